This is an optimization exercise on Yosys and OpenROAD, whose aim is small area, a short achievable clock period and few clock cycles per item, not a production implementation. At most, simulation tests tie the RTL to the original design; equivalence was not proved. Runs are listed by start time; runs that overlapped did not see each other's results, and the first one shown may already differ from the original design. Some runs may be left out. An edit can pass the tests and still lose a function that they never use. For runs 3 to 9, 12, 16, 17 and 22, only the layout was checked, not whether the RTL still works.

### run.sh
#!/bin/bash
# synth_recipe.tcl (not shown) runs the flow's synth.tcl, then flattens the netlist and writes it again
# the make line also repeats each setting of config.mk as NAME=value (left out here)
make -C /OpenROAD-flow-scripts/flow DESIGN_CONFIG=/design/flow/config.mk WORK_HOME=/design/flow/orfs CLKGATE_MAP_FILE= SYNTH_SCRIPT=/design/flow/synth_recipe.tcl finish
### config.mk
export PLATFORM = sky130hd
export DESIGN_NAME = exec_cluster
export DESIGN_NICKNAME = exec_cluster
export VERILOG_FILES = /design/flow/design.v
export SDC_FILE = /design/flow/constraint.sdc
export NUM_CORES = 4
export LEC_CHECK = 0
export CAP_MARGIN = 20
export CORE_MARGIN = 2
export CORE_UTILIZATION = 40
export PLACE_DENSITY = 0.6
export SLEW_MARGIN = 20
### constraint.sdc
create_clock -name core_clock -period 8.0 [get_ports {clk}]
set_input_delay 1.6000 -clock core_clock [delete_from_list [all_inputs] [get_ports {clk}]]
set_output_delay 1.6000 -clock core_clock [all_outputs]
set_load 0.01 [all_outputs]
### design.v
`timescale 1ns/10ps
`default_nettype none
package exec_pkg;
  localparam int WINDOW_MAX = 16;   
  typedef logic [$clog2(WINDOW_MAX)-1:0] tag_t;
  typedef enum logic [3:0] {
    ALU_ADD  = 4'd0,
    ALU_SUB  = 4'd1,
    ALU_SLL  = 4'd2,
    ALU_SLT  = 4'd3,
    ALU_SLTU = 4'd4,
    ALU_XOR  = 4'd5,
    ALU_SRL  = 4'd6,
    ALU_SRA  = 4'd7,
    ALU_OR   = 4'd8,
    ALU_AND  = 4'd9
  } alu_op_e;
  typedef enum logic [2:0] {
    MD_MUL    = 3'b000,
    MD_MULH   = 3'b001,
    MD_MULHSU = 3'b010,
    MD_MULHU  = 3'b011,
    MD_DIV    = 3'b100,
    MD_DIVU   = 3'b101,
    MD_REM    = 3'b110,
    MD_REMU   = 3'b111
  } md_op_e;
  typedef struct packed {
    logic [6:0]  funct7;
    logic [2:0]  funct3;
    logic [31:0] a;
    logic [31:0] b;
  } issue_t;
  typedef struct packed {
    tag_t        tag;
    alu_op_e     op;
    logic [31:0] a;
    logic [31:0] b;
  } alu_req_t;
  typedef struct packed {
    tag_t        tag;
    md_op_e      op;
    logic [31:0] a;
    logic [31:0] b;
  } md_req_t;
  typedef struct packed {
    tag_t        tag;
    logic [31:0] value;
  } result_t;
endpackage
`default_nettype wire
`timescale 1ns/10ps
`default_nettype none
module credit_fifo #(
  parameter int DEPTH = 4,
  parameter int WIDTH = 32
) (
  input  logic  clk,
  input  logic  rst_n,
  input  logic  push,
  input  logic [WIDTH-1:0] push_data,
  input  logic  pop,
  output logic [WIDTH-1:0] pop_data,
  output logic  empty,
  output logic  full
);
  localparam int AW = (DEPTH > 1) ? $clog2(DEPTH) : 1;
  localparam int CW = $clog2(DEPTH + 1);
  logic [WIDTH-1:0] mem [DEPTH];
  logic [AW-1:0] wr_ptr;
  logic [AW-1:0] rd_ptr;
  logic [CW-1:0] count;
  assign empty    = (count == '0);
  assign full     = (count == CW'(DEPTH));
  assign pop_data = mem[rd_ptr];   
  always_ff @(posedge clk) begin
    if (!rst_n) begin
      wr_ptr <= '0;
      rd_ptr <= '0;
      count  <= '0;
    end else begin
      if (push) begin
        wr_ptr <= (wr_ptr == AW'(DEPTH - 1)) ? '0 : wr_ptr + 1'b1;
      end
      if (pop) begin
        rd_ptr <= (rd_ptr == AW'(DEPTH - 1)) ? '0 : rd_ptr + 1'b1;
      end
      count <= count + CW'(push) - CW'(pop);
    end
  end
  always_ff @(posedge clk) begin
    if (push) begin
      mem[wr_ptr] <= push_data;
    end
  end
endmodule
`default_nettype wire
`timescale 1ns/10ps
`default_nettype none
module issue_router #(
  parameter int IN_DEPTH = 4,
  parameter int WINDOW   = 8
) (
  input  logic     clk,
  input  logic     rst_n,
  input  logic     in_valid,
  input  exec_pkg::issue_t   in_op,
  output logic     in_credit,
  input  logic     slot_free,
  output logic     alloc,
  output exec_pkg::tag_t     alloc_tag,
  output logic     alu_push,
  output exec_pkg::alu_req_t alu_req,
  input  logic     alu_full,
  output logic     md_push,
  output exec_pkg::md_req_t  md_req,
  input  logic     md_full
);
  exec_pkg::issue_t  head;
  logic    empty;
  logic    full;
  logic    is_md;
  logic    dispatch;
  exec_pkg::alu_op_e alu_op;
  exec_pkg::tag_t    next_tag;
  credit_fifo #(.DEPTH(IN_DEPTH), .WIDTH(74)) u_issue_q (
    .clk      (clk),
    .rst_n    (rst_n),
    .push     (in_valid),
    .push_data(in_op),
    .pop      (dispatch),
    .pop_data (head),
    .empty    (empty),
    .full     (full)
  );
  assign is_md = (head.funct7 == 7'b0000001);
  always_comb begin
    alu_op = exec_pkg::ALU_ADD;
    case (head.funct3)
      3'b000: alu_op = (head.funct7 == 7'b0100000) ? exec_pkg::ALU_SUB : exec_pkg::ALU_ADD;
      3'b001: alu_op = exec_pkg::ALU_SLL;
      3'b010: alu_op = exec_pkg::ALU_SLT;
      3'b011: alu_op = exec_pkg::ALU_SLTU;
      3'b100: alu_op = exec_pkg::ALU_XOR;
      3'b101: alu_op = (head.funct7 == 7'b0100000) ? exec_pkg::ALU_SRA : exec_pkg::ALU_SRL;
      3'b110: alu_op = exec_pkg::ALU_OR;
      3'b111: alu_op = exec_pkg::ALU_AND;
      default: alu_op = exec_pkg::ALU_ADD;
    endcase
  end
  assign dispatch  = !empty && slot_free && !(is_md ? md_full : alu_full);
  assign alloc     = dispatch;
  assign alloc_tag = next_tag;
  assign alu_push  = dispatch && !is_md;
  assign md_push   = dispatch && is_md;
  assign alu_req   = {next_tag, alu_op, head.a, head.b};
  assign md_req    = {next_tag, head.funct3, head.a, head.b};
  always_ff @(posedge clk) begin
    if (!rst_n) begin
      next_tag  <= '0;
      in_credit <= 1'b0;
    end else begin
      in_credit <= dispatch;   
      if (dispatch) begin
        next_tag <= (next_tag == 4'(WINDOW - 1)) ? '0 : next_tag + 1'b1;
      end
    end
  end
endmodule
`default_nettype wire
`timescale 1ns/10ps
`default_nettype none
module alu_lane #(
  parameter int LANE_DEPTH = 4
) (
  input  logic     clk,
  input  logic     rst_n,
  input  logic     push,
  input  exec_pkg::alu_req_t req,
  output logic     full,
  output logic     res_valid,
  output exec_pkg::result_t  res
);
  exec_pkg::alu_req_t    head;
  logic        empty;
  logic        pop;
  logic [4:0]  shamt;
  logic [31:0] value;
  credit_fifo #(.DEPTH(LANE_DEPTH), .WIDTH(72)) u_alu_q (
    .clk      (clk),
    .rst_n    (rst_n),
    .push     (push),
    .push_data(req),
    .pop      (pop),
    .pop_data (head),
    .empty    (empty),
    .full     (full)
  );
  assign pop   = !empty;   
  assign shamt = head.b[4:0];
  always_comb begin
    value = '0;
    case (head.op)
      exec_pkg::ALU_ADD:  value = head.a + head.b;
      exec_pkg::ALU_SUB:  value = head.a - head.b;
      exec_pkg::ALU_SLL:  value = head.a << shamt;
      exec_pkg::ALU_SLT:  value = {31'b0, $signed(head.a) < $signed(head.b)};
      exec_pkg::ALU_SLTU: value = {31'b0, head.a < head.b};
      exec_pkg::ALU_XOR:  value = head.a ^ head.b;
      exec_pkg::ALU_SRL:  value = head.a >> shamt;
      exec_pkg::ALU_SRA:  value = $signed(head.a) >>> shamt;   
      exec_pkg::ALU_OR:   value = head.a | head.b;
      exec_pkg::ALU_AND:  value = head.a & head.b;
      default:  value = '0;
    endcase
  end
  always_ff @(posedge clk) begin
    if (!rst_n) begin
      res_valid <= 1'b0;
    end else begin
      res_valid <= pop;
    end
  end
  always_ff @(posedge clk) begin
    if (pop) begin
      res <= {head.tag, value};
    end
  end
endmodule
`default_nettype wire
`timescale 1ns/10ps
`default_nettype none
module muldiv_lane #(
  parameter int LANE_DEPTH = 4
) (
  input  logic    clk,
  input  logic    rst_n,
  input  logic    push,
  input  exec_pkg::md_req_t req,
  output logic    full,
  output logic    res_valid,
  output exec_pkg::result_t res
);
  exec_pkg::md_req_t     head;
  logic        empty;
  logic        pop;
  logic        busy;
  logic [4:0]  step_cnt;
  logic        last_step;
  exec_pkg::md_op_e      op_q;
  exec_pkg::tag_t        tag_q;
  logic        div_q;      
  logic        neg_q;      
  logic        neg_r;      
  logic [31:0] m_q;        
  logic [31:0] hi_q;
  logic [31:0] lo_q;
  logic        a_neg;
  logic        b_neg;
  logic [31:0] a_mag;
  logic [31:0] b_mag;
  logic [32:0] sum;
  logic [32:0] diff;
  logic [31:0] hi_nx;
  logic [31:0] lo_nx;
  logic [63:0] prod_s;
  logic [31:0] value;
  credit_fifo #(.DEPTH(LANE_DEPTH), .WIDTH(71)) u_md_q (
    .clk      (clk),
    .rst_n    (rst_n),
    .push     (push),
    .push_data(req),
    .pop      (pop),
    .pop_data (head),
    .empty    (empty),
    .full     (full)
  );
  assign pop       = !busy && !empty;
  assign last_step = busy && (step_cnt == 5'd31);
  assign a_neg = head.a[31] && (head.op == exec_pkg::MD_MULH || head.op == exec_pkg::MD_MULHSU ||
                                head.op == exec_pkg::MD_DIV || head.op == exec_pkg::MD_REM);
  assign b_neg = head.b[31] && (head.op == exec_pkg::MD_MULH || head.op == exec_pkg::MD_DIV ||
                                head.op == exec_pkg::MD_REM);
  assign a_mag = a_neg ? -head.a : head.a;
  assign b_mag = b_neg ? -head.b : head.b;
  assign sum  = {1'b0, hi_q} + {1'b0, m_q};
  assign diff = {hi_q, lo_q[31]} - {1'b0, m_q};   
  always_comb begin
    if (div_q) begin
      if (!diff[32]) begin
        hi_nx = diff[31:0];
        lo_nx = {lo_q[30:0], 1'b1};
      end else begin
        hi_nx = {hi_q[30:0], lo_q[31]};
        lo_nx = {lo_q[30:0], 1'b0};
      end
    end else if (lo_q[0]) begin
      {hi_nx, lo_nx} = {sum, lo_q[31:1]};   
    end else begin
      {hi_nx, lo_nx} = {1'b0, hi_q, lo_q[31:1]};
    end
  end
  always_comb begin
    prod_s = neg_q ? -{hi_nx, lo_nx} : {hi_nx, lo_nx};
    case (op_q)
      exec_pkg::MD_MUL:                       value = prod_s[31:0];
      exec_pkg::MD_MULH, exec_pkg::MD_MULHSU, exec_pkg::MD_MULHU: value = prod_s[63:32];
      exec_pkg::MD_DIV, exec_pkg::MD_DIVU:              value = neg_q ? -lo_nx : lo_nx;
      default:                      value = neg_r ? -hi_nx : hi_nx;
    endcase
  end
  always_ff @(posedge clk) begin
    if (!rst_n) begin
      busy      <= 1'b0;
      step_cnt  <= '0;
      res_valid <= 1'b0;
    end else begin
      res_valid <= last_step;
      if (pop) begin
        busy     <= 1'b1;
        step_cnt <= '0;
      end else if (busy) begin
        step_cnt <= step_cnt + 1'b1;
        if (last_step) busy <= 1'b0;
      end
    end
  end
  always_ff @(posedge clk) begin
    if (pop) begin
      op_q  <= head.op;
      tag_q <= head.tag;
      div_q <= head.op[2];
      neg_q <= (a_neg ^ b_neg) && !(head.op[2] && (head.b == '0));
      neg_r <= a_neg;
      m_q   <= head.op[2] ? b_mag : a_mag;
      lo_q  <= head.op[2] ? a_mag : b_mag;
      hi_q  <= '0;
    end else if (busy) begin
      hi_q <= hi_nx;
      lo_q <= lo_nx;
    end
    if (last_step) begin
      res <= {tag_q, value};
    end
  end
endmodule
`default_nettype wire
`timescale 1ns/10ps
`default_nettype none
module retire_merge #(
  parameter int WINDOW = 8
) (
  input  logic    clk,
  input  logic    rst_n,
  input  logic    alloc,
  input  exec_pkg::tag_t    alloc_tag,
  output logic    slot_free,
  input  logic    alu_valid,
  input  exec_pkg::result_t alu_res,
  input  logic    md_valid,
  input  exec_pkg::result_t md_res,
  input  logic    out_credit,
  output logic    out_valid,
  output exec_pkg::result_t out_res
);
  localparam int IW = $clog2(WINDOW);
  logic [WINDOW-1:0] busy;
  logic [WINDOW-1:0] done;
  logic [31:0]       values [WINDOW];
  logic [IW-1:0]     head;
  logic [IW-1:0]     alloc_cnt;    
  logic [31:0]       credit_cnt;
  logic              emit;
  assign slot_free = !busy[alloc_cnt];
  assign emit      = busy[head] && done[head] && (credit_cnt != '0);
  assign out_valid = emit;
  assign out_res   = {4'(head), values[head]};
  always_ff @(posedge clk) begin
    if (!rst_n) begin
      busy       <= '0;
      done       <= '0;
      head       <= '0;
      alloc_cnt  <= '0;
      credit_cnt <= '0;
    end else begin
      credit_cnt <= credit_cnt + 32'(out_credit) - 32'(emit);
      if (alloc) begin
        busy[alloc_tag[IW-1:0]] <= 1'b1;
        done[alloc_tag[IW-1:0]] <= 1'b0;
        alloc_cnt <= alloc_cnt + 1'b1;
      end
      if (alu_valid) done[alu_res.tag[IW-1:0]] <= 1'b1;
      if (md_valid) done[md_res.tag[IW-1:0]] <= 1'b1;
      if (emit) begin
        busy[head] <= 1'b0;
        done[head] <= 1'b0;
        head       <= head + 1'b1;   
      end
    end
  end
  always_ff @(posedge clk) begin
    if (alu_valid) begin
      values[alu_res.tag[IW-1:0]] <= alu_res.value;
    end
    if (md_valid) begin
      values[md_res.tag[IW-1:0]] <= md_res.value;
    end
  end
endmodule
`default_nettype wire
`timescale 1ns/10ps
`default_nettype none
module exec_cluster #(
  parameter int IN_DEPTH   = 4,
  parameter int LANE_DEPTH = 4,
  parameter int WINDOW     = 8
) (
  input  logic    clk,
  input  logic    rst_n,
  input  logic        in_valid,
  input  logic [6:0]  in_funct7,
  input  logic [2:0]  in_funct3,
  input  logic [31:0] in_a,
  input  logic [31:0] in_b,
  output logic        in_credit,
  input  logic        out_credit,
  output logic        out_valid,
  output logic [3:0]  out_tag,
  output logic [31:0] out_value
);
  exec_pkg::issue_t   in_op;
  exec_pkg::result_t  out_res;
  assign in_op     = {in_funct7, in_funct3, in_a, in_b};
  assign out_tag   = out_res.tag;
  assign out_value = out_res.value;
  logic     slot_free;
  logic     alloc;
  exec_pkg::tag_t     alloc_tag;
  logic     alu_push;
  exec_pkg::alu_req_t alu_req;
  logic     alu_full;
  logic     md_push;
  exec_pkg::md_req_t  md_req;
  logic     md_full;
  logic     alu_valid;
  exec_pkg::result_t  alu_res;
  logic     md_valid;
  exec_pkg::result_t  md_res;
  issue_router #(.IN_DEPTH(IN_DEPTH), .WINDOW(WINDOW)) u_router (
    .clk      (clk),
    .rst_n    (rst_n),
    .in_valid (in_valid),
    .in_op    (in_op),
    .in_credit(in_credit),
    .slot_free(slot_free),
    .alloc    (alloc),
    .alloc_tag(alloc_tag),
    .alu_push (alu_push),
    .alu_req  (alu_req),
    .alu_full (alu_full),
    .md_push  (md_push),
    .md_req   (md_req),
    .md_full  (md_full)
  );
  alu_lane #(.LANE_DEPTH(LANE_DEPTH)) u_alu (
    .clk      (clk),
    .rst_n    (rst_n),
    .push     (alu_push),
    .req      (alu_req),
    .full     (alu_full),
    .res_valid(alu_valid),
    .res      (alu_res)
  );
  muldiv_lane #(.LANE_DEPTH(LANE_DEPTH)) u_muldiv (
    .clk      (clk),
    .rst_n    (rst_n),
    .push     (md_push),
    .req      (md_req),
    .full     (md_full),
    .res_valid(md_valid),
    .res      (md_res)
  );
  retire_merge #(.WINDOW(WINDOW)) u_merge (
    .clk       (clk),
    .rst_n     (rst_n),
    .alloc     (alloc),
    .alloc_tag (alloc_tag),
    .slot_free (slot_free),
    .alu_valid (alu_valid),
    .alu_res   (alu_res),
    .md_valid  (md_valid),
    .md_res    (md_res),
    .out_credit(out_credit),
    .out_valid (out_valid),
    .out_res   (out_res)
  );
endmodule
`default_nettype wire
==> qor.csv, run 1 <==
stage,metric,value,unit
layout,finish.utilization,45.19,%
timing,finalSetupTns,0,ps
logic_synthesis,synthFlopType,edfxtp_1,
floorplanning,ios,116,
layout,drive_gt1_share,17.60,%
clocking,cts_made_buffers,149,
global_routing,grt_util_all_layers,22.27,%
floorplanning,core_area,181100,µm²
timing,relSlewSlack,25.80,%
clocking,clk_latency,810,ps
clocking,cts_tree,built,
layout,syn_to_final_growth,11.95,%
status,status,"complete, no violations",
logic_synthesis,ys_types,112,
worst_setup_path,end_kind,flop,
timing,rsz0062_at_grt,no,
clocking,clockBufferDepth,3,
timing,fmax,164.9,MHz
timing,tightest_slew,1101,ps
logic_synthesis,ys_ff_latch,1387,
floorplanning,dieHeight,431.5,µm
routing,ant_nets,0,
logic_synthesis,synth-async-reset-ratio,0,%
timing,fin_crit,6065,ps
routing,via_per_inst,5.824,
routing,drc,0,
logic_synthesis,syn_avg_cell_area,12.99,µm²
placement,io_buffer_count,114,
logic_synthesis,seq_area_frac_synth,55.20,%
timing,finalSetupViolCount,0,
worst_setup_path,cp_max_fo,34,
clocking,cts.sinks,1387,
routing,routedWlPerCell,25.62,µm
global_routing,grt_max_degree,99,
layout,num-nets-final,6010,
layout,nFillCells,16323,
global_routing,grt_pass1_vias,46796,
layout,layout_common_cells,"1258 x edfxtp_1, 374 x nor2_1, 356 x a21oi_1",
clocking,cts_resized,0,
placement,gp_congestion,0.9765,
timing,slew_viol_final,0,
worst_setup_path,cp.arrival,6600,ps
timing,hold_viol,0,
floorplanning,placementRows,156,
logic_synthesis,synth_fp_nets,5968,
logic_synthesis,yosys_warnings,7,
worst_setup_path,worstPathRequired,8540,ps
logic_synthesis,synthCells,5629,
clocking,ctsHoldBuffers,0,
run,cap_violations,0,
global_routing,antenna_found_initial,4,
global_routing,overflow,0,
global_routing,grt_pass1_wl,310700,µm
clocking,clk_pin_slew_worst_paths,60,ps
clocking,h-tree-depth,4,
layout,layout_commonest_cell,edfxtp_1,
min_path,hold_path.class,reg2reg,
routing,firstDrtPassIters,6,
clocking,clock-root-buffer,clkbuf_16,
logic_synthesis,synth_edf_count,1258,
floorplanning,start_util,40.36,%
placement,dp_hpwl,146800,µm
timing,fin_crit_sh,75.81,%
timing,skew,48.05,ps
logic_synthesis,netlist_area,73110,µm²
routing,totalWireLength,209000,µm
clocking,postCtsSetupBuffers,0,
floorplanning,die-area,186200,µm²
worst_setup_path,cp-start-kind,flop,
routing,vias,47509,
worst_setup_path,criticalPathCategory,reg2reg,
routing,drtIter0Drc,4798,
floorplanning,fp.dieW,431.5,µm
## sequential cells by signal, indices dropped and copies added, names as in the netlist, 3 cells and up, named ones only
signal                    cells
u_merge.values              256
u_merge.busy                  8
u_muldiv.res                 35
u_muldiv.lo_q                32
u_muldiv.hi_q                32
u_muldiv.m_q                 32
u_router.u_issue_q.mem      296
u_muldiv.u_md_q.count         3
u_router.u_issue_q.count      3
u_merge.done                  8
u_merge.head                  3
u_merge.credit_cnt           32
u_router.next_tag             4
u_muldiv.step_cnt             5
u_alu.res                    35
u_muldiv.u_md_q.mem         280
u_alu.u_alu_q.mem           284
u_alu.u_alu_q.count           3
u_muldiv.tag_q                3
u_merge.alloc_cnt             3
## cells by family (layout without fill, tap and decap cells)
group                    after synthesis  count (layout)  share of synthesized area (%)
buffers and inverters                562             717                          3.009
multiplexers                         735             735                          15.23
flip-flops                          1387            1387                          55.20
AND/OR/NAND/NOR                     1231            1231                          8.286
AO/OA/AOI/OAI                       1215            1215                          10.86
adder cells (fa/ha/maj)              261             261                          4.549
XOR/XNOR                             237             237                          2.865
other                                  1               4                       0.005129
## layout make-up
cell class              instances  area [µm²]  area share [%]
flip-flops and latches       1387       40390           49.35
clock buffers                 171        3821           4.669
diodes                          3       7.507        0.009172
well taps                    2370        2965           3.623
repair buffers                207        1847           2.256
clock inverters                93        1161           1.419
multi-input cells            3680       30730           37.55
inverters                     246       923.4           1.128
## per-stage QoR
stage,std cells,area [µm²],worst slack [ps],hold WS (ps)
2_1_floorplan,5629,73110,2428,400.3
3_3_place_gp,7890,76840,1716,410.8
3_5_place_dp,7890,76860,2031,405.4
4_1_cts,8154,81840,2005,419.4
5_1_grt,8155,81840,1567,428.0
6_report,8157,81850,1935,417.5
## synthesized netlist by cell type (all sizes together), types with 88 or more instances
master  instances  share of area [%]
nor3          122               0.88
clkbuf        228                1.2
mux2i         155                2.1
xor2           97                1.2
xnor2         140                1.7
o21ai         282                1.9
mux4          271                8.3
mux2          309                4.8
a21oi         357                2.5
edfxtp       1258                 52
nand2         292                1.5
nor2          375                1.9
buf            88               0.58
dfxtp         129                3.5
ha            253                4.3
inv           241                1.2
## final timing paths
kind                                   startpoint          endpoint  slack, ps  cells past startpoint
worst min register to register  u_muldiv.tag_q[1]  u_muldiv.res[33]        420                      0
worst max-delay path                         flop     u_alu.res[29]       1940                     15
worst min-delay path            u_muldiv.tag_q[1]  u_muldiv.res[33]        420                      0
worst max register to register               flop     u_alu.res[29]       1940                     15
## per-layer routing
metal	GRT usage, %	share of wire (%)	up-vias	wire [µm]
li1	-	-	21729	-
met1	31.38	44	24028	92750
met2	35.25	47	1465	97690
met3	3.507	5.7	283	11950
met4	7.165	3.1	4	6562
met5	0	0.013	-	27
## worst max-delay path: stages (launching register included)
cell and delay [ps]:
dfxtp_4 710, buf_4 670, mux4_2 680, ha_1 290, or3_1 430, a211oi_1 380
o21ai_0 230, a41oi_1 370, o21ai_0 280, a211oi_1 410, nor2_1 130, o41ai_1 410
a211oi_1 140, a311oi_1 330, xor2_1 160, o21ai_0 90
Testbench counts, summed over its fixed seeds: cycles 27,883, items 4,800.
Power of run 1 is not shown: the default activity estimate is doubtful for this run.
==> run 2: changes to the inputs <==
==> design.v (replaced) <==
`timescale 1ns/10ps
package exec_pkg;
  localparam int WINDOW = 4;
endpackage
`timescale 1ns/10ps
`timescale 1ns/10ps
`timescale 1ns/10ps
`default_nettype none
module alu_lane (
  input  logic        md,
  input  logic        alt,
  input  logic [2:0]  f3,
  input  logic [31:0] a,
  input  logic [31:0] b,
  output logic [31:0] y
);
  logic        sub;
  logic [32:0] sum;
  logic        lt_u;
  logic        lt_s;
  logic [31:0] sh_in;
  logic [31:0] sh_out;
  logic [31:0] sh_res;
  logic        fill;
  assign sub  = (f3 == 3'b000) ? alt : 1'b1;
  assign sum  = {1'b0, a} + {1'b0, sub ? ~b : b} + {32'b0, sub};
  assign lt_u = ~sum[32];
  assign lt_s = (a[31] ^ b[31]) ? a[31] : sum[31];
  always_comb begin
    for (int i = 0; i < 32; i++) sh_in[i] = f3[2] ? a[i] : a[31-i];
  end
  assign fill   = alt & a[31] & f3[2];
  assign sh_out = 32'($signed({fill, sh_in}) >>> b[4:0]);
  always_comb begin
    for (int i = 0; i < 32; i++) sh_res[i] = f3[2] ? sh_out[i] : sh_out[31-i];
  end
  always_comb begin
    if (md) y = a;
    else begin
      case (f3)
        3'b000: y = sum[31:0];
        3'b001: y = sh_res;
        3'b010: y = {31'b0, lt_s};
        3'b011: y = {31'b0, lt_u};
        3'b100: y = a ^ b;
        3'b101: y = sh_res;
        3'b110: y = a | b;
        default: y = a & b;
      endcase
    end
  end
endmodule
`default_nettype wire
`timescale 1ns/10ps
`default_nettype none
module muldiv_lane (
  input  logic        clk,
  input  logic        rst_n,
  input  logic        start,
  input  logic [2:0]  ld_op,
  input  logic [31:0] ld_a,
  input  logic [31:0] ld_b,
  input  logic [1:0]  ld_slot,
  output logic        free,
  output logic        fix,
  output logic [1:0]  fix_slot,
  output logic [31:0] fix_value
);
  localparam logic [1:0] S_IDLE = 2'd0, S_DPREP = 2'd1, S_STEP = 2'd2, S_FIX = 2'd3;
  logic [1:0]  state;
  logic [2:0]  op_q;
  logic        neg_q;
  logic [4:0]  cnt;
  logic [2:0]  m_q;       
  logic [1:0]  slot_q;
  logic [31:0] X;         
  logic [31:0] Y;         
  logic [31:0] Z;         
  function automatic logic [3:0] nibs(input logic [31:0] w);
    nibs = 4'd0;
    for (int i = 0; i < 8; i++) if (w[4*i +: 4] != 4'd0) nibs = 4'(i + 1);
  endfunction
  function automatic logic [5:0] blen(input logic [31:0] w);
    blen = 6'd0;
    for (int i = 0; i < 32; i++) if (w[i]) blen = 6'(i + 1);
  endfunction
  logic        is_mul;
  logic        a_sgn, b_sgn, a_neg, b_neg;
  logic [31:0] ua, ub, am, bm;
  logic [3:0]  na, nb, nmin;
  logic        swap;
  assign is_mul = ~ld_op[2];
  assign a_sgn  = (ld_op != 3'd3) && (ld_op != 3'd5) && (ld_op != 3'd7);
  assign b_sgn  = (ld_op == 3'd0) || (ld_op == 3'd1) || (ld_op == 3'd4) || (ld_op == 3'd6);
  assign a_neg  = a_sgn & ld_a[31];
  assign b_neg  = b_sgn & ld_b[31];
  assign ua     = a_neg ? ~ld_a : ld_a;
  assign ub     = b_neg ? ~ld_b : ld_b;
  assign am     = a_neg ? (ua + 32'd1) : ld_a;
  assign bm     = b_neg ? (ub + 32'd1) : ld_b;
  assign na     = nibs(a_neg ? {ua[30:0], 1'b1} : ua);
  assign nb     = nibs(b_neg ? {ub[30:0], 1'b1} : ub);
  assign swap   = (na < nb);
  assign nmin   = swap ? na : nb;
  logic [5:0]  bx, bz;
  logic [5:0]  sdiff;
  logic        zdiv, qzero;
  assign bx    = blen(X);
  assign bz    = blen(Z);
  assign sdiff = bx - bz;
  assign zdiv  = (Z == 32'd0);
  assign qzero = (bx < bz);
  logic [35:0] macc;
  logic [32:0] diff;
  assign macc = {4'd0, X} + Z * {32'd0, Y[3:0]};
  assign diff = {1'b0, X} - {1'b0, Z};
  logic        mul_q;
  logic [4:0]  sal;
  logic [63:0] fin;
  logic [31:0] v;
  logic [31:0] lomask;
  logic        lowz;
  logic        cin;
  assign mul_q  = ~op_q[2];
  assign sal    = mul_q ? {m_q, 2'b00} : 5'd0;
  assign fin    = {(op_q == 3'd0) ? X : 32'd0,
                   (op_q == 3'd0) ? Y : ((mul_q | op_q[1]) ? X : Y)};
  assign v      = 32'(fin >> sal);
  assign lomask = ~(32'hffff_ffff << sal);
  assign lowz   = (Y == 32'd0) && ((X & lomask) == 32'd0);
  assign cin    = (mul_q && op_q != 3'd0) ? lowz : 1'b1;
  assign free      = (state == S_IDLE) || (state == S_FIX);
  assign fix       = (state == S_FIX);
  assign fix_slot  = slot_q;
  assign fix_value = neg_q ? (~v + {31'd0, cin}) : v;
  always_ff @(posedge clk) begin
    if (!rst_n) begin
      state <= S_IDLE;
    end else if (free) begin
      state <= start ? (is_mul ? S_STEP : S_DPREP) : S_IDLE;
    end else if (state == S_DPREP) begin
      state <= (zdiv || qzero) ? S_FIX : S_STEP;
    end else if (state == S_STEP) begin
      if (cnt == 5'd0) state <= S_FIX;
    end
  end
  always_ff @(posedge clk) begin
    if (free) begin
      if (start) begin
        op_q   <= ld_op;
        slot_q <= ld_slot;
        if (is_mul) begin
          neg_q <= a_neg ^ b_neg;
          X     <= 32'd0;
          Y     <= swap ? am : bm;
          Z     <= swap ? bm : am;
          cnt   <= (nmin == 4'd0) ? 5'd0 : 5'(nmin - 4'd1);
          m_q   <= (nmin == 4'd0) ? 3'd7 : 3'(4'd8 - nmin);
        end else begin
          neg_q <= ld_op[1] ? a_neg : ((a_neg ^ b_neg) && (ld_b != 32'd0));
          X     <= am;
          Y     <= 32'd0;
          Z     <= bm;
        end
      end
    end else if (state == S_DPREP) begin
      if (zdiv) begin
        Y <= 32'hffff_ffff;
      end else if (!qzero) begin
        Z   <= Z << sdiff[4:0];
        cnt <= sdiff[4:0];
      end
    end else if (state == S_STEP) begin
      cnt <= cnt - 5'd1;
      if (mul_q) begin
        X <= macc[35:4];
        Y <= {macc[3:0], Y[31:4]};
      end else begin
        if (!diff[32]) X <= diff[31:0];
        Y <= {Y[30:0], ~diff[32]};
        Z <= {1'b0, Z[31:1]};
      end
    end
  end
endmodule
`default_nettype wire
`timescale 1ns/10ps
`timescale 1ns/10ps
`default_nettype none
module exec_cluster (
  input  logic        clk,
  input  logic        rst_n,
  input  logic        in_valid,
  input  logic [6:0]  in_funct7,
  input  logic [2:0]  in_funct3,
  input  logic [31:0] in_a,
  input  logic [31:0] in_b,
  output logic        in_credit,
  input  logic        out_credit,
  output logic        out_valid,
  output logic [3:0]  out_tag,
  output logic [31:0] out_value
);
  logic        ir_v;
  logic        ir_md;
  logic        ir_alt;
  logic [2:0]  ir_f3;
  logic [31:0] ir_a;
  logic [31:0] ir_b;
  always_ff @(posedge clk) begin
    if (!rst_n) ir_v <= 1'b0;
    else        ir_v <= in_valid;
  end
  always_ff @(posedge clk) begin
    ir_md  <= (in_funct7 == 7'b0000001);
    ir_alt <= (in_funct7 == 7'b0100000);
    ir_f3  <= in_funct3;
    ir_a   <= in_a;
    ir_b   <= in_b;
  end
  logic [31:0] s_lo [4];    
  logic [31:0] s_hi [4];    
  logic [2:0]  s_op [4];    
  logic [3:0]  s_done;
  logic [3:0]  s_wait;      
  logic [1:0]  wr_ptr;
  logic [2:0]  rd_ptr;      
  logic [4:0]  cred;
  logic [31:0] alu_y;
  alu_lane u_alu (
    .md (ir_md),
    .alt(ir_alt),
    .f3 (ir_f3),
    .a  (ir_a),
    .b  (ir_b),
    .y  (alu_y)
  );
  logic        md_free;
  logic        md_fix;
  logic [1:0]  md_fix_slot;
  logic [31:0] md_value;
  logic        md_start;
  logic        any_wait;
  logic [1:0]  wait_idx;
  logic        ir_start;
  logic [2:0]  ld_op;
  logic [31:0] ld_a;
  logic [31:0] ld_b;
  logic [1:0]  ld_slot;
  always_comb begin
    any_wait = 1'b0;
    wait_idx = rd_ptr[1:0];
    for (int k = 3; k >= 0; k--) begin
      if (s_wait[2'(rd_ptr[1:0] + 2'(k))]) begin
        any_wait = 1'b1;
        wait_idx = 2'(rd_ptr[1:0] + 2'(k));
      end
    end
  end
  assign ir_start = md_free && !any_wait && ir_v && ir_md;
  assign md_start = md_free && (any_wait || (ir_v && ir_md));
  assign ld_op    = any_wait ? s_op[wait_idx] : ir_f3;
  assign ld_a     = any_wait ? s_lo[wait_idx] : ir_a;
  assign ld_b     = any_wait ? s_hi[wait_idx] : ir_b;
  assign ld_slot  = any_wait ? wait_idx : wr_ptr;
  muldiv_lane u_md (
    .clk      (clk),
    .rst_n    (rst_n),
    .start    (md_start),
    .ld_op    (ld_op),
    .ld_a     (ld_a),
    .ld_b     (ld_b),
    .ld_slot  (ld_slot),
    .free     (md_free),
    .fix      (md_fix),
    .fix_slot (md_fix_slot),
    .fix_value(md_value)
  );
  logic emit;
  assign emit      = s_done[rd_ptr[1:0]] && (cred != 5'd0);
  assign out_valid = emit;
  assign in_credit = emit;
  assign out_tag   = {1'b0, rd_ptr};
  assign out_value = s_lo[rd_ptr[1:0]];
  always_ff @(posedge clk) begin
    if (!rst_n) begin
      wr_ptr <= 2'd0;
      rd_ptr <= 3'd0;
      cred   <= 5'd0;
      s_done <= 4'd0;
      s_wait <= 4'd0;
    end else begin
      cred <= cred + 5'(out_credit) - 5'(emit);
      if (ir_v) wr_ptr <= wr_ptr + 2'd1;
      if (emit) rd_ptr <= rd_ptr + 3'd1;
      for (int i = 0; i < 4; i++) begin
        if (emit && rd_ptr[1:0] == 2'(i)) s_done[i] <= 1'b0;
        if (md_start && any_wait && wait_idx == 2'(i)) s_wait[i] <= 1'b0;
        if (ir_v && wr_ptr == 2'(i)) begin
          s_done[i] <= !ir_md;
          s_wait[i] <= ir_md && !ir_start;
        end
        if (md_fix && md_fix_slot == 2'(i)) s_done[i] <= 1'b1;
      end
    end
  end
  always_ff @(posedge clk) begin
    for (int i = 0; i < 4; i++) begin
      if (ir_v && wr_ptr == 2'(i)) begin
        s_lo[i] <= alu_y;
        s_hi[i] <= ir_b;
        s_op[i] <= ir_f3;
      end else if (md_fix && md_fix_slot == 2'(i)) begin
        s_lo[i] <= md_value;
      end
    end
  end
endmodule
`default_nettype wire
==> qor.csv, run 2 <==
stage,metric,value,unit
logic_synthesis,synthTopCellsByArea,"edfxtp_1 26%, ha_1 6.2%, mux2i_1 6.1%",
placement,gp_congestion,1.031,
timing,slew_viol_final,0,
global_routing,grt_pass1_vias,37740,
floorplanning,placementRows,120,
worst_setup_path,cp_max_fo,50,
logic_synthesis,synth_edf_count,378,
global_routing,grt_util_all_layers,30.05,%
placement,dp_hpwl,126800,µm
timing,finalSetupTns,0,ps
logic_synthesis,synthCells,4793,
routing,firstDrtPassIters,10,
layout,num-nets-final,5173,
global_routing,grt_pass1_wl,251800,µm
clocking,clock-root-buffer,clkbuf_16,
timing,relSlewSlack,18.07,%
timing,fmax,138.8,MHz
placement,io_buffer_count,114,
clocking,ctsHoldBuffers,0,
logic_synthesis,syn_avg_cell_area,8.977,µm²
worst_setup_path,cp.arrival,7610,ps
logic_synthesis,synthTopCellsByCount,"479 x nand2_1, 407 x nor2_1, 378 x edfxtp_1",
status,status,"complete, no violations",
timing,fin_crit_sh,90.03,%
worst_setup_path,r2r_cells,24,
worst_setup_path,cp-start-kind,flop,
logic_synthesis,yosysMostFrequentCell,nand2_1,
timing,finalSetupViolCount,0,
global_routing,grt_use_met1,39.33,%
timing,fin_crit,7202,ps
timing,rsz0062_at_grt,no,
clocking,cts.sinks,468,
clocking,h-tree-depth,2,
global_routing,gr-max-usage-layer,met2,
timing,skew,39.47,ps
floorplanning,ios,116,
min_path,hold-path-endpoint,rd_ptr[2],
logic_synthesis,ys_ff_latch,468,
worst_setup_path,r2r_end,u_md.cnt[1],
floorplanning,fp.dieW,332.0,µm
floorplanning,dieHeight,332.0,µm
logic_synthesis,netlist_area,43030,µm²
logic_synthesis,seq_area_frac_synth,30.57,%
global_routing,grt_max_degree,69,
layout,top_regs,"s_hi: 128 flops, s_lo: 128 flops",
worst_setup_path,end_kind,flop,
layout,layout_commonest_cell,nand2_1,
global_routing,use_met2,47.38,%
clocking,clockBufferDepth,3,
worst_setup_path,r2r-start,rd_ptr[1],
routing,vias,40230,
global_routing,overflow,0,
worst_setup_path,cpMaxStageDelayCell,o21ai_4,
worst_setup_path,cp_cell_sequence,"inv_1, ha_1, nand2b_1, a31o_2, o21ai_4, buf_12, mux2i_1, a221oi_1, nand4_1, nor2_1, o21ai_0, o21ai_0, nand2_1, ha_1, o21ai_0, or2_1, a21oi_4, buf_4, nor2_1, a31oi_1, ha_1, nand2b_1, or3_1, a32o_1",
clocking,cts_made_buffers,55,
routing,drtIter0Drc,5658,
logic_synthesis,synth-async-reset-ratio,0,%
global_routing,use_met3,5.313,%
min_path,hp-start,rd_ptr[2],
logic_synthesis,yosysTopAreaCell,edfxtp_1,
floorplanning,core_area,106900,µm²
floorplanning,start_util,40.25,%
logic_synthesis,synth.top_cell.area_share,26.38,%
routing,ant_nets,0,
routing,via_per_inst,6.448,
logic_synthesis,ys_types,113,
layout,syn_to_final_growth,10.76,%
clocking,clk_latency,670,ps
logic_synthesis,synth_fp_nets,5179,
routing,routedWlPerCell,27.41,µm
floorplanning,die-area,110200,µm²
worst_setup_path,rrSetupSlack,800,ps
global_routing,antenna_found_initial,5,
layout,layout_common_cells,"478 x nand2_1, 403 x nor2_1, 378 x edfxtp_1",
timing,hold_viol,0,
logic_synthesis,synthFlopType,edfxtp_1,
logic_synthesis,yosys_warnings,6,
clocking,cts_resized,0,
routing,totalWireLength,171000,µm
min_path,hold_path.class,reg2reg,
run,cap_violations,0,
clocking,cts_tree,built,
layout,drive_gt1_share,9.683,%
routing,drc,0,
worst_setup_path,cp_slowest_stage_delay,790,ps
clocking,postCtsSetupBuffers,0,
worst_setup_path,worstPathRequired,8410,ps
clocking,clk_pin_slew_worst_paths,60,ps
worst_setup_path,criticalPathCategory,reg2reg,
timing,tightest_slew,1219,ps
min_path,hold_depth,2,
## run 2: final cells by class
| cell class | instances | area, µm² |
|---|---|---|
| clock inverter | 36 | 322.8 |
| fill | 10462 | 59240 |
| clock buffer | 67 | 1483 |
| sequential | 468 | 13160 |
| inverter | 292 | 1096 |
| tap | 1403 | 1755 |
| multi-input combinational | 3694 | 27440 |
| antenna | 3 | 7.507 |
| timing repair buffer | 276 | 2395 |
## run 2: per-layer routing
layer | wire length [µm] | part of all wire [%]
met1 | 66480 | 39
met2 | 76180 | 45
met3 | 17770 | 10
met4 | 10550 | 6.2
met5 | 32 | 0.019
## run 2: cell families (layout without fill, tap and decap cells)
logic type | after synthesis | after routing | share of synthesized area (%)
mux | 396 | 396 | 11.53
other cells | 1 | 4 | 0.008715
fa+ha+maj | 308 | 308 | 10.61
compound gates | 1379 | 1379 | 21.97
buf+inv | 631 | 671 | 5.915
simple gates | 1393 | 1393 | 14.98
flops | 468 | 468 | 30.57
xor+xnor | 217 | 217 | 4.417
## run 2: how the worst max path moves through the flow
| stage | startpoint | endpoint | slack (ps) | cells past startpoint |
|---|---|---|---|---|
| after floorplan | rd_ptr[1] | u_md.cnt[1] | 1220 | 27 |
| after global placement | rd_ptr[0] | u_md.cnt[1] | 1040 | 24 |
| after detailed placement | rd_ptr[0] | u_md.cnt[1] | 940 | 24 |
| after CTS | rd_ptr[1] | u_md.cnt[1] | 930 | 24 |
| after global routing | rd_ptr[1] | u_md.cnt[1] | 280 | 24 |
| final | rd_ptr[1] | u_md.cnt[1] | 800 | 24 |
## run 2: worst max-delay path, delay by kind of cell (launching register included)
family,cells,cell delay (ps)
adders and majority gates,3,990
muxes,1,130
DFF,1,330
buffers and inverters,3,750
and+or+nand+nor,8,1620
AOI/OAI and AO/OA,9,3060
## run 2: metrics by stage
stage	cells	utilization (%)	hold slack, ps	cell area, µm²	setup slack (ps)
2_1_floorplan	4793	-	457.9	43030	1217
3_3_place_gp	6133	42.89	502.2	45850	1036
3_5_place_dp	6133	42.89	506.6	45850	938.0
4_1_cts	6236	44.58	523.2	47650	926.6
5_1_grt	6236	44.58	559.2	47650	282.3
6_report	6239	44.58	524.0	47660	797.6
Testbench counts for the RTL of run 2, summed over its fixed seeds: cycles 8,462, items 4,800.
Power of run 2 is not shown: the default activity estimate is doubtful for this run.
==> run 3: changes to the inputs <==
--- a/design.v
+++ b/design.v
@@ -66,121 +66,165 @@
   output logic [1:0]  fix_slot,
   output logic [31:0] fix_value
 );
-  localparam logic [1:0] S_IDLE = 2'd0, S_DPREP = 2'd1, S_STEP = 2'd2, S_FIX = 2'd3;
-  logic [1:0]  state;
+  localparam logic [2:0] S_IDLE = 3'd0, S_NEG = 3'd1, S_DPREP = 3'd2, S_STEP = 3'd3, S_FIX = 3'd4;
+  logic [2:0]  state;
   logic [2:0]  op_q;
-  logic        neg_q;
+  logic        neg_q;     
+  logic        aneg_q;
+  logic        bneg_q;
+  logic [1:0]  win_q;     
   logic [4:0]  cnt;
-  logic [2:0]  m_q;       
   logic [1:0]  slot_q;
-  logic [31:0] X;         
-  logic [31:0] Y;         
-  logic [31:0] Z;         
-  function automatic logic [3:0] nibs(input logic [31:0] w);
-    nibs = 4'd0;
-    for (int i = 0; i < 8; i++) if (w[4*i +: 4] != 4'd0) nibs = 4'(i + 1);
-  endfunction
+  logic        yprev;
+  logic [32:0] X;         
+  logic [35:0] L;         
+  logic [32:0] Z;         
   function automatic logic [5:0] blen(input logic [31:0] w);
     blen = 6'd0;
     for (int i = 0; i < 32; i++) if (w[i]) blen = 6'(i + 1);
   endfunction
-  logic        is_mul;
-  logic        a_sgn, b_sgn, a_neg, b_neg;
-  logic [31:0] ua, ub, am, bm;
-  logic [3:0]  na, nb, nmin;
+  logic        ld_mul;
+  logic        a_sgn, b_sgn, ea, eb;
+  logic        a4, a20, b4, b20;
+  logic [1:0]  ca, cb;
   logic        swap;
-  assign is_mul = ~ld_op[2];
+  logic [32:0] mult, mcand;
+  assign ld_mul = ~ld_op[2];
   assign a_sgn  = (ld_op != 3'd3) && (ld_op != 3'd5) && (ld_op != 3'd7);
   assign b_sgn  = (ld_op == 3'd0) || (ld_op == 3'd1) || (ld_op == 3'd4) || (ld_op == 3'd6);
-  assign a_neg  = a_sgn & ld_a[31];
-  assign b_neg  = b_sgn & ld_b[31];
-  assign ua     = a_neg ? ~ld_a : ld_a;
-  assign ub     = b_neg ? ~ld_b : ld_b;
-  assign am     = a_neg ? (ua + 32'd1) : ld_a;
-  assign bm     = b_neg ? (ub + 32'd1) : ld_b;
-  assign na     = nibs(a_neg ? {ua[30:0], 1'b1} : ua);
-  assign nb     = nibs(b_neg ? {ub[30:0], 1'b1} : ub);
-  assign swap   = (na < nb);
-  assign nmin   = swap ? na : nb;
+  assign ea     = a_sgn & ld_a[31];
+  assign eb     = b_sgn & ld_b[31];
+  assign a4     = (ld_a[31:3]  == {29{ea}});
+  assign a20    = (ld_a[31:19] == {13{ea}});
+  assign b4     = (ld_b[31:3]  == {29{eb}});
+  assign b20    = (ld_b[31:19] == {13{eb}});
+  assign ca     = a4 ? 2'd0 : (a20 ? 2'd1 : 2'd2);
+  assign cb     = b4 ? 2'd0 : (b20 ? 2'd1 : 2'd2);
+  assign swap   = (ca < cb);
+  assign mult   = swap ? {ea, ld_a} : {eb, ld_b};
+  assign mcand  = swap ? {eb, ld_b} : {ea, ld_a};
+  logic [31:0] nsrc;
+  logic [31:0] nx, nz;
+  assign nsrc = (state == S_FIX && !op_q[1]) ? L[31:0] : X[31:0];
+  assign nx   = ~nsrc + 32'd1;
+  assign nz   = ~Z[31:0] + 32'd1;
   logic [5:0]  bx, bz;
   logic [5:0]  sdiff;
   logic        zdiv, qzero;
-  assign bx    = blen(X);
-  assign bz    = blen(Z);
+  assign bx    = blen(X[31:0]);
+  assign bz    = blen(Z[31:0]);
   assign sdiff = bx - bz;
-  assign zdiv  = (Z == 32'd0);
+  assign zdiv  = (Z[31:0] == 32'd0);
   assign qzero = (bx < bz);
-  logic [35:0] macc;
-  logic [32:0] diff;
-  assign macc = {4'd0, X} + Z * {32'd0, Y[3:0]};
-  assign diff = {1'b0, X} - {1'b0, Z};
-  logic        mul_q;
-  logic [4:0]  sal;
-  logic [63:0] fin;
-  logic [31:0] v;
-  logic [31:0] lomask;
-  logic        lowz;
-  logic        cin;
-  assign mul_q  = ~op_q[2];
-  assign sal    = mul_q ? {m_q, 2'b00} : 5'd0;
-  assign fin    = {(op_q == 3'd0) ? X : 32'd0,
-                   (op_q == 3'd0) ? Y : ((mul_q | op_q[1]) ? X : Y)};
-  assign v      = 32'(fin >> sal);
-  assign lomask = ~(32'hffff_ffff << sal);
-  assign lowz   = (Y == 32'd0) && ((X & lomask) == 32'd0);
-  assign cin    = (mul_q && op_q != 3'd0) ? lowz : 1'b1;
+  logic        is_mul_q;
+  logic        one0, two0, neg0, one1, two1, neg1;
+  logic [36:0] zs, m0, m1, r0, r1, sum;
+  logic        ge;
+  assign is_mul_q = ~op_q[2];
+  always_comb begin
+    if (is_mul_q) begin
+      one0 = L[0] ^ yprev;
+      two0 = (L[1] & ~L[0] & ~yprev) | (~L[1] & L[0] & yprev);
+      neg0 = L[1] & ~(L[0] & yprev);
+      one1 = L[2] ^ L[1];
+      two1 = (L[3] & ~L[2] & ~L[1]) | (~L[3] & L[2] & L[1]);
+      neg1 = L[3] & ~(L[2] & L[1]);
+    end else begin
+      one0 = 1'b1; two0 = 1'b0; neg0 = 1'b1;
+      one1 = 1'b0; two1 = 1'b0; neg1 = 1'b0;
+    end
+  end
+  assign zs  = {{4{Z[32]}}, Z};
+  assign m0  = one0 ? zs : (two0 ? {zs[35:0], 1'b0} : 37'd0);
+  assign m1  = one1 ? zs : (two1 ? {zs[35:0], 1'b0} : 37'd0);
+  assign r0  = neg0 ? ~m0 : m0;
+  assign r1  = neg1 ? ~m1 : m1;
+  assign sum = {{4{X[32]}}, X} + r0 + {r1[34:0], 2'b00} + {36'd0, neg0} + {34'd0, neg1, 2'b00};
+  assign ge  = ~sum[36];
+  logic [31:0] mwin;
+  logic        hi;
+  assign hi = (op_q != 3'd0);
+  always_comb begin
+    case ({win_q, hi})
+      3'b100:  mwin = L[31:0];                        
+      3'b010:  mwin = {X[11:0], L[35:16]};            
+      3'b000,
+      3'b101:  mwin = {X[27:0], L[35:32]};            
+      3'b011:  mwin = {{11{X[32]}}, X[32:12]};        
+      default: mwin = {{27{X[32]}}, X[32:28]};        
+    endcase
+  end
   assign free      = (state == S_IDLE) || (state == S_FIX);
   assign fix       = (state == S_FIX);
   assign fix_slot  = slot_q;
-  assign fix_value = neg_q ? (~v + {31'd0, cin}) : v;
+  assign fix_value = is_mul_q ? mwin : (neg_q ? nx : nsrc);
   always_ff @(posedge clk) begin
     if (!rst_n) begin
       state <= S_IDLE;
-    end else if (free) begin
-      state <= start ? (is_mul ? S_STEP : S_DPREP) : S_IDLE;
-    end else if (state == S_DPREP) begin
-      state <= (zdiv || qzero) ? S_FIX : S_STEP;
-    end else if (state == S_STEP) begin
-      if (cnt == 5'd0) state <= S_FIX;
+    end else begin
+      case (state)
+        S_NEG:   state <= S_DPREP;
+        S_DPREP: state <= (zdiv || qzero) ? S_FIX : S_STEP;
+        S_STEP:  if (cnt == 5'd0) state <= S_FIX;
+        default: begin
+          if (start) begin
+            if (ld_mul) state <= S_STEP;
+            else        state <= (ea | eb) ? S_NEG : S_DPREP;
+          end else begin
+            state <= S_IDLE;
+          end
+        end
+      endcase
     end
   end
   always_ff @(posedge clk) begin
-    if (free) begin
-      if (start) begin
-        op_q   <= ld_op;
-        slot_q <= ld_slot;
-        if (is_mul) begin
-          neg_q <= a_neg ^ b_neg;
-          X     <= 32'd0;
-          Y     <= swap ? am : bm;
-          Z     <= swap ? bm : am;
-          cnt   <= (nmin == 4'd0) ? 5'd0 : 5'(nmin - 4'd1);
-          m_q   <= (nmin == 4'd0) ? 3'd7 : 3'(4'd8 - nmin);
+    case (state)
+      S_NEG: begin
+        if (aneg_q) X[31:0] <= nx;
+        if (bneg_q) Z[31:0] <= nz;
+      end
+      S_DPREP: begin
+        if (zdiv) begin
+          L[31:0] <= 32'hffff_ffff;
+        end else if (!qzero) begin
+          Z[31:0] <= Z[31:0] << sdiff[4:0];
+          cnt     <= sdiff[4:0];
+        end
+      end
+      S_STEP: begin
+        cnt <= cnt - 5'd1;
+        if (is_mul_q) begin
+          X     <= sum[36:4];
+          L     <= {sum[3:0], L[35:4]};
+          yprev <= L[3];
         end else begin
-          neg_q <= ld_op[1] ? a_neg : ((a_neg ^ b_neg) && (ld_b != 32'd0));
-          X     <= am;
-          Y     <= 32'd0;
-          Z     <= bm;
+          if (ge) X <= {1'b0, sum[31:0]};
+          L <= {L[34:0], ge};
+          Z <= {1'b0, Z[32:1]};
         end
       end
-    end else if (state == S_DPREP) begin
-      if (zdiv) begin
-        Y <= 32'hffff_ffff;
-      end else if (!qzero) begin
-        Z   <= Z << sdiff[4:0];
-        cnt <= sdiff[4:0];
-      end
-    end else if (state == S_STEP) begin
-      cnt <= cnt - 5'd1;
-      if (mul_q) begin
-        X <= macc[35:4];
-        Y <= {macc[3:0], Y[31:4]};
-      end else begin
-        if (!diff[32]) X <= diff[31:0];
-        Y <= {Y[30:0], ~diff[32]};
-        Z <= {1'b0, Z[31:1]};
+      default: begin
+        if (start) begin
+          op_q   <= ld_op;
+          slot_q <= ld_slot;
+          if (ld_mul) begin
+            X     <= 33'd0;
+            L     <= {{3{mult[32]}}, mult};
+            Z     <= mcand;
+            yprev <= 1'b0;
+            win_q <= swap ? ca : cb;
+            cnt   <= (swap ? ca : cb) == 2'd0 ? 5'd0 : ((swap ? ca : cb) == 2'd1 ? 5'd4 : 5'd8);
+          end else begin
+            X      <= {1'b0, ld_a};
+            L      <= 36'd0;
+            Z      <= {1'b0, ld_b};
+            aneg_q <= ea;
+            bneg_q <= eb;
+            neg_q  <= ld_op[1] ? ea : ((ea ^ eb) && (ld_b != 32'd0));
+          end
+        end
       end
-    end
+    endcase
   end
 endmodule
 `default_nettype wire
@@ -247,16 +291,36 @@
   logic [31:0] ld_a;
   logic [31:0] ld_b;
   logic [1:0]  ld_slot;
+  logic [3:0]  s_wait_n;
+  logic [2:0]  rd_ptr_n;
+  logic        emit;
+  logic        any_wait_n;
+  logic [1:0]  wait_idx_n;
   always_comb begin
-    any_wait = 1'b0;
-    wait_idx = rd_ptr[1:0];
+    for (int i = 0; i < 4; i++) begin
+      s_wait_n[i] = s_wait[i];
+      if (md_start && any_wait && wait_idx == 2'(i)) s_wait_n[i] = 1'b0;
+      if (ir_v && wr_ptr == 2'(i)) s_wait_n[i] = ir_md && !ir_start;
+    end
+    rd_ptr_n   = rd_ptr + 3'(emit);
+    any_wait_n = 1'b0;
+    wait_idx_n = rd_ptr_n[1:0];
     for (int k = 3; k >= 0; k--) begin
-      if (s_wait[2'(rd_ptr[1:0] + 2'(k))]) begin
-        any_wait = 1'b1;
-        wait_idx = 2'(rd_ptr[1:0] + 2'(k));
+      if (s_wait_n[2'(rd_ptr_n[1:0] + 2'(k))]) begin
+        any_wait_n = 1'b1;
+        wait_idx_n = 2'(rd_ptr_n[1:0] + 2'(k));
       end
     end
   end
+  always_ff @(posedge clk) begin
+    if (!rst_n) begin
+      any_wait <= 1'b0;
+      wait_idx <= 2'd0;
+    end else begin
+      any_wait <= any_wait_n;
+      wait_idx <= wait_idx_n;
+    end
+  end
   assign ir_start = md_free && !any_wait && ir_v && ir_md;
   assign md_start = md_free && (any_wait || (ir_v && ir_md));
   assign ld_op    = any_wait ? s_op[wait_idx] : ir_f3;
@@ -276,7 +340,6 @@
     .fix_slot (md_fix_slot),
     .fix_value(md_value)
   );
-  logic emit;
   assign emit      = s_done[rd_ptr[1:0]] && (cred != 5'd0);
   assign out_valid = emit;
   assign in_credit = emit;
@@ -290,15 +353,14 @@
       s_done <= 4'd0;
       s_wait <= 4'd0;
     end else begin
+      s_wait <= s_wait_n;
       cred <= cred + 5'(out_credit) - 5'(emit);
       if (ir_v) wr_ptr <= wr_ptr + 2'd1;
       if (emit) rd_ptr <= rd_ptr + 3'd1;
       for (int i = 0; i < 4; i++) begin
         if (emit && rd_ptr[1:0] == 2'(i)) s_done[i] <= 1'b0;
-        if (md_start && any_wait && wait_idx == 2'(i)) s_wait[i] <= 1'b0;
         if (ir_v && wr_ptr == 2'(i)) begin
           s_done[i] <= !ir_md;
-          s_wait[i] <= ir_md && !ir_start;
         end
         if (md_fix && md_fix_slot == 2'(i)) s_done[i] <= 1'b1;
       end
--- a/config.mk
+++ b/config.mk
@@ -9,4 +9,6 @@
 export CORE_MARGIN = 2
 export CORE_UTILIZATION = 40
 export PLACE_DENSITY = 0.6
+export SETUP_SLACK_MARGIN = 4
 export SLEW_MARGIN = 20
+export TNS_END_PERCENT = 100
==> qor.csv, run 3 <==
stage,metric,value,unit
status,status,"complete, but fails checks",
status,violatedChecks,"max-capacitance violations, max-slew violations",
logic_synthesis,syn_avg_cell_area,9.568,µm²
worst_setup_path,cp_cell_sequence,"nor3b_2, a21oi_2, nor3_4, buf_6, a22oi_1, xnor2_1, fa_2, ha_1, ha_4, a21o_1, a21o_1, a21o_1, or4bb_4, o31ai_4, o21ai_2, o311ai_2, mux2i_2, nor2b_2, a22oi_2, buf_6, buf_16",
clocking,clk_latency,660,ps
layout,drive_gt1_share,28.99,%
worst_setup_path,cp_top_family,compound AO/OA/AOI/OAI gates,
placement,dp_hpwl,121000,µm
clocking,clk_pin_slew_worst_paths,60,ps
logic_synthesis,synthTopCellsByArea,"edfxtp_1 29%, mux2i_1 7.1%, mux4_2 6.7%",
floorplanning,placementRows,115,
worst_setup_path,worstPathRequired,8350,ps
placement,gp_congestion,1.037,
layout,layout_common_cells,"386 x edfxtp_1, 382 x nand2_1, 294 x buf_4",
global_routing,grt_max_degree,59,
timing,rsz0062_at_grt,yes,
worst_setup_path,end_kind,flop,
timing,slew_viol_final,4,
routing,drc,0,
layout,num-nets-final,4738,
layout,nFillCells,8614,
clocking,clock-root-buffer,clkbuf_16,
floorplanning,fp.dieW,317.7,µm
timing,finalSetupViolCount,0,
timing,fmax,177.3,MHz
logic_synthesis,ys_types,93,
worst_setup_path,cpMaxStageDelayCell,or4bb_4,
layout,syn_to_final_growth,30.52,%
timing,tightest_slew,1705,ps
routing,totalWireLength,183800,µm
layout,layout_commonest_cell,edfxtp_1,
worst_setup_path,cp.arrival,5990,ps
logic_synthesis,seq_area_frac_synth,34.22,%
worst_setup_path,path_buf_inv,3,
global_routing,grt_util_all_layers,34.33,%
global_routing,grt_pass1_wl,256000,µm
clocking,clockBufferDepth,3,
min_path,hold_path.class,reg2reg,
worst_setup_path,cp-start-kind,flop,
clocking,h-tree-depth,2,
timing,fin_crit_sh,70.49,%
clocking,ctsHoldBuffers,0,
timing,fin_crit,5639,ps
placement,io_buffer_count,114,
floorplanning,ios,116,
logic_synthesis,synth.top_cell.area_share,29.44,%
routing,via_per_inst,6.681,
layout,n_antenna_cell,0,
logic_synthesis,synthCells,4115,
floorplanning,start_util,40.18,%
layout,top_regs,"s_hi: 128 flops, s_lo: 128 flops, u_md.L: 36 flops",
worst_setup_path,cp_slowest_stage_delay,530,ps
timing,finalSetupTns,0,ps
floorplanning,dieHeight,317.7,µm
clocking,cts_tree,built,
worst_setup_path,cp_common_cell,a21o_1,
routing,firstDrtPassIters,6,
routing,drtIter0Drc,5631,
routing,vias,38471,
logic_synthesis,synthTopCellsByCount,"401 x nand2_1, 386 x edfxtp_1, 280 x mux2i_1",
logic_synthesis,ys_ff_latch,480,
floorplanning,die-area,101000,µm²
logic_synthesis,synth_edf_count,386,
timing,hold_viol,0,
worst_setup_path,criticalPathCategory,reg2reg,
logic_synthesis,yosysTopAreaCell,edfxtp_1,
worst_setup_path,cp_max_fo,16,
logic_synthesis,synth-async-reset-ratio,0,%
clocking,cts.sinks,480,
min_path,hp-start,s_done[3],
run,cap_violations,1,
routing,ant_nets,0,
timing,relSlewSlack,-14.90,%
routing,routedWlPerCell,31.92,µm
worst_setup_path,r2r-start,u_md.L[1],
logic_synthesis,synthFlopType,edfxtp_1,
global_routing,overflow,0,
global_routing,grt_pass1_vias,35755,
logic_synthesis,netlist_area,39370,µm²
worst_setup_path,critPathLaunch,u_md.L[1],
clocking,cts_made_buffers,54,
floorplanning,core_area,97990,µm²
timing,skew,26.38,ps
logic_synthesis,yosys_warnings,6,
logic_synthesis,yosysMostFrequentCell,nand2_1,
global_routing,antenna_found_initial,2,
logic_synthesis,synth_fp_nets,4427,
==> run 3: changes by cell type after synthesis, sizes merged, moves of 39 or more <==
cell	previous run	this run
nor2	408	272
inv	288	173
a22oi	24	105
nand2	479	401
a211oi	112	36
a21oi	327	254
fa	95	38
mux4	72	118
and2	64	22
o31ai	55	15
o221ai	19	58
==> run 3: worst paths after layout <==
kind	slack [ps]	cells after the start	to
setup / recovery	2360	21	u_md.X[0]
hold reg to reg	540	2	s_done[3]
hold / removal	540	2	s_done[3]
setup reg to reg	2360	21	u_md.X[0]
==> run 3: repair_timing <==
item | in CTS | in global routing
cloned | 16 | 12
endpoints found under the hold margin | 0 | 0
setup buffers | 200 | 123
pin swaps | 192 | 246
gates resized for setup | 566 | 422
setup endpoints to repair | 343 | 326
==> run 3: cell families (layout without fill, tap and decap cells) <==
family / Yosys count / count (layout) / synth area share [%]
compound gates: 1185 / 1185 / 19.79
other cells: 1 / 1 / 0.009524
mux: 444 / 444 / 15.24
simple gates: 1015 / 1019 / 11.77
buf+inv: 495 / 847 / 5.008
flops: 480 / 480 / 34.22
fa+ha+maj: 234 / 234 / 8.160
xor+xnor: 261 / 261 / 5.806
==> run 3: stage by stage <==
stage | std cells | hold WS [ps] | instance area, µm² | util, % | setup WS [ps]
global placement | 5304 | 496.3 | 42020 | 42.88 | 1225
finish | 5758 | 539.5 | 51390 | 52.44 | 2361
global route | 5758 | 570.7 | 51390 | 52.44 | 2186
CTS | 5623 | 523.5 | 48280 | 49.27 | 2525
detailed placement | 5306 | 509.2 | 42040 | 42.90 | 1145
floorplan | 4115 | 474.5 | 39780 | - | 1818
==> run 3: metal layers <==
layer / up-vias / part of all wire [%] / GRT usage (%)
met5: - / 0.014 / 0
met4: 4 / 8.7 / 22.69
met3: 706 / 11 / 7.025
met2: 2831 / 44 / 52.74
met1: 18730 / 36 / 43.83
li1: 16200 / - / -
==> run 3: worst reg2reg max path, stage by stage (launching register included) <==
cell and delay, ps:
edfxtp_1 510, nor3b_2 290, a21oi_2 100, nor3_4 240, buf_6 180, a22oi_1 80
xnor2_1 280, fa_2 490, ha_1 230, ha_4 190, a21o_1 180, a21o_1 170
a21o_1 170, or4bb_4 530, o31ai_4 310, o21ai_2 130, o311ai_2 330, mux2i_2 350
nor2b_2 90, a22oi_2 170, buf_6 170, buf_16 170
==> run 3: area by class of cell <==
| type | instances | area [µm²] | area share, % |
|---|---|---|---|
| Timing Repair Buffer | 569 | 5877 | 11.44 |
| Clock buffer | 74 | 1546 | 3.009 |
| Clock inverter | 27 | 256.5 | 0.4991 |
| Timing Repair inverter | 1 | 5.005 | 0.009739 |
| Inverter | 176 | 715.7 | 1.393 |
| Multi-Input combinational cell | 3144 | 27860 | 54.22 |
| Tap cell | 1287 | 1610 | 3.134 |
| Sequential cell | 480 | 13520 | 26.30 |
Power of run 3 is not shown: the default activity estimate is doubtful for this run.
==> run 4: changes to the inputs <==
--- a/design.v
+++ b/design.v
@@ -16,6 +16,7 @@
 );
   logic        sub;
   logic [32:0] sum;
+  logic [33:0] s2;
   logic        lt_u;
   logic        lt_s;
   logic [31:0] sh_in;
@@ -23,7 +24,8 @@
   logic [31:0] sh_res;
   logic        fill;
   assign sub  = (f3 == 3'b000) ? alt : 1'b1;
-  assign sum  = {1'b0, a} + {1'b0, sub ? ~b : b} + {32'b0, sub};
+  assign s2 = {1'b0, a, 1'b1} + {1'b0, b ^ {32{sub}}, sub};
+  assign sum = s2[33:1];
   assign lt_u = ~sum[32];
   assign lt_s = (a[31] ^ b[31]) ? a[31] : sum[31];
   always_comb begin
@@ -66,7 +68,7 @@
   output logic [1:0]  fix_slot,
   output logic [31:0] fix_value
 );
-  localparam logic [2:0] S_IDLE = 3'd0, S_NEG = 3'd1, S_DPREP = 3'd2, S_STEP = 3'd3, S_FIX = 3'd4;
+  localparam logic [2:0] S_IDLE = 3'd0, S_NEG = 3'd1, S_DPREP = 3'd2, S_STEP = 3'd3, S_NEGR = 3'd4, S_FIX = 3'd5;
   logic [2:0]  state;
   logic [2:0]  op_q;
   logic        neg_q;     
@@ -76,6 +78,7 @@
   logic [4:0]  cnt;
   logic [1:0]  slot_q;
   logic        yprev;
+  logic [5:0]  bsel;      
   logic [32:0] X;         
   logic [35:0] L;         
   logic [32:0] Z;         
@@ -105,7 +108,7 @@
   assign mcand  = swap ? {eb, ld_b} : {ea, ld_a};
   logic [31:0] nsrc;
   logic [31:0] nx, nz;
-  assign nsrc = (state == S_FIX && !op_q[1]) ? L[31:0] : X[31:0];
+  assign nsrc = (state == S_NEGR && !op_q[1]) ? L[31:0] : X[31:0];
   assign nx   = ~nsrc + 32'd1;
   assign nz   = ~Z[31:0] + 32'd1;
   logic [5:0]  bx, bz;
@@ -121,19 +124,16 @@
   logic [36:0] zs, m0, m1, r0, r1, sum;
   logic        ge;
   assign is_mul_q = ~op_q[2];
-  always_comb begin
-    if (is_mul_q) begin
-      one0 = L[0] ^ yprev;
-      two0 = (L[1] & ~L[0] & ~yprev) | (~L[1] & L[0] & yprev);
-      neg0 = L[1] & ~(L[0] & yprev);
-      one1 = L[2] ^ L[1];
-      two1 = (L[3] & ~L[2] & ~L[1]) | (~L[3] & L[2] & L[1]);
-      neg1 = L[3] & ~(L[2] & L[1]);
-    end else begin
-      one0 = 1'b1; two0 = 1'b0; neg0 = 1'b1;
-      one1 = 1'b0; two1 = 1'b0; neg1 = 1'b0;
-    end
-  end
+  function automatic logic [5:0] booth2(input logic [4:0] w);
+    booth2[5] = w[1] ^ w[0];
+    booth2[4] = (w[2] & ~w[1] & ~w[0]) | (~w[2] & w[1] & w[0]);
+    booth2[3] = w[2] & ~(w[1] & w[0]);
+    booth2[2] = w[3] ^ w[2];
+    booth2[1] = (w[4] & ~w[3] & ~w[2]) | (~w[4] & w[3] & w[2]);
+    booth2[0] = w[4] & ~(w[3] & w[2]);
+  endfunction
+  localparam logic [5:0] DIV_SEL = 6'b101000;
+  assign {one0, two0, neg0, one1, two1, neg1} = bsel;
   assign zs  = {{4{Z[32]}}, Z};
   assign m0  = one0 ? zs : (two0 ? {zs[35:0], 1'b0} : 37'd0);
   assign m1  = one1 ? zs : (two1 ? {zs[35:0], 1'b0} : 37'd0);
@@ -157,15 +157,16 @@
   assign free      = (state == S_IDLE) || (state == S_FIX);
   assign fix       = (state == S_FIX);
   assign fix_slot  = slot_q;
-  assign fix_value = is_mul_q ? mwin : (neg_q ? nx : nsrc);
+  assign fix_value = is_mul_q ? mwin : (op_q[1] ? X[31:0] : L[31:0]);
   always_ff @(posedge clk) begin
     if (!rst_n) begin
       state <= S_IDLE;
     end else begin
       case (state)
         S_NEG:   state <= S_DPREP;
-        S_DPREP: state <= (zdiv || qzero) ? S_FIX : S_STEP;
-        S_STEP:  if (cnt == 5'd0) state <= S_FIX;
+        S_DPREP: state <= (zdiv || qzero) ? (neg_q ? S_NEGR : S_FIX) : S_STEP;
+        S_STEP:  if (cnt == 5'd0) state <= (!is_mul_q && neg_q) ? S_NEGR : S_FIX;
+        S_NEGR:  state <= S_FIX;
         default: begin
           if (start) begin
             if (ld_mul) state <= S_STEP;
@@ -191,12 +192,17 @@
           cnt     <= sdiff[4:0];
         end
       end
+      S_NEGR: begin
+        if (op_q[1]) X[31:0] <= nx;
+        else         L[31:0] <= nx;
+      end
       S_STEP: begin
         cnt <= cnt - 5'd1;
         if (is_mul_q) begin
           X     <= sum[36:4];
           L     <= {sum[3:0], L[35:4]};
           yprev <= L[3];
+          bsel  <= booth2(L[7:3]);
         end else begin
           if (ge) X <= {1'b0, sum[31:0]};
           L <= {L[34:0], ge};
@@ -212,12 +218,14 @@
             L     <= {{3{mult[32]}}, mult};
             Z     <= mcand;
             yprev <= 1'b0;
+            bsel  <= booth2({mult[3:0], 1'b0});
             win_q <= swap ? ca : cb;
             cnt   <= (swap ? ca : cb) == 2'd0 ? 5'd0 : ((swap ? ca : cb) == 2'd1 ? 5'd4 : 5'd8);
           end else begin
             X      <= {1'b0, ld_a};
             L      <= 36'd0;
             Z      <= {1'b0, ld_b};
+            bsel   <= DIV_SEL;
             aneg_q <= ea;
             bneg_q <= eb;
             neg_q  <= ld_op[1] ? ea : ((ea ^ eb) && (ld_b != 32'd0));
@@ -340,11 +348,13 @@
     .fix_slot (md_fix_slot),
     .fix_value(md_value)
   );
-  assign emit      = s_done[rd_ptr[1:0]] && (cred != 5'd0);
+  logic head_fix;
+  assign head_fix  = md_fix && (md_fix_slot == rd_ptr[1:0]);
+  assign emit      = (s_done[rd_ptr[1:0]] || head_fix) && (cred != 5'd0);
   assign out_valid = emit;
   assign in_credit = emit;
   assign out_tag   = {1'b0, rd_ptr};
-  assign out_value = s_lo[rd_ptr[1:0]];
+  assign out_value = head_fix ? md_value : s_lo[rd_ptr[1:0]];
   always_ff @(posedge clk) begin
     if (!rst_n) begin
       wr_ptr <= 2'd0;
@@ -358,11 +368,9 @@
       if (ir_v) wr_ptr <= wr_ptr + 2'd1;
       if (emit) rd_ptr <= rd_ptr + 3'd1;
       for (int i = 0; i < 4; i++) begin
-        if (emit && rd_ptr[1:0] == 2'(i)) s_done[i] <= 1'b0;
-        if (ir_v && wr_ptr == 2'(i)) begin
-          s_done[i] <= !ir_md;
-        end
         if (md_fix && md_fix_slot == 2'(i)) s_done[i] <= 1'b1;
+        if (emit && rd_ptr[1:0] == 2'(i)) s_done[i] <= 1'b0;
+        if (ir_v && wr_ptr == 2'(i)) s_done[i] <= !ir_md;
       end
     end
   end
--- a/config.mk
+++ b/config.mk
@@ -5,10 +5,9 @@
 export SDC_FILE = /design/flow/constraint.sdc
 export NUM_CORES = 4
 export LEC_CHECK = 0
+export ABC_AREA = 1
 export CAP_MARGIN = 20
 export CORE_MARGIN = 2
 export CORE_UTILIZATION = 40
 export PLACE_DENSITY = 0.6
-export SETUP_SLACK_MARGIN = 4
 export SLEW_MARGIN = 20
-export TNS_END_PERCENT = 100
==> qor.csv, run 4 <==
stage,metric,value,unit
timing,rsz0062_at_grt,no,
worst_setup_path,end_kind,output port,
layout,finish.utilization,44.74,%
logic_synthesis,ys_ff_latch,485,
logic_synthesis,netlist_area,39740,µm²
routing,totalWireLength,180500,µm
floorplanning,ios,116,
timing,tightest_slew,1249,ps
logic_synthesis,synth_edf_count,391,
layout,n_antenna_cell,0,
logic_synthesis,seq_area_frac_synth,34.28,%
timing,skew,93.59,ps
clocking,cts_tree,built,
worst_setup_path,cp_max_fo,56,
global_routing,grt_pass1_wl,260300,µm
placement,io_buffer_count,114,
clocking,clock-root-buffer,clkbuf_16,
worst_setup_path,r2r-start,u_md.X[1],
logic_synthesis,synthTopCellsByArea,"edfxtp_1 30%, nand2_1 12%, o21ai_0 9.5%",
routing,firstDrtPassIters,8,
placement,placed_cell_area,42000,µm²
layout,layout_commonest_cell,nand2_1,
global_routing,gr-max-usage-layer,met2,
logic_synthesis,yosysMostFrequentCell,nand2_1,
layout,finish.instance_area,44030,µm²
layout,top_regs,"s_hi: 128 flops, s_lo: 128 flops, u_md.L: 36 flops",
logic_synthesis,synth.top_cell.area_share,29.55,%
timing,fin_crit,6583,ps
clocking,cts_made_buffers,58,
min_path,hp-start,rd_ptr[2],
logic_synthesis,ys_types,77,
timing,fmax,151.9,MHz
min_path,hold-path-endpoint,rd_ptr[2],
layout,num-nets-final,5681,
global_routing,grt_pass1_vias,37649,
placement,dp.cells,6593,
clocking,clk_latency,730,ps
global_routing,grt_max_degree,70,
timing,finalSetupTns,0,ps
worst_setup_path,r2r_end,u_md.Z[27],
floorplanning,die-area,101900,µm²
global_routing,use_met2,52.97,%
logic_synthesis,synthFlopType,edfxtp_1,
floorplanning,core_area,98420,µm²
routing,drc,0,
logic_synthesis,synth-async-reset-ratio,0,%
placement,gp_congestion,1.047,
routing,ant_nets,0,
global_routing,antenna_found_initial,2,
worst_setup_path,r2r_cells,45,
timing,slew_viol_final,0,
floorplanning,dieHeight,319.2,µm
worst_setup_path,cp-start-kind,flop,
logic_synthesis,syn_avg_cell_area,7.351,µm²
layout,syn_to_final_growth,10.80,%
logic_synthesis,yosysTopAreaCell,edfxtp_1,
routing,vias,41148,
clocking,cts.sinks,485,
worst_setup_path,worstPathRequired,6400,ps
layout,final_cells,6704,
global_routing,use_met3,6.465,%
floorplanning,start_util,40.38,%
logic_synthesis,synth_fp_nets,5720,
timing,hold_viol,0,
timing,relSlewSlack,15.85,%
layout,drive_gt1_share,5.686,%
routing,routedWlPerCell,26.92,µm
global_routing,overflow,0,
worst_setup_path,rrSetupSlack,1830,ps
logic_synthesis,synthTopCellsByCount,"1314 x nand2_1, 752 x o21ai_0, 526 x inv_1",
run,cap_violations,0,
floorplanning,placementRows,115,
worst_setup_path,critPathLaunch,u_md.op_q[1],
clocking,h-tree-depth,2,
routing,drtIter0Drc,5498,
clocking,cts_resized,0,
layout,layout_common_cells,"1313 x nand2_1, 744 x o21ai_0, 519 x inv_1",
logic_synthesis,yosys_warnings,6,
timing,finalSetupViolCount,0,
min_path,hold_path.class,reg2reg,
clocking,ctsHoldBuffers,0,
clocking,clk_pin_slew_worst_paths,60,ps
clocking,postCtsSetupBuffers,0,
timing,fin_crit_sh,82.29,%
floorplanning,fp.dieW,319.2,µm
global_routing,grt_util_all_layers,34.33,%
logic_synthesis,synthCells,5406,
global_routing,grt_use_met1,44.13,%
clocking,clockBufferDepth,3,
worst_setup_path,criticalPathCategory,reg2out,
min_path,hold_depth,2,
placement,dp_hpwl,134200,µm
routing,via_per_inst,6.138,
status,status,"complete, no violations",
worst_setup_path,cp.arrival,4980,ps
[run 4: metal layers]
metal / share of wire (%) / vias to the layer above
li1: - / 18608
met4: 7.6 / 2
met1: 38 / 19488
met2: 44 / 2522
met3: 10 / 528
met5: 0.0078 / -
[run 4: cell type report]
| class | count | area (µm²) |
|---|---|---|
| fill | 10155 | 54390 |
| multi-input combinational | 4057 | 22770 |
| sequential | 485 | 13630 |
| inverter | 553 | 2081 |
| timing repair buffer | 212 | 1914 |
| clock buffer | 78 | 1650 |
| tap | 1287 | 1610 |
| clock inverter | 32 | 377.9 |
[run 4: how the worst max path moves through the flow]
stage | to | slack [ps] | depth (start not counted)
detailed placement | u_md.X[4] | 2000 | 25
CTS | out_value[13] | 1530 | 11
global route | out_value[13] | 1270 | 11
global placement | u_md.Z[29] | 2140 | 42
floorplan | u_md.Z[0] | 1120 | 39
finish | out_value[1] | 1420 | 12
[run 4: cells by family (layout without fill, tap and decap cells)]
group	Yosys count	count (layout)	synth area share, %
multiplexers	44	44	1.108
flip-flops	485	485	34.28
AND/OR/NAND/NOR	2007	2007	20.87
AO/OA/AOI/OAI	1611	1611	23.43
XOR/XNOR	158	158	3.501
adder cells (fa/ha/maj)	236	236	8.148
buffers and inverters	864	875	8.652
other	1	1	0.009436
[run 4: worst max-delay path, cell delays in order (launching register included)]
cell,delay [ps]
edfxtp_1,360
buf_4,310
nor3_1,240
inv_1,90
nand2_1,80
nand2_1,70
nor2_1,390
clkinv_1,510
buf_4,370
o211ai_1,240
a32oi_1,230
o21ai_0,680
clkdlybuf4s50_1,680
[run 4: stage by stage]
step | setup WS, ps | hold slack, ps
6_report | 1417 | 476.0
5_1_grt | 1273 | 508.5
4_1_cts | 1534 | 490.2
3_5_place_dp | 2003 | 475.9
3_3_place_gp | 2140 | 452.8
2_1_floorplan | 1117 | 454.8
Power of run 4 is not shown: the default activity estimate is doubtful for this run.
==> run 5: changes to the inputs <==
--- a/config.mk
+++ b/config.mk
@@ -10,4 +10,5 @@
 export CORE_MARGIN = 2
 export CORE_UTILIZATION = 40
 export PLACE_DENSITY = 0.6
+export SETUP_SLACK_MARGIN = 2
 export SLEW_MARGIN = 20
==> qor.csv, run 5 <==
stage,metric,value,unit
status,status,"complete, no violations",
worst_setup_path,cp_slowest_stage_delay,600,ps
logic_synthesis,ys_ff_latch,485,
logic_synthesis,synthCells,5406,
worst_setup_path,cpMaxStageDelayCell,clkdlybuf4s50_1,
placement,placed_cell_area,42040,µm²
layout,top_regs,"s_hi: 128 flops, s_lo: 128 flops, u_md.L: 36 flops",
routing,drtIter0Drc,5558,
logic_synthesis,syn_avg_cell_area,7.351,µm²
clocking,cts.sinks,485,
floorplanning,fp.dieW,319.2,µm
floorplanning,ios,116,
worst_setup_path,worstPathRequired,6400,ps
worst_setup_path,cp.arrival,4360,ps
layout,num-nets-final,5700,
clocking,clock-root-buffer,clkbuf_16,
logic_synthesis,synth.top_cell.area_share,29.55,%
timing,finalSetupTns,0,ps
global_routing,grt_pass1_wl,255900,µm
worst_setup_path,cp_max_fo,16,
floorplanning,start_util,40.38,%
global_routing,grt_pass1_vias,37320,
timing,fmax,167.8,MHz
floorplanning,dieHeight,319.2,µm
timing,rsz0062_at_grt,yes,
worst_setup_path,r2r-start,ir_f3[2],
layout,layout_commonest_cell,nand2_1,
clocking,h-tree-depth,2,
global_routing,overflow,0,
global_routing,antenna_found_initial,3,
timing,tightest_slew,1306,ps
timing,fin_crit,5959,ps
worst_setup_path,end_kind,output port,
worst_setup_path,cp-start-kind,flop,
worst_setup_path,cp_cell_sequence,"inv_1, nand2_1, nor2_1, inv_1, nor2_1, inv_1, nand2_1, nor2_1, a32o_1, o21ai_0, clkdlybuf4s50_1",
timing,relSlewSlack,12.37,%
logic_synthesis,synthTopCellsByArea,"edfxtp_1 30%, nand2_1 12%, o21ai_0 9.5%",
timing,finalSetupViolCount,0,
layout,finish.instance_area,44110,µm²
floorplanning,core_area,98420,µm²
clocking,clk_pin_slew_worst_paths,70,ps
clocking,ctsHoldBuffers,0,
logic_synthesis,yosysMostFrequentCell,nand2_1,
layout,nFillCells,10098,
routing,routedWlPerCell,26.58,µm
routing,totalWireLength,178600,µm
global_routing,grt_max_degree,87,
clocking,clk_latency,710,ps
clocking,cts_made_buffers,56,
layout,multi_input_area,22810,µm²
clocking,cts_tree,built,
floorplanning,die-area,101900,µm²
run,cap_violations,0,
timing,hold_viol,0,
layout,layout_common_cells,"1311 x nand2_1, 743 x o21ai_0, 518 x inv_1",
clocking,clockBufferDepth,3,
logic_synthesis,synthTopCellsByCount,"1314 x nand2_1, 752 x o21ai_0, 526 x inv_1",
timing,fin_crit_sh,74.48,%
layout,syn_to_final_growth,11.01,%
routing,via_per_inst,6.108,
layout,seqCellArea,13630,µm²
logic_synthesis,synth_edf_count,391,
layout,drive_gt1_share,6.295,%
logic_synthesis,synth_fp_nets,5720,
routing,drc,0,
placement,gp_congestion,1.069,
min_path,hp-start,rd_ptr[2],
timing,slew_viol_final,0,
timing,skew,71.34,ps
layout,n_antenna_cell,0,
logic_synthesis,seq_area_frac_synth,34.28,%
routing,ant_nets,0,
logic_synthesis,yosys_warnings,6,
logic_synthesis,netlist_area,39740,µm²
routing,firstDrtPassIters,6,
logic_synthesis,yosysTopAreaCell,edfxtp_1,
placement,dp_hpwl,133100,µm
logic_synthesis,synthFlopType,edfxtp_1,
min_path,hold_path.class,reg2reg,
worst_setup_path,criticalPathCategory,reg2out,
routing,vias,41048,
placement,io_buffer_count,114,
global_routing,grt_util_all_layers,33.68,%
worst_setup_path,critPathLaunch,u_md.win_q[1],
logic_synthesis,ys_types,77,
floorplanning,placementRows,115,
logic_synthesis,synth-async-reset-ratio,0,%
## run 5: area by class of cell
type	instances	share of cell area, %
clock buffer	64	3.341
clock inverter	41	0.9643
inverter	553	4.779
multi-input combinational	4057	51.71
sequential	485	30.89
tap	1287	3.650
timing repair buffer	232	4.660
timing repair inverter	1	0.01134
## run 5: layer usage
metal  GRT usage, %  vias up  wire length, µm
li1               -    18632                -
met1          43.78    19279            68610
met2          51.77     2636            77800
met3          5.233      497            18370
met4          22.48        4            13840
met5              0        -               25
## run 5: repair_timing
action	4_1_cts	5_1_grt
gates cloned	0	1
pin swaps	0	2
setup endpoints to repair	1	71
setup buffers	0	15
resized for setup	1	20
## run 5: final timing paths
check	to	slack, ps	cells past startpoint
setup / recovery	out_value[24]	2040	11
hold / removal	rd_ptr[2]	480	2
setup reg to reg	s_lo[3][30]	2400	21
hold reg to reg	rd_ptr[2]	480	2
## run 5: cell families after synthesis
| group | Yosys count | share of synthesized area [%] |
|---|---|---|
| and+or+nand+nor | 2007 | 20.87 |
| DFF | 485 | 34.28 |
| muxes | 44 | 1.108 |
| AOI/OAI and AO/OA | 1611 | 23.43 |
| other | 1 | 0.009436 |
| adders and majority gates | 236 | 8.148 |
| buffers and inverters | 864 | 8.652 |
| xor gates and xnor gates | 158 | 3.501 |
## run 5: worst max-delay path: cells and delay by family, from the launching register on
family,cells,cell delay [ps]
AO/OA/AOI/OAI,2,670
buffers and inverters,4,1390
flip-flops,1,520
AND/OR/NAND/NOR,5,1120
## run 5: through the flow
stage                     hold slack [ps]  utilization (%)  setup WS, ps  cells
after detailed placement            465.7            42.71          2101   6599
final                               478.0            44.82          2041   6720
after CTS                           479.1            44.65          2066   6704
after global routing                521.6            44.82          1963   6720
after global placement              452.2            42.70          2046   6597
after floorplan                     454.8                -          2471   5406
Power of run 5 is not shown: the default activity estimate is doubtful for this run.
==> run 6: changes to the inputs <==
==> design.v (replaced) <==
`timescale 1ns/10ps
package exec_pkg;
  localparam int WINDOW = 4;
endpackage
`timescale 1ns/10ps
`timescale 1ns/10ps
`timescale 1ns/10ps
`default_nettype none
module alu_lane (
  input  logic        sub,       
  input  logic        left,      
  input  logic        arith,     
  input  logic        sel_add,
  input  logic        sel_sh,
  input  logic        sel_slt,
  input  logic        sel_sltu,
  input  logic        sel_xor,
  input  logic        sel_or,
  input  logic        sel_and,
  input  logic        sel_a,
  input  logic [31:0] a,
  input  logic [31:0] b,
  output logic [31:0] y
);
  logic [33:0] s2;
  logic [32:0] sum;
  logic        lt_u;
  logic        lt_s;
  logic [31:0] sh_in;
  logic [31:0] sh_out;
  logic [31:0] sh_res;
  logic        fill;
  assign s2   = {1'b0, a, 1'b1} + {1'b0, b ^ {32{sub}}, sub};
  assign sum  = s2[33:1];
  assign lt_u = ~sum[32];
  assign lt_s = (a[31] ^ b[31]) ? a[31] : sum[31];
  always_comb begin
    for (int i = 0; i < 32; i++) sh_in[i] = left ? a[31-i] : a[i];
  end
  assign fill   = arith & a[31];
  assign sh_out = 32'($signed({fill, sh_in}) >>> b[4:0]);
  always_comb begin
    for (int i = 0; i < 32; i++) sh_res[i] = left ? sh_out[31-i] : sh_out[i];
  end
  assign y = ({32{sel_add}} & sum[31:0])
           | ({32{sel_sh}}  & sh_res)
           | {31'b0, (sel_slt & lt_s) | (sel_sltu & lt_u)}
           | ({32{sel_xor}} & (a ^ b))
           | ({32{sel_or}}  & (a | b))
           | ({32{sel_and}} & (a & b))
           | ({32{sel_a}}   & a);
endmodule
`default_nettype wire
`timescale 1ns/10ps
`default_nettype none
module muldiv_lane (
  input  logic        clk,
  input  logic        rst_n,
  input  logic        start,
  input  logic [2:0]  ld_op,
  input  logic [31:0] ld_a,
  input  logic [31:0] ld_b,
  input  logic [1:0]  ld_slot,
  input  logic        ack,
  output logic        free,
  output logic [1:0]  slot_q,
  output logic        fix_n,      
  output logic [1:0]  slot_n,     
  output logic [5:0]  msel_n,     
  output logic [31:0] m0,         
  output logic [31:0] m1,
  output logic [31:0] m2,
  output logic [31:0] m3,
  output logic [31:0] m4,
  output logic [31:0] m5
);
  localparam logic [2:0] S_IDLE = 3'd0, S_NEG = 3'd1, S_DPREP = 3'd2, S_STEP = 3'd3,
                         S_NEGR = 3'd4, S_FIX = 3'd5;
  logic [2:0]  state, state_n;
  logic [2:0]  op_q;
  logic        neg_q;     
  logic        aneg_q;
  logic        bneg_q;
  logic [5:0]  msel;      
  logic [4:0]  cnt;
  logic [5:0]  bsel;      
  logic [32:0] X;         
  logic [35:0] L;         
  logic [32:0] Z;         
  function automatic logic [5:0] blen(input logic [31:0] w);
    blen = 6'd0;
    for (int i = 0; i < 32; i++) if (w[i]) blen = 6'(i + 1);
  endfunction
  function automatic logic [5:0] booth2(input logic [4:0] w);
    booth2[5] = w[1] ^ w[0];
    booth2[4] = (w[2] & ~w[1] & ~w[0]) | (~w[2] & w[1] & w[0]);
    booth2[3] = w[2] & ~(w[1] & w[0]);
    booth2[2] = w[3] ^ w[2];
    booth2[1] = (w[4] & ~w[3] & ~w[2]) | (~w[4] & w[3] & w[2]);
    booth2[0] = w[4] & ~(w[3] & w[2]);
  endfunction
  localparam logic [5:0] DIV_SEL = 6'b101000;
  logic        ld_mul;
  logic        a_sgn, b_sgn, ea, eb;
  logic        a4, a20, b4, b20;
  logic [1:0]  ca, cb, cm;
  logic        swap;
  logic        ld_hi;
  logic [32:0] mult, mcand;
  logic [5:0]  msel_ld;
  assign ld_mul = ~ld_op[2];
  assign a_sgn  = (ld_op != 3'd3) && (ld_op != 3'd5) && (ld_op != 3'd7);
  assign b_sgn  = (ld_op == 3'd0) || (ld_op == 3'd1) || (ld_op == 3'd4) || (ld_op == 3'd6);
  assign ea     = a_sgn & ld_a[31];
  assign eb     = b_sgn & ld_b[31];
  assign a4     = (ld_a[31:3]  == {29{ea}});
  assign a20    = (ld_a[31:19] == {13{ea}});
  assign b4     = (ld_b[31:3]  == {29{eb}});
  assign b20    = (ld_b[31:19] == {13{eb}});
  assign ca     = a4 ? 2'd0 : (a20 ? 2'd1 : 2'd2);
  assign cb     = b4 ? 2'd0 : (b20 ? 2'd1 : 2'd2);
  assign swap   = (ca < cb);
  assign cm     = swap ? ca : cb;
  assign mult   = swap ? {ea, ld_a} : {eb, ld_b};
  assign mcand  = swap ? {eb, ld_b} : {ea, ld_a};
  assign ld_hi  = (ld_op[1:0] != 2'd0);
  always_comb begin
    msel_ld = 6'd0;
    if (!ld_mul)            msel_ld[ld_op[1] ? 5 : 0] = 1'b1;
    else if (cm == 2'd0)    msel_ld[ld_hi ? 4 : 2] = 1'b1;
    else if (cm == 2'd1)    msel_ld[ld_hi ? 3 : 1] = 1'b1;
    else                    msel_ld[ld_hi ? 2 : 0] = 1'b1;
  end
  logic [31:0] nsrc;
  logic [31:0] nx, nz;
  assign nsrc = (state == S_NEGR && !op_q[1]) ? L[31:0] : X[31:0];
  assign nx   = ~nsrc + 32'd1;
  assign nz   = ~Z[31:0] + 32'd1;
  logic [5:0]  bx, bz;
  logic [5:0]  sdiff;
  logic        zdiv, qzero;
  assign bx    = blen(X[31:0]);
  assign bz    = blen(Z[31:0]);
  assign sdiff = bx - bz;
  assign zdiv  = (Z[31:0] == 32'd0);
  assign qzero = (bx < bz);
  logic        is_mul_q;
  logic        one0, two0, neg0, one1, two1, neg1;
  logic [36:0] zs, bm0, bm1, r0, r1, ca_in, cb_in, cc_in, cs, cy;
  logic [37:0] s2;
  logic [36:0] sum;
  logic        ge;
  assign is_mul_q = ~op_q[2];
  assign {one0, two0, neg0, one1, two1, neg1} = bsel;
  assign zs    = {{4{Z[32]}}, Z};
  assign bm0   = ({37{one0}} & zs) | ({37{two0}} & {zs[35:0], 1'b0});
  assign bm1   = ({37{one1}} & zs) | ({37{two1}} & {zs[35:0], 1'b0});
  assign r0    = bm0 ^ {37{neg0}};
  assign r1    = bm1 ^ {37{neg1}};
  assign ca_in = {{4{X[32]}}, X};
  assign cb_in = r0;
  assign cc_in = {r1[34:0], neg1, neg1};
  assign cs    = ca_in ^ cb_in ^ cc_in;
  assign cy    = (ca_in & cb_in) | (ca_in & cc_in) | (cb_in & cc_in);
  assign s2    = {cs, 1'b1} + {cy[35:0], neg1, neg0};
  assign sum   = s2[37:1];
  assign ge    = ~sum[36];
  assign m0 = L[31:0];                        
  assign m1 = {X[11:0], L[35:16]};            
  assign m2 = {X[27:0], L[35:32]};            
  assign m3 = {{11{X[32]}}, X[32:12]};        
  assign m4 = {{27{X[32]}}, X[32:28]};        
  assign m5 = X[31:0];                        
  logic [2:0] ld_state;
  assign ld_state = ld_mul ? S_STEP : ((ea | eb) ? S_NEG : S_DPREP);
  assign free     = (state == S_IDLE) || (state == S_FIX && ack);
  always_comb begin
    case (state)
      S_NEG:   state_n = S_DPREP;
      S_DPREP: state_n = (zdiv || qzero) ? (neg_q ? S_NEGR : S_FIX) : S_STEP;
      S_STEP:  state_n = (cnt != 5'd0) ? S_STEP : ((!is_mul_q && neg_q) ? S_NEGR : S_FIX);
      S_NEGR:  state_n = S_FIX;
      S_FIX:   state_n = !ack ? S_FIX : (start ? ld_state : S_IDLE);
      default: state_n = start ? ld_state : S_IDLE;
    endcase
    if (!rst_n) state_n = S_IDLE;
  end
  assign fix_n  = (state_n == S_FIX);
  assign slot_n = (free && start) ? ld_slot : slot_q;
  assign msel_n = (free && start) ? msel_ld : msel;
  always_ff @(posedge clk) begin
    state <= state_n;
  end
  always_ff @(posedge clk) begin
    case (state)
      S_NEG: begin
        if (aneg_q) X[31:0] <= nx;
        if (bneg_q) Z[31:0] <= nz;
      end
      S_DPREP: begin
        if (zdiv) begin
          L[31:0] <= 32'hffff_ffff;
        end else if (!qzero) begin
          Z[31:0] <= Z[31:0] << sdiff[4:0];
          cnt     <= sdiff[4:0];
        end
      end
      S_NEGR: begin
        if (op_q[1]) X[31:0] <= nx;
        else         L[31:0] <= nx;
      end
      S_STEP: begin
        cnt <= cnt - 5'd1;
        if (is_mul_q) begin
          X    <= sum[36:4];
          L    <= {sum[3:0], L[35:4]};
          bsel <= booth2(L[7:3]);
        end else begin
          if (ge) X <= {1'b0, sum[31:0]};
          L <= {L[34:0], ge};
          Z <= {1'b0, Z[32:1]};
        end
      end
      default: begin
        if (free && start) begin
          op_q   <= ld_op;
          slot_q <= ld_slot;
          msel   <= msel_ld;
          if (ld_mul) begin
            X    <= 33'd0;
            L    <= {{3{mult[32]}}, mult};
            Z    <= mcand;
            bsel <= booth2({mult[3:0], 1'b0});
            cnt  <= (cm == 2'd0) ? 5'd0 : ((cm == 2'd1) ? 5'd4 : 5'd8);
          end else begin
            X      <= {1'b0, ld_a};
            L      <= 36'd0;
            Z      <= {1'b0, ld_b};
            bsel   <= DIV_SEL;
            aneg_q <= ea;
            bneg_q <= eb;
            neg_q  <= ld_op[1] ? ea : ((ea ^ eb) && (ld_b != 32'd0));
          end
        end
      end
    endcase
  end
endmodule
`default_nettype wire
`timescale 1ns/10ps
`timescale 1ns/10ps
`default_nettype none
module exec_cluster (
  input  logic        clk,
  input  logic        rst_n,
  input  logic        in_valid,
  input  logic [6:0]  in_funct7,
  input  logic [2:0]  in_funct3,
  input  logic [31:0] in_a,
  input  logic [31:0] in_b,
  output logic        in_credit,
  input  logic        out_credit,
  output logic        out_valid,
  output logic [3:0]  out_tag,
  output logic [31:0] out_value
);
  logic        ir_v;
  logic        ir_md;
  logic [2:0]  ir_f3;
  logic [31:0] ir_a;
  logic [31:0] ir_b;
  logic        ir_sub, ir_left, ir_arith;
  logic        ir_add, ir_sh, ir_slt, ir_sltu, ir_xor, ir_or, ir_and;
  logic        d_md, d_alt;
  assign d_md  = (in_funct7 == 7'b0000001);
  assign d_alt = (in_funct7 == 7'b0100000);
  always_ff @(posedge clk) begin
    if (!rst_n) ir_v <= 1'b0;
    else        ir_v <= in_valid;
  end
  always_ff @(posedge clk) begin
    ir_md    <= d_md;
    ir_f3    <= in_funct3;
    ir_a     <= in_a;
    ir_b     <= in_b;
    ir_sub   <= (in_funct3 == 3'd0) ? d_alt : 1'b1;
    ir_left  <= (in_funct3 == 3'd1);
    ir_arith <= d_alt && (in_funct3 == 3'd5);
    ir_add   <= !d_md && (in_funct3 == 3'd0);
    ir_sh    <= !d_md && (in_funct3 == 3'd1 || in_funct3 == 3'd5);
    ir_slt   <= !d_md && (in_funct3 == 3'd2);
    ir_sltu  <= !d_md && (in_funct3 == 3'd3);
    ir_xor   <= !d_md && (in_funct3 == 3'd4);
    ir_or    <= !d_md && (in_funct3 == 3'd6);
    ir_and   <= !d_md && (in_funct3 == 3'd7);
  end
  logic [31:0] s_lo [4];    
  logic [31:0] s_hi [4];    
  logic [2:0]  s_op [4];    
  logic [3:0]  s_done;
  logic [3:0]  s_wait;      
  logic [1:0]  wr_ptr;
  logic [2:0]  rd_ptr;      
  logic [4:0]  cred;
  logic [3:0]  osel;        
  logic [5:0]  omd;         
  logic [31:0] alu_y;
  alu_lane u_alu (
    .sub     (ir_sub),
    .left    (ir_left),
    .arith   (ir_arith),
    .sel_add (ir_add),
    .sel_sh  (ir_sh),
    .sel_slt (ir_slt),
    .sel_sltu(ir_sltu),
    .sel_xor (ir_xor),
    .sel_or  (ir_or),
    .sel_and (ir_and),
    .sel_a   (ir_md),
    .a       (ir_a),
    .b       (ir_b),
    .y       (alu_y)
  );
  logic        md_free;
  logic [1:0]  md_slot;
  logic        md_fix_n;
  logic [1:0]  md_slot_n;
  logic [5:0]  md_msel_n;
  logic [31:0] mw [6];
  logic        md_start;
  logic        any_wait;
  logic [1:0]  wait_idx;
  logic        ir_start;
  logic [2:0]  ld_op;
  logic [31:0] ld_a;
  logic [31:0] ld_b;
  logic [1:0]  ld_slot;
  logic        head_fix;
  logic        emit;
  assign ir_start = md_free && !any_wait && ir_v && ir_md;
  assign md_start = md_free && (any_wait || (ir_v && ir_md));
  assign ld_op    = any_wait ? s_op[wait_idx] : ir_f3;
  assign ld_a     = any_wait ? s_lo[wait_idx] : ir_a;
  assign ld_b     = any_wait ? s_hi[wait_idx] : ir_b;
  assign ld_slot  = any_wait ? wait_idx : wr_ptr;
  muldiv_lane u_md (
    .clk    (clk),
    .rst_n  (rst_n),
    .start  (md_start),
    .ld_op  (ld_op),
    .ld_a   (ld_a),
    .ld_b   (ld_b),
    .ld_slot(ld_slot),
    .ack    (emit && head_fix),
    .free   (md_free),
    .slot_q (md_slot),
    .fix_n  (md_fix_n),
    .slot_n (md_slot_n),
    .msel_n (md_msel_n),
    .m0     (mw[0]),
    .m1     (mw[1]),
    .m2     (mw[2]),
    .m3     (mw[3]),
    .m4     (mw[4]),
    .m5     (mw[5])
  );
  logic [3:0]  s_wait_n;
  logic [2:0]  rd_ptr_n;
  logic        any_wait_n;
  logic [1:0]  wait_idx_n;
  logic        head_fix_n;
  always_comb begin
    for (int i = 0; i < 4; i++) begin
      s_wait_n[i] = s_wait[i];
      if (md_start && any_wait && wait_idx == 2'(i)) s_wait_n[i] = 1'b0;
      if (ir_v && wr_ptr == 2'(i)) s_wait_n[i] = ir_md && !ir_start;
    end
    rd_ptr_n   = rd_ptr + 3'(emit);
    any_wait_n = 1'b0;
    wait_idx_n = rd_ptr_n[1:0];
    for (int k = 3; k >= 0; k--) begin
      if (s_wait_n[2'(rd_ptr_n[1:0] + 2'(k))]) begin
        any_wait_n = 1'b1;
        wait_idx_n = 2'(rd_ptr_n[1:0] + 2'(k));
      end
    end
    head_fix_n = md_fix_n && (md_slot_n == rd_ptr_n[1:0]);
  end
  assign head_fix  = |omd;
  assign emit      = (s_done[rd_ptr[1:0]] || head_fix) && (cred != 5'd0);
  assign out_valid = emit;
  assign in_credit = emit;
  assign out_tag   = {1'b0, rd_ptr};
  always_comb begin
    out_value = 32'd0;
    for (int i = 0; i < 4; i++) out_value = out_value | ({32{osel[i]}} & s_lo[i]);
    for (int k = 0; k < 6; k++) out_value = out_value | ({32{omd[k]}} & mw[k]);
  end
  always_ff @(posedge clk) begin
    if (!rst_n) begin
      wr_ptr   <= 2'd0;
      rd_ptr   <= 3'd0;
      cred     <= 5'd0;
      s_done   <= 4'd0;
      s_wait   <= 4'd0;
      any_wait <= 1'b0;
      wait_idx <= 2'd0;
      osel     <= 4'b0001;
      omd      <= 6'd0;
    end else begin
      s_wait   <= s_wait_n;
      any_wait <= any_wait_n;
      wait_idx <= wait_idx_n;
      rd_ptr   <= rd_ptr_n;
      cred     <= cred + 5'(out_credit) - 5'(emit);
      if (ir_v) wr_ptr <= wr_ptr + 2'd1;
      for (int i = 0; i < 4; i++) begin
        osel[i] <= !head_fix_n && (rd_ptr_n[1:0] == 2'(i));
        if (emit && rd_ptr[1:0] == 2'(i)) s_done[i] <= 1'b0;
        if (ir_v && wr_ptr == 2'(i)) s_done[i] <= !ir_md;
      end
      omd <= {6{head_fix_n}} & md_msel_n;
    end
  end
  always_ff @(posedge clk) begin
    for (int i = 0; i < 4; i++) begin
      if (ir_v && wr_ptr == 2'(i)) begin
        s_lo[i] <= alu_y;
        s_hi[i] <= ir_b;
        s_op[i] <= ir_f3;
      end
    end
  end
endmodule
`default_nettype wire
==> qor.csv, run 6 <==
stage,metric,value,unit
floorplanning,start_util,40.22,%
clocking,cts_made_buffers,58,
worst_setup_path,rrSetupSlack,2180,ps
routing,ant_nets,0,
global_routing,antenna_found_initial,3,
floorplanning,die-area,95880,µm²
global_routing,overflow,0,
routing,totalWireLength,173300,µm
global_routing,grt_pass1_vias,34507,
layout,num-nets-final,5106,
worst_setup_path,cp.arrival,6210,ps
timing,fin_crit_sh,72.81,%
placement,gp_congestion,1.062,
logic_synthesis,ys_ff_latch,507,
timing,tightest_slew,1183,ps
routing,drc,0,
routing,drtIter0Drc,5204,
min_path,hp-start,s_done[1],
worst_setup_path,cp_slowest_stage_delay,500,ps
global_routing,grt_util_all_layers,35.16,%
worst_setup_path,cp-start-kind,flop,
floorplanning,core_area,92910,µm²
worst_setup_path,r2r_cells,20,
logic_synthesis,synthFlopType,edfxtp_1,
run,cap_violations,0,
placement,io_buffer_count,114,
worst_setup_path,cp_cell_sequence,"inv_2, buf_4, o21ai_0, o211ai_1, nand2_1, o21ai_1, buf_4, nand2_1, nor2_1, nand3_1, o21ai_2, inv_1, ha_1, nand2_4, nand2_4, nand2_2, buf_4, inv_2, o211ai_1, o2111ai_1",
floorplanning,placementRows,112,
layout,final_cells,6126,
global_routing,grt_pass1_wl,245000,µm
timing,skew,50.18,ps
logic_synthesis,synthCells,4775,
worst_setup_path,criticalPathCategory,reg2reg,
timing,slew_viol_final,0,
layout,n_antenna_cell,0,
routing,routedWlPerCell,28.30,µm
logic_synthesis,synthTopCellsByArea,"edfxtp_1 32%, nand2_1 11%, dfxtp_1 6.1%",
worst_setup_path,worstPathRequired,8390,ps
clocking,h-tree-depth,2,
worst_setup_path,r2r_end,u_md.Z[27],
worst_setup_path,cp_max_fo,52,
routing,via_per_inst,6.123,
status,status,"complete, no violations",
floorplanning,fp.dieW,309.7,µm
clocking,clk_latency,670,ps
worst_setup_path,end_kind,flop,
timing,fmax,171.7,MHz
clocking,cts.sinks,507,
layout,top_regs,"s_hi: 128 flops, s_lo: 128 flops, u_md.L: 36 flops",
logic_synthesis,ys_types,70,
logic_synthesis,netlist_area,37370,µm²
clocking,clockBufferDepth,3,
floorplanning,ios,116,
logic_synthesis,yosys_warnings,10,
timing,rsz0062_at_grt,yes,
timing,relSlewSlack,20.29,%
placement,dp_hpwl,131300,µm
logic_synthesis,syn_avg_cell_area,7.826,µm²
min_path,hold_path.class,reg2reg,
layout,layout_common_cells,"1078 x nand2_1, 455 x inv_1, 444 x o21ai_0",
layout,layout_commonest_cell,nand2_1,
floorplanning,dieHeight,309.7,µm
global_routing,grt_max_degree,97,
timing,finalSetupViolCount,0,
worst_setup_path,cp_common_cell,buf_4,
timing,setup_slack,2175,ps
min_path,hold-path-endpoint,s_done[1],
placement,post-place-ws,1816,ps
min_path,hold_depth,2,
placement,dp.cells,5988,
logic_synthesis,synth.top_cell.area_share,31.66,%
worst_setup_path,cpMaxStageDelayCell,nand2_2,
layout,syn_to_final_growth,12.51,%
logic_synthesis,synthTopCellsByCount,"1079 x nand2_1, 467 x inv_1, 448 x o21ai_0",
logic_synthesis,seq_area_frac_synth,37.72,%
logic_synthesis,synth_fp_nets,5059,
worst_setup_path,cp_top_family,buffers and inverters,
layout,finish.utilization,45.25,%
timing,finalSetupTns,0,ps
routing,vias,37512,
clocking,cts_tree,built,
clocking,ctsHoldBuffers,0,
worst_setup_path,r2r-start,wait_idx[0],
logic_synthesis,yosysMostFrequentCell,nand2_1,
routing,firstDrtPassIters,6,
worst_setup_path,path_buf_inv,6,
logic_synthesis,synth_edf_count,394,
layout,drive_gt1_share,6.876,%
clocking,clock-root-buffer,clkbuf_16,
timing,fin_crit,5825,ps
clocking,clk_pin_slew_worst_paths,60,ps
timing,hold_viol,0,
logic_synthesis,yosysTopAreaCell,edfxtp_1,
logic_synthesis,synth-async-reset-ratio,0,%
-- run 6: metrics by stage --
| stage | cell area [µm²] | hold slack, ps |
|---|---|---|
| floorplan | 37370 | 441.7 |
| global placement | 39760 | 471.5 |
| detailed placement | 39760 | 470.9 |
| CTS | 41760 | 489.3 |
| global route | 42040 | 507.1 |
| finish | 42040 | 490.5 |
-- run 6: cell type report --
| class | instances | area (µm²) |
|---|---|---|
| Fill cell | 9435 | 50870 |
| Multi-Input combinational cell | 3516 | 20410 |
| Sequential cell | 507 | 14100 |
| Timing Repair Buffer | 228 | 2008 |
| Inverter | 504 | 1937 |
| Clock buffer | 78 | 1625 |
| Tap cell | 1254 | 1569 |
| Clock inverter | 32 | 349.1 |
| Timing Repair inverter | 7 | 40.04 |
-- run 6: worst max-delay path by stage --
stage | start | end | slack [ps] | cells past startpoint
2_1_floorplan | u_md.Z[0] | u_md.Z[0] | 2340 | 39
3_3_place_gp | u_md.bsel[2] | u_md.X[24] | 1800 | 20
3_5_place_dp | u_md.bsel[2] | u_md.X[24] | 1820 | 20
4_1_cts | u_md.bsel[2] | u_md.X[6] | 2030 | 20
5_1_grt | u_md.X[3] | u_md.Z[30] | 1980 | 41
6_report | wait_idx[0] | u_md.Z[27] | 2180 | 20
-- run 6: what timing repair did --
action	CTS	global route
gates resized for setup	5	24
endpoints found under the setup margin	32	70
setup buffers	0	20
pin swaps	0	1
gates cloned	0	7
-- run 6: kinds of logic after synthesis --
kind of cell / Yosys count / share of synthesized area [%]
flops: 507 / 37.72
buf+inv: 752 / 7.969
simple gates: 1793 / 19.75
fa+ha+maj: 206 / 7.661
compound gates: 1288 / 21.34
xor+xnor: 166 / 3.891
mux: 62 / 1.661
other cells: 1 / 0.01004
-- run 6: per-layer routing --
metal	vias to the layer above	wire length, µm	GRT usage, %
met5	-	26	0
met4	4	11450	19.62
met3	476	17040	6.018
met2	2365	76670	54.83
met1	17831	68150	46.24
li1	16836	-	-
-- run 6: worst reg2reg max path, stage by stage, from the launching register on --
cell and delay (ps):
dfxtp_1 370, inv_2 490, buf_4 380, o21ai_0 160, o211ai_1 100, nand2_1 70
o21ai_1 270, buf_4 270, nand2_1 60, nor2_1 120, nand3_1 390, o21ai_2 300
inv_1 90, ha_1 340, nand2_4 110, nand2_4 290, nand2_2 510, buf_4 440
inv_2 200, o211ai_1 410, o2111ai_1 170
Power of run 6 is not shown: the default activity estimate is doubtful for this run.
==> run 7: changes to the inputs <==
--- a/config.mk
+++ b/config.mk
@@ -5,7 +5,6 @@
 export SDC_FILE = /design/flow/constraint.sdc
 export NUM_CORES = 4
 export LEC_CHECK = 0
-export ABC_AREA = 1
 export CAP_MARGIN = 20
 export CORE_MARGIN = 2
 export CORE_UTILIZATION = 40
==> qor.csv, run 7 <==
stage,metric,value,unit
status,status,"complete, no violations",
floorplanning,dieHeight,315.1,µm
worst_setup_path,r2r_cells,21,
min_path,hold-path-endpoint,s_op[3][1],
clocking,cts_tree,built,
clocking,clk_pin_slew_worst_paths,60,ps
logic_synthesis,synthTopCellsByArea,"edfxtp_1 31%, mux2i_1 6.5%, dfxtp_1 5.8%",
logic_synthesis,yosys_warnings,10,
min_path,hp-start,ir_f3[1],
layout,layout_common_cells,"394 x edfxtp_1, 359 x nand2_1, 250 x mux2i_1",
logic_synthesis,yosysTopAreaCell,edfxtp_1,
clocking,cts.sinks,507,
worst_setup_path,r2r-start,u_md.X[1],
floorplanning,placementRows,114,
routing,via_per_inst,6.660,
layout,drive_gt1_share,9.629,%
global_routing,grt_util_all_layers,31.40,%
layout,finish.instance_area,42840,µm²
timing,fmax,173.2,MHz
routing,totalWireLength,160400,µm
floorplanning,die-area,99260,µm²
routing,drc,0,
clocking,clock-root-buffer,clkbuf_16,
timing,finalSetupTns,0,ps
timing,setup_slack,2227,ps
placement,post-place-ws,1869,ps
layout,n_antenna_cell,0,
global_routing,overflow,0,
timing,hold_viol,0,
floorplanning,core_area,96280,µm²
routing,drtIter0Drc,4892,
min_path,hold_path.class,reg2reg,
timing,fin_crit,5773,ps
logic_synthesis,synthTopCellsByCount,"394 x edfxtp_1, 359 x nand2_1, 253 x mux2i_1",
placement,gp_congestion,1.035,
floorplanning,ios,116,
worst_setup_path,worstPathRequired,8510,ps
clocking,cts_made_buffers,54,
logic_synthesis,syn_avg_cell_area,9.722,µm²
logic_synthesis,synthCells,3981,
routing,vias,35058,
routing,firstDrtPassIters,7,
placement,io_buffer_count,114,
logic_synthesis,synth_fp_nets,4265,
clocking,h-tree-depth,2,
logic_synthesis,synth.top_cell.area_share,30.57,%
logic_synthesis,synth_edf_count,394,
layout,final_cells,5264,
worst_setup_path,rrSetupSlack,2230,ps
worst_setup_path,cp_max_fo,10,
logic_synthesis,seq_area_frac_synth,36.41,%
timing,fin_crit_sh,72.17,%
floorplanning,start_util,40.20,%
layout,syn_to_final_growth,10.70,%
layout,seqCellArea,14110,µm²
layout,multi_input_area,22810,µm²
routing,ant_nets,0,
timing,tightest_slew,1243,ps
global_routing,antenna_found_initial,5,
worst_setup_path,r2r_end,osel[1],
logic_synthesis,synthFlopType,edfxtp_1,
timing,rsz0062_at_grt,no,
placement,dp_hpwl,117100,µm
layout,nFillCells,9158,
logic_synthesis,yosysMostFrequentCell,edfxtp_1,
clocking,clockBufferDepth,3,
layout,layout_commonest_cell,edfxtp_1,
worst_setup_path,cp.arrival,6290,ps
min_path,hold_depth,0,
worst_setup_path,end_kind,flop,
logic_synthesis,ys_types,94,
global_routing,grt_pass1_vias,32497,
placement,placed_cell_area,40900,µm²
timing,skew,33.01,ps
global_routing,grt_max_degree,76,
global_routing,grt_pass1_wl,228900,µm
worst_setup_path,cp-start-kind,flop,
logic_synthesis,synth-async-reset-ratio,0,%
worst_setup_path,criticalPathCategory,reg2reg,
logic_synthesis,netlist_area,38700,µm²
placement,dp.cells,5151,
worst_setup_path,critPathLaunch,u_md.X[1],
floorplanning,fp.dieW,315.1,µm
timing,finalSetupViolCount,0,
layout,top_regs,"s_hi: 128 flops, s_lo: 128 flops, u_md.L: 36 flops",
routing,routedWlPerCell,30.47,µm
layout,num-nets-final,4226,
timing,slew_viol_final,0,
logic_synthesis,ys_ff_latch,507,
timing,relSlewSlack,16.22,%
clocking,clk_latency,650,ps
run,cap_violations,0,
run 7: final cells by class:
cell class	count	share of cell area (%)
clock buffer	63	3.361
clock inverter	39	0.8819
inverter	149	1.314
multi-input combinational	3015	53.24
sequential	507	32.94
tap	1276	3.726
timing repair buffer	215	4.532
run 7: per-layer routing:
layer / share of wire [%] / vias to the layer above / GRT usage [%] / routed length, µm
li1: - / 15069 / - / -
met3: 11 / 523 / 7.203 / 17970
met4: 7.0 / 4 / 18.17 / 11170
met5: 0.017 / - / 0 / 27
met1: 39 / 17071 / 41.17 / 61880
met2: 43 / 2391 / 47.49 / 69340
run 7: timing repair:
item / in CTS / in global routing
hold buffers: 0 / 0
gates resized for setup: 0 / 2
endpoints found under the setup margin: 33 / 41
endpoints found under the hold margin: 0 / 0
setup buffers: 3 / 5
pin swaps: 0 / 1
gates cloned: 0 / 2
run 7: worst max-delay path: stages (launching register included):
cell and delay [ps]:
edfxtp_1 530, inv_1 130, a21oi_1 170, o21bai_1 80
a21oi_1 160, o21bai_1 80, a21oi_1 170, o21bai_1 90
a21oi_1 170, a221oi_1 150, o31ai_1 600, ha_2 280
inv_1 60, fa_1 490, a21o_1 200, a21oi_1 240
o21bai_1 100, a21oi_1 440, o21ai_0 370, a31oi_1 350
nand4b_1 420, and3_1 370
run 7: how the worst max path moves through the flow:
stage,endpoint
CTS,u_md.Z[5]
global route,u_md.Z[22]
global placement,u_md.Z[5]
finish,osel[1]
detailed placement,u_md.Z[5]
floorplan,u_md.X[0]
run 7: through the flow:
step	util, %	hold WS (ps)
after floorplan	-	456.3
after global placement	42.48	499.9
after detailed placement	42.48	506.4
after CTS	44.41	520.3
after global routing	44.50	540.2
final	44.50	509.2
run 7: cells by family after synthesis:
| family | after synthesis | synth area share (%) |
|---|---|---|
| muxes | 391 | 13.14 |
| other | 1 | 0.009689 |
| DFF | 507 | 36.41 |
| AOI/OAI and AO/OA | 1123 | 19.69 |
| adders and majority gates | 206 | 7.397 |
| buffers and inverters | 461 | 4.927 |
| xor gates and xnor gates | 244 | 5.522 |
| and+or+nand+nor | 1048 | 12.90 |
Power of run 7 is not shown: the default activity estimate is doubtful for this run.
==> run 8: changes to the inputs <==
--- a/design.v
+++ b/design.v
@@ -79,8 +79,6 @@
   logic [2:0]  state, state_n;
   logic [2:0]  op_q;
   logic        neg_q;     
-  logic        aneg_q;
-  logic        bneg_q;
   logic [5:0]  msel;      
   logic [4:0]  cnt;
   logic [5:0]  bsel;      
@@ -99,7 +97,7 @@
     booth2[1] = (w[4] & ~w[3] & ~w[2]) | (~w[4] & w[3] & w[2]);
     booth2[0] = w[4] & ~(w[3] & w[2]);
   endfunction
-  localparam logic [5:0] DIV_SEL = 6'b101000;
+  localparam logic [5:0] DIV_SEL = 6'b100000;
   logic        ld_mul;
   logic        a_sgn, b_sgn, ea, eb;
   logic        a4, a20, b4, b20;
@@ -132,15 +130,14 @@
     else                    msel_ld[ld_hi ? 2 : 0] = 1'b1;
   end
   logic [31:0] nsrc;
-  logic [31:0] nx, nz;
+  logic [31:0] nx;
   assign nsrc = (state == S_NEGR && !op_q[1]) ? L[31:0] : X[31:0];
   assign nx   = ~nsrc + 32'd1;
-  assign nz   = ~Z[31:0] + 32'd1;
   logic [5:0]  bx, bz;
   logic [5:0]  sdiff;
   logic        zdiv, qzero;
   assign bx    = blen(X[31:0]);
-  assign bz    = blen(Z[31:0]);
+  assign bz    = blen(Z[32] ? {~Z[31:1], 1'b1} : Z[31:0]);
   assign sdiff = bx - bz;
   assign zdiv  = (Z[31:0] == 32'd0);
   assign qzero = (bx < bz);
@@ -172,7 +169,7 @@
   assign m4 = {{27{X[32]}}, X[32:28]};        
   assign m5 = X[31:0];                        
   logic [2:0] ld_state;
-  assign ld_state = ld_mul ? S_STEP : ((ea | eb) ? S_NEG : S_DPREP);
+  assign ld_state = ld_mul ? S_STEP : (ea ? S_NEG : S_DPREP);
   assign free     = (state == S_IDLE) || (state == S_FIX && ack);
   always_comb begin
     case (state)
@@ -194,14 +191,13 @@
   always_ff @(posedge clk) begin
     case (state)
       S_NEG: begin
-        if (aneg_q) X[31:0] <= nx;
-        if (bneg_q) Z[31:0] <= nz;
+        X[31:0] <= nx;
       end
       S_DPREP: begin
         if (zdiv) begin
           L[31:0] <= 32'hffff_ffff;
         end else if (!qzero) begin
-          Z[31:0] <= Z[31:0] << sdiff[4:0];
+          Z       <= Z << sdiff[4:0];
           cnt     <= sdiff[4:0];
         end
       end
@@ -218,7 +214,7 @@
         end else begin
           if (ge) X <= {1'b0, sum[31:0]};
           L <= {L[34:0], ge};
-          Z <= {1'b0, Z[32:1]};
+          Z <= {Z[32], Z[32:1]};
         end
       end
       default: begin
@@ -235,10 +231,8 @@
           end else begin
             X      <= {1'b0, ld_a};
             L      <= 36'd0;
-            Z      <= {1'b0, ld_b};
-            bsel   <= DIV_SEL;
-            aneg_q <= ea;
-            bneg_q <= eb;
+            Z      <= {eb, ld_b};
+            bsel   <= DIV_SEL | {2'b00, ~eb, 3'b000};
             neg_q  <= ld_op[1] ? ea : ((ea ^ eb) && (ld_b != 32'd0));
           end
         end
--- a/config.mk
+++ b/config.mk
@@ -5,9 +5,10 @@
 export SDC_FILE = /design/flow/constraint.sdc
 export NUM_CORES = 4
 export LEC_CHECK = 0
+export ABC_AREA = 1
 export CAP_MARGIN = 20
 export CORE_MARGIN = 2
 export CORE_UTILIZATION = 40
 export PLACE_DENSITY = 0.6
-export SETUP_SLACK_MARGIN = 2
+export SETUP_SLACK_MARGIN = 3.5
 export SLEW_MARGIN = 20
==> qor.csv, run 8 <==
stage,metric,value,unit
worst_setup_path,cp_max_fo,16,
clocking,clock-root-buffer,clkbuf_16,
worst_setup_path,worstPathRequired,8390,ps
logic_synthesis,synth_edf_count,392,
worst_setup_path,cp_common_cell,nand2_1,
logic_synthesis,netlist_area,36670,µm²
logic_synthesis,synth.top_cell.area_share,32.10,%
routing,drc,0,
logic_synthesis,muxShareOfSynthArea,1.720,%
timing,finalSetupTns,0,ps
placement,gp_congestion,1.067,
logic_synthesis,yosysTopAreaCell,edfxtp_1,
clocking,clk_pin_slew_worst_paths,60,ps
logic_synthesis,syn_avg_cell_area,8.173,µm²
timing,fin_crit,4997,ps
status,status,"complete, no violations",
global_routing,grt_pass1_wl,241500,µm
timing,hold_viol,0,
routing,highest_layer,met5,
logic_synthesis,synthCells,4487,
routing,vias,37620,
logic_synthesis,synth_fp_nets,4768,
layout,layout_common_cells,"906 x nand2_1, 412 x inv_1, 392 x edfxtp_1",
logic_synthesis,synth_xor_area_share,4.825,%
logic_synthesis,synth_comb_area_leader,compound AO/OA/AOI/OAI gates,
worst_setup_path,cp-start-kind,flop,
worst_setup_path,end_kind,flop,
logic_synthesis,yosys_warnings,10,
timing,skew,43.45,ps
logic_synthesis,synthTopCellsByCount,"963 x nand2_1, 460 x inv_1, 410 x o21ai_0",
logic_synthesis,yosysMostFrequentCell,nand2_1,
layout,syn_to_final_growth,26.92,%
timing,tightest_slew,1169,ps
min_path,hp-start,s_done[0],
logic_synthesis,ys_ff_latch,505,
timing,rsz0062_at_grt,yes,
floorplanning,dieHeight,306.8,µm
run,cap_violations,0,
routing,routedWlPerCell,28.61,µm
logic_synthesis,ys_types,73,
routing,totalWireLength,172600,µm
timing,finalSetupViolCount,0,
logic_synthesis,synth-async-reset-ratio,0,%
routing,met2WireLength,74880,µm
clocking,h-tree-depth,2,
logic_synthesis,synthFlopType,edfxtp_1,
routing,firstDrtPassIters,8,
routing,met1_length,65170,µm
logic_synthesis,seq_area_frac_synth,38.27,%
floorplanning,ios,116,
layout,layout_commonest_cell,nand2_1,
global_routing,antenna_found_initial,10,
floorplanning,placementRows,111,
timing,fmax,200.1,MHz
logic_synthesis,synthTopCellsByArea,"edfxtp_1 32%, nand2_1 9.9%, dfxtp_1 6.2%",
placement,dp_hpwl,122100,µm
global_routing,overflow,0,
worst_setup_path,r2r-start,u_md.Z[32],
timing,relSlewSlack,22.07,%
layout,num-nets-final,5076,
min_path,hold_path.class,reg2reg,
placement,io_buffer_count,114,
clocking,cts_made_buffers,56,
clocking,clk_latency,670,ps
clocking,cts.sinks,505,
clocking,clockBufferDepth,3,
worst_setup_path,critPathLaunch,u_md.Z[32],
floorplanning,fp.dieW,306.8,µm
floorplanning,core_area,91250,µm²
logic_synthesis,yosys.area_share.simple,17.21,%
worst_setup_path,cp_slowest_stage_delay,530,ps
worst_setup_path,cpMaxStageDelayCell,edfxtp_1,
layout,drive_gt1_share,20.26,%
worst_setup_path,cp.arrival,5390,ps
floorplanning,start_util,40.19,%
routing,drtIter0Drc,5189,
routing,wl_met3,18860,µm
layout,nFillCells,8475,
timing,fin_crit_sh,62.46,%
routing,via_per_inst,6.237,
timing,slew_viol_final,0,
clocking,cts_tree,built,
global_routing,grt_pass1_vias,34934,
routing,ant_nets,0,
floorplanning,die-area,94110,µm²
logic_synthesis,synth-compound-area-share,22.30,%
layout,top_regs,"s_hi: 128 flops, s_lo: 128 flops, u_md.L: 36 flops",
global_routing,grt_max_degree,98,
logic_synthesis,synth_adder_area_share,7.704,%
worst_setup_path,criticalPathCategory,reg2reg,
global_routing,grt_util_all_layers,35.00,%
## run 8: changes by cell type after synthesis, sizes merged, moves of 72 or more
| cell | delta |
|---|---|
| a221oi | +84 |
| a22oi | -137 |
| inv | +331 |
| mux2i | -191 |
| mux4 | -88 |
| nand2 | +613 |
| nand3 | +76 |
| o21ai | +234 |
| o22ai | +72 |
| xnor2 | -106 |
## run 8: timing repair
action | in CTS | in global routing
setup endpoints to repair | 246 | 228
pin swaps | 101 | 132
hold endpoints to repair | 0 | 0
gates cloned | 26 | 5
setup buffers | 185 | 86
gates resized for setup | 441 | 304
hold buffers | 0 | 0
## run 8: layout make-up
class	instances	area, µm²	area share [%]
timing repair inverter	15	103.9	0.2231
tap	1186	1484	3.188
timing repair buffer	474	4726	10.15
clock inverter	41	432.9	0.9302
multi-input combinational	3255	22160	47.60
inverter	488	2061	4.428
antenna	3	7.507	0.01613
sequential	505	14060	30.22
clock buffer	65	1506	3.237
## run 8: path summary, 6_finish.rpt
check,endpoint,slack (ps),depth (start not counted)
setup / recovery,u_md.Z[31],3000,41
hold / removal,s_done[0],480,2
setup reg to reg,u_md.Z[31],3000,41
hold reg to reg,s_done[0],480,2
## run 8: per-stage QoR
stage          utilization, %  cells  area (µm²)  worst slack (ps)  hold WS [ps]
2_1_floorplan               -   4487       36760              3482         441.7
3_3_place_gp            42.66   5621       38920              1801         470.5
3_5_place_dp            42.66   5621       38920              1716         466.0
4_1_cts                 48.60   5938       44350              3054         476.1
5_1_grt                 51.00   6030       46540              2663         508.9
6_report                51.01   6032       46540              3003         480.2
## run 8: per-layer routing
layer / vias to the layer above / global-route usage [%]
met5: - / 0
met4: 12 / 22.17
met3: 589 / 8.070
met2: 2447 / 53.70
met1: 18057 / 44.48
li1: 16515 / -
## run 8: worst max-delay path, delay by kind of cell (launching register included)
kind	cells	cell delay, ps
compound gates	10	1420
xor+xnor	1	160
simple gates	21	1180
buf+inv	7	890
fa+ha+maj	2	540
flops	1	530
## run 8: kinds of logic after synthesis
| kind of cell | count (synthesis) |
|---|---|
| other | 1 |
| DFF | 505 |
| and+or+nand+nor | 1500 |
| buffers and inverters | 732 |
| AOI/OAI and AO/OA | 1281 |
| adders and majority gates | 203 |
| muxes | 63 |
| xor gates and xnor gates | 202 |
Power of run 8 is not shown: the default activity estimate is doubtful for this run.
==> run 9: changes to the inputs <==
--- a/config.mk
+++ b/config.mk
@@ -5,7 +5,6 @@
 export SDC_FILE = /design/flow/constraint.sdc
 export NUM_CORES = 4
 export LEC_CHECK = 0
-export ABC_AREA = 1
 export CAP_MARGIN = 20
 export CORE_MARGIN = 2
 export CORE_UTILIZATION = 40
==> qor.csv, run 9 <==
stage,metric,value,unit
logic_synthesis,synth_fp_nets,4117,
floorplanning,placementRows,112,
layout,final_cells,5352,
timing,fin_crit,5014,ps
global_routing,grt_util_all_layers,32.34,%
worst_setup_path,cpMaxStageDelayCell,fa_2,
routing,totalWireLength,160200,µm
logic_synthesis,synthTopCellsByArea,"edfxtp_1 31%, mux2i_1 6.6%, dfxtp_1 6.0%",
run,cap_violations,0,
logic_synthesis,ys_types,87,
clocking,cts_tree,built,
timing,tightest_slew,1282,ps
logic_synthesis,syn_avg_cell_area,9.757,µm²
placement,dp_hpwl,107900,µm
clocking,clk_pin_slew_worst_paths,70,ps
timing,finalSetupViolCount,0,
clocking,clock-root-buffer,clkbuf_16,
worst_setup_path,end_kind,flop,
layout,layout_common_cells,"396 x nand2_1, 392 x edfxtp_1, 255 x buf_4",
timing,rsz0062_at_grt,yes,
logic_synthesis,yosysTopAreaCell,edfxtp_1,
routing,via_per_inst,6.527,
logic_synthesis,synth-async-reset-ratio,0,%
routing,ant_nets,0,
worst_setup_path,cp_slowest_stage_delay,570,ps
worst_setup_path,worstPathRequired,8380,ps
min_path,hold_depth,2,
layout,top_regs,"s_hi: 128 flops, s_lo: 128 flops, u_md.L: 36 flops",
min_path,hold_path.class,reg2reg,
placement,gp_congestion,1.040,
layout,drive_gt1_share,19.26,%
logic_synthesis,netlist_area,37430,µm²
layout,syn_to_final_growth,21.72,%
logic_synthesis,synthFlopType,edfxtp_1,
status,status,"complete, no violations",
worst_setup_path,criticalPathCategory,reg2reg,
clocking,clockBufferDepth,3,
routing,vias,34931,
timing,skew,37.14,ps
worst_setup_path,cp_cell_sequence,"or3_1, a221oi_2, nor3_1, a21oi_1, o21ai_1, nand3_1, o21ai_2, a21oi_2, nor3_2, o31ai_1, a21oi_1, o22ai_2, ha_4, inv_4, fa_2, buf_12, buf_6, mux4_2, mux2i_2, mux2i_1, a21oi_1, nor2_1, a211oi_2, a21oi_1",
placement,io_buffer_count,114,
timing,relSlewSlack,12.09,%
timing,slew_viol_final,0,
timing,hold_viol,0,
worst_setup_path,cp_common_cell,a21oi_1,
clocking,h-tree-depth,2,
logic_synthesis,synthCells,3836,
layout,num-nets-final,4326,
floorplanning,die-area,96030,µm²
clocking,cts.sinks,505,
logic_synthesis,yosysMostFrequentCell,nand2_1,
logic_synthesis,seq_area_frac_synth,37.49,%
logic_synthesis,synth_edf_count,392,
global_routing,grt_pass1_wl,225800,µm
routing,firstDrtPassIters,7,
floorplanning,dieHeight,309.9,µm
logic_synthesis,synthTopCellsByCount,"403 x nand2_1, 392 x edfxtp_1, 254 x a21oi_1",
logic_synthesis,ys_ff_latch,505,
floorplanning,core_area,93050,µm²
worst_setup_path,r2r_cells,24,
worst_setup_path,cp.arrival,5390,ps
routing,drc,0,
global_routing,overflow,0,
placement,dp.cells,4980,
global_routing,grt_max_degree,56,
timing,hold_slack,516.1,ps
worst_setup_path,cp-start-kind,flop,
global_routing,grt_pass1_vias,31763,
worst_setup_path,cp_max_fo,5,
layout,layout_commonest_cell,nand2_1,
floorplanning,ios,116,
floorplanning,fp.dieW,309.9,µm
logic_synthesis,synth.top_cell.area_share,31.45,%
routing,routedWlPerCell,29.93,µm
timing,finalSetupTns,0,ps
timing,fmax,199.4,MHz
clocking,clk_latency,660,ps
global_routing,antenna_found_initial,10,
routing,drtIter0Drc,5084,
timing,fin_crit_sh,62.67,%
logic_synthesis,yosys_warnings,10,
clocking,cts_made_buffers,56,
floorplanning,start_util,40.22,%
-- run 9: layer usage --
| layer | track usage [%] | share of wire, % | vias to the layer above | routed length (µm) |
|---|---|---|---|---|
| li1 | - | - | 14959 | - |
| met1 | 40.70 | 37 | 16887 | 58760 |
| met2 | 47.46 | 43 | 2427 | 68420 |
| met3 | 10.30 | 12 | 648 | 19710 |
| met4 | 21.41 | 8.2 | 10 | 13140 |
| met5 | 1.264 | 0.10 | - | 167 |
-- run 9: area by class of cell --
class,instances,area (µm²)
diodes,7,17.52
clock buffers,69,1450
clock inverters,35,380.4
fillers,8662,47490
inverters,145,563.0
multi-input cells,2884,23020
flip-flops and latches,505,14070
well taps,1254,1569
repair buffers,453,4497
-- run 9: logic make-up after synthesis --
family / after synthesis / share of synthesized area [%]
fa+ha+maj: 203 / 7.548
compound gates: 1089 / 19.40
xor+xnor: 215 / 5.031
simple gates: 1004 / 12.51
mux: 369 / 13.32
other cells: 1 / 0.01002
buf+inv: 450 / 4.683
flops: 505 / 37.49
-- run 9: repair_timing --
| item | 4_1_cts | 5_1_grt |
|---|---|---|
| pin swaps | 24 | 96 |
| hold buffers | 0 | 0 |
| cloned | 6 | 8 |
| endpoints found under the setup margin | 240 | 223 |
| setup buffers | 148 | 99 |
| gates resized for setup | 101 | 201 |
-- run 9: path summary, 6_finish.rpt --
path,to,startpoint,slack (ps)
worst max-delay path,u_md.Z[25],u_md.Z[5],2990
worst min-delay path,rd_ptr[2],rd_ptr[2],520
worst max register to register,u_md.Z[25],u_md.Z[5],2990
worst min register to register,rd_ptr[2],rd_ptr[2],520
-- run 9: per-stage QoR --
| stage | utilization [%] | setup slack (ps) | cell area (µm²) |
|---|---|---|---|
| finish | 48.96 | 2986 | 45560 |
| global route | 48.94 | 2756 | 45540 |
| CTS | 46.89 | 3121 | 43630 |
| detailed placement | 42.82 | 2051 | 39850 |
| global placement | 42.82 | 2075 | 39840 |
| floorplan | - | 3133 | 37720 |
-- run 9: critical path: cells and delay by family, from the launching register on --
kind,cells,cell delay [ps]
muxes,3,920
and+or+nand+nor,5,720
DFF,1,470
adders and majority gates,2,740
AOI/OAI and AO/OA,11,1590
buffers and inverters,3,280
Power of run 9 is not shown: the default activity estimate is doubtful for this run.
==> run 10: changes to the inputs <==
--- a/design.v
+++ b/design.v
@@ -66,22 +66,23 @@
   output logic [1:0]  slot_q,
   output logic        fix_n,      
   output logic [1:0]  slot_n,     
-  output logic [5:0]  msel_n,     
+  output logic [6:0]  msel_n,     
   output logic [31:0] m0,         
   output logic [31:0] m1,
   output logic [31:0] m2,
   output logic [31:0] m3,
   output logic [31:0] m4,
-  output logic [31:0] m5
+  output logic [31:0] m5,
+  output logic [31:0] m6
 );
   localparam logic [2:0] S_IDLE = 3'd0, S_NEG = 3'd1, S_DPREP = 3'd2, S_STEP = 3'd3,
                          S_NEGR = 3'd4, S_FIX = 3'd5;
   logic [2:0]  state, state_n;
   logic [2:0]  op_q;
   logic        neg_q;     
-  logic [5:0]  msel;      
+  logic [6:0]  msel;      
   logic [4:0]  cnt;
-  logic [5:0]  bsel;      
+  logic [8:0]  bsel;      
   logic [32:0] X;         
   logic [35:0] L;         
   logic [32:0] Z;         
@@ -89,43 +90,43 @@
     blen = 6'd0;
     for (int i = 0; i < 32; i++) if (w[i]) blen = 6'(i + 1);
   endfunction
-  function automatic logic [5:0] booth2(input logic [4:0] w);
-    booth2[5] = w[1] ^ w[0];
-    booth2[4] = (w[2] & ~w[1] & ~w[0]) | (~w[2] & w[1] & w[0]);
-    booth2[3] = w[2] & ~(w[1] & w[0]);
-    booth2[2] = w[3] ^ w[2];
-    booth2[1] = (w[4] & ~w[3] & ~w[2]) | (~w[4] & w[3] & w[2]);
-    booth2[0] = w[4] & ~(w[3] & w[2]);
+  function automatic logic [2:0] booth1(input logic [2:0] w);
+    booth1[2] = w[1] ^ w[0];
+    booth1[1] = (w[2] & ~w[1] & ~w[0]) | (~w[2] & w[1] & w[0]);
+    booth1[0] = w[2] & ~(w[1] & w[0]);
   endfunction
-  localparam logic [5:0] DIV_SEL = 6'b100000;
+  function automatic logic [8:0] booth3(input logic [6:0] w);
+    booth3 = {booth1(w[2:0]), booth1(w[4:2]), booth1(w[6:4])};
+  endfunction
+  localparam logic [8:0] DIV_SEL = 9'b100_000_000;
   logic        ld_mul;
   logic        a_sgn, b_sgn, ea, eb;
-  logic        a4, a20, b4, b20;
+  logic        a6, a18, b6, b18;
   logic [1:0]  ca, cb, cm;
   logic        swap;
   logic        ld_hi;
   logic [32:0] mult, mcand;
-  logic [5:0]  msel_ld;
+  logic [6:0]  msel_ld;
   assign ld_mul = ~ld_op[2];
   assign a_sgn  = (ld_op != 3'd3) && (ld_op != 3'd5) && (ld_op != 3'd7);
   assign b_sgn  = (ld_op == 3'd0) || (ld_op == 3'd1) || (ld_op == 3'd4) || (ld_op == 3'd6);
   assign ea     = a_sgn & ld_a[31];
   assign eb     = b_sgn & ld_b[31];
-  assign a4     = (ld_a[31:3]  == {29{ea}});
-  assign a20    = (ld_a[31:19] == {13{ea}});
-  assign b4     = (ld_b[31:3]  == {29{eb}});
-  assign b20    = (ld_b[31:19] == {13{eb}});
-  assign ca     = a4 ? 2'd0 : (a20 ? 2'd1 : 2'd2);
-  assign cb     = b4 ? 2'd0 : (b20 ? 2'd1 : 2'd2);
+  assign a6     = (ld_a[31:5]  == {27{ea}});
+  assign a18    = (ld_a[31:17] == {15{ea}});
+  assign b6     = (ld_b[31:5]  == {27{eb}});
+  assign b18    = (ld_b[31:17] == {15{eb}});
+  assign ca     = a6 ? 2'd0 : (a18 ? 2'd1 : 2'd2);
+  assign cb     = b6 ? 2'd0 : (b18 ? 2'd1 : 2'd2);
   assign swap   = (ca < cb);
   assign cm     = swap ? ca : cb;
   assign mult   = swap ? {ea, ld_a} : {eb, ld_b};
   assign mcand  = swap ? {eb, ld_b} : {ea, ld_a};
   assign ld_hi  = (ld_op[1:0] != 2'd0);
   always_comb begin
-    msel_ld = 6'd0;
+    msel_ld = 7'd0;
     if (!ld_mul)            msel_ld[ld_op[1] ? 5 : 0] = 1'b1;
-    else if (cm == 2'd0)    msel_ld[ld_hi ? 4 : 2] = 1'b1;
+    else if (cm == 2'd0)    msel_ld[ld_hi ? 4 : 6] = 1'b1;
     else if (cm == 2'd1)    msel_ld[ld_hi ? 3 : 1] = 1'b1;
     else                    msel_ld[ld_hi ? 2 : 0] = 1'b1;
   end
@@ -142,39 +143,45 @@
   assign zdiv  = (Z[31:0] == 32'd0);
   assign qzero = (bx < bz);
   logic        is_mul_q;
-  logic        one0, two0, neg0, one1, two1, neg1;
-  logic [36:0] zs, bm0, bm1, r0, r1, ca_in, cb_in, cc_in, cs, cy;
-  logic [37:0] s2;
-  logic [36:0] sum;
+  logic        one0, two0, neg0, one1, two1, neg1, one2, two2, neg2;
+  logic [39:0] zs, bm0, bm1, bm2, r0, r1, r2, oa, ob, oc, od, s1, c1, s2, c2;
+  logic [40:0] s3;
+  logic [39:0] sum;
   logic        ge;
   assign is_mul_q = ~op_q[2];
-  assign {one0, two0, neg0, one1, two1, neg1} = bsel;
-  assign zs    = {{4{Z[32]}}, Z};
-  assign bm0   = ({37{one0}} & zs) | ({37{two0}} & {zs[35:0], 1'b0});
-  assign bm1   = ({37{one1}} & zs) | ({37{two1}} & {zs[35:0], 1'b0});
-  assign r0    = bm0 ^ {37{neg0}};
-  assign r1    = bm1 ^ {37{neg1}};
-  assign ca_in = {{4{X[32]}}, X};
-  assign cb_in = r0;
-  assign cc_in = {r1[34:0], neg1, neg1};
-  assign cs    = ca_in ^ cb_in ^ cc_in;
-  assign cy    = (ca_in & cb_in) | (ca_in & cc_in) | (cb_in & cc_in);
-  assign s2    = {cs, 1'b1} + {cy[35:0], neg1, neg0};
-  assign sum   = s2[37:1];
-  assign ge    = ~sum[36];
+  assign {one0, two0, neg0, one1, two1, neg1, one2, two2, neg2} = bsel;
+  assign zs  = {{7{Z[32]}}, Z};
+  assign bm0 = ({40{one0}} & zs) | ({40{two0}} & {zs[38:0], 1'b0});
+  assign bm1 = ({40{one1}} & zs) | ({40{two1}} & {zs[38:0], 1'b0});
+  assign bm2 = ({40{one2}} & zs) | ({40{two2}} & {zs[38:0], 1'b0});
+  assign r0  = bm0 ^ {40{neg0}};
+  assign r1  = bm1 ^ {40{neg1}};
+  assign r2  = bm2 ^ {40{neg2}};
+  assign oa  = {{7{X[32]}}, X};
+  assign ob  = r0;
+  assign oc  = {r1[37:0], neg2, neg2};
+  assign od  = {r2[35:0], neg2, neg1, neg2, neg2};
+  assign s1  = oa ^ ob ^ oc;
+  assign c1  = {((oa[38:0] & ob[38:0]) | (oa[38:0] & oc[38:0]) | (ob[38:0] & oc[38:0])), neg2};
+  assign s2  = s1 ^ c1 ^ od;
+  assign c2  = {((s1[38:0] & c1[38:0]) | (s1[38:0] & od[38:0]) | (c1[38:0] & od[38:0])), neg2};
+  assign s3  = {s2, 1'b1} + {c2, neg0};
+  assign sum = s3[40:1];
+  assign ge  = ~sum[39];
   assign m0 = L[31:0];                        
-  assign m1 = {X[11:0], L[35:16]};            
+  assign m1 = {X[13:0], L[35:18]};            
   assign m2 = {X[27:0], L[35:32]};            
-  assign m3 = {{11{X[32]}}, X[32:12]};        
-  assign m4 = {{27{X[32]}}, X[32:28]};        
+  assign m3 = {{13{X[32]}}, X[32:14]};        
+  assign m4 = {{25{X[32]}}, X[32:26]};        
   assign m5 = X[31:0];                        
+  assign m6 = {X[25:0], L[35:30]};            
   logic [2:0] ld_state;
   assign ld_state = ld_mul ? S_STEP : (ea ? S_NEG : S_DPREP);
   assign free     = (state == S_IDLE) || (state == S_FIX && ack);
   always_comb begin
     case (state)
       S_NEG:   state_n = S_DPREP;
-      S_DPREP: state_n = (zdiv || qzero) ? (neg_q ? S_NEGR : S_FIX) : S_STEP;
+      S_DPREP: state_n = S_STEP;
       S_STEP:  state_n = (cnt != 5'd0) ? S_STEP : ((!is_mul_q && neg_q) ? S_NEGR : S_FIX);
       S_NEGR:  state_n = S_FIX;
       S_FIX:   state_n = !ack ? S_FIX : (start ? ld_state : S_IDLE);
@@ -194,11 +201,12 @@
         X[31:0] <= nx;
       end
       S_DPREP: begin
-        if (zdiv) begin
-          L[31:0] <= 32'hffff_ffff;
-        end else if (!qzero) begin
-          Z       <= Z << sdiff[4:0];
-          cnt     <= sdiff[4:0];
+        if (zdiv) L[31:0] <= 32'hffff_ffff;
+        if (zdiv || qzero) begin
+          cnt <= 5'd0;
+        end else begin
+          Z   <= Z << sdiff[4:0];
+          cnt <= sdiff[4:0];
         end
       end
       S_NEGR: begin
@@ -208,9 +216,9 @@
       S_STEP: begin
         cnt <= cnt - 5'd1;
         if (is_mul_q) begin
-          X    <= sum[36:4];
-          L    <= {sum[3:0], L[35:4]};
-          bsel <= booth2(L[7:3]);
+          X    <= sum[38:6];
+          L    <= {sum[5:0], L[35:6]};
+          bsel <= booth3(L[11:5]);
         end else begin
           if (ge) X <= {1'b0, sum[31:0]};
           L <= {L[34:0], ge};
@@ -226,13 +234,13 @@
             X    <= 33'd0;
             L    <= {{3{mult[32]}}, mult};
             Z    <= mcand;
-            bsel <= booth2({mult[3:0], 1'b0});
-            cnt  <= (cm == 2'd0) ? 5'd0 : ((cm == 2'd1) ? 5'd4 : 5'd8);
+            bsel <= booth3({mult[5:0], 1'b0});
+            cnt  <= (cm == 2'd0) ? 5'd0 : ((cm == 2'd1) ? 5'd2 : 5'd5);
           end else begin
             X      <= {1'b0, ld_a};
             L      <= 36'd0;
             Z      <= {eb, ld_b};
-            bsel   <= DIV_SEL | {2'b00, ~eb, 3'b000};
+            bsel   <= DIV_SEL | {2'b00, ~eb, 6'b000000};
             neg_q  <= ld_op[1] ? ea : ((ea ^ eb) && (ld_b != 32'd0));
           end
         end
@@ -297,7 +305,7 @@
   logic [2:0]  rd_ptr;      
   logic [4:0]  cred;
   logic [3:0]  osel;        
-  logic [5:0]  omd;         
+  logic [6:0]  omd;         
   logic [31:0] alu_y;
   alu_lane u_alu (
     .sub     (ir_sub),
@@ -319,11 +327,12 @@
   logic [1:0]  md_slot;
   logic        md_fix_n;
   logic [1:0]  md_slot_n;
-  logic [5:0]  md_msel_n;
-  logic [31:0] mw [6];
+  logic [6:0]  md_msel_n;
+  logic [31:0] mw [7];
   logic        md_start;
   logic        any_wait;
   logic [1:0]  wait_idx;
+  logic [3:0]  wsel;        
   logic        ir_start;
   logic [2:0]  ld_op;
   logic [31:0] ld_a;
@@ -333,9 +342,16 @@
   logic        emit;
   assign ir_start = md_free && !any_wait && ir_v && ir_md;
   assign md_start = md_free && (any_wait || (ir_v && ir_md));
-  assign ld_op    = any_wait ? s_op[wait_idx] : ir_f3;
-  assign ld_a     = any_wait ? s_lo[wait_idx] : ir_a;
-  assign ld_b     = any_wait ? s_hi[wait_idx] : ir_b;
+  always_comb begin
+    ld_op = {3{!any_wait}} & ir_f3;
+    ld_a  = {32{!any_wait}} & ir_a;
+    ld_b  = {32{!any_wait}} & ir_b;
+    for (int i = 0; i < 4; i++) begin
+      ld_op = ld_op | ({3{wsel[i]}} & s_op[i]);
+      ld_a  = ld_a  | ({32{wsel[i]}} & s_lo[i]);
+      ld_b  = ld_b  | ({32{wsel[i]}} & s_hi[i]);
+    end
+  end
   assign ld_slot  = any_wait ? wait_idx : wr_ptr;
   muldiv_lane u_md (
     .clk    (clk),
@@ -356,7 +372,8 @@
     .m2     (mw[2]),
     .m3     (mw[3]),
     .m4     (mw[4]),
-    .m5     (mw[5])
+    .m5     (mw[5]),
+    .m6     (mw[6])
   );
   logic [3:0]  s_wait_n;
   logic [2:0]  rd_ptr_n;
@@ -388,7 +405,7 @@
   always_comb begin
     out_value = 32'd0;
     for (int i = 0; i < 4; i++) out_value = out_value | ({32{osel[i]}} & s_lo[i]);
-    for (int k = 0; k < 6; k++) out_value = out_value | ({32{omd[k]}} & mw[k]);
+    for (int k = 0; k < 7; k++) out_value = out_value | ({32{omd[k]}} & mw[k]);
   end
   always_ff @(posedge clk) begin
     if (!rst_n) begin
@@ -399,12 +416,14 @@
       s_wait   <= 4'd0;
       any_wait <= 1'b0;
       wait_idx <= 2'd0;
+      wsel     <= 4'd0;
       osel     <= 4'b0001;
-      omd      <= 6'd0;
+      omd      <= 7'd0;
     end else begin
       s_wait   <= s_wait_n;
       any_wait <= any_wait_n;
       wait_idx <= wait_idx_n;
+      for (int i = 0; i < 4; i++) wsel[i] <= any_wait_n && (wait_idx_n == 2'(i));
       rd_ptr   <= rd_ptr_n;
       cred     <= cred + 5'(out_credit) - 5'(emit);
       if (ir_v) wr_ptr <= wr_ptr + 2'd1;
@@ -413,7 +432,7 @@
         if (emit && rd_ptr[1:0] == 2'(i)) s_done[i] <= 1'b0;
         if (ir_v && wr_ptr == 2'(i)) s_done[i] <= !ir_md;
       end
-      omd <= {6{head_fix_n}} & md_msel_n;
+      omd <= {7{head_fix_n}} & md_msel_n;
     end
   end
   always_ff @(posedge clk) begin
==> qor.csv, run 10 <==
stage,metric,value,unit
timing,hold_viol,0,
placement,io_buffer_count,114,
global_routing,grt_util_all_layers,32.02,%
clocking,cts_made_buffers,59,
timing,finalSetupViolCount,0,
status,status,"complete, no violations",
global_routing,grt_max_degree,63,
layout,num-nets-final,4594,
logic_synthesis,yosys_warnings,10,
logic_synthesis,syn_avg_cell_area,9.531,µm²
worst_setup_path,end_kind,flop,
routing,ant_nets,0,
routing,routedWlPerCell,29.88,µm
min_path,hp-start,ir_f3[1],
layout,nFillCells,8729,
timing,fin_crit_sh,68.73,%
timing,finalSetupTns,0,ps
worst_setup_path,cp_max_fo,9,
logic_synthesis,synth-async-reset-ratio,0,%
worst_setup_path,cp-start-kind,flop,
worst_setup_path,r2r-start,u_md.X[9],
floorplanning,start_util,40.47,%
logic_synthesis,yosysMostFrequentCell,nand2_1,
routing,vias,36962,
logic_synthesis,synthTopCellsByCount,"421 x nand2_1, 396 x edfxtp_1, 276 x clkbuf_1",
global_routing,overflow,0,
clocking,clock-root-buffer,clkbuf_16,
layout,multi_input_area,24370,µm²
worst_setup_path,worstPathRequired,8370,ps
logic_synthesis,yosysTopAreaCell,edfxtp_1,
placement,dp_hpwl,111300,µm
floorplanning,fp.dieW,314.5,µm
timing,relSlewSlack,19.63,%
clocking,clk_latency,700,ps
routing,drc,0,
clocking,cts_tree,built,
clocking,clk_pin_slew_worst_paths,60,ps
floorplanning,die-area,98900,µm²
clocking,h-tree-depth,2,
layout,syn_to_final_growth,23.86,%
run,cap_violations,0,
worst_setup_path,criticalPathCategory,reg2reg,
worst_setup_path,r2r_cells,16,
logic_synthesis,netlist_area,38560,µm²
global_routing,antenna_found_initial,5,
worst_setup_path,cp.arrival,5870,ps
logic_synthesis,seq_area_frac_synth,36.96,%
worst_setup_path,rrSetupSlack,2500,ps
timing,tightest_slew,1201,ps
routing,drtIter0Drc,5431,
global_routing,grt_pass1_wl,235100,µm
layout,top_regs,"s_hi: 128 flops, s_lo: 128 flops, u_md.L: 36 flops",
layout,seqCellArea,14290,µm²
min_path,hold_path.class,reg2reg,
logic_synthesis,synth_fp_nets,4369,
logic_synthesis,synthFlopType,edfxtp_1,
timing,rsz0062_at_grt,yes,
placement,gp_congestion,1.051,
floorplanning,ios,116,
logic_synthesis,ys_types,83,
logic_synthesis,synth_edf_count,396,
global_routing,grt_pass1_vias,34409,
timing,skew,46.92,ps
clocking,cts.sinks,514,
timing,fin_crit,5498,ps
logic_synthesis,synth.top_cell.area_share,30.84,%
floorplanning,core_area,95290,µm²
layout,layout_common_cells,"407 x nand2_1, 396 x edfxtp_1, 310 x buf_4",
routing,firstDrtPassIters,12,
routing,via_per_inst,6.613,
worst_setup_path,critPathLaunch,u_md.X[9],
timing,fmax,181.9,MHz
worst_setup_path,endpoint,u_md.X[23],
layout,layout_commonest_cell,nand2_1,
logic_synthesis,ys_ff_latch,514,
floorplanning,dieHeight,314.5,µm
logic_synthesis,synthCells,4046,
clocking,clockBufferDepth,3,
logic_synthesis,synthTopCellsByArea,"edfxtp_1 31%, dfxtp_1 6.1%, ha_1 5.5%",
layout,drive_gt1_share,20.36,%
worst_setup_path,r2r_end,u_md.X[23],
routing,totalWireLength,167000,µm
timing,slew_viol_final,0,
clocking,ctsHoldBuffers,0,
floorplanning,placementRows,113,
run 10: metal layers:
metal / vias up / part of all wire, % / global-route usage (%)
li1: 15719 / - / -
met1: 17894 / 37 / 40.46
met2: 2662 / 44 / 49.57
met3: 679 / 12 / 8.834
met4: 8 / 7.2 / 17.59
met5: - / 0.043 / 0
run 10: final cells by class:
class / instances / share of cell area (%)
Clock buffer: 72 / 3.434
Clock inverter: 40 / 0.7912
Tap cell: 1265 / 3.314
Antenna cell: 2 / 0.01048
Timing Repair Buffer: 505 / 10.10
Timing Repair inverter: 1 / 0.01572
Multi-Input combinational cell: 3017 / 51.03
Inverter: 173 / 1.375
Sequential cell: 514 / 29.93
run 10: cells by family after synthesis:
family	count (synthesis)	synth area share, %
simple gates	995	11.84
fa+ha+maj	245	9.390
xor+xnor	266	6.042
other cells	1	0.009725
buf+inv	517	5.149
compound gates	1254	22.57
flops	514	36.96
mux	254	8.037
run 10: critical path, stage by stage, from the launching register on:
cell,delay (ps)
edfxtp_1,1050
fa_1,590
fa_1,520
ha_4,300
inv_1,40
o21bai_1,170
a21o_1,160
a21oi_2,60
o211ai_1,140
a21oi_2,110
buf_6,150
o311ai_4,350
and2_4,240
a21oi_4,70
xnor2_4,170
a222oi_1,910
o21ai_1,130
run 10: worst min path at each step:
stage | end | slack (ps) | depth (start not counted)
3_5_place_dp | omd[4] | 500 | 2
5_1_grt | s_op[0][1] | 550 | 0
4_1_cts | s_op[0][1] | 540 | 0
2_1_floorplan | s_op[0][0] | 460 | 0
6_report | s_op[0][1] | 540 | 0
3_3_place_gp | s_op[0][1] | 520 | 0
run 10: stage by stage:
stage | util (%) | hold WS [ps] | setup WS (ps) | instances | cell area (µm²)
2_1_floorplan | - | 461.2 | 3022 | 4046 | 38900
4_1_cts | 48.10 | 542.1 | 2998 | 5468 | 45840
3_3_place_gp | 42.91 | 520.8 | 1933 | 5166 | 40890
5_1_grt | 50.11 | 554.9 | 2345 | 5587 | 47760
6_report | 50.12 | 536.1 | 2502 | 5589 | 47760
3_5_place_dp | 42.91 | 501.9 | 1850 | 5166 | 40890
run 10: what timing repair did:
item	in CTS	in global routing
cloned	8	4
setup buffers	182	115
endpoints found under the hold margin	0	0
pin swaps	115	94
resized for setup	270	177
endpoints found under the setup margin	233	220
Testbench counts for the RTL of run 10, summed over its fixed seeds: cycles 7,612, items 4,800.
Power of run 10 is not shown: the default activity estimate is doubtful for this run.
==> run 11: changes to the inputs <==
--- a/config.mk
+++ b/config.mk
@@ -9,5 +9,5 @@
 export CORE_MARGIN = 2
 export CORE_UTILIZATION = 40
 export PLACE_DENSITY = 0.6
-export SETUP_SLACK_MARGIN = 3.5
+export SETUP_SLACK_MARGIN = 3.0
 export SLEW_MARGIN = 20
==> qor.csv, run 11 <==
stage,metric,value,unit
worst_setup_path,endpoint,u_md.Z[31],
worst_setup_path,r2r_end,u_md.Z[31],
layout,layout_commonest_cell,nand2_1,
worst_setup_path,cp.arrival,5730,ps
floorplanning,start_util,40.47,%
floorplanning,fp.dieW,314.5,µm
floorplanning,core_area,95290,µm²
routing,routedWlPerCell,30.25,µm
timing,finalSetupTns,0,ps
worst_setup_path,cpMaxStageDelayCell,edfxtp_1,
clocking,h-tree-depth,2,
layout,top_regs,"s_hi: 128 flops, s_lo: 128 flops, u_md.L: 36 flops",
layout,layout_common_cells,"415 x nand2_1, 396 x edfxtp_1, 221 x a21oi_1",
floorplanning,ios,116,
worst_setup_path,criticalPathCategory,reg2reg,
timing,relSlewSlack,12.11,%
logic_synthesis,synthFlopType,edfxtp_1,
timing,fin_crit,5359,ps
logic_synthesis,yosys_warnings,10,
placement,gp_congestion,1.010,
global_routing,use_met2,48.97,%
worst_setup_path,cp_top_family,compound AO/OA/AOI/OAI gates,
global_routing,overflow,0,
layout,finish.utilization,48.33,%
placement,io_buffer_count,114,
worst_setup_path,critPathLaunch,u_md.X[4],
logic_synthesis,ys_types,83,
timing,finalSetupViolCount,0,
status,status,"complete, no violations",
logic_synthesis,synthTopCellsByArea,"edfxtp_1 31%, dfxtp_1 6.1%, ha_1 5.5%",
worst_setup_path,r2r-start,u_md.X[4],
timing,hold_viol,0,
global_routing,grt_pass1_wl,234900,µm
clocking,clockBufferDepth,3,
worst_setup_path,cp_cell_sequence,"nor3_1, nor3_1, nor3_1, o31ai_1, a21boi_0, nor3_1, o31ai_1, nand2_1, nand2_1, nand2_1, a21o_1, fa_2, buf_12, clkinvlp_4, buf_4, a211oi_2, a21oi_2, mux2i_2, mux2i_2, a21oi_1, nor2_1, a211oi_1, a21oi_1",
worst_setup_path,cp-start-kind,flop,
logic_synthesis,synthTopCellsByCount,"421 x nand2_1, 396 x edfxtp_1, 276 x clkbuf_1",
floorplanning,die-area,98900,µm²
worst_setup_path,end_kind,flop,
logic_synthesis,synth-async-reset-ratio,0,%
layout,nFillCells,8888,
worst_setup_path,crit_cells,23,
clocking,clk_pin_slew_worst_paths,70,ps
clocking,clock-root-buffer,clkbuf_16,
routing,drtIter0Drc,6210,
worst_setup_path,cp_slowest_stage_delay,750,ps
layout,drive_gt1_share,16.17,%
timing,fmax,186.6,MHz
global_routing,grt_util_all_layers,32.16,%
logic_synthesis,synth_edf_count,396,
logic_synthesis,netlist_area,38560,µm²
timing,skew,41.49,ps
logic_synthesis,synth.top_cell.area_share,30.84,%
run,cap_violations,0,
logic_synthesis,ys_ff_latch,514,
logic_synthesis,yosysTopAreaCell,edfxtp_1,
worst_setup_path,path_buf_inv,3,
global_routing,grt_max_degree,77,
timing,slew_viol_final,0,
min_path,hold_path.class,reg2reg,
floorplanning,dieHeight,314.5,µm
routing,ant_nets,0,
timing,fin_crit_sh,66.99,%
global_routing,gr-max-usage-layer,met2,
worst_setup_path,r2r_cells,23,
logic_synthesis,seq_area_frac_synth,36.96,%
worst_setup_path,worstPathRequired,8370,ps
timing,tightest_slew,1313,ps
timing,setup_slack,2641,ps
global_routing,use_met3,9.209,%
global_routing,grt_pass1_vias,33451,
floorplanning,placementRows,113,
routing,drc,0,
global_routing,antenna_found_initial,11,
global_routing,grt_use_met1,41.63,%
logic_synthesis,syn_avg_cell_area,9.531,µm²
layout,num-nets-final,4473,
clocking,cts.sinks,514,
worst_setup_path,rrSetupSlack,2640,ps
placement,dp_hpwl,113200,µm
layout,syn_to_final_growth,19.44,%
clocking,ctsHoldBuffers,0,
placement,post-place-ws,1809,ps
timing,rsz0062_at_grt,yes,
worst_setup_path,cp_max_fo,9,
routing,vias,36628,
min_path,hp-start,u_md.msel[4],
routing,via_per_inst,6.696,
logic_synthesis,synth_fp_nets,4369,
clocking,cts_tree,built,
clocking,cts_made_buffers,57,
logic_synthesis,synthCells,4046,
routing,firstDrtPassIters,13,
logic_synthesis,yosysMostFrequentCell,nand2_1,
clocking,clk_latency,660,ps
routing,totalWireLength,165500,µm
worst_setup_path,cp_common_cell,nor3_1,
## run 11: worst min-delay path by stage
stage	cells after the start	end
after floorplan	0	s_op[0][0]
after global placement	2	omd[4]
after detailed placement	2	omd[4]
after CTS	2	omd[4]
after global routing	0	s_op[2][1]
final	2	omd[4]
## run 11: metrics by stage
step	hold WS, ps	area, µm²	instances
global placement	497.5	40960	5185
floorplan	461.2	38810	4046
detailed placement	500.3	40980	5187
finish	521.2	46060	5470
CTS	527.0	44550	5397
global route	557.3	46050	5465
## run 11: area by class of cell
class	instances	area (µm²)	share of cell area [%]
Inverter	173	653.1	1.418
Timing Repair inverter	1	7.507	0.01630
Clock buffer	76	1713	3.719
Multi-Input combinational cell	3017	23740	51.55
Timing Repair Buffer	386	3587	7.788
Tap cell	1265	1583	3.436
Antenna cell	6	15.01	0.03260
Sequential cell	514	14280	31.01
Clock inverter	32	474.2	1.030
## run 11: worst reg2reg max path, cell delays in order (launching register included)
cell and delay (ps):
edfxtp_1 750, nor3_1 310, nor3_1 70, nor3_1 240
o31ai_1 100, a21boi_0 210, nor3_1 60, o31ai_1 260
nand2_1 120, nand2_1 110, nand2_1 150, a21o_1 270
fa_2 710, buf_12 170, clkinvlp_4 180, buf_4 200
a211oi_2 230, a21oi_2 80, mux2i_2 230, mux2i_2 130
a21oi_1 150, nor2_1 50, a211oi_1 220, a21oi_1 60
## run 11: timing repair
action                                  4_1_cts  5_1_grt
cloned                                        3        3
pin swaps                                    46      102
endpoints found under the setup margin      150      161
setup buffers                                99       55
gates resized for setup                      88      196
## run 11: kinds of logic after synthesis
family	share of synthesized area, %
fa+ha+maj	9.390
compound gates	22.57
buf+inv	5.149
other cells	0.009725
flops	36.96
xor+xnor	6.042
simple gates	11.84
mux	8.037
## run 11: per-layer routing
metal / vias up / wire, µm
met3: 706 / 21190
met1: 17693 / 61540
met4: 10 / 10570
li1: 15493 / -
met2: 2726 / 72120
met5: - / 54
Power of run 11 is not shown: the default activity estimate is doubtful for this run.
==> run 12: changes to the inputs <==
--- a/design.v
+++ b/design.v
@@ -20,7 +20,11 @@
   input  logic        sel_a,
   input  logic [31:0] a,
   input  logic [31:0] b,
-  output logic [31:0] y
+  input  logic        xsh,
+  input  logic [31:0] xv,
+  input  logic [4:0]  xamt,
+  output logic [31:0] y,
+  output logic [31:0] xy
 );
   logic [33:0] s2;
   logic [32:0] sum;
@@ -30,18 +34,25 @@
   logic [31:0] sh_out;
   logic [31:0] sh_res;
   logic        fill;
+  logic        sl;
+  logic [31:0] sv;
+  logic [4:0]  samt;
   assign s2   = {1'b0, a, 1'b1} + {1'b0, b ^ {32{sub}}, sub};
   assign sum  = s2[33:1];
   assign lt_u = ~sum[32];
   assign lt_s = (a[31] ^ b[31]) ? a[31] : sum[31];
+  assign sl   = left | xsh;
+  assign sv   = xsh ? xv : a;
+  assign samt = xsh ? xamt : b[4:0];
   always_comb begin
-    for (int i = 0; i < 32; i++) sh_in[i] = left ? a[31-i] : a[i];
+    for (int i = 0; i < 32; i++) sh_in[i] = sl ? sv[31-i] : sv[i];
   end
-  assign fill   = arith & a[31];
-  assign sh_out = 32'($signed({fill, sh_in}) >>> b[4:0]);
+  assign fill   = arith & a[31] & ~xsh;
+  assign sh_out = 32'($signed({fill, sh_in}) >>> samt);
   always_comb begin
-    for (int i = 0; i < 32; i++) sh_res[i] = left ? sh_out[31-i] : sh_out[i];
+    for (int i = 0; i < 32; i++) sh_res[i] = sl ? sh_out[31-i] : sh_out[i];
   end
+  assign xy = sh_res;
   assign y = ({32{sel_add}} & sum[31:0])
            | ({32{sel_sh}}  & sh_res)
            | {31'b0, (sel_slt & lt_s) | (sel_sltu & lt_u)}
@@ -62,6 +73,11 @@
   input  logic [31:0] ld_b,
   input  logic [1:0]  ld_slot,
   input  logic        ack,
+  input  logic        sh_free,    
+  input  logic [31:0] sh_y,       
+  output logic        sh_req,     
+  output logic [4:0]  sh_amt,
+  output logic [31:0] sh_v,
   output logic        free,
   output logic [1:0]  slot_q,
   output logic        fix_n,      
@@ -142,6 +158,9 @@
   assign sdiff = bx - bz;
   assign zdiv  = (Z[31:0] == 32'd0);
   assign qzero = (bx < bz);
+  assign sh_req = (state == S_DPREP);
+  assign sh_v   = Z[31:0];
+  assign sh_amt = (zdiv || qzero) ? 5'd0 : sdiff[4:0];
   logic        is_mul_q;
   logic        one0, two0, neg0, one1, two1, neg1, one2, two2, neg2;
   logic [39:0] zs, bm0, bm1, bm2, r0, r1, r2, oa, ob, oc, od, s1, c1, s2, c2;
@@ -181,7 +200,7 @@
   always_comb begin
     case (state)
       S_NEG:   state_n = S_DPREP;
-      S_DPREP: state_n = S_STEP;
+      S_DPREP: state_n = sh_free ? S_STEP : S_DPREP;
       S_STEP:  state_n = (cnt != 5'd0) ? S_STEP : ((!is_mul_q && neg_q) ? S_NEGR : S_FIX);
       S_NEGR:  state_n = S_FIX;
       S_FIX:   state_n = !ack ? S_FIX : (start ? ld_state : S_IDLE);
@@ -201,12 +220,10 @@
         X[31:0] <= nx;
       end
       S_DPREP: begin
-        if (zdiv) L[31:0] <= 32'hffff_ffff;
-        if (zdiv || qzero) begin
-          cnt <= 5'd0;
-        end else begin
-          Z   <= Z << sdiff[4:0];
-          cnt <= sdiff[4:0];
+        if (sh_free) begin
+          if (zdiv) L[31:0] <= 32'hffff_ffff;
+          Z[31:0] <= sh_y;
+          cnt     <= sh_amt;
         end
       end
       S_NEGR: begin
@@ -307,6 +324,12 @@
   logic [3:0]  osel;        
   logic [6:0]  omd;         
   logic [31:0] alu_y;
+  logic        md_sh_req;
+  logic [4:0]  md_sh_amt;
+  logic [31:0] md_sh_v;
+  logic [31:0] sh_y;
+  logic        sh_free;
+  assign sh_free = !(ir_v && ir_sh);
   alu_lane u_alu (
     .sub     (ir_sub),
     .left    (ir_left),
@@ -321,7 +344,11 @@
     .sel_a   (ir_md),
     .a       (ir_a),
     .b       (ir_b),
-    .y       (alu_y)
+    .xsh     (md_sh_req && sh_free),
+    .xv      (md_sh_v),
+    .xamt    (md_sh_amt),
+    .y       (alu_y),
+    .xy      (sh_y)
   );
   logic        md_free;
   logic [1:0]  md_slot;
@@ -362,6 +389,11 @@
     .ld_b   (ld_b),
     .ld_slot(ld_slot),
     .ack    (emit && head_fix),
+    .sh_free(sh_free),
+    .sh_y   (sh_y),
+    .sh_req (md_sh_req),
+    .sh_amt (md_sh_amt),
+    .sh_v   (md_sh_v),
     .free   (md_free),
     .slot_q (md_slot),
     .fix_n  (md_fix_n),
==> qor.csv, run 12 <==
stage,metric,value,unit
placement,dp.cells,5122,
floorplanning,fp.dieW,311.5,µm
global_routing,grt_util_all_layers,36.54,%
floorplanning,ios,116,
floorplanning,start_util,40.47,%
clocking,cts_made_buffers,56,
layout,top_regs,"s_hi: 128 flops, s_lo: 128 flops, u_md.L: 36 flops",
logic_synthesis,yosys_warnings,10,
logic_synthesis,yosys.area_share.simple,12.21,%
clocking,clk_latency,690,ps
global_routing,overflow,0,
worst_setup_path,worstPathRequired,8470,ps
logic_synthesis,muxShareOfSynthArea,6.152,%
logic_synthesis,synth.top_cell.area_share,31.43,%
global_routing,antenna_found_initial,12,
routing,routedWlPerCell,33.87,µm
placement,post-place-ws,1137,ps
logic_synthesis,synthCells,3950,
logic_synthesis,seq_area_frac_synth,37.68,%
logic_synthesis,synthTopCellsByCount,"396 x edfxtp_1, 312 x nand2_1, 254 x clkbuf_1",
min_path,hold-path-endpoint,s_done[1],
clocking,clock-root-buffer,clkbuf_16,
logic_synthesis,synth-compound-area-share,23.52,%
timing,setup_slack,1752,ps
logic_synthesis,synthTopCellsByArea,"edfxtp_1 31%, dfxtp_1 6.2%, ha_1 5.7%",
worst_setup_path,end_kind,flop,
run,cap_violations,0,
logic_synthesis,yosysTopAreaCell,edfxtp_1,
routing,firstDrtPassIters,12,
global_routing,grt_pass1_vias,34375,
worst_setup_path,cp_max_fo,10,
logic_synthesis,ys_types,99,
global_routing,grt_max_degree,52,
placement,io_buffer_count,114,
routing,totalWireLength,185100,µm
logic_synthesis,netlist_area,37830,µm²
layout,layout_commonest_cell,edfxtp_1,
routing,ant_nets,0,
layout,final_cells,5465,
floorplanning,core_area,93470,µm²
worst_setup_path,cp_cell_sequence,"o21bai_1, a21oi_1, o21bai_1, a21oi_1, o21ai_1, a21oi_1, o21ai_1, a221o_2, ha_4, fa_2, nor2b_2, o21ai_2, a21oi_2, o21ai_2, a2111o_2, buf_12, nand2_8, mux2i_4, mux2i_2, mux4_2, o21a_4, mux2i_4, mux2i_1, o21ai_1",
layout,nFillCells,8527,
worst_setup_path,cp.arrival,6720,ps
worst_setup_path,r2r-start,u_md.X[11],
routing,vias,37047,
placement,dp_hpwl,129000,µm
worst_setup_path,path_buf_inv,1,
worst_setup_path,cp_slowest_stage_delay,820,ps
clocking,cts_tree,built,
clocking,cts.sinks,514,
timing,rsz0062_at_grt,yes,
logic_synthesis,synth_fp_nets,4273,
logic_synthesis,synth_comb_area_leader,compound AO/OA/AOI/OAI gates,
worst_setup_path,rrSetupSlack,1750,ps
clocking,h-tree-depth,2,
timing,fin_crit_sh,78.10,%
logic_synthesis,synth_adder_area_share,9.598,%
floorplanning,die-area,97050,µm²
timing,slew_viol_final,0,
timing,finalSetupTns,0,ps
min_path,hp-start,s_done[1],
min_path,hold_depth,2,
clocking,clk_pin_slew_worst_paths,70,ps
timing,tightest_slew,1325,ps
routing,via_per_inst,6.779,
worst_setup_path,r2r_cells,24,
logic_synthesis,synth_edf_count,396,
layout,layout_common_cells,"396 x edfxtp_1, 299 x nand2_1, 275 x buf_4",
clocking,ctsHoldBuffers,0,
layout,drive_gt1_share,20.60,%
worst_setup_path,crit_cells,24,
logic_synthesis,ys_ff_latch,514,
logic_synthesis,synth-async-reset-ratio,0,%
worst_setup_path,criticalPathCategory,reg2reg,
logic_synthesis,syn_avg_cell_area,9.578,µm²
worst_setup_path,cpMaxStageDelayCell,edfxtp_1,
timing,fin_crit,6248,ps
min_path,hold_path.class,reg2reg,
timing,fmax,160.1,MHz
timing,hold_viol,0,
logic_synthesis,synth_xor_area_share,5.672,%
worst_setup_path,r2r_end,u_md.Z[6],
worst_setup_path,cp_top_family,compound AO/OA/AOI/OAI gates,
placement,gp_congestion,1.050,
logic_synthesis,yosysMostFrequentCell,edfxtp_1,
timing,finalSetupViolCount,0,
floorplanning,dieHeight,311.5,µm
status,status,"complete, no violations",
timing,hold_slack,506.7,ps
clocking,clockBufferDepth,3,
layout,syn_to_final_growth,24.60,%
global_routing,grt_pass1_wl,256300,µm
worst_setup_path,cp-start-kind,flop,
timing,relSlewSlack,11.57,%
logic_synthesis,synthFlopType,edfxtp_1,
routing,drtIter0Drc,6383,
layout,num-nets-final,4487,
timing,skew,77.60,ps
routing,drc,0,
floorplanning,placementRows,112,
==> run 12: per-stage QoR <==
step / instance area (µm²) / util, %
2_1_floorplan: 38280 / -
3_3_place_gp: 40600 / 43.44
3_5_place_dp: 40600 / 43.44
4_1_cts: 45510 / 48.69
5_1_grt: 47130 / 50.43
6_report: 47140 / 50.43
==> run 12: worst reg2reg max path: stages, from the launching register on <==
cell and delay, ps:
edfxtp_1 820, o21bai_1 350, a21oi_1 150, o21bai_1 70, a21oi_1 160, o21ai_1 80
a21oi_1 170, o21ai_1 80, a221o_2 460, ha_4 200, fa_2 350, nor2b_2 140
o21ai_2 70, a21oi_2 190, o21ai_2 130, a2111o_2 500, buf_12 170, nand2_8 140
mux2i_4 320, mux2i_2 140, mux4_2 480, o21a_4 250, mux2i_4 340, mux2i_1 130
o21ai_1 140
==> run 12: per-layer routing <==
layer	track usage [%]	share of wire, %	vias up
met1	44.07	35	17788
li1	-	-	15439
met5	0.7411	0.10	-
met2	50.98	40	2995
met3	15.57	15	811
met4	28.25	10	14
==> run 12: area by class of cell <==
class / count / area (µm²) / share of cell area (%)
inverters: 166 / 633.1 / 1.343
diodes: 3 / 7.507 / 0.01593
clock inverters: 31 / 506.7 / 1.075
repair buffers: 479 / 4554 / 9.662
well taps: 1254 / 1569 / 3.329
clock buffers: 71 / 1488 / 3.156
multi-input cells: 2947 / 24100 / 51.12
flip-flops and latches: 514 / 14280 / 30.30
==> run 12: cell families after synthesis <==
| family | Yosys count |
|---|---|
| AOI/OAI and AO/OA | 1249 |
| muxes | 221 |
| other | 1 |
| xor gates and xnor gates | 245 |
| DFF | 514 |
| buffers and inverters | 494 |
| adders and majority gates | 246 |
| and+or+nand+nor | 980 |
==> run 12: repair_timing <==
item	4_1_cts	5_1_grt
endpoints found under the setup margin	268	259
setup buffers	156	69
pin swaps	119	156
gates resized for setup	303	191
cloned	8	3
==> run 12: worst max-delay path by stage <==
stage	endpoint	slack (ps)	from
floorplan	s_lo[0][11]	2430	u_md.Z[1]
global placement	s_lo[1][31]	1140	u_md.Z[32]
detailed placement	s_lo[1][31]	1140	u_md.Z[32]
CTS	s_lo[3][20]	1980	u_md.Z[32]
global route	s_lo[1][28]	1620	u_md.Z[32]
finish	u_md.Z[6]	1750	u_md.X[11]
Power of run 12 is left out: the tool's default activity adds up to more than one toggle a clock period on the data nets, which glitch-free logic cannot reach.
==> run 13: changes to the inputs <==
==> design.v: back to that of run 10 <==
--- a/config.mk
+++ b/config.mk
@@ -7,7 +7,7 @@
 export LEC_CHECK = 0
 export CAP_MARGIN = 20
 export CORE_MARGIN = 2
-export CORE_UTILIZATION = 40
-export PLACE_DENSITY = 0.6
+export CORE_UTILIZATION = 60
+export PLACE_DENSITY = 0.75
 export SETUP_SLACK_MARGIN = 3.0
 export SLEW_MARGIN = 20
==> qor.csv, run 13 <==
stage,metric,value,unit
layout,syn_to_final_growth,16.22,%
global_routing,overflow,0,
clocking,cts.sinks,514,
logic_synthesis,netlist_area,38560,µm²
min_path,hp-start,u_md.msel[4],
logic_synthesis,synth.top_cell.area_share,30.84,%
min_path,hold-path-endpoint,omd[4],
layout,layout_commonest_cell,nand2_1,
routing,via_per_inst,7.379,
routing,vias,37074,
routing,ant_nets,0,
worst_setup_path,cp_slowest_stage_delay,560,ps
logic_synthesis,yosysTopAreaCell,edfxtp_1,
clocking,clockBufferDepth,3,
global_routing,antenna_found_initial,11,
routing,routedWlPerCell,30.94,µm
timing,finalSetupViolCount,0,
placement,dp_hpwl,102800,µm
routing,wl_met3,23910,µm
layout,num-nets-final,4448,
logic_synthesis,synthTopCellsByCount,"421 x nand2_1, 396 x edfxtp_1, 276 x clkbuf_1",
floorplanning,placementRows,92,
routing,totalWireLength,155400,µm
logic_synthesis,synth_edf_count,396,
clocking,clock-root-buffer,clkbuf_16,
clocking,ctsHoldBuffers,0,
logic_synthesis,ys_ff_latch,514,
logic_synthesis,synthCells,4046,
timing,finalSetupTns,0,ps
routing,firstDrtPassIters,13,
status,status,"complete, no violations",
floorplanning,dieHeight,257.5,µm
timing,slew_viol_final,0,
timing,rsz0062_at_grt,yes,
floorplanning,start_util,60.91,%
worst_setup_path,end_kind,flop,
placement,gp_congestion,1.085,
run,cap_violations,0,
timing,tightest_slew,1266,ps
clocking,cts_made_buffers,54,
logic_synthesis,syn_avg_cell_area,9.531,µm²
timing,fin_crit_sh,68.61,%
worst_setup_path,rrSetupSlack,2510,ps
global_routing,grt_pass1_vias,34190,
floorplanning,die-area,66310,µm²
min_path,hold_path.class,reg2reg,
logic_synthesis,yosysMostFrequentCell,nand2_1,
logic_synthesis,synth-async-reset-ratio,0,%
min_path,hold_depth,2,
routing,met1_length,51150,µm
clocking,cts_tree,built,
timing,fin_crit,5489,ps
worst_setup_path,r2r_cells,16,
worst_setup_path,r2r_end,u_md.X[19],
logic_synthesis,ys_types,83,
logic_synthesis,yosys_warnings,10,
logic_synthesis,synth_fp_nets,4369,
clocking,clk_latency,660,ps
worst_setup_path,criticalPathCategory,reg2reg,
layout,layout_common_cells,"416 x nand2_1, 396 x edfxtp_1, 232 x o21ai_0",
worst_setup_path,cp-start-kind,flop,
worst_setup_path,cp.arrival,5820,ps
routing,met2WireLength,65190,µm
timing,relSlewSlack,15.59,%
global_routing,grt_util_all_layers,45.21,%
logic_synthesis,synthTopCellsByArea,"edfxtp_1 31%, dfxtp_1 6.1%, ha_1 5.5%",
routing,drtIter0Drc,7654,
clocking,clk_pin_slew_worst_paths,60,ps
timing,fmax,182.2,MHz
worst_setup_path,cp_max_fo,12,
timing,hold_viol,0,
layout,drive_gt1_share,14.91,%
global_routing,grt_max_degree,68,
floorplanning,fp.dieW,257.5,µm
routing,drc,0,
clocking,h-tree-depth,2,
worst_setup_path,cpMaxStageDelayCell,or4_4,
logic_synthesis,seq_area_frac_synth,36.96,%
layout,top_regs,"s_hi: 128 flops, s_lo: 128 flops, u_md.L: 36 flops",
timing,hold_slack,535.5,ps
worst_setup_path,r2r-start,u_md.bsel[4],
timing,skew,53.58,ps
layout,nFillCells,4725,
worst_setup_path,cp_cell_sequence,"buf_4, buf_4, a22oi_1, xnor2_1, fa_1, fa_1, ha_2, nand2_1, or4_4, o311ai_4, and2_4, a21oi_4, o31ai_4, nand2_4, a21oi_4, clkbuf_16",
routing,highest_layer,met5,
global_routing,grt_pass1_wl,224000,µm
placement,io_buffer_count,114,
logic_synthesis,synthFlopType,edfxtp_1,
floorplanning,ios,116,
worst_setup_path,worstPathRequired,8330,ps
floorplanning,core_area,63310,µm²
run 13: final cells by class:
class	count	area (µm²)	area share, %
inverter	173	660.6	1.474
timing repair buffer	364	3386	7.555
clock buffer	76	1495	3.336
antenna	7	17.52	0.03909
clock inverter	26	305.3	0.6812
multi-input combinational	3018	23610	52.68
tap	846	1059	2.362
sequential	514	14280	31.87
run 13: metrics by stage:
| step | cells | util [%] | cell area (µm²) | setup WS (ps) |
|---|---|---|---|---|
| after floorplan | 4046 | - | 38810 | 3001 |
| final | 5024 | 70.78 | 44810 | 2511 |
| after global placement | 4752 | 63.71 | 40330 | 1978 |
| after detailed placement | 4752 | 63.71 | 40330 | 1917 |
| after global routing | 5017 | 70.76 | 44800 | 2488 |
| after CTS | 4944 | 68.34 | 43270 | 2960 |
run 13: layer usage:
metal / up-vias / GRT usage, %
met2: 3418 / 66.58
met5: - / 0
met3: 986 / 15.97
met1: 17246 / 55.50
met4: 10 / 31.57
li1: 15414 / -
run 13: cell families after synthesis:
| family | after synthesis | synth area share, % |
|---|---|---|
| adder cells (fa/ha/maj) | 245 | 9.390 |
| multiplexers | 254 | 8.037 |
| flip-flops | 514 | 36.96 |
| XOR/XNOR | 266 | 6.042 |
| AND/OR/NAND/NOR | 995 | 11.84 |
| AO/OA/AOI/OAI | 1254 | 22.57 |
| buffers and inverters | 517 | 5.149 |
| other | 1 | 0.009725 |
run 13: worst max-delay path by stage:
| stage | slack [ps] | endpoint | start | cells after the start |
|---|---|---|---|---|
| 6_report | 2510 | u_md.X[19] | u_md.bsel[4] | 16 |
| 3_5_place_dp | 1920 | u_md.X[8] | u_md.bsel[8] | 16 |
| 4_1_cts | 2960 | u_md.X[21] | u_md.bsel[8] | 21 |
| 2_1_floorplan | 3000 | u_md.X[0] | u_md.Z[12] | 17 |
| 5_1_grt | 2490 | u_md.X[19] | u_md.bsel[4] | 16 |
| 3_3_place_gp | 1980 | u_md.X[6] | u_md.bsel[8] | 16 |
run 13: what timing repair did:
item | in CTS | in global routing
pin swaps | 17 | 88
gates cloned | 3 | 3
endpoints found under the hold margin | 0 | 0
gates resized for setup | 55 | 186
endpoints found under the setup margin | 153 | 190
setup buffers | 87 | 68
run 13: worst max-delay path, delay by kind of cell, from the launching register on:
| kind | cells | cell delay, ps |
|---|---|---|
| xor+xnor | 1 | 190 |
| compound gates | 5 | 1460 |
| simple gates | 4 | 1030 |
| flops | 1 | 440 |
| buf+inv | 3 | 630 |
| fa+ha+maj | 3 | 1440 |
Testbench counts for the RTL of run 13, summed over its fixed seeds: cycles 7,612, items 4,800.
Power of run 13 is not shown: the default activity estimate is doubtful for this run.
==> run 14: changes to the inputs <==
--- a/design.v
+++ b/design.v
@@ -20,7 +20,11 @@
   input  logic        sel_a,
   input  logic [31:0] a,
   input  logic [31:0] b,
-  output logic [31:0] y
+  input  logic        xsh,
+  input  logic [31:0] xv,
+  input  logic [4:0]  xamt,
+  output logic [31:0] y,
+  output logic [31:0] xy
 );
   logic [33:0] s2;
   logic [32:0] sum;
@@ -30,18 +34,25 @@
   logic [31:0] sh_out;
   logic [31:0] sh_res;
   logic        fill;
+  logic        sl;
+  logic [31:0] sv;
+  logic [4:0]  samt;
   assign s2   = {1'b0, a, 1'b1} + {1'b0, b ^ {32{sub}}, sub};
   assign sum  = s2[33:1];
   assign lt_u = ~sum[32];
   assign lt_s = (a[31] ^ b[31]) ? a[31] : sum[31];
+  assign sl   = left | xsh;
+  assign sv   = xsh ? xv : a;
+  assign samt = xsh ? xamt : b[4:0];
   always_comb begin
-    for (int i = 0; i < 32; i++) sh_in[i] = left ? a[31-i] : a[i];
+    for (int i = 0; i < 32; i++) sh_in[i] = sl ? sv[31-i] : sv[i];
   end
-  assign fill   = arith & a[31];
-  assign sh_out = 32'($signed({fill, sh_in}) >>> b[4:0]);
+  assign fill   = arith & a[31] & ~xsh;
+  assign sh_out = 32'($signed({fill, sh_in}) >>> samt);
   always_comb begin
-    for (int i = 0; i < 32; i++) sh_res[i] = left ? sh_out[31-i] : sh_out[i];
+    for (int i = 0; i < 32; i++) sh_res[i] = sl ? sh_out[31-i] : sh_out[i];
   end
+  assign xy = sh_res;
   assign y = ({32{sel_add}} & sum[31:0])
            | ({32{sel_sh}}  & sh_res)
            | {31'b0, (sel_slt & lt_s) | (sel_sltu & lt_u)}
@@ -62,6 +73,11 @@
   input  logic [31:0] ld_b,
   input  logic [1:0]  ld_slot,
   input  logic        ack,
+  input  logic        sh_free,    
+  input  logic [31:0] sh_y,       
+  output logic        sh_req,     
+  output logic [4:0]  sh_amt,
+  output logic [31:0] sh_v,
   output logic        free,
   output logic [1:0]  slot_q,
   output logic        fix_n,      
@@ -75,8 +91,8 @@
   output logic [31:0] m5,
   output logic [31:0] m6
 );
-  localparam logic [2:0] S_IDLE = 3'd0, S_NEG = 3'd1, S_DPREP = 3'd2, S_STEP = 3'd3,
-                         S_NEGR = 3'd4, S_FIX = 3'd5;
+  localparam logic [2:0] S_IDLE = 3'd0, S_NEG = 3'd1, S_DPREP = 3'd2, S_ALIGN = 3'd3,
+                         S_STEP = 3'd4, S_CORR = 3'd5, S_NEGR = 3'd6, S_FIX = 3'd7;
   logic [2:0]  state, state_n;
   logic [2:0]  op_q;
   logic        neg_q;     
@@ -142,6 +158,9 @@
   assign sdiff = bx - bz;
   assign zdiv  = (Z[31:0] == 32'd0);
   assign qzero = (bx < bz);
+  assign sh_req = (state == S_ALIGN);
+  assign sh_amt = cnt;
+  assign sh_v   = Z[31:0];
   logic        is_mul_q;
   logic        one0, two0, neg0, one1, two1, neg1, one2, two2, neg2;
   logic [39:0] zs, bm0, bm1, bm2, r0, r1, r2, oa, ob, oc, od, s1, c1, s2, c2;
@@ -181,8 +200,11 @@
   always_comb begin
     case (state)
       S_NEG:   state_n = S_DPREP;
-      S_DPREP: state_n = S_STEP;
-      S_STEP:  state_n = (cnt != 5'd0) ? S_STEP : ((!is_mul_q && neg_q) ? S_NEGR : S_FIX);
+      S_DPREP: state_n = S_ALIGN;
+      S_ALIGN: state_n = sh_free ? S_STEP : S_ALIGN;
+      S_STEP:  state_n = (cnt != 5'd0) ? S_STEP :
+                         (is_mul_q ? S_FIX : (op_q[1] ? S_CORR : (neg_q ? S_NEGR : S_FIX)));
+      S_CORR:  state_n = neg_q ? S_NEGR : S_FIX;
       S_NEGR:  state_n = S_FIX;
       S_FIX:   state_n = !ack ? S_FIX : (start ? ld_state : S_IDLE);
       default: state_n = start ? ld_state : S_IDLE;
@@ -202,12 +224,13 @@
       end
       S_DPREP: begin
         if (zdiv) L[31:0] <= 32'hffff_ffff;
-        if (zdiv || qzero) begin
-          cnt <= 5'd0;
-        end else begin
-          Z   <= Z << sdiff[4:0];
-          cnt <= sdiff[4:0];
-        end
+        cnt <= (zdiv || qzero) ? 5'd0 : sdiff[4:0];
+      end
+      S_ALIGN: begin
+        if (sh_free) Z[31:0] <= sh_y;
+      end
+      S_CORR: begin
+        if (X[32]) X <= sum[32:0];
       end
       S_NEGR: begin
         if (op_q[1]) X[31:0] <= nx;
@@ -220,9 +243,10 @@
           L    <= {sum[5:0], L[35:6]};
           bsel <= booth3(L[11:5]);
         end else begin
-          if (ge) X <= {1'b0, sum[31:0]};
+          X <= sum[32:0];
           L <= {L[34:0], ge};
-          Z <= {Z[32], Z[32:1]};
+          if (cnt != 5'd0) Z <= {Z[32], Z[32:1]};
+          bsel[6] <= (cnt == 5'd0) ? Z[32] : (ge ^ Z[32]);
         end
       end
       default: begin
@@ -307,6 +331,12 @@
   logic [3:0]  osel;        
   logic [6:0]  omd;         
   logic [31:0] alu_y;
+  logic        md_sh_req;
+  logic [4:0]  md_sh_amt;
+  logic [31:0] md_sh_v;
+  logic [31:0] sh_y;
+  logic        sh_free;
+  assign sh_free = !(ir_v && ir_sh);
   alu_lane u_alu (
     .sub     (ir_sub),
     .left    (ir_left),
@@ -321,7 +351,11 @@
     .sel_a   (ir_md),
     .a       (ir_a),
     .b       (ir_b),
-    .y       (alu_y)
+    .xsh     (md_sh_req && sh_free),
+    .xv      (md_sh_v),
+    .xamt    (md_sh_amt),
+    .y       (alu_y),
+    .xy      (sh_y)
   );
   logic        md_free;
   logic [1:0]  md_slot;
@@ -362,6 +396,11 @@
     .ld_b   (ld_b),
     .ld_slot(ld_slot),
     .ack    (emit && head_fix),
+    .sh_free(sh_free),
+    .sh_y   (sh_y),
+    .sh_req (md_sh_req),
+    .sh_amt (md_sh_amt),
+    .sh_v   (md_sh_v),
     .free   (md_free),
     .slot_q (md_slot),
     .fix_n  (md_fix_n),
--- a/config.mk
+++ b/config.mk
@@ -7,7 +7,7 @@
 export LEC_CHECK = 0
 export CAP_MARGIN = 20
 export CORE_MARGIN = 2
-export CORE_UTILIZATION = 60
-export PLACE_DENSITY = 0.75
-export SETUP_SLACK_MARGIN = 3.0
+export CORE_UTILIZATION = 40
+export PLACE_DENSITY = 0.6
+export SETUP_SLACK_MARGIN = 3.5
 export SLEW_MARGIN = 20
==> qor.csv, run 14 <==
stage,metric,value,unit
routing,vias,36500,
logic_synthesis,synth.top_cell.area_share,31.21,%
floorplanning,ios,116,
timing,finalSetupTns,0,ps
routing,met1_length,66200,µm
timing,relSlewSlack,16.24,%
placement,post-place-ws,2690,ps
timing,fin_crit,4839,ps
logic_synthesis,synthFlopType,edfxtp_1,
clocking,cts_tree,built,
global_routing,grt_util_all_layers,35.27,%
worst_setup_path,end_kind,flop,
clocking,clock-root-buffer,clkbuf_16,
logic_synthesis,yosysTopAreaCell,edfxtp_1,
global_routing,antenna_found_initial,16,
layout,nFillCells,8858,
logic_synthesis,synthTopCellsByCount,"396 x edfxtp_1, 312 x nand2_1, 263 x clkbuf_1",
logic_synthesis,ys_types,90,
floorplanning,placementRows,113,
routing,routedWlPerCell,33.67,µm
logic_synthesis,yosysMostFrequentCell,edfxtp_1,
placement,io_buffer_count,114,
timing,finalSetupViolCount,0,
logic_synthesis,synth_fp_nets,4249,
placement,gp_congestion,1.044,
global_routing,overflow,0,
floorplanning,fp.dieW,312.6,µm
timing,slew_viol_final,0,
floorplanning,start_util,40.22,%
status,status,"complete, no violations",
routing,ant_nets,0,
global_routing,grt_max_degree,68,
worst_setup_path,criticalPathCategory,reg2reg,
layout,layout_common_cells,"396 x edfxtp_1, 306 x nand2_1, 230 x buf_4",
routing,totalWireLength,180200,µm
logic_synthesis,syn_avg_cell_area,9.705,µm²
routing,met2WireLength,75010,µm
floorplanning,dieHeight,312.6,µm
clocking,cts_made_buffers,56,
min_path,hold_path.class,reg2reg,
logic_synthesis,seq_area_frac_synth,37.41,%
clocking,cts.sinks,514,
layout,layout_commonest_cell,edfxtp_1,
timing,tightest_slew,1256,ps
timing,setup_slack,3161,ps
worst_setup_path,cp.arrival,5260,ps
logic_synthesis,synthTopCellsByArea,"edfxtp_1 31%, dfxtp_1 6.2%, mux2i_1 6.1%",
layout,top_regs,"s_hi: 128 flops, s_lo: 128 flops, u_md.L: 36 flops",
floorplanning,die-area,97730,µm²
routing,drc,0,
layout,drive_gt1_share,15.86,%
clocking,h-tree-depth,2,
worst_setup_path,worstPathRequired,8420,ps
logic_synthesis,synthCells,3926,
worst_setup_path,cp-start-kind,flop,
clocking,clk_latency,690,ps
routing,highest_layer,met5,
timing,rsz0062_at_grt,yes,
clocking,clockBufferDepth,3,
logic_synthesis,synth-async-reset-ratio,0,%
logic_synthesis,netlist_area,38100,µm²
routing,wl_met3,24410,µm
clocking,clk_pin_slew_worst_paths,70,ps
logic_synthesis,ys_ff_latch,514,
timing,skew,73.27,ps
timing,hold_viol,0,
routing,drtIter0Drc,6163,
logic_synthesis,yosys_warnings,10,
placement,dp_hpwl,125700,µm
timing,fin_crit_sh,60.48,%
routing,firstDrtPassIters,10,
layout,syn_to_final_growth,18.52,%
floorplanning,core_area,94730,µm²
routing,via_per_inst,6.822,
logic_synthesis,synth_edf_count,396,
layout,num-nets-final,4354,
global_routing,grt_pass1_wl,249900,µm
run,cap_violations,0,
timing,fmax,206.7,MHz
worst_setup_path,cp_max_fo,9,
global_routing,grt_pass1_vias,33513,
-- run 14: changes by cell type in the layout (fill, tap and decap cells not counted), moves of 19 or more --
cell and delta:
o221ai_1 +56, a22oi_1 +34, nand2_1 -110, mux2i_1 +51
a21oi_1 -37, inv_1 -19, mux2_2 +21, o21ai_0 -54
buf_4 +22, a222oi_1 -22, mux4_2 -38
-- run 14: worst paths after layout --
kind	startpoint	end	slack, ps	depth (start not counted)
hold reg to reg	ir_f3[1]	s_op[1][1]	530	0
setup reg to reg	u_md.X[19]	u_md.bsel[6]	3160	13
setup / recovery	u_md.X[19]	u_md.bsel[6]	3160	13
hold / removal	ir_f3[1]	s_op[1][1]	530	0
-- run 14: cells by family after synthesis --
logic type / Yosys count / synth area share (%)
flip-flops: 514 / 37.41
other: 1 / 0.009842
buffers and inverters: 492 / 5.087
AO/OA/AOI/OAI: 1246 / 23.37
AND/OR/NAND/NOR: 894 / 11.16
XOR/XNOR: 255 / 5.862
adder cells (fa/ha/maj): 245 / 9.504
multiplexers: 279 / 7.596
-- run 14: metrics by stage --
stage	std cells	hold slack [ps]	instance area [µm²]	util, %
floorplan	3926	461.2	38310	-
global placement	5089	504.0	40690	42.95
detailed placement	5090	498.0	40700	42.96
CTS	5272	522.8	44120	46.58
global route	5345	540.1	45140	47.65
finish	5350	525.1	45150	47.67
-- run 14: timing repair --
item                       in CTS  in global routing
setup buffers                  73                 67
cloned                          3                  3
setup endpoints to repair     276                228
pin swaps                      89                 64
hold buffers                    0                  0
resized for setup             175                 90
-- run 14: layout make-up --
cell class / instances / area, µm² / area share, %
antenna: 6 / 15.01 / 0.03325
clock buffer: 73 / 1539 / 3.408
sequential: 514 / 14310 / 31.69
timing repair buffer: 388 / 3632 / 8.044
clock inverter: 33 / 302.8 / 0.6706
tap: 1265 / 1583 / 3.505
inverter: 150 / 566.8 / 1.255
multi-input combinational: 2921 / 23210 / 51.40
-- run 14: layer usage --
metal / global-route usage, % / up-vias
met5: 0 / -
met4: 21.45 / 16
met3: 10.86 / 706
met2: 51.56 / 2885
met1: 45.68 / 17677
li1: - / 15216
-- run 14: worst max-delay path: stages, from the launching register on --
cell and delay, ps:
edfxtp_1 1070, fa_1 580, fa_1 610, ha_4 250
and4_1 220, and3_4 180, a221o_1 350, a211oi_4 380
o21bai_4 100, buf_12 160, a31oi_1 210, o31ai_2 100
o21ai_2 240, a22oi_2 120
Testbench counts for the RTL of run 14, summed over its fixed seeds: cycles 7,925, items 4,800.
Power of run 14 is left out: the tool's default activity adds up to more than one toggle a clock period on the data nets, which glitch-free logic cannot reach.
==> run 15: changes to the inputs <==
--- a/config.mk
+++ b/config.mk
@@ -9,5 +9,5 @@
 export CORE_MARGIN = 2
 export CORE_UTILIZATION = 40
 export PLACE_DENSITY = 0.6
-export SETUP_SLACK_MARGIN = 3.5
+export SETUP_SLACK_MARGIN = 3.0
 export SLEW_MARGIN = 20
==> qor.csv, run 15 <==
stage,metric,value,unit
global_routing,use_met2,48.83,%
logic_synthesis,yosysTopAreaCell,edfxtp_1,
timing,rsz0062_at_grt,yes,
worst_setup_path,r2r_end,u_md.bsel[4],
timing,finalSetupViolCount,0,
min_path,hold_path.class,reg2reg,
routing,ant_nets,0,
worst_setup_path,r2r-start,ir_a[13],
worst_setup_path,cp.arrival,5380,ps
routing,totalWireLength,172400,µm
floorplanning,core_area,94730,µm²
worst_setup_path,criticalPathCategory,reg2reg,
placement,gp_congestion,1.012,
logic_synthesis,synth.top_cell.area_share,31.21,%
worst_setup_path,worstPathRequired,8330,ps
clocking,cts_made_buffers,54,
clocking,clockBufferDepth,3,
layout,num-nets-final,4282,
global_routing,grt_use_met1,44.10,%
logic_synthesis,synthTopCellsByArea,"edfxtp_1 31%, dfxtp_1 6.2%, mux2i_1 6.1%",
timing,fmax,198.1,MHz
layout,layout_common_cells,"396 x edfxtp_1, 312 x nand2_1, 225 x mux2i_1",
timing,hold_viol,0,
timing,slew_viol_final,0,
clocking,clk_pin_slew_worst_paths,70,ps
run,cap_violations,0,
floorplanning,die-area,97730,µm²
clocking,h-tree-depth,2,
clocking,cts.sinks,514,
global_routing,grt_pass1_wl,241700,µm
logic_synthesis,synth-async-reset-ratio,0,%
global_routing,antenna_found_initial,10,
global_routing,grt_max_degree,62,
layout,nFillCells,9091,
min_path,hp-start,ir_f3[1],
worst_setup_path,rrSetupSlack,2950,ps
logic_synthesis,synthFlopType,edfxtp_1,
layout,multi_input_area,22340,µm²
placement,dp.cells,5095,
timing,relSlewSlack,18.23,%
global_routing,grt_pass1_vias,32686,
logic_synthesis,seq_area_frac_synth,37.41,%
routing,via_per_inst,6.737,
logic_synthesis,ys_ff_latch,514,
floorplanning,dieHeight,312.6,µm
timing,fin_crit,5049,ps
placement,dp_hpwl,122600,µm
layout,layout_commonest_cell,edfxtp_1,
worst_setup_path,r2r_cells,11,
logic_synthesis,syn_avg_cell_area,9.705,µm²
floorplanning,ios,116,
global_routing,overflow,0,
routing,firstDrtPassIters,9,
logic_synthesis,synthTopCellsByCount,"396 x edfxtp_1, 312 x nand2_1, 263 x clkbuf_1",
worst_setup_path,cp-start-kind,flop,
logic_synthesis,synthCells,3926,
logic_synthesis,synth_edf_count,396,
layout,final_cells,5276,
timing,fin_crit_sh,63.11,%
floorplanning,start_util,40.22,%
logic_synthesis,netlist_area,38100,µm²
timing,skew,57.94,ps
min_path,hold_depth,0,
routing,vias,35542,
layout,syn_to_final_growth,14.31,%
clocking,clock-root-buffer,clkbuf_16,
min_path,hold-path-endpoint,s_op[0][1],
routing,drc,0,
logic_synthesis,yosys_warnings,10,
logic_synthesis,ys_types,90,
global_routing,gr-max-usage-layer,met2,
timing,tightest_slew,1225,ps
floorplanning,placementRows,113,
status,status,"complete, no violations",
timing,finalSetupTns,0,ps
placement,io_buffer_count,114,
logic_synthesis,yosysMostFrequentCell,edfxtp_1,
routing,routedWlPerCell,32.67,µm
layout,drive_gt1_share,11.11,%
worst_setup_path,end_kind,flop,
clocking,cts_tree,built,
global_routing,grt_util_all_layers,33.92,%
floorplanning,fp.dieW,312.6,µm
routing,drtIter0Drc,5880,
worst_setup_path,cp_max_fo,12,
logic_synthesis,synth_fp_nets,4249,
clocking,clk_latency,680,ps
layout,seqCellArea,14270,µm²
layout,top_regs,"s_hi: 128 flops, s_lo: 128 flops, u_md.L: 36 flops",
global_routing,use_met3,9.614,%
## run 15: how the worst max path moves through the flow
stage / to / startpoint / depth (start not counted)
6_report: u_md.bsel[4] / ir_a[13] / 11
5_1_grt: u_md.bsel[6] / u_md.Z[32] / 18
3_3_place_gp: u_md.X[31] / u_md.bsel[4] / 15
4_1_cts: u_md.X[15] / u_md.Z[10] / 15
2_1_floorplan: u_md.X[25] / u_md.bsel[3] / 15
3_5_place_dp: u_md.X[31] / u_md.bsel[4] / 15
## run 15: stage by stage
stage	utilization, %	hold WS (ps)	instance area (µm²)	setup WS (ps)
2_1_floorplan	-	461.2	38100	3000
3_3_place_gp	42.85	489.2	40590	2010
3_5_place_dp	42.86	499.3	40600	2013
4_1_cts	45.06	514.2	42680	3012
5_1_grt	45.96	527.1	43540	2936
6_report	45.98	503.2	43550	2951
## run 15: area by class of cell
| class | count | area share (%) |
|---|---|---|
| Timing Repair Buffer | 318 | 6.751 |
| Clock inverter | 23 | 0.5056 |
| Sequential cell | 514 | 32.78 |
| Antenna cell | 6 | 0.03447 |
| Clock buffer | 79 | 3.700 |
| Tap cell | 1265 | 3.634 |
| Multi-Input combinational cell | 2921 | 51.29 |
| Inverter | 150 | 1.307 |
## run 15: kinds of logic (layout without fill, tap and decap cells)
kind of cell,after synthesis,in the layout,share of synthesized area [%]
AOI/OAI and AO/OA,1246,1247,23.37
and+or+nand+nor,894,894,11.16
DFF,514,514,37.41
buffers and inverters,492,570,5.087
muxes,279,279,7.596
xor gates and xnor gates,255,255,5.862
adders and majority gates,245,245,9.504
other,1,7,0.009842
## run 15: what timing repair did
action | CTS | global route
gates cloned | 0 | 3
setup buffers | 17 | 51
gates resized for setup | 26 | 67
hold buffers | 0 | 0
pin swaps | 2 | 26
hold endpoints to repair | 0 | 0
setup endpoints to repair | 127 | 115
## run 15: critical path: stages (launching register included)
cell and delay, ps:
dfxtp_1 560, inv_1 260, o211ai_1 920, nand4_1 170, or3_1 420, or3_1 320
and4_1 200, nand2b_1 210, a21o_2 340, or3b_1 390, and3_1 180, o41ai_2 730
## run 15: per-layer routing
metal	vias up	part of all wire, %
li1	15039	-
met1	17171	37
met2	2705	41
met3	619	13
met4	8	8.5
met5	-	0.053
Power of run 15 is left out for the same reason.
==> run 16: changes to the inputs <==
--- a/design.v
+++ b/design.v
@@ -75,7 +75,7 @@
   input  logic        ack,
   input  logic        sh_free,    
   input  logic [31:0] sh_y,       
-  output logic        sh_req,     
+  output logic        align_n,    
   output logic [4:0]  sh_amt,
   output logic [31:0] sh_v,
   output logic        free,
@@ -158,7 +158,6 @@
   assign sdiff = bx - bz;
   assign zdiv  = (Z[31:0] == 32'd0);
   assign qzero = (bx < bz);
-  assign sh_req = (state == S_ALIGN);
   assign sh_amt = cnt;
   assign sh_v   = Z[31:0];
   logic        is_mul_q;
@@ -211,7 +210,8 @@
     endcase
     if (!rst_n) state_n = S_IDLE;
   end
-  assign fix_n  = (state_n == S_FIX);
+  assign fix_n   = (state_n == S_FIX);
+  assign align_n = (state_n == S_ALIGN);
   assign slot_n = (free && start) ? ld_slot : slot_q;
   assign msel_n = (free && start) ? msel_ld : msel;
   always_ff @(posedge clk) begin
@@ -258,7 +258,7 @@
             X    <= 33'd0;
             L    <= {{3{mult[32]}}, mult};
             Z    <= mcand;
-            bsel <= booth3({mult[5:0], 1'b0});
+            bsel <= swap ? booth3({ld_a[5:0], 1'b0}) : booth3({ld_b[5:0], 1'b0});
             cnt  <= (cm == 2'd0) ? 5'd0 : ((cm == 2'd1) ? 5'd2 : 5'd5);
           end else begin
             X      <= {1'b0, ld_a};
@@ -331,12 +331,16 @@
   logic [3:0]  osel;        
   logic [6:0]  omd;         
   logic [31:0] alu_y;
-  logic        md_sh_req;
+  logic        md_align_n;
+  logic        xsh;         
   logic [4:0]  md_sh_amt;
   logic [31:0] md_sh_v;
   logic [31:0] sh_y;
   logic        sh_free;
-  assign sh_free = !(ir_v && ir_sh);
+  always_ff @(posedge clk) begin
+    xsh <= md_align_n && !(in_valid && !d_md && (in_funct3 == 3'd1 || in_funct3 == 3'd5));
+  end
+  assign sh_free = xsh;
   alu_lane u_alu (
     .sub     (ir_sub),
     .left    (ir_left),
@@ -351,7 +355,7 @@
     .sel_a   (ir_md),
     .a       (ir_a),
     .b       (ir_b),
-    .xsh     (md_sh_req && sh_free),
+    .xsh     (xsh),
     .xv      (md_sh_v),
     .xamt    (md_sh_amt),
     .y       (alu_y),
@@ -398,7 +402,7 @@
     .ack    (emit && head_fix),
     .sh_free(sh_free),
     .sh_y   (sh_y),
-    .sh_req (md_sh_req),
+    .align_n(md_align_n),
     .sh_amt (md_sh_amt),
     .sh_v   (md_sh_v),
     .free   (md_free),
==> qor.csv, run 16 <==
stage,metric,value,unit
timing,rsz0062_at_grt,yes,
min_path,hold_path.class,reg2reg,
logic_synthesis,syn_avg_cell_area,9.553,µm²
logic_synthesis,netlist_area,37870,µm²
clocking,clk_pin_slew_worst_paths,60,ps
min_path,hp-start,s_done[0],
floorplanning,fp.dieW,311.7,µm
run,cap_violations,0,
worst_setup_path,critPathLaunch,u_md.bsel[8],
routing,vias,35428,
logic_synthesis,yosys_warnings,10,
clocking,cts_tree,built,
floorplanning,start_util,40.45,%
worst_setup_path,criticalPathCategory,reg2reg,
logic_synthesis,synth_fp_nets,4289,
global_routing,grt_use_met1,42.45,%
routing,totalWireLength,169100,µm
timing,finalSetupTns,0,ps
timing,tightest_slew,1179,ps
worst_setup_path,worstPathRequired,8370,ps
clocking,clockBufferDepth,3,
timing,slew_viol_final,0,
timing,fmax,194.5,MHz
floorplanning,core_area,93610,µm²
layout,layout_commonest_cell,edfxtp_1,
global_routing,use_met2,48.01,%
placement,dp_hpwl,120400,µm
global_routing,grt_max_degree,60,
worst_setup_path,end_kind,flop,
global_routing,use_met3,10.63,%
floorplanning,ios,116,
logic_synthesis,synth-async-reset-ratio,0,%
floorplanning,die-area,97150,µm²
global_routing,antenna_found_initial,8,
logic_synthesis,synth_edf_count,396,
routing,firstDrtPassIters,9,
timing,relSlewSlack,19.15,%
routing,ant_nets,0,
global_routing,grt_util_all_layers,33.37,%
logic_synthesis,seq_area_frac_synth,37.69,%
logic_synthesis,yosysTopAreaCell,edfxtp_1,
clocking,cts_made_buffers,57,
logic_synthesis,ys_types,96,
clocking,h-tree-depth,2,
global_routing,grt_pass1_wl,237400,µm
layout,layout_common_cells,"396 x edfxtp_1, 367 x nand2_1, 221 x nor2_1",
layout,num-nets-final,4369,
worst_setup_path,cp_max_fo,5,
timing,skew,72.45,ps
timing,fin_crit,5140,ps
layout,drive_gt1_share,12.31,%
global_routing,gr-max-usage-layer,met2,
routing,drc,0,
logic_synthesis,synthTopCellsByArea,"edfxtp_1 31%, dfxtp_1 6.3%, ha_1 5.7%",
status,status,"complete, no violations",
worst_setup_path,r2r-start,u_md.bsel[8],
layout,top_regs,"s_hi: 128 flops, s_lo: 128 flops, u_md.L: 36 flops",
global_routing,grt_pass1_vias,33157,
clocking,cts.sinks,515,
logic_synthesis,synthCells,3964,
floorplanning,dieHeight,311.7,µm
placement,gp_congestion,1.057,
floorplanning,placementRows,112,
layout,syn_to_final_growth,15.98,%
timing,finalSetupViolCount,0,
routing,routedWlPerCell,31.61,µm
logic_synthesis,ys_ff_latch,515,
clocking,clk_latency,680,ps
logic_synthesis,synthFlopType,edfxtp_1,
timing,fin_crit_sh,64.25,%
logic_synthesis,yosysMostFrequentCell,edfxtp_1,
placement,io_buffer_count,114,
logic_synthesis,synth.top_cell.area_share,31.40,%
clocking,ctsHoldBuffers,0,
global_routing,overflow,0,
logic_synthesis,synthTopCellsByCount,"396 x edfxtp_1, 368 x nand2_1, 237 x clkbuf_1",
routing,drtIter0Drc,6344,
routing,via_per_inst,6.621,
worst_setup_path,cp-start-kind,flop,
worst_setup_path,cp.arrival,5510,ps
timing,hold_viol,0,
clocking,clock-root-buffer,clkbuf_16,
==> run 16: critical path, stage by stage (launching register included) <==
cell and delay (ps):
edfxtp_1 400, buf_6 170, buf_12 140, a22oi_2 160, xnor2_1 100, fa_1 490
inv_1 50, fa_1 470, inv_1 60, ha_4 230, a21oi_1 130, o21bai_1 90
a21oi_2 150, o21bai_1 110, a2111oi_2 350, a32oi_2 160, buf_4 150, buf_4 120
buf_4 120, xor2_1 180, a222oi_1 780, o211ai_1 210
==> run 16: what timing repair did <==
item                       CTS  global route
setup buffers               71            49
cloned                       1             4
setup endpoints to repair   44           118
pin swaps                   14            31
resized for setup           35           104
==> run 16: cell type report <==
cell class	instances	area, µm²
clock buffer	81	1675
multi-input combinational	2897	22130
fill	9022	49690
timing repair buffer	339	3072
sequential	515	14290
inverter	234	885.9
antenna	4	10.01
clock inverter	27	290.3
tap	1254	1569
==> run 16: metrics by stage <==
step	hold WS (ps)	utilization [%]	area (µm²)	instances	setup slack, ps
4_1_cts	507.9	45.84	42910	5293	2907
3_5_place_dp	493.8	42.96	40210	5113	2262
5_1_grt	533.5	46.91	43910	5347	2658
3_3_place_gp	475.7	42.95	40210	5113	2380
2_1_floorplan	458.9	-	37900	3964	2982
6_report	500.0	46.92	43920	5351	2860
==> run 16: worst paths after layout <==
check	endpoint	slack [ps]	depth (start not counted)
setup / recovery	u_md.X[16]	2860	21
hold / removal	s_done[0]	500	2
setup reg to reg	u_md.X[16]	2860	21
hold reg to reg	s_done[0]	500	2
==> run 16: cells by family after synthesis <==
family,Yosys count,share of synthesized area [%]
flops,515,37.69
other cells,1,0.009903
simple gates,926,11.25
compound gates,1215,22.97
buf+inv,552,5.683
mux,250,6.803
xor+xnor,258,5.967
fa+ha+maj,247,9.628
==> run 16: layer usage <==
layer | wire, µm | up-vias
li1 | - | 15071
met2 | 69940 | 2609
met4 | 14280 | 10
met5 | 126 | -
met3 | 21610 | 642
met1 | 63170 | 17096
Power of run 16 is left out for the same reason.
==> run 17: changes to the inputs <==
--- a/design.v
+++ b/design.v
@@ -71,7 +71,7 @@
   input  logic [2:0]  ld_op,
   input  logic [31:0] ld_a,
   input  logic [31:0] ld_b,
-  input  logic [1:0]  ld_slot,
+  input  logic [2:0]  ld_slot,
   input  logic        ack,
   input  logic        sh_free,    
   input  logic [31:0] sh_y,       
@@ -79,9 +79,9 @@
   output logic [4:0]  sh_amt,
   output logic [31:0] sh_v,
   output logic        free,
-  output logic [1:0]  slot_q,
+  output logic [2:0]  slot_q,
   output logic        fix_n,      
-  output logic [1:0]  slot_n,     
+  output logic [2:0]  slot_n,     
   output logic [6:0]  msel_n,     
   output logic [31:0] m0,         
   output logic [31:0] m1,
@@ -320,16 +320,25 @@
     ir_or    <= !d_md && (in_funct3 == 3'd6);
     ir_and   <= !d_md && (in_funct3 == 3'd7);
   end
-  logic [31:0] s_lo [4];    
-  logic [31:0] s_hi [4];    
-  logic [2:0]  s_op [4];    
-  logic [3:0]  s_done;
-  logic [3:0]  s_wait;      
-  logic [1:0]  wr_ptr;
+  localparam int NS = 8;    
+  localparam int NQ = 4;    
+  logic [31:0] s_lo [NS];   
+  logic [NS-1:0] s_done;
+  logic [2:0]  wr_ptr;
   logic [2:0]  rd_ptr;      
-  logic [4:0]  cred;
-  logic [3:0]  osel;        
+  logic [4:0]  cred;        
+  logic [3:0]  cup;         
+  logic [3:0]  inflight;    
+  logic [2:0]  npend;       
+  logic [NS-1:0] osel;      
   logic [6:0]  omd;         
+  logic [31:0] q_b [NQ];
+  logic [2:0]  q_op [NQ];
+  logic [2:0]  q_slot [NQ];
+  logic [1:0]  qh, qt;
+  logic [2:0]  qn;
+  logic [NQ-1:0] qsel;      
+  logic [NS-1:0] asel;      
   logic [31:0] alu_y;
   logic        md_align_n;
   logic        xsh;         
@@ -362,35 +371,39 @@
     .xy      (sh_y)
   );
   logic        md_free;
-  logic [1:0]  md_slot;
+  logic [2:0]  md_slot;
   logic        md_fix_n;
-  logic [1:0]  md_slot_n;
+  logic [2:0]  md_slot_n;
   logic [6:0]  md_msel_n;
   logic [31:0] mw [7];
   logic        md_start;
   logic        any_wait;
-  logic [1:0]  wait_idx;
-  logic [3:0]  wsel;        
   logic        ir_start;
+  logic        q_push;
+  logic        q_pop;
   logic [2:0]  ld_op;
   logic [31:0] ld_a;
   logic [31:0] ld_b;
-  logic [1:0]  ld_slot;
+  logic [2:0]  ld_slot;
   logic        head_fix;
   logic        emit;
+  assign any_wait = |qsel;
   assign ir_start = md_free && !any_wait && ir_v && ir_md;
   assign md_start = md_free && (any_wait || (ir_v && ir_md));
+  assign q_push   = ir_v && ir_md && !ir_start;
+  assign q_pop    = md_start && any_wait;
   always_comb begin
-    ld_op = {3{!any_wait}} & ir_f3;
-    ld_a  = {32{!any_wait}} & ir_a;
-    ld_b  = {32{!any_wait}} & ir_b;
-    for (int i = 0; i < 4; i++) begin
-      ld_op = ld_op | ({3{wsel[i]}} & s_op[i]);
-      ld_a  = ld_a  | ({32{wsel[i]}} & s_lo[i]);
-      ld_b  = ld_b  | ({32{wsel[i]}} & s_hi[i]);
+    ld_op   = {3{!any_wait}} & ir_f3;
+    ld_a    = {32{!any_wait}} & ir_a;
+    ld_b    = {32{!any_wait}} & ir_b;
+    ld_slot = {3{!any_wait}} & wr_ptr;
+    for (int i = 0; i < NQ; i++) begin
+      ld_op   = ld_op   | ({3{qsel[i]}} & q_op[i]);
+      ld_b    = ld_b    | ({32{qsel[i]}} & q_b[i]);
+      ld_slot = ld_slot | ({3{qsel[i]}} & q_slot[i]);
     end
+    for (int i = 0; i < NS; i++) ld_a = ld_a | ({32{asel[i]}} & s_lo[i]);
   end
-  assign ld_slot  = any_wait ? wait_idx : wr_ptr;
   muldiv_lane u_md (
     .clk    (clk),
     .rst_n  (rst_n),
@@ -418,73 +431,73 @@
     .m5     (mw[5]),
     .m6     (mw[6])
   );
-  logic [3:0]  s_wait_n;
   logic [2:0]  rd_ptr_n;
-  logic        any_wait_n;
-  logic [1:0]  wait_idx_n;
   logic        head_fix_n;
+  logic [1:0]  qh_n;
+  logic [2:0]  qn_n;
+  logic [2:0]  qslot_n;
   always_comb begin
-    for (int i = 0; i < 4; i++) begin
-      s_wait_n[i] = s_wait[i];
-      if (md_start && any_wait && wait_idx == 2'(i)) s_wait_n[i] = 1'b0;
-      if (ir_v && wr_ptr == 2'(i)) s_wait_n[i] = ir_md && !ir_start;
-    end
     rd_ptr_n   = rd_ptr + 3'(emit);
-    any_wait_n = 1'b0;
-    wait_idx_n = rd_ptr_n[1:0];
-    for (int k = 3; k >= 0; k--) begin
-      if (s_wait_n[2'(rd_ptr_n[1:0] + 2'(k))]) begin
-        any_wait_n = 1'b1;
-        wait_idx_n = 2'(rd_ptr_n[1:0] + 2'(k));
-      end
-    end
-    head_fix_n = md_fix_n && (md_slot_n == rd_ptr_n[1:0]);
+    head_fix_n = md_fix_n && (md_slot_n == rd_ptr_n);
+    qh_n       = qh + 2'(q_pop);
+    qn_n       = qn + 3'(q_push) - 3'(q_pop);
+    qslot_n    = (q_push && qt == qh_n) ? wr_ptr : q_slot[qh_n];
   end
   assign head_fix  = |omd;
-  assign emit      = (s_done[rd_ptr[1:0]] || head_fix) && (cred != 5'd0);
+  assign emit      = (s_done[rd_ptr] || head_fix) && (cred != 5'd0);
   assign out_valid = emit;
-  assign in_credit = emit;
   assign out_tag   = {1'b0, rd_ptr};
+  assign in_credit = ({1'b0, inflight} + {1'b0, cup} - 5'(emit) < 5'(NS)) &&
+                     ({1'b0, npend} + cup < 4'(NQ));
   always_comb begin
     out_value = 32'd0;
-    for (int i = 0; i < 4; i++) out_value = out_value | ({32{osel[i]}} & s_lo[i]);
+    for (int i = 0; i < NS; i++) out_value = out_value | ({32{osel[i]}} & s_lo[i]);
     for (int k = 0; k < 7; k++) out_value = out_value | ({32{omd[k]}} & mw[k]);
   end
   always_ff @(posedge clk) begin
     if (!rst_n) begin
-      wr_ptr   <= 2'd0;
+      wr_ptr   <= 3'd0;
       rd_ptr   <= 3'd0;
       cred     <= 5'd0;
-      s_done   <= 4'd0;
-      s_wait   <= 4'd0;
-      any_wait <= 1'b0;
-      wait_idx <= 2'd0;
-      wsel     <= 4'd0;
-      osel     <= 4'b0001;
+      cup      <= 4'd4;
+      inflight <= 4'd0;
+      npend    <= 3'd0;
+      s_done   <= '0;
+      osel     <= 8'b0000_0001;
       omd      <= 7'd0;
+      qh       <= 2'd0;
+      qt       <= 2'd0;
+      qn       <= 3'd0;
+      qsel     <= '0;
+      asel     <= '0;
     end else begin
-      s_wait   <= s_wait_n;
-      any_wait <= any_wait_n;
-      wait_idx <= wait_idx_n;
-      for (int i = 0; i < 4; i++) wsel[i] <= any_wait_n && (wait_idx_n == 2'(i));
       rd_ptr   <= rd_ptr_n;
       cred     <= cred + 5'(out_credit) - 5'(emit);
-      if (ir_v) wr_ptr <= wr_ptr + 2'd1;
-      for (int i = 0; i < 4; i++) begin
-        osel[i] <= !head_fix_n && (rd_ptr_n[1:0] == 2'(i));
-        if (emit && rd_ptr[1:0] == 2'(i)) s_done[i] <= 1'b0;
-        if (ir_v && wr_ptr == 2'(i)) s_done[i] <= !ir_md;
+      cup      <= cup - 4'(in_valid) + 4'(in_credit);
+      inflight <= inflight + 4'(in_valid) - 4'(emit);
+      npend    <= npend + 3'(in_valid && d_md) - 3'(md_start);
+      if (ir_v) wr_ptr <= wr_ptr + 3'd1;
+      for (int i = 0; i < NS; i++) begin
+        osel[i] <= !head_fix_n && (rd_ptr_n == 3'(i));
+        if (emit && rd_ptr == 3'(i)) s_done[i] <= 1'b0;
+        if (ir_v && wr_ptr == 3'(i)) s_done[i] <= !ir_md;
+        asel[i] <= (qn_n != 3'd0) && (qslot_n == 3'(i));
       end
       omd <= {7{head_fix_n}} & md_msel_n;
+      qh  <= qh_n;
+      qn  <= qn_n;
+      if (q_push) qt <= qt + 2'd1;
+      for (int i = 0; i < NQ; i++) qsel[i] <= (qn_n != 3'd0) && (qh_n == 2'(i));
     end
   end
   always_ff @(posedge clk) begin
-    for (int i = 0; i < 4; i++) begin
-      if (ir_v && wr_ptr == 2'(i)) begin
-        s_lo[i] <= alu_y;
-        s_hi[i] <= ir_b;
-        s_op[i] <= ir_f3;
-      end
+    for (int i = 0; i < NS; i++) begin
+      if (ir_v && wr_ptr == 3'(i)) s_lo[i] <= alu_y;
+    end
+    if (q_push) begin
+      q_b[qt]    <= ir_b;
+      q_op[qt]   <= ir_f3;
+      q_slot[qt] <= wr_ptr;
     end
   end
 endmodule
==> qor.csv, run 17 <==
stage,metric,value,unit
routing,drtIter0Drc,6768,
global_routing,grt_pass1_vias,37788,
min_path,hold_path.class,reg2reg,
layout,drive_gt1_share,13.92,%
timing,hold_viol,0,
clocking,clk_latency,700,ps
worst_setup_path,r2r-start,u_md.Z[7],
routing,firstDrtPassIters,9,
worst_setup_path,r2r_cells,22,
timing,fmax,188.2,MHz
floorplanning,placementRows,123,
logic_synthesis,synth_comb_area_leader,compound AO/OA/AOI/OAI gates,
run,cap_violations,0,
logic_synthesis,synth.top_cell.area_share,35.65,%
clocking,clockBufferDepth,3,
layout,syn_to_final_growth,16.35,%
worst_setup_path,cp.arrival,5710,ps
routing,drc,0,
worst_setup_path,rrSetupSlack,2690,ps
logic_synthesis,yosysMostFrequentCell,edfxtp_1,
layout,top_register,s_lo,
timing,hold_slack,499.0,ps
worst_setup_path,critPathLaunch,u_md.Z[7],
logic_synthesis,ys_ff_latch,684,
clocking,cts_made_buffers,76,
layout,finish.instance_area,52630,µm²
logic_synthesis,syn_avg_cell_area,9.997,µm²
floorplanning,start_util,40.27,%
routing,routedWlPerCell,31.68,µm
floorplanning,die-area,115800,µm²
clocking,cts_tree,built,
logic_synthesis,netlist_area,45240,µm²
logic_synthesis,ys_types,103,
logic_synthesis,yosys_warnings,6,
logic_synthesis,synth_xor_area_share,5.150,%
layout,layout_common_cells,"537 x edfxtp_1, 402 x a22oi_1, 309 x nand2_1",
timing,slew_viol_final,0,
placement,dp.cells,5942,
logic_synthesis,synthFlopType,edfxtp_1,
routing,ant_nets,0,
logic_synthesis,yosysTopAreaCell,edfxtp_1,
logic_synthesis,yosys.area_share.simple,11.07,%
worst_setup_path,cp_max_fo,3,
clocking,h-tree-depth,3,
placement,dp_hpwl,136000,µm
global_routing,overflow,0,
timing,relSlewSlack,15.23,%
layout,top_regs,"s_lo: 256 flops, q_b: 128 flops, u_md.L: 36 flops",
floorplanning,dieHeight,340.3,µm
placement,placed_cell_area,48100,µm²
global_routing,antenna_found_initial,3,
logic_synthesis,synthCells,4525,
logic_synthesis,synthTopCellsByCount,"537 x edfxtp_1, 429 x a22oi_1, 311 x nand2_1",
placement,gp_congestion,1.053,
logic_synthesis,synth_fp_nets,4876,
routing,via_per_inst,6.535,
routing,totalWireLength,196900,µm
layout,num-nets-final,5003,
timing,fin_crit,5314,ps
global_routing,grt_util_all_layers,32.67,%
floorplanning,ios,116,
worst_setup_path,worstPathRequired,8400,ps
status,status,"complete, no violations",
clocking,cts.sinks,684,
timing,fin_crit_sh,66.42,%
layout,layout_commonest_cell,edfxtp_1,
logic_synthesis,synthTopCellsByArea,"edfxtp_1 36%, a22oi_1 7.1%, dfxtp_1 6.5%",
logic_synthesis,synth_edf_count,537,
worst_setup_path,r2r_end,u_md.bsel[6],
clocking,clock-root-buffer,clkbuf_16,
timing,finalSetupTns,0,ps
clocking,clk_pin_slew_worst_paths,70,ps
worst_setup_path,endpoint,u_md.bsel[6],
logic_synthesis,seq_area_frac_synth,42.15,%
timing,finalSetupViolCount,0,
timing,rsz0062_at_grt,yes,
placement,io_buffer_count,114,
floorplanning,fp.dieW,340.3,µm
timing,tightest_slew,1263,ps
floorplanning,core_area,112300,µm²
worst_setup_path,criticalPathCategory,reg2reg,
routing,vias,40628,
global_routing,grt_max_degree,63,
worst_setup_path,cp-start-kind,flop,
global_routing,grt_pass1_wl,275700,µm
worst_setup_path,end_kind,flop,
logic_synthesis,synth-async-reset-ratio,0,%
logic_synthesis,muxShareOfSynthArea,5.786,%
logic_synthesis,synth_adder_area_share,8.845,%
logic_synthesis,synth-compound-area-share,21.41,%
timing,skew,59.55,ps
layout,nFillCells,10502,
layout,largest_reg_flops,256,
layout,final_cells,6217,
run 17: cell count changes in the layout (fill, tap and decap cells not counted), sizes merged, moves of 48 or more:
cell / delta
inv: +70
edfxtp: +141
a22oi: +233
nor2: +48
a222oi: -54
buf: +53
a21oi: +64
nand4: +61
nand2: -57
run 17: layout make-up:
class	count	area, µm²	area share (%)
tap	1500	1877	3.566
clock inverter	45	509.2	0.9675
sequential	684	19080	36.25
multi-input combinational	3205	24560	46.67
timing repair buffer	386	3415	6.487
clock buffer	95	2054	3.903
inverter	299	1126	2.139
antenna	3	7.507	0.01426
run 17: metrics by stage:
step,setup slack [ps],util [%]
finish,2686,46.85
global route,2544,46.84
CTS,2656,45.97
detailed placement,2138,42.81
global placement,2186,42.79
floorplan,2874,-
run 17: critical path: stages, from the launching register on:
cell      delay, ps
edfxtp_1        520
buf_6           180
a22oi_2         170
xnor2_2         100
fa_1            510
inv_2            40
fa_1            510
inv_2            50
ha_4            230
a21o_1          150
a21o_1          150
a21o_1          150
a21o_1          160
a21oi_2         120
o211a_4         180
o31ai_4          70
o221ai_2        240
nand3b_4        110
a221o_2         380
a31o_1          190
a211oi_2        250
mux2_1          350
o221a_1         220
run 17: cells by family after synthesis:
family / after synthesis
other: 1
buffers and inverters: 638
DFF: 684
and+or+nand+nor: 1037
muxes: 248
AOI/OAI and AO/OA: 1378
xor gates and xnor gates: 266
adders and majority gates: 273
run 17: worst min path at each step:
stage                         from         end  slack [ps]  depth (start not counted)
final                        qt[1]       qt[1]         500                          2
after global routing         qt[1]       qt[1]         530                          2
after CTS                    qt[1]       qt[1]         500                          2
after detailed placement     qt[1]       qt[1]         500                          2
after global placement       qt[1]       qt[1]         490                          2
after floorplan           ir_f3[0]  q_op[0][0]         460                          0
run 17: layer usage:
metal	vias up	wire length, µm	track usage (%)
met2	2972	82220	47.65
met3	654	25150	9.143
met5	-	27	0
met1	19735	73340	42.34
met4	4	16210	21.41
li1	17263	-	-
run 17: repair_timing:
item,in CTS,in global routing
pin swaps,33,67
setup buffers,78,50
gates cloned,2,1
hold buffers,0,0
endpoints found under the setup margin,86,136
resized for setup,78,123
Power of run 17 is left out for the same reason.
==> run 18: changes to the inputs <==
==> design.v: back to that of run 14 <==
==> flow/run.sh (new file) <==
#!/bin/bash
set -euo pipefail
export BUFFER_PORTS_ARGS="-buffer_cell sky130_fd_sc_hd__buf_2"
bash standard.sh > standard_flow.log 2>&1
==> standard.sh (new file) <==
#!/bin/bash
# synth_recipe.tcl (not shown) runs the flow's synth.tcl, then flattens the netlist and writes it again
# the make line also repeats each setting of config.mk as NAME=value (left out here)
make -C /OpenROAD-flow-scripts/flow DESIGN_CONFIG=/design/flow/config.mk WORK_HOME=/design/flow/orfs CLKGATE_MAP_FILE= SYNTH_SCRIPT=/design/flow/synth_recipe.tcl "${@:-finish}"
removed: run.sh
==> qor.csv, run 18 <==
stage,metric,value,unit
layout,final_cells,5292,
timing,fin_crit,5109,ps
global_routing,overflow,0,
global_routing,gr-max-usage-layer,met2,
logic_synthesis,ys_types,90,
timing,fin_crit_sh,63.86,%
routing,vias,36038,
timing,relSlewSlack,7.567,%
logic_synthesis,seq_area_frac_synth,37.41,%
layout,drive_gt1_share,15.14,%
global_routing,use_met3,12.37,%
floorplanning,die-area,97730,µm²
timing,tightest_slew,1380,ps
clocking,cts_tree,built,
routing,drtIter0Drc,6240,
clocking,ctsHoldBuffers,0,
worst_setup_path,cp.arrival,5470,ps
timing,fmax,195.8,MHz
logic_synthesis,yosys_warnings,10,
layout,num-nets-final,4294,
logic_synthesis,synthTopCellsByCount,"396 x edfxtp_1, 312 x nand2_1, 263 x clkbuf_1",
global_routing,grt_pass1_wl,246800,µm
logic_synthesis,synth_edf_count,396,
timing,hold_slack,506.7,ps
timing,skew,49.82,ps
layout,layout_commonest_cell,edfxtp_1,
worst_setup_path,worstPathRequired,8360,ps
logic_synthesis,synthTopCellsByArea,"edfxtp_1 31%, dfxtp_1 6.2%, mux2i_1 6.1%",
global_routing,grt_use_met1,43.54,%
timing,finalSetupTns,0,ps
floorplanning,start_util,40.22,%
layout,syn_to_final_growth,13.85,%
layout,finish.utilization,45.79,%
logic_synthesis,synth.top_cell.area_share,31.21,%
routing,via_per_inst,6.810,
layout,layout_common_cells,"396 x edfxtp_1, 310 x nand2_1, 230 x mux2i_1",
min_path,hold_path.class,reg2reg,
logic_synthesis,synth_fp_nets,4249,
global_routing,antenna_found_initial,8,
placement,dp.cells,5094,
clocking,cts_made_buffers,53,
logic_synthesis,netlist_area,38100,µm²
status,status,"complete, no violations",
global_routing,use_met2,50.16,%
logic_synthesis,ys_ff_latch,514,
logic_synthesis,synthFlopType,edfxtp_1,
floorplanning,ios,116,
floorplanning,core_area,94730,µm²
logic_synthesis,syn_avg_cell_area,9.705,µm²
routing,totalWireLength,177200,µm
global_routing,grt_max_degree,58,
layout,multi_input_area,22620,µm²
worst_setup_path,end_kind,flop,
global_routing,grt_pass1_vias,33337,
min_path,hold_depth,2,
routing,routedWlPerCell,33.48,µm
run,cap_violations,0,
worst_setup_path,cp_max_fo,35,
clocking,clock-root-buffer,clkbuf_16,
layout,top_regs,"s_hi: 128 flops, s_lo: 128 flops, u_md.L: 36 flops",
layout,seqCellArea,14280,µm²
clocking,clk_latency,680,ps
clocking,cts.sinks,514,
timing,slew_viol_final,0,
routing,drc,0,
worst_setup_path,cp-start-kind,flop,
logic_synthesis,yosysMostFrequentCell,edfxtp_1,
layout,nFillCells,9015,
placement,dp_hpwl,125700,µm
clocking,h-tree-depth,2,
routing,ant_nets,0,
timing,hold_viol,0,
floorplanning,fp.dieW,312.6,µm
logic_synthesis,yosysTopAreaCell,edfxtp_1,
clocking,clk_pin_slew_worst_paths,60,ps
floorplanning,placementRows,113,
floorplanning,dieHeight,312.6,µm
worst_setup_path,r2r_cells,14,
global_routing,grt_util_all_layers,34.73,%
timing,finalSetupViolCount,0,
placement,gp_congestion,1.066,
clocking,clockBufferDepth,3,
logic_synthesis,synth-async-reset-ratio,0,%
timing,rsz0062_at_grt,yes,
placement,io_buffer_count,114,
worst_setup_path,criticalPathCategory,reg2reg,
routing,firstDrtPassIters,10,
logic_synthesis,synthCells,3926,
run 18: cell count changes in the layout (fill, tap and decap cells not counted), sizes merged, moves of 32 or more:
cell           before  now
a21oi             280  209
o221ai             23   73
buf               272  329
inv               303  154
nand4              85   26
mux2i             185  234
o211ai             36   85
a221oi             65   97
nor2              275  204
clkdlybuf4s50     113    0
a22oi             429  213
edfxtp            537  396
o21ai             173  206
run 18: layout make-up:
class | instances | area share [%]
multi-input combinational | 2923 | 52.14
inverter | 150 | 1.298
timing repair buffer | 329 | 5.417
clock inverter | 29 | 0.8307
tap | 1265 | 3.649
clock buffer | 71 | 3.672
sequential | 514 | 32.93
antenna | 11 | 0.06346
run 18: kinds of logic (layout without fill, tap and decap cells):
group | Yosys count | after routing | synth area share (%)
buf+inv | 492 | 579 | 5.087
flops | 514 | 514 | 37.41
other cells | 1 | 12 | 0.009842
mux | 279 | 279 | 7.596
fa+ha+maj | 245 | 245 | 9.504
compound gates | 1246 | 1248 | 23.37
simple gates | 894 | 895 | 11.16
xor+xnor | 255 | 255 | 5.862
run 18: through the flow:
step / instance area [µm²] / setup slack (ps)
after floorplan: 38100 / 3000
after global placement: 40000 / 1918
after detailed placement: 40050 / 1949
after CTS: 42550 / 3003
after global routing: 43350 / 2958
final: 43380 / 2891
run 18: final timing paths:
kind / start / end / slack, ps
hold / removal: u_md.msel[4] / omd[4] / 510
setup / recovery: u_md.state[1] / s_lo[3][30] / 2890
hold reg to reg: u_md.msel[4] / omd[4] / 510
setup reg to reg: u_md.state[1] / s_lo[3][30] / 2890
run 18: worst max-delay path, cell delays in order (launching register included):
cell and delay [ps]:
dfxtp_1 300, buf_4 350, and3b_1 230, buf_4 380
nand2_2 290, buf_4 320, o21ai_2 360, mux2i_1 130
mux2i_1 370, mux2i_1 290, mux2i_1 320, nor2_1 70
a31oi_1 330, mux2i_1 470, a211o_1 520
run 18: metal layers:
metal	share of wire, %	wire [µm]
met4	8.5	15010
met5	0.062	109
met3	13	23400
met1	37	65150
met2	41	73520
run 18: timing repair:
| action | CTS | global route |
|---|---|---|
| pin swaps | 10 | 50 |
| endpoints found under the setup margin | 180 | 108 |
| gates cloned | 2 | 1 |
| setup buffers | 38 | 45 |
| resized for setup | 46 | 82 |
Testbench counts for the RTL of run 18, summed over its fixed seeds: cycles 7,925, items 4,800.
Power of run 18 is left out for the same reason.
==> run 19: changes to the inputs <==
==> run.sh (new file) <==
#!/bin/bash
# synth_recipe.tcl (not shown) runs the flow's synth.tcl, then flattens the netlist and writes it again
# the make line also repeats each setting of config.mk as NAME=value (left out here)
make -C /OpenROAD-flow-scripts/flow DESIGN_CONFIG=/design/flow/config.mk WORK_HOME=/design/flow/orfs CLKGATE_MAP_FILE= SYNTH_SCRIPT=/design/flow/synth_recipe.tcl finish
--- a/config.mk
+++ b/config.mk
@@ -7,7 +7,7 @@
 export LEC_CHECK = 0
 export CAP_MARGIN = 20
 export CORE_MARGIN = 2
-export CORE_UTILIZATION = 40
-export PLACE_DENSITY = 0.6
+export CORE_UTILIZATION = 50
+export PLACE_DENSITY = 0.65
 export SETUP_SLACK_MARGIN = 3.0
 export SLEW_MARGIN = 20
removed: flow/run.sh
removed: standard.sh
==> qor.csv, run 19 <==
stage,metric,value,unit
worst_setup_path,worstPathRequired,8320,ps
timing,fin_crit_sh,66.10,%
worst_setup_path,end_kind,flop,
routing,ant_nets,0,
timing,relSlewSlack,12.15,%
worst_setup_path,cp.arrival,5610,ps
timing,finalSetupTns,0,ps
worst_setup_path,cp_cell_sequence,"buf_4, o211ai_1, nand4_1, or3_1, or3_1, and4_1, nand2b_1, a21o_2, mux2i_4, ha_1, o41ai_2",
logic_synthesis,synth_edf_count,396,
routing,via_per_inst,7.231,
timing,tightest_slew,1312,ps
logic_synthesis,yosysMostFrequentCell,edfxtp_1,
routing,vias,36073,
clocking,h-tree-depth,2,
logic_synthesis,ys_ff_latch,514,
layout,top_regs,"s_hi: 128 flops, s_lo: 128 flops, u_md.L: 36 flops",
global_routing,grt_util_all_layers,41.31,%
layout,syn_to_final_growth,14.07,%
layout,layout_commonest_cell,edfxtp_1,
logic_synthesis,yosysTopAreaCell,edfxtp_1,
status,status,"complete, no violations",
timing,setup_slack,2712,ps
global_routing,grt_max_degree,68,
timing,skew,82.73,ps
worst_setup_path,cp-start-kind,flop,
floorplanning,ios,116,
global_routing,antenna_found_initial,6,
routing,totalWireLength,167800,µm
clocking,clk_pin_slew_worst_paths,70,ps
layout,layout_common_cells,"396 x edfxtp_1, 310 x nand2_1, 224 x mux2i_1",
clocking,clk_latency,700,ps
worst_setup_path,criticalPathCategory,reg2reg,
layout,num-nets-final,4286,
floorplanning,fp.dieW,280.0,µm
timing,hold_slack,518.3,ps
logic_synthesis,ys_types,90,
global_routing,overflow,0,
global_routing,grt_pass1_vias,32883,
worst_setup_path,path_buf_inv,1,
clocking,cts_made_buffers,55,
placement,io_buffer_count,114,
logic_synthesis,seq_area_frac_synth,37.41,%
logic_synthesis,synth.top_cell.area_share,31.21,%
logic_synthesis,syn_avg_cell_area,9.705,µm²
floorplanning,die-area,78430,µm²
worst_setup_path,cpMaxStageDelayCell,o211ai_1,
global_routing,grt_pass1_wl,235000,µm
logic_synthesis,netlist_area,38100,µm²
routing,drc,0,
floorplanning,start_util,50.33,%
timing,hold_viol,0,
layout,drive_gt1_share,12.04,%
clocking,cts.sinks,514,
clocking,cts_tree,built,
floorplanning,core_area,75700,µm²
layout,finish.utilization,57.41,%
logic_synthesis,synthTopCellsByArea,"edfxtp_1 31%, dfxtp_1 6.2%, mux2i_1 6.1%",
routing,drtIter0Drc,6754,
timing,fin_crit,5288,ps
timing,slew_viol_final,0,
timing,fmax,189.1,MHz
placement,post-place-ws,2050,ps
timing,finalSetupViolCount,0,
routing,routedWlPerCell,33.64,µm
logic_synthesis,synthFlopType,edfxtp_1,
clocking,ctsHoldBuffers,0,
worst_setup_path,cp_slowest_stage_delay,980,ps
worst_setup_path,cp_common_cell,or3_1,
placement,gp_congestion,1.065,
logic_synthesis,synth-async-reset-ratio,0,%
min_path,hold_path.class,reg2reg,
run,cap_violations,0,
placement,dp_hpwl,118500,µm
logic_synthesis,synthTopCellsByCount,"396 x edfxtp_1, 312 x nand2_1, 263 x clkbuf_1",
floorplanning,dieHeight,280.0,µm
floorplanning,placementRows,101,
worst_setup_path,cp_max_fo,31,
timing,rsz0062_at_grt,yes,
logic_synthesis,yosys_warnings,10,
logic_synthesis,synthCells,3926,
worst_setup_path,cp_top_family,compound AO/OA/AOI/OAI gates,
clocking,clock-root-buffer,clkbuf_16,
logic_synthesis,synth_fp_nets,4249,
clocking,clockBufferDepth,3,
routing,firstDrtPassIters,12,
## run 19: cell types whose count changed in the layout (fill, tap and decap cells not counted), moves of 4 or more
cell	change
buf_2	-114
clkdlybuf4s50_1	+114
buf_4	-12
diode_2	-10
mux2i_1	-6
mux2i_2	+6
clkbuf_1	+4
clkbuf_8	+4
## run 19: kinds of logic after synthesis
kind of cell               share of synthesized area, %
buffers and inverters                             5.087
AOI/OAI and AO/OA                                 23.37
adders and majority gates                         9.504
xor gates and xnor gates                          5.862
DFF                                               37.41
other                                          0.009842
muxes                                             7.596
and+or+nand+nor                                   11.16
## run 19: worst register-to-register path: stages, from the launching register on
cell      delay, ps
dfxtp_4         480
buf_4           360
o211ai_1        990
nand4_1         180
or3_1           480
or3_1           350
and4_1          220
nand2b_1        140
a21o_2          390
mux2i_4         320
ha_1            290
o41ai_2         760
## run 19: worst paths after layout
check	cells after the start	startpoint	slack, ps	end
setup / recovery	11	any_wait	2710	u_md.bsel[3]
hold / removal	0	ir_f3[0]	520	s_op[1][0]
setup reg to reg	11	any_wait	2710	u_md.bsel[3]
hold reg to reg	0	ir_f3[0]	520	s_op[1][0]
## run 19: repair_timing
| action | in CTS | in global routing |
|---|---|---|
| resized for setup | 32 | 95 |
| setup buffers | 33 | 59 |
| pin swaps | 3 | 49 |
| setup endpoints to repair | 182 | 210 |
| cloned | 1 | 1 |
## run 19: through the flow
stage / instance area (µm²) / cells
floorplan: 38100 / 3926
global placement: 40130 / 4789
detailed placement: 40130 / 4789
CTS: 42480 / 4927
global route: 43460 / 4988
finish: 43460 / 4989
## run 19: routing by layer
metal / track usage [%] / part of all wire [%]
met1: 51.94 / 36
met2: 59.74 / 41
met3: 13.22 / 14
met4: 29.41 / 9.4
met5: 1.376 / 0.064
## run 19: final cells by class
class                      count  area (µm²)
fill                        6566       32240
tap                          978        1224
multi-input combinational   2921       22560
clock inverter                29       372.9
timing repair buffer         321        2894
clock buffer                  75        1563
inverter                     150       563.0
sequential                   514       14290
antenna                        1       2.502
Power of run 19 is left out for the same reason.
==> run 20: changes to the inputs <==
--- a/config.mk
+++ b/config.mk
@@ -5,9 +5,10 @@
 export SDC_FILE = /design/flow/constraint.sdc
 export NUM_CORES = 4
 export LEC_CHECK = 0
+export ABC_AREA = 1
 export CAP_MARGIN = 20
 export CORE_MARGIN = 2
-export CORE_UTILIZATION = 50
-export PLACE_DENSITY = 0.65
+export CORE_UTILIZATION = 40
+export PLACE_DENSITY = 0.6
 export SETUP_SLACK_MARGIN = 3.0
 export SLEW_MARGIN = 20
==> qor.csv, run 20 <==
stage,metric,value,unit
global_routing,grt_pass1_wl,244700,µm
worst_setup_path,cp_max_fo,23,
layout,layout_commonest_cell,nand2_1,
timing,fin_crit_sh,63.15,%
global_routing,antenna_found_initial,7,
logic_synthesis,synth_edf_count,396,
layout,top_regs,"s_hi: 128 flops, s_lo: 128 flops, u_md.L: 36 flops",
worst_setup_path,cp.arrival,3450,ps
routing,drc,0,
layout,drive_gt1_share,10.88,%
routing,firstDrtPassIters,8,
timing,rsz0062_at_grt,yes,
routing,via_per_inst,6.119,
routing,routedWlPerCell,28.66,µm
logic_synthesis,synthFlopType,edfxtp_1,
clocking,clockBufferDepth,3,
placement,dp_hpwl,130700,µm
worst_setup_path,end_kind,output port,
logic_synthesis,yosysTopAreaCell,edfxtp_1,
global_routing,grt_max_degree,69,
worst_setup_path,cpMaxStageDelayCell,dfxtp_2,
timing,finalSetupViolCount,0,
logic_synthesis,syn_avg_cell_area,8.151,µm²
logic_synthesis,synth.top_cell.area_share,31.61,%
layout,nFillCells,9366,
logic_synthesis,yosys_warnings,10,
logic_synthesis,netlist_area,37620,µm²
clocking,cts.sinks,514,
timing,fin_crit,5052,ps
clocking,clk_pin_slew_worst_paths,60,ps
floorplanning,start_util,40.31,%
logic_synthesis,synthTopCellsByCount,"1055 x nand2_1, 462 x inv_1, 396 x edfxtp_1",
logic_synthesis,synth_fp_nets,4938,
placement,gp_congestion,1.072,
worst_setup_path,criticalPathCategory,reg2out,
worst_setup_path,cp_slowest_stage_delay,720,ps
worst_setup_path,worstPathRequired,6400,ps
timing,tightest_slew,1307,ps
worst_setup_path,cp-start-kind,flop,
clocking,cts_made_buffers,58,
clocking,cts_tree,built,
floorplanning,fp.dieW,310.7,µm
worst_setup_path,cp_top_family,buffers and inverters,
clocking,h-tree-depth,2,
logic_synthesis,ys_ff_latch,514,
routing,totalWireLength,173200,µm
timing,slew_viol_final,0,
layout,multi_input_area,21420,µm²
timing,finalSetupTns,0,ps
run,cap_violations,0,
floorplanning,die-area,96510,µm²
worst_setup_path,cp_cell_sequence,"inv_1, o211ai_1, a221oi_1, o2111ai_1, clkdlybuf4s50_1",
status,status,"complete, no violations",
layout,num-nets-final,5064,
floorplanning,placementRows,112,
floorplanning,dieHeight,310.7,µm
timing,hold_viol,0,
min_path,hold_path.class,reg2reg,
logic_synthesis,synthCells,4615,
global_routing,grt_pass1_vias,34205,
layout,seqCellArea,14280,µm²
logic_synthesis,seq_area_frac_synth,37.89,%
global_routing,overflow,0,
logic_synthesis,synth-async-reset-ratio,0,%
floorplanning,ios,116,
logic_synthesis,synthTopCellsByArea,"edfxtp_1 32%, nand2_1 11%, dfxtp_1 6.3%",
timing,skew,80.40,ps
layout,layout_common_cells,"1048 x nand2_1, 430 x inv_1, 396 x edfxtp_1",
clocking,clock-root-buffer,clkbuf_16,
global_routing,grt_util_all_layers,34.46,%
timing,fmax,197.9,MHz
logic_synthesis,yosysMostFrequentCell,nand2_1,
clocking,clk_latency,700,ps
routing,drtIter0Drc,5037,
timing,relSlewSlack,12.89,%
layout,syn_to_final_growth,17.08,%
routing,vias,36975,
worst_setup_path,path_buf_inv,2,
logic_synthesis,ys_types,76,
floorplanning,core_area,93330,µm²
routing,ant_nets,0,
placement,io_buffer_count,114,
==> run 20: cell types whose count changed in the layout (fill, tap and decap cells not counted), sizes merged, moves of 48 or more <==
cell	before	now
nand2	312	1061
inv	151	451
mux2i	234	4
o21ai	206	435
a22oi	213	20
xnor2	173	41
xor2	82	197
nand3	80	184
o22ai	12	105
a21oi	207	276
a222oi	64	0
o221ai	73	19
a21o	53	5
==> run 20: metal layers <==
metal	vias up	global-route usage [%]	wire, µm
met3	554	7.591	18710
met2	2301	52.54	74840
met1	17625	44.78	66640
li1	16485	-	-
met5	-	0	70
met4	10	20.58	12920
==> run 20: cell type report <==
class,count,share of cell area [%]
clock inverter,36,1.148
inverter,480,4.329
clock buffer,71,3.565
tap,1254,3.562
multi-input combinational,3380,48.63
timing repair inverter,7,0.1193
timing repair buffer,300,6.216
antenna,1,0.005682
sequential,514,32.42
==> run 20: final timing paths <==
path / startpoint / depth (start not counted) / endpoint / slack [ps]
min: s_done[3] / 2 / s_done[3] / 470
min reg2reg: s_done[3] / 2 / s_done[3] / 470
max reg2reg: u_md.Z[22] / 20 / u_md.bsel[6] / 3080
max: omd[0] / 5 / out_value[1] / 2950
==> run 20: cell families (layout without fill, tap and decap cells) <==
kind of cell	count (synthesis)	after routing	synth area share, %
multiplexers	4	4	0.1064
AND/OR/NAND/NOR	1629	1629	18.33
flip-flops	514	514	37.89
adder cells (fa/ha/maj)	245	245	9.626
other	1	2	0.009969
buffers and inverters	721	894	7.437
XOR/XNOR	238	238	5.541
AO/OA/AOI/OAI	1263	1263	21.06
==> run 20: metrics by stage <==
| step | hold WS (ps) | cell area, µm² | setup WS [ps] | utilization, % | instances |
|---|---|---|---|---|---|
| after global placement | 461.8 | 40040 | 2154 | 42.90 | 5821 |
| final | 467.7 | 44040 | 2948 | 47.19 | 6043 |
| after CTS | 471.8 | 42800 | 2835 | 45.86 | 5961 |
| after floorplan | 437.6 | 37630 | 3059 | - | 4615 |
| after detailed placement | 463.7 | 40040 | 1995 | 42.90 | 5821 |
| after global routing | 487.5 | 44040 | 2921 | 47.19 | 6042 |
==> run 20: timing repair <==
action	in CTS	in global routing
gates resized for setup	98	142
endpoints found under the hold margin	0	0
hold buffers	0	0
cloned	4	3
setup endpoints to repair	215	160
setup buffers	29	75
pin swaps	3	23
==> run 20: worst reg2reg max path: stages, from the launching register on <==
cell	delay, ps
edfxtp_1	490
clkinvlp_4	310
o22ai_1	290
xor2_1	250
fa_1	470
fa_1	580
ha_4	240
a21oi_1	150
inv_1	110
a21oi_2	150
o21ai_1	90
nand3_1	80
o311ai_0	140
a21oi_1	280
nand3_1	180
xor2_2	270
nand2_1	120
o21ai_0	170
a21oi_1	60
nor3_1	180
a21oi_1	70
Power of run 20 is left out for the same reason.
==> run 21: changes to the inputs <==
--- a/config.mk
+++ b/config.mk
@@ -5,10 +5,9 @@
 export SDC_FILE = /design/flow/constraint.sdc
 export NUM_CORES = 4
 export LEC_CHECK = 0
-export ABC_AREA = 1
-export CAP_MARGIN = 20
+export CAP_MARGIN = 5
 export CORE_MARGIN = 2
 export CORE_UTILIZATION = 40
 export PLACE_DENSITY = 0.6
 export SETUP_SLACK_MARGIN = 3.0
-export SLEW_MARGIN = 20
+export SLEW_MARGIN = 5
==> qor.csv, run 21 <==
stage,metric,value,unit
clocking,clock-root-buffer,clkbuf_16,
global_routing,overflow,0,
placement,post-place-ws,1991,ps
logic_synthesis,synth_edf_count,396,
timing,fin_crit_sh,63.72,%
layout,layout_common_cells,"396 x edfxtp_1, 312 x nand2_1, 226 x mux2i_1",
logic_synthesis,ys_ff_latch,514,
logic_synthesis,yosys_warnings,10,
placement,placed_cell_area,40590,µm²
worst_setup_path,end_kind,output port,
timing,rsz0062_at_grt,yes,
clocking,clk_latency,680,ps
floorplanning,core_area,94730,µm²
clocking,h-tree-depth,2,
worst_setup_path,cp_max_fo,20,
logic_synthesis,syn_avg_cell_area,9.705,µm²
routing,totalWireLength,173200,µm
worst_setup_path,cp-start-kind,flop,
worst_setup_path,worstPathRequired,6400,ps
timing,hold_viol,0,
timing,slew_viol_final,0,
timing,setup_slack,2903,ps
layout,seqCellArea,14270,µm²
placement,io_buffer_count,114,
logic_synthesis,synth.top_cell.area_share,31.21,%
floorplanning,die-area,97730,µm²
clocking,ctsHoldBuffers,0,
logic_synthesis,synthCells,3926,
floorplanning,start_util,40.22,%
floorplanning,placementRows,113,
worst_setup_path,cpMaxStageDelayCell,dfxtp_1,
worst_setup_path,cp_slowest_stage_delay,1030,ps
layout,num-nets-final,4299,
worst_setup_path,cp.arrival,3500,ps
timing,relSlewSlack,8.477,%
logic_synthesis,synth_fp_nets,4249,
placement,dp_hpwl,122600,µm
floorplanning,dieHeight,312.6,µm
run,cap_violations,0,
global_routing,grt_max_degree,62,
clocking,clockBufferDepth,3,
timing,hold_slack,512.3,ps
timing,finalSetupViolCount,0,
timing,skew,55.04,ps
clocking,cts.sinks,514,
routing,routedWlPerCell,32.71,µm
placement,gp_congestion,1.012,
layout,drive_gt1_share,11.71,%
logic_synthesis,synthFlopType,edfxtp_1,
clocking,clk_pin_slew_worst_paths,60,ps
routing,drtIter0Drc,5821,
logic_synthesis,ys_types,90,
global_routing,antenna_found_initial,9,
floorplanning,fp.dieW,312.6,µm
clocking,cts_made_buffers,55,
clocking,cts_tree,built,
min_path,hold_path.class,reg2reg,
global_routing,grt_pass1_vias,32530,
timing,tightest_slew,1367,ps
logic_synthesis,synthTopCellsByCount,"396 x edfxtp_1, 312 x nand2_1, 263 x clkbuf_1",
logic_synthesis,synthTopCellsByArea,"edfxtp_1 31%, dfxtp_1 6.2%, mux2i_1 6.1%",
worst_setup_path,cp_cell_sequence,"o21a_1, a221oi_1, nand3_1, clkdlybuf4s50_1",
floorplanning,ios,116,
worst_setup_path,path_buf_inv,1,
global_routing,grt_pass1_wl,241700,µm
status,status,"complete, no violations",
logic_synthesis,seq_area_frac_synth,37.41,%
routing,drc,0,
logic_synthesis,synth-async-reset-ratio,0,%
layout,nFillCells,9017,
routing,vias,35668,
timing,finalSetupTns,0,ps
global_routing,grt_util_all_layers,33.85,%
timing,fin_crit,5097,ps
logic_synthesis,netlist_area,38100,µm²
layout,top_regs,"s_hi: 128 flops, s_lo: 128 flops, u_md.L: 36 flops",
routing,via_per_inst,6.736,
layout,finish.instance_area,43900,µm²
routing,ant_nets,0,
layout,syn_to_final_growth,15.21,%
logic_synthesis,yosysTopAreaCell,edfxtp_1,
layout,layout_commonest_cell,edfxtp_1,
worst_setup_path,criticalPathCategory,reg2out,
routing,firstDrtPassIters,12,
timing,fmax,196.2,MHz
layout,multi_input_area,22400,µm²
worst_setup_path,cp_top_family,flip-flops,
logic_synthesis,yosysMostFrequentCell,edfxtp_1,
==> run 21: final timing paths <==
path	cells past startpoint	from	endpoint	slack, ps
worst max-delay path	4	omd[3]	out_value[20]	2900
worst max register to register	12	ir_a[15]	u_md.Z[31]	2980
worst min-delay path	0	ir_f3[1]	s_op[0][1]	510
worst min register to register	0	ir_f3[1]	s_op[0][1]	510
==> run 21: per-stage QoR <==
| step | utilization (%) | std cells |
|---|---|---|
| after global routing | 46.32 | 5288 |
| after detailed placement | 42.85 | 5094 |
| after CTS | 45.16 | 5214 |
| after global placement | 42.85 | 5094 |
| final | 46.34 | 5295 |
| after floorplan | - | 3926 |
==> run 21: worst reg2reg max path, stage by stage, from the launching register on <==
cell and delay [ps]:
dfxtp_1 520, inv_1 290, o211ai_1 1000, nand4_1 170, or3_1 450, or3_1 310, and4_1 200, nand2b_1 230
a21o_4 320, and2_2 290, buf_12 200, o21ai_0 600, o21ai_0 150
==> run 21: what timing repair did <==
item                       4_1_cts  5_1_grt
resized for setup               23       81
pin swaps                        2       28
setup buffers                   16       70
cloned                           0        4
setup endpoints to repair      146      146
==> run 21: final cells by class <==
| cell class | count | area share (%) |
|---|---|---|
| multi-input cells | 2921 | 51.03 |
| flip-flops and latches | 514 | 32.52 |
| repair buffers | 334 | 7.046 |
| clock buffers | 80 | 3.697 |
| well taps | 1265 | 3.606 |
| inverters | 150 | 1.297 |
| clock inverters | 24 | 0.7611 |
| diodes | 7 | 0.03991 |
==> run 21: cells by family after synthesis <==
group                      share of synthesized area, %
AOI/OAI and AO/OA                                 23.37
and+or+nand+nor                                   11.16
DFF                                               37.41
buffers and inverters                             5.087
muxes                                             7.596
xor gates and xnor gates                          5.862
adders and majority gates                         9.504
other                                          0.009842
==> run 21: metal layers <==
metal / part of all wire [%] / global-route usage, %
met1: 38 / 44.07
met2: 41 / 48.75
met3: 13 / 9.759
met4: 8.3 / 22.71
met5: 0.026 / 0
Power of run 21 is left out for the same reason.
==> run 22: changes to the inputs <==
--- a/design.v
+++ b/design.v
@@ -75,7 +75,7 @@
   input  logic        ack,
   input  logic        sh_free,    
   input  logic [31:0] sh_y,       
-  output logic        sh_req,     
+  output logic        align_n,    
   output logic [4:0]  sh_amt,
   output logic [31:0] sh_v,
   output logic        free,
@@ -158,7 +158,6 @@
   assign sdiff = bx - bz;
   assign zdiv  = (Z[31:0] == 32'd0);
   assign qzero = (bx < bz);
-  assign sh_req = (state == S_ALIGN);
   assign sh_amt = cnt;
   assign sh_v   = Z[31:0];
   logic        is_mul_q;
@@ -211,7 +210,8 @@
     endcase
     if (!rst_n) state_n = S_IDLE;
   end
-  assign fix_n  = (state_n == S_FIX);
+  assign fix_n   = (state_n == S_FIX);
+  assign align_n = (state_n == S_ALIGN);
   assign slot_n = (free && start) ? ld_slot : slot_q;
   assign msel_n = (free && start) ? msel_ld : msel;
   always_ff @(posedge clk) begin
@@ -258,7 +258,7 @@
             X    <= 33'd0;
             L    <= {{3{mult[32]}}, mult};
             Z    <= mcand;
-            bsel <= booth3({mult[5:0], 1'b0});
+            bsel <= swap ? booth3({ld_a[5:0], 1'b0}) : booth3({ld_b[5:0], 1'b0});
             cnt  <= (cm == 2'd0) ? 5'd0 : ((cm == 2'd1) ? 5'd2 : 5'd5);
           end else begin
             X      <= {1'b0, ld_a};
@@ -331,12 +331,16 @@
   logic [3:0]  osel;        
   logic [6:0]  omd;         
   logic [31:0] alu_y;
-  logic        md_sh_req;
+  logic        md_align_n;
+  logic        xsh;         
   logic [4:0]  md_sh_amt;
   logic [31:0] md_sh_v;
   logic [31:0] sh_y;
   logic        sh_free;
-  assign sh_free = !(ir_v && ir_sh);
+  always_ff @(posedge clk) begin
+    xsh <= md_align_n && !(in_valid && !d_md && (in_funct3 == 3'd1 || in_funct3 == 3'd5));
+  end
+  assign sh_free = xsh;
   alu_lane u_alu (
     .sub     (ir_sub),
     .left    (ir_left),
@@ -351,7 +355,7 @@
     .sel_a   (ir_md),
     .a       (ir_a),
     .b       (ir_b),
-    .xsh     (md_sh_req && sh_free),
+    .xsh     (xsh),
     .xv      (md_sh_v),
     .xamt    (md_sh_amt),
     .y       (alu_y),
@@ -398,7 +402,7 @@
     .ack    (emit && head_fix),
     .sh_free(sh_free),
     .sh_y   (sh_y),
-    .sh_req (md_sh_req),
+    .align_n(md_align_n),
     .sh_amt (md_sh_amt),
     .sh_v   (md_sh_v),
     .free   (md_free),
--- a/config.mk
+++ b/config.mk
@@ -5,9 +5,9 @@
 export SDC_FILE = /design/flow/constraint.sdc
 export NUM_CORES = 4
 export LEC_CHECK = 0
-export CAP_MARGIN = 5
+export CAP_MARGIN = 20
 export CORE_MARGIN = 2
 export CORE_UTILIZATION = 40
 export PLACE_DENSITY = 0.6
-export SETUP_SLACK_MARGIN = 3.0
-export SLEW_MARGIN = 5
+export SETUP_SLACK_MARGIN = 3.5
+export SLEW_MARGIN = 20
==> qor.csv, run 22 <==
stage,metric,value,unit
layout,nFillCells,8898,
worst_setup_path,r2r-start,u_md.bsel[5],
logic_synthesis,yosys_warnings,10,
timing,slew_viol_final,0,
layout,layout_commonest_cell,edfxtp_1,
worst_setup_path,cp.arrival,5340,ps
clocking,ctsHoldBuffers,0,
clocking,clk_latency,670,ps
layout,num-nets-final,4393,
timing,tightest_slew,1320,ps
logic_synthesis,synthCells,3964,
timing,relSlewSlack,9.488,%
timing,rsz0062_at_grt,yes,
global_routing,overflow,0,
timing,setup_slack,3063,ps
placement,io_buffer_count,114,
clocking,clock-root-buffer,clkbuf_16,
layout,syn_to_final_growth,17.43,%
floorplanning,start_util,40.45,%
logic_synthesis,synthTopCellsByCount,"396 x edfxtp_1, 368 x nand2_1, 237 x clkbuf_1",
global_routing,grt_util_all_layers,33.07,%
floorplanning,dieHeight,311.7,µm
layout,top_regs,"s_hi: 128 flops, s_lo: 128 flops, u_md.L: 36 flops",
worst_setup_path,cp_common_cell,inv_1,
placement,gp_congestion,1.037,
logic_synthesis,synth_edf_count,396,
global_routing,grt_pass1_wl,236300,µm
timing,hold_slack,502.5,ps
floorplanning,ios,116,
clocking,h-tree-depth,2,
logic_synthesis,seq_area_frac_synth,37.69,%
logic_synthesis,synth.top_cell.area_share,31.40,%
timing,finalSetupTns,0,ps
layout,layout_common_cells,"396 x edfxtp_1, 362 x nand2_1, 219 x nor2_1",
routing,via_per_inst,6.633,
floorplanning,die-area,97150,µm²
logic_synthesis,synthFlopType,edfxtp_1,
global_routing,grt_pass1_vias,33594,
status,status,"complete, no violations",
timing,fmax,202.6,MHz
timing,finalSetupViolCount,0,
worst_setup_path,r2r_end,u_md.X[31],
timing,fin_crit_sh,61.71,%
layout,drive_gt1_share,14.29,%
worst_setup_path,end_kind,flop,
routing,totalWireLength,167100,µm
clocking,cts.sinks,515,
worst_setup_path,cpMaxStageDelayCell,fa_1,
worst_setup_path,endpoint,u_md.X[31],
routing,firstDrtPassIters,12,
floorplanning,placementRows,112,
routing,drtIter0Drc,6029,
worst_setup_path,critPathLaunch,u_md.bsel[5],
routing,ant_nets,0,
min_path,hp-start,ir_f3[2],
logic_synthesis,ys_ff_latch,515,
worst_setup_path,r2r_cells,23,
logic_synthesis,netlist_area,37870,µm²
placement,post-place-ws,2341,ps
routing,drc,0,
worst_setup_path,cp_cell_sequence,"buf_6, buf_4, bufbuf_16, a22oi_2, xnor2_1, fa_1, inv_1, fa_1, inv_1, ha_4, inv_1, o21bai_1, a21oi_1, o21ai_1, a21oi_2, nor2b_4, o31ai_4, a21oi_2, o31a_1, buf_6, xnor2_2, a221oi_2, o211ai_1",
global_routing,grt_max_degree,62,
routing,vias,35634,
clocking,clockBufferDepth,3,
worst_setup_path,cp-start-kind,flop,
placement,dp_hpwl,118200,µm
logic_synthesis,yosysMostFrequentCell,edfxtp_1,
clocking,clk_pin_slew_worst_paths,70,ps
routing,routedWlPerCell,31.11,µm
timing,skew,49.55,ps
logic_synthesis,synth-async-reset-ratio,0,%
logic_synthesis,yosysTopAreaCell,edfxtp_1,
timing,hold_viol,0,
worst_setup_path,rrSetupSlack,3060,ps
floorplanning,fp.dieW,311.7,µm
logic_synthesis,syn_avg_cell_area,9.553,µm²
min_path,hold_path.class,reg2reg,
worst_setup_path,criticalPathCategory,reg2reg,
worst_setup_path,worstPathRequired,8400,ps
logic_synthesis,ys_types,96,
run,cap_violations,0,
worst_setup_path,cp_max_fo,17,
timing,fin_crit,4937,ps
clocking,cts_tree,built,
global_routing,antenna_found_initial,11,
logic_synthesis,synth_fp_nets,4289,
logic_synthesis,synthTopCellsByArea,"edfxtp_1 31%, dfxtp_1 6.3%, ha_1 5.7%",
floorplanning,core_area,93610,µm²
clocking,cts_made_buffers,55,
worst_setup_path,cp_slowest_stage_delay,510,ps
==> run 22: critical path: cells and delay by family (launching register included) <==
family | cells | cell delay (ps)
xor+xnor | 2 | 260
buf+inv | 7 | 930
fa+ha+maj | 3 | 1290
flops | 1 | 450
simple gates | 1 | 140
compound gates | 10 | 1660
==> run 22: worst min path at each step <==
stage / end / slack (ps) / cells after the start
6_report: s_op[3][2] / 500 / 0
5_1_grt: s_op[1][2] / 540 / 0
3_5_place_dp: s_done[1] / 490 / 2
2_1_floorplan: s_done[2] / 460 / 2
3_3_place_gp: s_done[3] / 480 / 2
4_1_cts: s_done[1] / 500 / 2
==> run 22: cell type report <==
| class | instances | area (µm²) | area share (%) |
|---|---|---|---|
| multi-input combinational | 2899 | 22570 | 50.76 |
| sequential | 515 | 14290 | 32.13 |
| timing repair buffer | 363 | 3296 | 7.411 |
| clock buffer | 80 | 1605 | 3.610 |
| tap | 1254 | 1569 | 3.528 |
| inverter | 234 | 905.9 | 2.037 |
| clock inverter | 24 | 226.5 | 0.5093 |
| antenna | 3 | 7.507 | 0.01688 |
==> run 22: per-layer routing <==
layer	part of all wire, %	global-route usage (%)	vias up
li1	-	-	15132
met1	37	42.06	17258
met2	41	47.93	2593
met3	13	10.61	635
met4	8.2	21.98	16
met5	0.077	0	-
==> run 22: timing repair <==
item | CTS | global route
cloned | 3 | 2
pin swaps | 59 | 45
gates resized for setup | 129 | 83
setup buffers | 93 | 43
endpoints found under the setup margin | 157 | 152
==> run 22: cell families after synthesis <==
group	count (synthesis)	synth area share (%)
mux	250	6.803
simple gates	926	11.25
xor+xnor	258	5.967
compound gates	1215	22.97
fa+ha+maj	247	9.628
other cells	1	0.009903
buf+inv	552	5.683
flops	515	37.69
==> run 22: stage by stage <==
stage	instance area, µm²	cells	util (%)
4_1_cts	43650	5324	46.63
3_3_place_gp	40400	5124	43.16
2_1_floorplan	38130	3964	-
5_1_grt	44460	5369	47.50
3_5_place_dp	40400	5124	43.16
6_report	44470	5372	47.50
Power of run 22 is left out for the same reason.

==> static timing again, ports no longer ideal <==
The flow's constraints put no driver on any port. The routed layouts listed below were extracted and timed again, unchanged, in two steps.
Step 1 assumes that a clkbuf_16 drives the clock port and a buf_2 every other input.
Step 2 moves the port delays by t, midway between the first and last clock arrival at a register: inputs arrive t later, outputs are due t later. That takes back most of the time a late clock gives input paths.
Slacks: ideal ports / drivers / drivers and shift; pairs: ideal ports / drivers.
run | t, ns | setup slack, ns | worst slew at a driven data input, ns | cell pins on the clock port's net
run 1 | 0.879 | 1.935 / 1.935 / 1.935 | 0.08 | 1
run 2 | 0.714 | 0.798 / 0.798 / 0.798 | 0.08 | 1
run 3 | 0.714 | 2.361 / 2.361 / 2.361 | 0.05 | 1
run 4 | 0.755 | 1.417 / 1.343 / 1.833 | 0.06 | 1
run 5 | 0.746 | 2.041 / 1.971 / 2.396 | 0.05 | 1
run 6 | 0.714 | 2.175 / 2.175 / 2.175 | 0.05 | 1
run 7 | 0.698 | 2.227 / 2.227 / 2.227 | 0.05 | 1
run 8 | 0.713 | 3.003 / 3.003 / 3.003 | 0.04 | 1
run 9 | 0.702 | 2.986 / 2.986 / 2.986 | 0.05 | 1
run 10 | 0.746 | 2.502 / 2.502 / 2.502 | 0.06 | 1
run 11 | 0.707 | 2.641 / 2.641 / 2.641 | 0.07 | 1
run 12 | 0.722 | 1.752 / 1.752 / 1.752 | 0.06 | 1
run 13 | 0.696 | 2.511 / 2.511 / 2.511 | 0.04 | 1
run 14 | 0.727 | 3.161 / 3.161 / 3.161 | 0.05 | 1
run 15 | 0.723 | 2.951 / 2.951 / 2.951 | 0.05 | 1
run 16 | 0.713 | 2.860 / 2.860 / 2.860 | 0.07 | 1
run 17 | 0.741 | 2.686 / 2.686 / 2.686 | 0.04 | 1
run 18 | 0.723 | 2.891 / 2.891 / 2.891 | 0.05 | 1
run 19 | 0.726 | 2.712 / 2.712 / 2.712 | 0.05 | 1
run 20 | 0.731 | 2.948 / 2.877 / 3.084 | 0.05 | 1
run 21 | 0.726 | 2.903 / 2.834 / 2.978 | 0.05 | 1
run 22 | 0.718 | 3.063 / 3.063 / 3.063 | 0.06 | 1
